Background: an optimization exercise with open tools, aiming at small area, a short achievable clock period and few clock cycles per item. Do not read the settings as production practice. Only simulation tests tie the RTL to the original design; equivalence was not proved. Runs are listed by start time; runs that overlapped did not see each other's results, and the first one shown may already differ from the original design. The series may have gaps, and a smaller design here may also do less where the tests do not look.

--- flow/design.v ---
`timescale 1ns / 1ps
package sq8dvd_pkg;
	localparam int MUL_W  = 34;
	localparam int PROD_W = 2 * MUL_W;
	localparam int ACC_W  = 64;
	localparam int NUM_W  = 96;
	localparam int ROOT_W = 32;
	localparam int IN_W      = 104;
	localparam int OFS_QUERY = 0;
	localparam int OFS_CODE  = 32;
	localparam int OFS_MIN   = 40;
	localparam int OFS_STEP  = 72;
	localparam int CODE_W    = 8;
	localparam logic signed [ACC_W-1:0] ACC_MAX = {1'b0, {(ACC_W-1){1'b1}}};
	localparam logic signed [ACC_W-1:0] ACC_MIN = {1'b1, {(ACC_W-1){1'b0}}};
	localparam logic [2:0] MET_COSINE = 3'd0;
	localparam logic [2:0] MET_DOT    = 3'd1;
	localparam logic [2:0] MET_EUCLID = 3'd2;
	localparam logic [2:0] MET_MANHAT = 3'd3;
	localparam logic [2:0] MET_SQEUCL = 3'd4;
	localparam logic [1:0] STAT_OK       = 2'd0;
	localparam logic [1:0] STAT_ZERONORM = 2'd1;
	localparam logic [1:0] STAT_BADMET   = 2'd2;
	localparam logic [1:0] STAT_SAT      = 2'd3;
	localparam logic CFG_METRIC = 1'b0;
	localparam logic CFG_NORM   = 1'b1;
	typedef enum logic [3:0] {
		ST_IDLE,
		ST_SCALE,
		ST_DEQ,
		ST_CROSS,
		ST_QSQ,
		ST_YSQ,
		ST_DSQ,
		ST_DIFF,
		ST_FIN,
		ST_SQRT_A,
		ST_SQRT_B,
		ST_DEN_MUL,
		ST_DEN,
		ST_DIV,
		ST_OUT
	} state_t;
	typedef struct packed {
		logic                    sat;
		logic signed [ACC_W-1:0] val;
	} sres_t;
	typedef struct packed {
		logic busy;
		logic done;
	} unit_stat_t;
endpackage
`timescale 1ns / 1ps
module sq8dvd_mul (
	input  logic                                   clk,
	input  logic                                   en,
	input  logic signed [sq8dvd_pkg::MUL_W-1:0]    a,
	input  logic signed [sq8dvd_pkg::MUL_W-1:0]    b,
	output logic signed [sq8dvd_pkg::PROD_W-1:0]   p
);
	logic signed [sq8dvd_pkg::PROD_W-1:0] p_q;
	always_ff @(posedge clk) begin
		if (en) begin
			p_q <= sq8dvd_pkg::PROD_W'(a) * sq8dvd_pkg::PROD_W'(b);
		end
	end
	assign p = p_q;
endmodule
`timescale 1ns / 1ps
module sq8dvd_isqrt (
	input  logic                               clk,
	input  logic                               arst_n,
	input  logic                               start,
	input  logic [sq8dvd_pkg::ACC_W-1:0]       x,
	output sq8dvd_pkg::unit_stat_t             stat,
	output logic [sq8dvd_pkg::ROOT_W-1:0]      root
);
	logic [sq8dvd_pkg::ACC_W-1:0] x_q;
	logic [sq8dvd_pkg::ACC_W-1:0] res_q;
	logic [sq8dvd_pkg::ACC_W-1:0] bit_q;
	logic             busy_q;
	logic             done_q;
	logic [sq8dvd_pkg::ACC_W-1:0] trial;
	logic             ge;
	assign trial = res_q + bit_q;
	assign ge    = (x_q >= trial);
	always_ff @(posedge clk or negedge arst_n) begin
		if (!arst_n) begin
			busy_q <= 1'b0;
			done_q <= 1'b0;
		end else begin
			done_q <= 1'b0;
			if (start) begin
				busy_q <= 1'b1;
			end else if (busy_q && bit_q == sq8dvd_pkg::ACC_W'(1)) begin
				busy_q <= 1'b0;
				done_q <= 1'b1;
			end
		end
	end
	always_ff @(posedge clk) begin
		if (start) begin
			x_q   <= x;
			res_q <= '0;
			bit_q <= sq8dvd_pkg::ACC_W'(1) << (sq8dvd_pkg::ACC_W - 2);
		end else if (busy_q) begin
			if (ge) begin
				x_q   <= x_q - trial;
				res_q <= (res_q >> 1) + bit_q;
			end else begin
				res_q <= res_q >> 1;
			end
			bit_q <= bit_q >> 2;
		end
	end
	assign stat.busy = busy_q;
	assign stat.done = done_q;
	assign root      = res_q[sq8dvd_pkg::ROOT_W-1:0];
endmodule
`timescale 1ns / 1ps
module sq8dvd_div (
	input  logic                              clk,
	input  logic                              arst_n,
	input  logic                              start,
	input  logic [sq8dvd_pkg::NUM_W-1:0]      num,
	input  logic [sq8dvd_pkg::ACC_W-1:0]      den,
	output sq8dvd_pkg::unit_stat_t            stat,
	output logic [sq8dvd_pkg::NUM_W-1:0]      quot
);
	localparam int CNT_W = $clog2(sq8dvd_pkg::NUM_W);
	logic [sq8dvd_pkg::NUM_W-1:0] num_q;
	logic [sq8dvd_pkg::ACC_W-1:0] rem_q;
	logic [sq8dvd_pkg::ACC_W-1:0] den_q;
	logic [CNT_W-1:0] cnt_q;
	logic             busy_q;
	logic             done_q;
	logic [sq8dvd_pkg::ACC_W:0]   trial;
	logic [sq8dvd_pkg::ACC_W:0]   diff;
	logic             ge;
	assign trial = {rem_q, num_q[sq8dvd_pkg::NUM_W-1]};
	assign diff  = trial - {1'b0, den_q};
	assign ge    = (trial >= {1'b0, den_q});
	always_ff @(posedge clk or negedge arst_n) begin
		if (!arst_n) begin
			busy_q <= 1'b0;
			done_q <= 1'b0;
			cnt_q  <= '0;
		end else begin
			done_q <= 1'b0;
			if (start) begin
				busy_q <= 1'b1;
				cnt_q  <= '0;
			end else if (busy_q) begin
				cnt_q <= cnt_q + CNT_W'(1);
				if (cnt_q == CNT_W'(sq8dvd_pkg::NUM_W - 1)) begin
					busy_q <= 1'b0;
					done_q <= 1'b1;
				end
			end
		end
	end
	always_ff @(posedge clk) begin
		if (start) begin
			num_q <= num;
			rem_q <= '0;
			den_q <= den;
		end else if (busy_q) begin
			rem_q <= ge ? diff[sq8dvd_pkg::ACC_W-1:0] : trial[sq8dvd_pkg::ACC_W-1:0];
			num_q <= {num_q[sq8dvd_pkg::NUM_W-2:0], ge};
		end
	end
	assign stat.busy = busy_q;
	assign stat.done = done_q;
	assign quot      = num_q;
endmodule
`timescale 1ns / 1ps
module sq8_dequant_vector_distance_top #(
	parameter int VALUE_WIDTH   = 32,
	parameter int FRACTION_BITS = 16
) (
	input  logic         clk,
	input  logic         arst_n,
	input  logic         s_axis_tvalid,
	output logic         s_axis_tready,
	input  logic [103:0] s_axis_tdata,
	input  logic         s_axis_tlast,    
	output logic         m_axis_tvalid,
	input  logic         m_axis_tready,
	output logic [63:0]  m_axis_tdata,    
	output logic [1:0]   m_axis_tuser,    
	input  logic         cfg_valid,
	output logic         cfg_ready,
	input  logic         cfg_index,
	input  logic [2:0]   cfg_data
);
	localparam int SH_Q1 = 32 - FRACTION_BITS;
	localparam int SH_Q2 = 32 - 2 * FRACTION_BITS;
	localparam logic signed [sq8dvd_pkg::PROD_W-1:0] VMAX =
		sq8dvd_pkg::PROD_W'((64'sd1 <<< (VALUE_WIDTH - 1)) - 64'sd1);
	localparam logic signed [sq8dvd_pkg::PROD_W-1:0] VMIN = -VMAX - sq8dvd_pkg::PROD_W'(1);
	localparam logic signed [sq8dvd_pkg::ACC_W-1:0] ONE_Q32 = sq8dvd_pkg::ACC_W'(1) << 32;
	function automatic logic [sq8dvd_pkg::ACC_W:0] sat_add(input logic signed [sq8dvd_pkg::ACC_W-1:0] a,
			input logic signed [sq8dvd_pkg::ACC_W-1:0] b);
		logic signed [sq8dvd_pkg::ACC_W:0] s;
		logic r_sat;
		logic signed [sq8dvd_pkg::ACC_W-1:0] r_val;
		s = (sq8dvd_pkg::ACC_W+1)'(a) + (sq8dvd_pkg::ACC_W+1)'(b);
		r_sat = (s[sq8dvd_pkg::ACC_W] != s[sq8dvd_pkg::ACC_W-1]);
		if (r_sat) begin
			r_val = s[sq8dvd_pkg::ACC_W] ? sq8dvd_pkg::ACC_MIN : sq8dvd_pkg::ACC_MAX;
		end else begin
			r_val = s[sq8dvd_pkg::ACC_W-1:0];
		end
		sat_add = {r_sat, r_val};
	endfunction
	function automatic logic [sq8dvd_pkg::ACC_W:0] scale_q(input logic signed [sq8dvd_pkg::ACC_W-1:0] v, input int sh);
		logic signed [sq8dvd_pkg::ACC_W-1:0] hi;
		logic r_sat;
		logic signed [sq8dvd_pkg::ACC_W-1:0] r_val;
		r_sat = 1'b0;
		hi    = sq8dvd_pkg::ACC_MAX >>> ((sh < 0) ? 0 : sh);
		if (sh < 0) begin
			r_val = v >>> (-sh);
		end else if (v > hi) begin
			r_sat = 1'b1;
			r_val = sq8dvd_pkg::ACC_MAX;
		end else if (v < -hi - sq8dvd_pkg::ACC_W'(1)) begin
			r_sat = 1'b1;
			r_val = sq8dvd_pkg::ACC_MIN;
		end else begin
			r_val = v <<< sh;
		end
		scale_q = {r_sat, r_val};
	endfunction
	sq8dvd_pkg::state_t state_q, state_d;
	logic [2:0] metric_q;
	logic       norm_q;
	logic signed [sq8dvd_pkg::MUL_W-1:0] q_q, min_q, step_q, y_q;
	logic [sq8dvd_pkg::CODE_W-1:0]       code_q;
	logic                    last_q;
	logic signed [sq8dvd_pkg::ACC_W-1:0] cross_q, qe_q, ye_q, diff_q;
	logic                    sat_q;
	logic [sq8dvd_pkg::ROOT_W-1:0]       nq_q;
	logic signed [sq8dvd_pkg::ACC_W-1:0] res_dist_q;
	logic [1:0]              res_status_q;
	logic signed [sq8dvd_pkg::ACC_W-1:0] out_dist_q;
	logic [1:0]              out_status_q;
	logic                    out_valid_q;
	logic                     mul_en;
	logic signed [sq8dvd_pkg::MUL_W-1:0]  mul_a, mul_b;
	logic signed [sq8dvd_pkg::PROD_W-1:0] prod;
	logic                     sq_start;
	logic [sq8dvd_pkg::ACC_W-1:0]         sq_x;
	logic [1:0]               sq_stat;    
	logic [sq8dvd_pkg::ROOT_W-1:0]        sq_root;
	logic                     div_start;
	logic [sq8dvd_pkg::NUM_W-1:0]         div_num;
	logic [sq8dvd_pkg::ACC_W-1:0]         div_den;
	logic [1:0]               div_stat;    
	logic [sq8dvd_pkg::NUM_W-1:0]         div_quot;
	logic                    accept;
	logic                    out_free;
	logic signed [sq8dvd_pkg::MUL_W-1:0] d_w;
	logic signed [sq8dvd_pkg::ACC_W-1:0] add_a, add_b;
	logic                    add_r_sat;
	logic signed [sq8dvd_pkg::ACC_W-1:0] add_r_val;
	logic signed [sq8dvd_pkg::PROD_W-1:0] ysum;
	logic signed [sq8dvd_pkg::ACC_W-1:0] prod64;
	logic [sq8dvd_pkg::ACC_W-1:0]        mag;
	logic                    neg;
	logic                    use_ye;
	logic                    diff_sq, diff_abs;
	logic                    fin_r_sat;
	logic signed [sq8dvd_pkg::ACC_W-1:0] fin_r_val;
	logic                    fin_direct;
	logic                    zero_norm;
	logic                    cos_full;
	logic signed [sq8dvd_pkg::ACC_W-1:0] cos_sim;
	logic signed [sq8dvd_pkg::ACC_W-1:0] dot_q0;
	assign accept    = s_axis_tvalid && s_axis_tready;
	assign out_free  = !out_valid_q || m_axis_tready;
	assign d_w       = q_q - y_q;
	assign prod64    = prod[sq8dvd_pkg::ACC_W-1:0];
	assign {add_r_sat, add_r_val} = sat_add(add_a, add_b);
	assign ysum      = sq8dvd_pkg::PROD_W'(min_q) + (prod >>> 1);
	assign neg       = cross_q[sq8dvd_pkg::ACC_W-1];
	assign mag       = neg ? sq8dvd_pkg::ACC_W'(-cross_q) : sq8dvd_pkg::ACC_W'(cross_q);
	assign use_ye    = (metric_q == sq8dvd_pkg::MET_COSINE) || (metric_q == sq8dvd_pkg::MET_DOT && norm_q);
	assign diff_sq   = (metric_q == sq8dvd_pkg::MET_EUCLID) || (metric_q == sq8dvd_pkg::MET_SQEUCL);
	assign diff_abs  = (metric_q == sq8dvd_pkg::MET_MANHAT);
	assign zero_norm = (sq_root == '0) || (metric_q == sq8dvd_pkg::MET_COSINE && nq_q == '0);
	assign cos_full  = (mag >= sq8dvd_pkg::ACC_W'(prod[sq8dvd_pkg::ACC_W-1:0]));
	assign cos_sim   = sq8dvd_pkg::ACC_W'(div_quot[32:0]);
	assign dot_q0    = div_quot[sq8dvd_pkg::ACC_W-1:0];
	sq8dvd_mul u_mul (
		.clk (clk),
		.en  (mul_en),
		.a   (mul_a),
		.b   (mul_b),
		.p   (prod)
	);
	sq8dvd_isqrt u_isqrt (
		.clk    (clk),
		.arst_n (arst_n),
		.start  (sq_start),
		.x      (sq_x),
		.stat   (sq_stat),
		.root   (sq_root)
	);
	sq8dvd_div u_div (
		.clk    (clk),
		.arst_n (arst_n),
		.start  (div_start),
		.num    (div_num),
		.den    (div_den),
		.stat   (div_stat),
		.quot   (div_quot)
	);
	always_comb begin
		state_d = state_q;
		unique case (state_q)
			sq8dvd_pkg::ST_IDLE:    if (accept) state_d = sq8dvd_pkg::ST_SCALE;
			sq8dvd_pkg::ST_SCALE:   state_d = sq8dvd_pkg::ST_DEQ;
			sq8dvd_pkg::ST_DEQ:     state_d = sq8dvd_pkg::ST_CROSS;
			sq8dvd_pkg::ST_CROSS:   state_d = sq8dvd_pkg::ST_QSQ;
			sq8dvd_pkg::ST_QSQ:     state_d = sq8dvd_pkg::ST_YSQ;
			sq8dvd_pkg::ST_YSQ:     state_d = sq8dvd_pkg::ST_DSQ;
			sq8dvd_pkg::ST_DSQ:     state_d = sq8dvd_pkg::ST_DIFF;
			sq8dvd_pkg::ST_DIFF:    state_d = last_q ? sq8dvd_pkg::ST_FIN : sq8dvd_pkg::ST_IDLE;
			sq8dvd_pkg::ST_FIN: begin
				if (metric_q == sq8dvd_pkg::MET_COSINE || metric_q == sq8dvd_pkg::MET_EUCLID) begin
					state_d = sq8dvd_pkg::ST_SQRT_A;
				end else if (metric_q == sq8dvd_pkg::MET_DOT && norm_q) begin
					state_d = sq8dvd_pkg::ST_SQRT_B;
				end else begin
					state_d = sq8dvd_pkg::ST_OUT;
				end
			end
			sq8dvd_pkg::ST_SQRT_A: begin
				if (sq_stat[0]) begin
					state_d = (metric_q == sq8dvd_pkg::MET_COSINE) ? sq8dvd_pkg::ST_SQRT_B : sq8dvd_pkg::ST_OUT;
				end
			end
			sq8dvd_pkg::ST_SQRT_B: begin
				if (sq_stat[0]) begin
					if (zero_norm) state_d = sq8dvd_pkg::ST_OUT;
					else if (metric_q == sq8dvd_pkg::MET_COSINE) state_d = sq8dvd_pkg::ST_DEN_MUL;
					else state_d = sq8dvd_pkg::ST_DIV;
				end
			end
			sq8dvd_pkg::ST_DEN_MUL: state_d = sq8dvd_pkg::ST_DEN;
			sq8dvd_pkg::ST_DEN:     state_d = cos_full ? sq8dvd_pkg::ST_OUT : sq8dvd_pkg::ST_DIV;
			sq8dvd_pkg::ST_DIV:     if (div_stat[0]) state_d = sq8dvd_pkg::ST_OUT;
			sq8dvd_pkg::ST_OUT:     if (out_free) state_d = sq8dvd_pkg::ST_IDLE;
			default:    state_d = sq8dvd_pkg::ST_IDLE;
		endcase
	end
	always_comb begin
		mul_en    = 1'b0;
		mul_a     = q_q;
		mul_b     = q_q;
		add_a     = cross_q;
		add_b     = prod64;
		sq_start  = 1'b0;
		sq_x      = '0;
		div_start = 1'b0;
		div_num   = {mag, 32'b0};
		div_den   = prod[sq8dvd_pkg::ACC_W-1:0];
		unique case (state_q)
			sq8dvd_pkg::ST_SCALE: begin
				mul_en = 1'b1;
				mul_a  = step_q;
				mul_b  = sq8dvd_pkg::MUL_W'({code_q, 1'b1});
			end
			sq8dvd_pkg::ST_CROSS: begin
				mul_en = 1'b1;
				mul_b  = y_q;
			end
			sq8dvd_pkg::ST_QSQ: begin
				mul_en = 1'b1;
			end
			sq8dvd_pkg::ST_YSQ: begin
				mul_en = 1'b1;
				mul_a  = y_q;
				mul_b  = y_q;
				add_a  = qe_q;
			end
			sq8dvd_pkg::ST_DSQ: begin
				mul_en = 1'b1;
				mul_a  = d_w;
				mul_b  = d_w;
				add_a  = ye_q;
			end
			sq8dvd_pkg::ST_DIFF: begin
				add_a = diff_q;
				if (diff_abs) begin
					add_b = sq8dvd_pkg::ACC_W'((d_w < 0) ? -d_w : d_w);
				end else if (prod > sq8dvd_pkg::PROD_W'(sq8dvd_pkg::ACC_MAX)) begin
					add_b = sq8dvd_pkg::ACC_MAX;
				end else begin
					add_b = prod64;
				end
			end
			sq8dvd_pkg::ST_FIN: begin
				sq_start = (metric_q == sq8dvd_pkg::MET_COSINE) || (metric_q == sq8dvd_pkg::MET_EUCLID) ||
					(metric_q == sq8dvd_pkg::MET_DOT && norm_q);
				if (metric_q == sq8dvd_pkg::MET_COSINE) sq_x = qe_q[sq8dvd_pkg::ACC_W-1] ? '0 : sq8dvd_pkg::ACC_W'(qe_q);
				else if (metric_q == sq8dvd_pkg::MET_EUCLID) sq_x = diff_q[sq8dvd_pkg::ACC_W-1] ? '0 : sq8dvd_pkg::ACC_W'(diff_q);
				else sq_x = ye_q[sq8dvd_pkg::ACC_W-1] ? '0 : sq8dvd_pkg::ACC_W'(ye_q);
			end
			sq8dvd_pkg::ST_SQRT_A: begin
				sq_start = sq_stat[0] && (metric_q == sq8dvd_pkg::MET_COSINE);
				sq_x     = ye_q[sq8dvd_pkg::ACC_W-1] ? '0 : sq8dvd_pkg::ACC_W'(ye_q);
			end
			sq8dvd_pkg::ST_SQRT_B: begin
				div_start = sq_stat[0] && !zero_norm && (metric_q == sq8dvd_pkg::MET_DOT);
				div_num   = sq8dvd_pkg::NUM_W'(mag) << SH_Q1;
				div_den   = sq8dvd_pkg::ACC_W'(sq_root);
			end
			sq8dvd_pkg::ST_DEN_MUL: begin
				mul_en = 1'b1;
				mul_a  = sq8dvd_pkg::MUL_W'(nq_q);
				mul_b  = sq8dvd_pkg::MUL_W'(sq_root);
			end
			sq8dvd_pkg::ST_DEN: begin
				div_start = !cos_full;
			end
			default: begin
			end
		endcase
	end
	always_comb begin
		fin_direct = 1'b1;
		fin_r_sat  = 1'b0;
		fin_r_val  = '0;
		if (metric_q == sq8dvd_pkg::MET_DOT && !norm_q) begin
			{fin_r_sat, fin_r_val} = scale_q(cross_q, SH_Q2);
		end else if (metric_q == sq8dvd_pkg::MET_MANHAT) begin
			{fin_r_sat, fin_r_val} = scale_q(diff_q, SH_Q1);
		end else if (metric_q == sq8dvd_pkg::MET_SQEUCL) begin
			{fin_r_sat, fin_r_val} = scale_q(diff_q, SH_Q2);
		end else if (metric_q == sq8dvd_pkg::MET_EUCLID) begin
			fin_direct = 1'b0;
			{fin_r_sat, fin_r_val} = scale_q(sq8dvd_pkg::ACC_W'(sq_root), SH_Q1);
		end else begin
			fin_direct = 1'b0;
		end
	end
	assign cfg_ready = 1'b1;
	always_ff @(posedge clk or negedge arst_n) begin
		if (!arst_n) begin
			state_q      <= sq8dvd_pkg::ST_IDLE;
			metric_q     <= sq8dvd_pkg::MET_COSINE;
			norm_q       <= 1'b0;
			cross_q      <= '0;
			qe_q         <= '0;
			ye_q         <= '0;
			diff_q       <= '0;
			sat_q        <= 1'b0;
			out_valid_q  <= 1'b0;
		end else begin
			state_q <= state_d;
			if (cfg_valid) begin
				unique case (cfg_index)
					sq8dvd_pkg::CFG_METRIC: metric_q <= cfg_data;
					sq8dvd_pkg::CFG_NORM:   norm_q   <= cfg_data[0];
					default:    ;
				endcase
			end
			if (m_axis_tready && !(state_q == sq8dvd_pkg::ST_OUT && out_free)) out_valid_q <= 1'b0;
			unique case (state_q)
				sq8dvd_pkg::ST_DEQ: begin
					if (step_q != '0 && (ysum > VMAX || ysum < VMIN)) sat_q <= 1'b1;
				end
				sq8dvd_pkg::ST_QSQ: begin
					cross_q <= add_r_val;
					if (add_r_sat && (metric_q == sq8dvd_pkg::MET_COSINE || metric_q == sq8dvd_pkg::MET_DOT))
						sat_q <= 1'b1;
				end
				sq8dvd_pkg::ST_YSQ: begin
					qe_q <= add_r_val;
					if (add_r_sat && metric_q == sq8dvd_pkg::MET_COSINE) sat_q <= 1'b1;
				end
				sq8dvd_pkg::ST_DSQ: begin
					ye_q <= add_r_val;
					if (add_r_sat && use_ye) sat_q <= 1'b1;
				end
				sq8dvd_pkg::ST_DIFF: begin
					if (diff_sq || diff_abs) begin
						diff_q <= add_r_val;
						if (add_r_sat || (diff_sq && prod > sq8dvd_pkg::PROD_W'(sq8dvd_pkg::ACC_MAX))) sat_q <= 1'b1;
					end
				end
				sq8dvd_pkg::ST_OUT: begin
					if (out_free) begin
						out_valid_q <= 1'b1;
						cross_q     <= '0;
						qe_q        <= '0;
						ye_q        <= '0;
						diff_q      <= '0;
						sat_q       <= 1'b0;
					end
				end
				default: begin
				end
			endcase
		end
	end
	always_ff @(posedge clk) begin
		if (accept) begin
			q_q    <= sq8dvd_pkg::MUL_W'($signed(s_axis_tdata[sq8dvd_pkg::OFS_QUERY +: VALUE_WIDTH]));
			code_q <= s_axis_tdata[sq8dvd_pkg::OFS_CODE +: sq8dvd_pkg::CODE_W];
			min_q  <= sq8dvd_pkg::MUL_W'($signed(s_axis_tdata[sq8dvd_pkg::OFS_MIN +: VALUE_WIDTH]));
			step_q <= sq8dvd_pkg::MUL_W'($signed(s_axis_tdata[sq8dvd_pkg::OFS_STEP +: VALUE_WIDTH]));
			last_q <= s_axis_tlast;
		end
		if (state_q == sq8dvd_pkg::ST_DEQ) begin
			if (step_q == '0) y_q <= min_q;
			else if (ysum > VMAX) y_q <= VMAX[sq8dvd_pkg::MUL_W-1:0];
			else if (ysum < VMIN) y_q <= VMIN[sq8dvd_pkg::MUL_W-1:0];
			else y_q <= ysum[sq8dvd_pkg::MUL_W-1:0];
		end
		if (state_q == sq8dvd_pkg::ST_SQRT_A && sq_stat[0]) nq_q <= sq_root;
		if (state_q == sq8dvd_pkg::ST_FIN) begin
			if (fin_direct) begin
				res_dist_q   <= fin_r_val;
				res_status_q <= (sat_q || fin_r_sat) ? sq8dvd_pkg::STAT_SAT : sq8dvd_pkg::STAT_OK;
			end else begin
				res_dist_q   <= '0;
				res_status_q <= sq8dvd_pkg::STAT_BADMET;
			end
		end
		if (state_q == sq8dvd_pkg::ST_SQRT_A && sq_stat[0] && metric_q == sq8dvd_pkg::MET_EUCLID) begin
			res_dist_q   <= fin_r_val;
			res_status_q <= (sat_q || fin_r_sat) ? sq8dvd_pkg::STAT_SAT : sq8dvd_pkg::STAT_OK;
		end
		if (state_q == sq8dvd_pkg::ST_SQRT_B && sq_stat[0] && zero_norm) begin
			res_dist_q   <= '0;
			res_status_q <= sq8dvd_pkg::STAT_ZERONORM;
		end
		if (state_q == sq8dvd_pkg::ST_DEN && cos_full) begin
			res_dist_q   <= neg ? (ONE_Q32 + ONE_Q32) : '0;
			res_status_q <= sat_q ? sq8dvd_pkg::STAT_SAT : sq8dvd_pkg::STAT_OK;
		end
		if (state_q == sq8dvd_pkg::ST_DIV && div_stat[0]) begin
			if (metric_q == sq8dvd_pkg::MET_COSINE) begin
				res_dist_q   <= neg ? (ONE_Q32 + cos_sim) : (ONE_Q32 - cos_sim);
				res_status_q <= sat_q ? sq8dvd_pkg::STAT_SAT : sq8dvd_pkg::STAT_OK;
			end else if (div_quot[sq8dvd_pkg::NUM_W-1:sq8dvd_pkg::ACC_W-1] != '0) begin
				res_dist_q   <= neg ? sq8dvd_pkg::ACC_MIN : sq8dvd_pkg::ACC_MAX;
				res_status_q <= sq8dvd_pkg::STAT_SAT;
			end else begin
				res_dist_q   <= neg ? -dot_q0 : dot_q0;
				res_status_q <= sat_q ? sq8dvd_pkg::STAT_SAT : sq8dvd_pkg::STAT_OK;
			end
		end
		if (state_q == sq8dvd_pkg::ST_OUT && out_free) begin
			out_dist_q   <= res_dist_q;
			out_status_q <= res_status_q;
		end
	end
	assign s_axis_tready = (state_q == sq8dvd_pkg::ST_IDLE);
	assign m_axis_tvalid = out_valid_q;
	assign m_axis_tdata  = out_dist_q;
	assign m_axis_tuser  = out_status_q;
endmodule
--- flow/run.sh ---
#!/bin/bash
# synth_recipe.tcl (not shown) runs the flow's synth.tcl, then flattens the netlist and writes it again
# the make line also repeats each setting of config.mk as NAME=value (left out here)
make -C /OpenROAD-flow-scripts/flow DESIGN_CONFIG=/design/flow/config.mk WORK_HOME=/design/flow/orfs CLKGATE_MAP_FILE= SYNTH_SCRIPT=/design/flow/synth_recipe.tcl finish
--- flow/config.mk ---
export PLATFORM = sky130hd
export DESIGN_NAME = sq8_dequant_vector_distance_top
export DESIGN_NICKNAME = sq8_dequant_vector_distance_top
export VERILOG_FILES = /design/flow/design.v
export SDC_FILE = /design/flow/constraint.sdc
export NUM_CORES = 8
export LEC_CHECK = 0
export CAP_MARGIN = 20
export CORE_MARGIN = 2
export CORE_UTILIZATION = 40
export SLEW_MARGIN = 20
--- flow/constraint.sdc ---
create_clock -name core_clock -period 13.0 [get_ports {clk}]
set_input_delay 2.6000 -clock core_clock [delete_from_list [all_inputs] [get_ports {clk}]]
set_output_delay 2.6000 -clock core_clock [all_outputs]
set_load 0.01 [all_outputs]
==> results.env, run 1 <==
PLACE_WS_NS=0.3459
SYNTH_CELL_TYPES=102
FIN_TNS_SETUP_NS=0
FLOORPLAN.INITIALDENSITY_PCT=40.26
DETAILED_PLACE_HPWL_UM=375900
SYNTH.NET_COUNT=15360
SYNTH_AREA_PER_CELL_SQ_UM=8.604
ROOT_BUFFER='clkbuf_16'
DETAIL_ROUTE.VIAS_PER_CELL=5.962
SLEW_VIOLATIONS=0
WORST-SETUP-PATH-TYPE='reg2reg'
CTS-HTREE-LEVELS=3
LATEST_CLOCK_ARRIVAL_WITHIN_THE_WORST_SKEW_PAIR_NS=0.82
POSTLAYOUTSETUPSLACKWORST_NS=0.4854
CP_LAUNCH_TYPE='flop'
R2R.WORST_PATH.CELLS=43
CTS_SINKS=1032
STATUS='timing/DRC/antenna clean'
GRT_START_MAX_NET_PINS=138
POSTLAYOUTCELLAREA_SQ_UM=126400
ANTENNA_FOUND_INITIAL=38
CRIT_PATH_MAX_INCR_DELAY_NS=0.74
FINAL_COMMON_CELL='nand2_1'
CP_DATA_REQUIRED_TIME_NS=13.56
MAXCAPVIOLCOUNT=0
GRT-OVFL-TOTAL=0
LAYOUT_COMMON_CELLS='nand2_1, inv_1, nor2_1'
NETLIST_AREA_BEFORE_PLACEMENT_SQ_UM=115000
YS.WARNINGS.COUNT=4
PLACEDINSTANCEAREA_SQ_UM=122100
TIMING.HOLD.WORST.CLASS='reg2reg'
DIE_W_UM=540.3
PATH_BUF_INV=10
YS_ASYNC_SR_FRACTION_PCT=26.84
CLK_PATH_BUF_DEPTH=3
PATH_COMMON_CELL='fa_1'
CTS_BUFFERS=120
DRT_ITER0_MARKERS=12530
WORST_SETUP_PATH_END_KIND='flop'
WL_UM=481600
HIGHEST_ATTAINABLE_CLOCK_FREQUENCY_MHz=79.91
SYN-INSTANCE-COUNT=13370
YOSYS_REGISTER_BITS=1032
FILLERS=28236
CRITPATHMAXFANOUT=7
MIN_PATH_CELLS=0
SEQUENTIAL_FRACTION_OF_THE_SYNTHESIS_AREA_PCT=24.34
LAYOUT.AREA.SEQ_SQ_UM=28020
FIN_WORST_SKEW_NS=0.06791
NETS=15239
FINALSETUPVIOLCOUNT=0
MULTIINPUTGATEAREA_SQ_UM=78910
GRT_FIRST_PASS_WIRELENGTH_UM=692600
DETAIL_ROUTE.DRC_VIOLATIONS=0
WORST-ENDPOINT-ARRIVAL_NS=13.07
CTS_TREE='built'
IOPINCOUNT=183
PERIOD_NEEDED_NS=12.51
FLOORPLAN.ROWS=196
FIN_CRIT_SH_PCT=96.27
VIAS_IN_THE_FIRST_GLOBAL_ROUTE=98040
DRT.ANTENNA.VIOLATING_NETS=0
PORTBUFFERS=181
CORE_SQ_UM=285700
DETAIL_ROUTE.FIRST_PASS.ITERATIONS=8
WORST_SLEW_MARGIN_REL_PCT=10.02
CLK_TRANSITION_REPORTED_PATHS_NS=0.07
WORST_SLEW_PIN_SLEW_NS=1.345
CRITICAL-PATH-TOP-DELAY-FAMILY='adder cells'
VIAS=102167
SYNTH_TOP_FLOP_CELL='edfxtp_1'
FLOORPLAN.DIE_AREA_SQ_UM=291900
ROUTABILITY_DRIVEN_PLACEMENT_CONGESTION_RATIO=1.033
LAYOUT-DRIVE-GT1-SHARE_PCT=6.477
GRT_UTIL_ALL_LAYERS_PCT=32.40
CRITICAL-PATH-SLOWEST-CELL='a2111oi_0'
CP.DEPTH=43
CHIPHEIGHT_UM=540.3
SYNTH-EDFF-COUNT=595
AREA_GROWTH_SYN_TO_LAYOUT_PCT=9.879
AVGROUTEDWIREPERCELL_UM=28.10
FINALHOLDVIOLCOUNT=0
[stage by stage]
| step | instances | hold slack, ns | util [%] |
|---|---|---|---|
| floorplan | 13370 | 0.4003 | - |
| global placement | 16885 | 0.4013 | 42.72 |
| detailed placement | 16887 | 0.4045 | 42.74 |
| CTS | 17115 | 0.3840 | 44.18 |
| global route | 17120 | 0.4077 | 44.23 |
| finish | 17137 | 0.4048 | 44.24 |
[flip-flops by register name, summed over array words and instances (netlist names), 34 cells and up]
name / count
cross_q: 64
diff_q: 64
out_dist_q: 64
qe_q: 64
res_dist_q: 64
u_div.den_q: 64
u_div.num_q: 96
u_div.rem_q: 64
u_isqrt.res_q: 64
u_isqrt.x_q: 64
u_mul.p_q: 68
y_q: 34
ye_q: 64
[final timing paths]
kind | start | to | slack, ns
min in group asynchronous | arst_n | u_div.cnt_q[0] | 1.80
hold reg to reg | res_dist_q[60] | out_dist_q[60] | 0.40
setup reg to reg | q_q[0] | u_mul.p_q[62] | 0.49
setup / recovery | q_q[0] | u_mul.p_q[62] | 0.49
max in group asynchronous | arst_n | state_q[0] | 8.52
hold / removal | res_dist_q[60] | out_dist_q[60] | 0.40
[cells by family (layout without fill, tap and decap cells)]
family	after synthesis	after routing	share of synthesized area (%)
multiplexers	221	221	2.000
AO/OA/AOI/OAI	3254	3254	17.56
flip-flops	1032	1032	24.34
AND/OR/NAND/NOR	4069	4069	15.44
adder cells (fa/ha/maj)	1876	1876	28.54
other	1	21	0.003260
buffers and inverters	2331	2316	7.657
XOR/XNOR	586	586	4.462
[what timing repair did]
| item | 4_1_cts | 5_1_grt |
|---|---|---|
| resized for setup | 0 | 23 |
| hold buffers | 0 | 0 |
| setup endpoints to repair | 0 | 5 |
| setup buffers | 0 | 0 |
[layer usage]
metal	up-vias	track usage (%)	part of all wire, %
met5	-	0	0.048
met4	36	22.76	8.5
met3	1261	7.103	9.5
met2	5375	49.23	43
met1	50396	40.93	39
li1	45099	-	-
[cells in the mapped netlist (160+ instances only)]
cell type | instances | share of area (%)
nand2_1 | 1708 | 5.6
inv_1 | 1518 | 5.0
nor2_1 | 1334 | 4.4
fa_1 | 1246 | 22
a21oi_1 | 970 | 4.2
o21ai_0 | 832 | 3.6
clkbuf_1 | 745 | 2.4
ha_1 | 630 | 6.9
edfxtp_1 | 595 | 16
xnor2_1 | 359 | 2.7
dfrtp_1 | 277 | 6.0
a21o_1 | 263 | 1.7
xor2_1 | 227 | 1.7
a211oi_1 | 172 | 1.1
dfxtp_1 | 160 | 2.8
[worst register-to-register path, delay by kind of cell (launching register included)]
kind	cells	cell delay, ns
simple gates	8	1.89
flops	1	0.47
buf+inv	10	1.03
fa+ha+maj	11	5.07
compound gates	12	3.37
xor+xnor	2	0.47
[area by class of cell]
class                      instances  share of cell area [%]
multi-input combinational      10007                   62.43
sequential                      1032                   22.17
inverter                        1520                   4.525
timing repair buffer             568                   3.867
tap                             3762                   3.724
clock buffer                     155                   2.569
clock inverter                    73                  0.6811
antenna                           20                 0.03960
Testbench counts, summed over its fixed seeds: cycles 85,000, vectors 384.
Power of run 1 is left out: the tool's default activity adds up to more than one toggle a clock period on the data nets, which glitch-free logic cannot reach.
==> run 2: too many edits to list; what changed since run 1 <==
flow/design.v: 566 -> 5106 lines; modules unchanged: 0
  sq8dvd_mul: edited, 15 -> 3413 lines, shown in part
  sq8dvd_deq: new, 1090 lines, not shown
  sq8dvd_isqrt: edited, 50 -> 26 lines
  sq8dvd_div: edited, 55 -> 277 lines
  sq8_dequant_vector_distance_top: edited, 390 -> 287 lines
  code outside the modules changed too, not shown
==> module sq8dvd_mul, changes in run 2, first 105 of 3426 lines <==
@@ -1,15 +1,3413 @@
 module sq8dvd_mul (
-	input  logic                                   clk,
-	input  logic                                   en,
-	input  logic signed [sq8dvd_pkg::MUL_W-1:0]    a,
-	input  logic signed [sq8dvd_pkg::MUL_W-1:0]    b,
-	output logic signed [sq8dvd_pkg::PROD_W-1:0]   p
+	input  logic [32:0] a,
+	input  logic [32:0] b,
+	output logic [64:0] s,
+	output logic [64:0] c
 );
-	logic signed [sq8dvd_pkg::PROD_W-1:0] p_q;
-	always_ff @(posedge clk) begin
-		if (en) begin
-			p_q <= sq8dvd_pkg::PROD_W'(a) * sq8dvd_pkg::PROD_W'(b);
-		end
-	end
-	assign p = p_q;
+	logic one1;
+	logic two2;
+	logic neg3;
+	logic pp4;
+	logic pp5;
+	logic pp6;
+	logic pp7;
+	logic pp8;
+	logic pp9;
+	logic pp10;
+	logic pp11;
+	logic pp12;
+	logic pp13;
+	logic pp14;
+	logic pp15;
+	logic pp16;
+	logic pp17;
+	logic pp18;
+	logic pp19;
+	logic pp20;
+	logic pp21;
+	logic pp22;
+	logic pp23;
+	logic pp24;
+	logic pp25;
+	logic pp26;
+	logic pp27;
+	logic pp28;
+	logic pp29;
+	logic pp30;
+	logic pp31;
+	logic pp32;
+	logic pp33;
+	logic pp34;
+	logic pp35;
+	logic pp36;
+	logic pp37;
+	logic ns38;
+	logic one39;
+	logic two40;
+	logic neg41;
+	logic pp42;
+	logic pp43;
+	logic pp44;
+	logic pp45;
+	logic pp46;
+	logic pp47;
+	logic pp48;
+	logic pp49;
+	logic pp50;
+	logic pp51;
+	logic pp52;
+	logic pp53;
+	logic pp54;
+	logic pp55;
+	logic pp56;
+	logic pp57;
+	logic pp58;
+	logic pp59;
+	logic pp60;
+	logic pp61;
+	logic pp62;
+	logic pp63;
+	logic pp64;
+	logic pp65;
+	logic pp66;
+	logic pp67;
+	logic pp68;
+	logic pp69;
+	logic pp70;
+	logic pp71;
+	logic pp72;
+	logic pp73;
+	logic pp74;
+	logic pp75;
+	logic ns76;
+	logic one77;
+	logic two78;
+	logic neg79;
+	logic pp80;
+	logic pp81;
+	logic pp82;
+	logic pp83;
+	logic pp84;
+	logic pp85;
+	logic pp86;
==> module sq8dvd_isqrt as of run 2 <==
module sq8dvd_isqrt (
	input  logic [33:0] r,      
	input  logic [3:0]  x,      
	input  logic [31:0] q,      
	output logic [33:0] r_n,    
	output logic [1:0]  q_n     
);
	logic [39:0] t1, t2a, t2b, d1, d2a, d2b, r2, n2, n3, cs_s, cs_c;
	logic        g1, g2a, g2b;
	assign t1  = {4'd0, r, x[3:2]};
	assign d1  = t1 + ~{6'd0, q, 2'b00};
	assign g1  = !d1[39];
	assign t2a = {2'd0, r, x};
	assign d2a = t2a + ~{5'd0, q, 3'b000};
	assign t2b = {d1[37:0], x[1:0]};
	assign n2   = ~{4'd0, q, 4'b0011};
	assign n3   = ~{5'd0, q, 3'b100};
	assign cs_s = t2a ^ n2 ^ n3;
	assign cs_c = {(t2a[38:0] & n2[38:0]) | (t2a[38:0] & n3[38:0]) | (n2[38:0] & n3[38:0]), 1'b0};
	assign d2b  = cs_s + cs_c;
	assign g2a = !d2a[39];
	assign g2b = !d2b[39];
	assign r2  = g1 ? (g2b ? d2b : t2b) : (g2a ? d2a : t2a);
	assign r_n = r2[33:0];
	assign q_n = {g1, g1 ? g2b : g2a};
endmodule
==> module sq8dvd_div as of run 2 <==
module sq8dvd_div (
	input  logic        clk,
	input  logic        arst_n,
	input  logic        start,       
	input  logic        m_cos,
	input  logic        m_dotn,
	input  logic        m_eu,
	input  logic        m_man,
	input  logic        m_bad,
	input  logic [63:0] sum_a,       
	input  logic [63:0] sum_b,       
	input  logic [63:0] sum_c,       
	input  logic        vsat,
	input  logic        den_v,       
	input  logic [63:0] den,
	output logic        mreq,        
	output logic [31:0] mreq_a,
	output logic [31:0] mreq_b,
	output logic        ok_next,     
	input  logic        out_ready,
	output logic        out_valid,
	output logic [63:0] out_data,
	output logic [1:0]  out_stat
);
	localparam logic [63:0] ACC_MAX = sq8dvd_pkg::ACC_MAX;
	localparam logic [63:0] ACC_MIN = sq8dvd_pkg::ACC_MIN;
	localparam int S_IDLE = 0;
	localparam int S_SQ   = 1;    
	localparam int S_SQE  = 2;    
	localparam int S_MUL1 = 3;    
	localparam int S_MUL2 = 4;    
	localparam int S_DIV  = 5;    
	localparam int S_PL   = 6;    
	localparam int S_PS   = 7;    
	localparam int S_DONE = 8;    
	localparam int NS     = 9;
	localparam logic [3:0] R_F   = 4'd0;    
	localparam logic [3:0] R_X   = 4'd1;    
	localparam logic [3:0] R_XS  = 4'd2;    
	localparam logic [3:0] R_EU  = 4'd3;    
	localparam logic [3:0] R_CN  = 4'd4;    
	localparam logic [3:0] R_DP  = 4'd5;    
	localparam logic [3:0] R_C0  = 4'd6;    
	localparam logic [3:0] R_C2  = 4'd7;    
	localparam logic [3:0] R_MAX = 4'd8;
	localparam logic [3:0] R_MIN = 4'd9;
	logic [NS-1:0] st, st_d;
	logic [63:0] f_r, f_x, f_d, f_h, f_m;
	logic [6:0]  f_cnt, cnt_d;
	logic        c_1, c_2, c_8, c_ge2, c_ge8, c_le1, c_le2;
	logic [6:0]  fl_d, fl_m1, fl_m2, fl_m8;
	function automatic logic [6:0] cflags(input logic [6:0] v);
		cflags = {v == 7'd1, v == 7'd2, v == 7'd8, v >= 7'd2, v >= 7'd8, v <= 7'd1, v <= 7'd2};
	endfunction
	assign fl_m1 = cflags(f_cnt - 7'd1);
	assign fl_m2 = cflags(f_cnt - 7'd2);
	assign fl_m8 = cflags(f_cnt - 7'd8);
	logic        f_neg, f_sat, f_sq1, f_chk;
	logic [1:0]  f_stat;
	logic [3:0]  f_rsel;
	assign mreq   = st[S_MUL1];
	assign mreq_a = f_h[31:0];
	assign mreq_b = f_d[31:0];
	logic [33:0] sq_r;
	logic [1:0]  sq_b;
	logic        sq_skip, sq_last;
	sq8dvd_isqrt u_sq (
		.r   (f_r[33:0]),
		.x   (f_x[63:60]),
		.q   (f_d[31:0]),
		.r_n (sq_r),
		.q_n (sq_b)
	);
	assign sq_skip = (f_d[31:0] == 32'd0) && (f_x[63:56] == 8'd0) && c_ge2;
	assign sq_last = sq_skip ? c_2 : c_1;
	logic [64:0] sb_t;
	logic [65:0] sb_d;
	logic        sb_ge;
	assign sb_t  = {f_r, f_x[63]};
	assign sb_d  = {1'b0, sb_t} - {2'b0, f_d};
	assign sb_ge = !sb_d[65];
	logic [15:0] r_zero, d_big;
	logic        dv_skip, dv_last, dv_stop;
	always_comb begin
		r_zero[15] = (f_r[63:60] == 4'd0);
		d_big[15]  = (f_d[63:60] != 4'd0);
		for (int j = 14; j >= 0; j--) begin
			r_zero[j] = r_zero[j+1] && (f_r[4*j +: 4] == 4'd0);
			d_big[j]  = d_big[j+1] || (f_d[4*j +: 4] != 4'd0);
		end
		dv_skip = 1'b0;
		for (int j = 0; j <= 13; j++) dv_skip = dv_skip || (r_zero[j] && d_big[j+2]);
		dv_skip = dv_skip && c_ge8;
	end
	assign dv_last = dv_skip ? c_8 : c_1;
	assign dv_stop = f_chk && !dv_skip && sb_ge;    
	logic [63:0] mag_a;
	assign mag_a = sum_a[63] ? (64'd0 - sum_a) : sum_a;
	always_comb begin
		st_d  = '0;
		cnt_d = f_cnt;
		fl_d  = {c_1, c_2, c_8, c_ge2, c_ge8, c_le1, c_le2};
		if (st[S_IDLE]) begin
			if (start) begin
				if (m_cos || m_dotn || m_eu) st_d[S_SQ] = 1'b1;
				else st_d[S_DONE] = 1'b1;
				cnt_d = 7'd16;
				fl_d  = cflags(7'd16);
			end else st_d[S_IDLE] = 1'b1;
		end
		if (st[S_SQ]) begin
			cnt_d = f_cnt - (sq_skip ? 7'd2 : 7'd1);
			fl_d  = sq_skip ? fl_m2 : fl_m1;
			if (sq_last) st_d[S_SQE] = 1'b1;
			else st_d[S_SQ] = 1'b1;
		end
		if (st[S_SQE]) begin
			if (m_cos && f_sq1) begin
				st_d[S_SQ] = 1'b1;
				cnt_d = 7'd16;
				fl_d  = cflags(7'd16);
			end else if (m_cos) begin
				if (f_d[31:0] == 32'd0 || f_h[31:0] == 32'd0) st_d[S_DONE] = 1'b1;
				else st_d[S_MUL1] = 1'b1;
			end else if (m_dotn) begin
				if (f_d[31:0] == 32'd0) st_d[S_DONE] = 1'b1;
				else st_d[S_DIV] = 1'b1;
				cnt_d = 7'd64;
				fl_d  = cflags(7'd64);
			end else st_d[S_DONE] = 1'b1;
		end
		if (st[S_MUL1]) st_d[S_MUL2] = 1'b1;
		if (st[S_MUL2]) begin
			if (den_v) begin
				st_d[S_DIV] = 1'b1;
				cnt_d = 7'd33;
				fl_d  = cflags(7'd33);
			end else st_d[S_MUL2] = 1'b1;
		end
		if (st[S_DIV]) begin
			cnt_d = f_cnt - (dv_skip ? 7'd8 : 7'd1);
			fl_d  = dv_skip ? fl_m8 : fl_m1;
			if (dv_stop) st_d[S_DONE] = 1'b1;
			else if (dv_last) begin
				if (m_cos ? !f_neg : f_neg) st_d[S_PL] = 1'b1;
				else st_d[S_DONE] = 1'b1;
			end else st_d[S_DIV] = 1'b1;
		end
		if (st[S_PL]) st_d[S_PS] = 1'b1;
		if (st[S_PS]) st_d[S_DONE] = 1'b1;
		if (st[S_DONE]) begin
			if (out_valid) st_d[S_DONE] = 1'b1;
			else st_d[S_IDLE] = 1'b1;
		end
	end
	assign ok_next = (st[S_IDLE] && !start) || (!out_valid && (st[S_DONE] || st[S_PS] || st[S_PL] ||
		(st[S_DIV] && c_le1) || (m_eu && (st[S_SQE] || (st[S_SQ] && c_le2)))));
	always_ff @(posedge clk or negedge arst_n) begin
		if (!arst_n) begin
			st        <= NS'(1) << S_IDLE;
			out_valid <= 1'b0;
		end else begin
			st <= st_d;
			if (st[S_DONE] && !out_valid) out_valid <= 1'b1;
			else if (out_ready) out_valid <= 1'b0;
		end
	end
	always_ff @(posedge clk) begin
		f_cnt <= cnt_d;
		{c_1, c_2, c_8, c_ge2, c_ge8, c_le1, c_le2} <= fl_d;
		if (st[S_IDLE] && start) begin
			f_neg  <= sum_a[63];
			f_m    <= mag_a;
			f_sat  <= vsat;
			f_r    <= 64'd0;
			f_d    <= 64'd0;
			f_sq1  <= m_cos;
			f_x    <= (m_cos || m_dotn) ? sum_b : sum_a;
			f_h    <= sum_c;
			f_stat <= vsat ? sq8dvd_pkg::STAT_SAT : sq8dvd_pkg::STAT_OK;
			f_rsel <= R_X;
			if (m_bad) begin
				f_stat <= sq8dvd_pkg::STAT_BADMET;
				f_rsel <= R_C0;
			end else if (m_man) begin
				if (sum_a[63:47] != 17'd0) begin
					f_rsel <= R_MAX;
					f_stat <= sq8dvd_pkg::STAT_SAT;
				end else begin
					f_rsel <= R_XS;
				end
			end
		end
		if (st[S_SQ]) begin
			if (sq_skip) begin
				f_x <= {f_x[55:0], 8'd0};
			end else begin
				f_r <= {30'd0, sq_r};
				f_d <= {32'd0, f_d[29:0], sq_b};
				f_x <= {f_x[59:0], 4'd0};
			end
		end
		if (st[S_SQE]) begin
			if (m_cos && f_sq1) begin
				f_x   <= f_h;
				f_h   <= {32'd0, f_d[31:0]};
				f_r   <= 64'd0;
				f_d   <= 64'd0;
				f_sq1 <= 1'b0;
			end else if (m_cos) begin
				if (f_d[31:0] == 32'd0 || f_h[31:0] == 32'd0) begin
					f_rsel <= R_C0;
					f_stat <= sq8dvd_pkg::STAT_ZERONORM;
				end
			end else if (m_dotn) begin
				if (f_d[31:0] == 32'd0) begin
					f_rsel <= R_C0;
					f_stat <= sq8dvd_pkg::STAT_ZERONORM;
				end
				f_r   <= {48'd0, f_m[63:48]};
				f_x   <= {f_m[47:0], 16'd0};
				f_chk <= 1'b1;
			end else begin
				f_rsel <= R_EU;
			end
		end
		if (st[S_MUL2] && den_v) begin
			f_d   <= den;
			f_r   <= {1'b0, f_m[63:1]};
			f_x   <= {f_m[0], 63'd0};
			f_chk <= 1'b1;
		end
		if (st[S_DIV]) begin
			f_chk <= 1'b0;
			if (dv_skip) begin
				f_r <= {f_r[55:0], f_x[63:56]};
				f_x <= {f_x[55:0], 8'd0};
			end else begin
				f_r <= sb_ge ? sb_d[63:0] : sb_t[63:0];
				f_x <= {f_x[62:0], sb_ge};
			end
			if (dv_stop) begin
				if (m_cos) begin
					f_rsel <= f_neg ? R_C2 : R_C0;
				end else begin
					f_rsel <= f_neg ? R_MIN : R_MAX;
					f_stat <= sq8dvd_pkg::STAT_SAT;
				end
			end else if (m_cos) begin
				f_rsel <= f_neg ? R_CN : R_F;
			end else begin
				f_rsel <= f_neg ? R_F : R_DP;
			end
		end
		if (st[S_PL]) begin
			f_r <= {32'd0, m_cos, 31'd0};
			f_d <= m_cos ? {32'd0, f_x[31:0]} : {1'b0, f_x[62:0]};
			f_x <= 64'd0;
		end
		if (st[S_PS]) f_r <= sb_d[63:0];
		if (st[S_DONE] && !out_valid) begin
			out_stat <= f_stat;
			case (f_rsel)
				R_F:     out_data <= f_r;
				R_X:     out_data <= f_x;
				R_XS:    out_data <= {f_x[47:0], 16'd0};
				R_EU:    out_data <= {16'd0, f_d[31:0], 16'd0};
				R_CN:    out_data <= {31'd0, 1'b1, f_x[31:0]};
				R_DP:    out_data <= {1'b0, f_x[62:0]};
				R_C2:    out_data <= 64'h2_0000_0000;
				R_MAX:   out_data <= ACC_MAX;
				R_MIN:   out_data <= ACC_MIN;
				default: out_data <= 64'd0;
			endcase
		end
	end
endmodule
==> module sq8_dequant_vector_distance_top as of run 2 <==
module sq8_dequant_vector_distance_top #(
	parameter int VALUE_WIDTH   = 32,
	parameter int FRACTION_BITS = 16
) (
	input  logic         clk,
	input  logic         arst_n,
	input  logic         s_axis_tvalid,
	output logic         s_axis_tready,
	input  logic [103:0] s_axis_tdata,
	input  logic         s_axis_tlast,    
	output logic         m_axis_tvalid,
	input  logic         m_axis_tready,
	output logic [63:0]  m_axis_tdata,    
	output logic [1:0]   m_axis_tuser,    
	input  logic         cfg_valid,
	output logic         cfg_ready,
	input  logic         cfg_index,
	input  logic [2:0]   cfg_data
);
	localparam logic [63:0] ACC_MAX = sq8dvd_pkg::ACC_MAX;
	localparam logic [63:0] ACC_MIN = sq8dvd_pkg::ACC_MIN;
	logic [2:0] metric_q, metric_d;
	logic       norm_q, norm_d;
	always_comb begin
		metric_d = metric_q;
		norm_d   = norm_q;
		if (cfg_valid) begin
			if (cfg_index) norm_d = cfg_data[0];
			else metric_d = cfg_data;
		end
	end
	always_ff @(posedge clk or negedge arst_n) begin
		if (!arst_n) begin
			metric_q <= 3'd0;
			norm_q   <= 1'b0;
		end else begin
			metric_q <= metric_d;
			norm_q   <= norm_d;
		end
	end
	assign cfg_ready = 1'b1;
	logic m_cos, m_dotn, m_eu, m_man, m_sqe, m_dsq, m_bad;
	assign m_cos  = (metric_q == 3'd0);
	assign m_dotn = (metric_q == 3'd1) && norm_q;
	assign m_eu   = (metric_q == 3'd2);
	assign m_man  = (metric_q == 3'd3);
	assign m_sqe  = (metric_q == 3'd4);
	assign m_dsq  = m_eu || m_sqe;
	assign m_bad  = (metric_q > 3'd4);
	logic [40:0] ys_s, ys_c;
	sq8dvd_deq u_deq (
		.mn (s_axis_tdata[71:40]),
		.st (s_axis_tdata[103:72]),
		.cd (s_axis_tdata[39:32]),
		.s  (ys_s),
		.c  (ys_c)
	);
	logic        w_valid;
	logic [31:0] w_q;
	logic [40:0] w_ys, w_yc;
	logic        w_last;
	logic        w_ld, w_mv;
	logic        p1_valid, p1_ld, p1_mv;
	assign w_ld          = !w_valid || p1_ld;
	assign w_mv          = w_valid && p1_ld;
	assign s_axis_tready = w_ld;
	always_ff @(posedge clk or negedge arst_n) begin
		if (!arst_n) w_valid <= 1'b0;
		else if (w_ld) w_valid <= s_axis_tvalid;
	end
	always_ff @(posedge clk) begin
		if (w_ld) begin
			w_q    <= s_axis_tdata[31:0];
			w_ys   <= ys_s;
			w_yc   <= ys_c;
			w_last <= s_axis_tlast;
		end
	end
	logic [40:0] ysum;
	logic        y_hi, y_lo;
	assign ysum = w_ys + w_yc;
	assign y_hi = !ysum[40] && (ysum[39:31] != 9'h000);
	assign y_lo = ysum[40] && (ysum[39:31] != 9'h1ff);
	logic [31:0] p1_q, p1_y;
	logic        p1_dsat, p1_last, p1_first;
	logic        nf_q;    
	assign p1_ld = !p1_valid || p1_mv;
	always_ff @(posedge clk or negedge arst_n) begin
		if (!arst_n) begin
			p1_valid <= 1'b0;
			nf_q     <= 1'b1;
		end else begin
			if (p1_ld) p1_valid <= w_valid;
			if (w_mv) nf_q <= w_last;
		end
	end
	always_ff @(posedge clk) begin
		if (p1_ld) begin
			p1_q     <= w_q;
			p1_y     <= y_hi ? 32'h7fffffff : (y_lo ? 32'h80000000 : ysum[31:0]);
			p1_dsat  <= y_hi || y_lo;
			p1_last  <= w_last;
			p1_first <= nf_q;
		end
	end
	logic [1:0]  k_q, k_d;
	logic        lk_q, lk_d;        
	logic        lastok_q;          
	logic        f_mreq;            
	logic [31:0] f_mreq_a, f_mreq_b;
	logic        iss;
	assign iss   = p1_valid && !f_mreq && !(p1_last && (k_q == 2'd0) && !lastok_q);
	assign p1_mv = iss && lk_q;
	always_comb begin
		k_d = k_q;
		if (iss) k_d = lk_q ? 2'd0 : k_q + 2'd1;
		if (metric_d == 3'd0) lk_d = (k_d == 2'd2);
		else if (metric_d == 3'd1 && norm_d) lk_d = (k_d == 2'd1);
		else lk_d = 1'b1;
	end
	always_ff @(posedge clk or negedge arst_n) begin
		if (!arst_n) begin
			k_q  <= 2'd0;
			lk_q <= 1'b1;
		end else begin
			k_q  <= k_d;
			lk_q <= lk_d;
		end
	end
	logic [32:0] q33, y33, d33;
	assign q33 = {p1_q[31], p1_q};
	assign y33 = {p1_y[31], p1_y};
	assign d33 = q33 - y33;
	logic [32:0] op_a, op_b;
	always_comb begin
		op_a = q33;
		op_b = y33;
		if (f_mreq) begin
			op_a = {1'b0, f_mreq_a};
			op_b = {1'b0, f_mreq_b};
		end else if (m_dsq) begin
			op_a = d33;
			op_b = d33;
		end else if (m_man) begin
			op_a = d33;
			op_b = d33[32] ? {33{1'b1}} : 33'd1;
		end else if (m_cos) begin
			if (k_q == 2'd1) op_b = q33;
			else if (k_q == 2'd2) op_a = y33;
		end else if (m_dotn) begin
			if (k_q == 2'd1) op_a = y33;
		end
	end
	logic        p2_v, p2_den, p2_end, p2_first, p2_k0, p2_sat, p2_dsq;
	logic [32:0] p2_a, p2_b;
	logic        end_iss;
	assign end_iss = iss && lk_q && p1_last;
	always_ff @(posedge clk or negedge arst_n) begin
		if (!arst_n) begin
			p2_v   <= 1'b0;
			p2_den <= 1'b0;
			p2_end <= 1'b0;
		end else begin
			p2_v   <= iss;
			p2_den <= f_mreq;
			p2_end <= end_iss;
		end
	end
	always_ff @(posedge clk) begin
		p2_a     <= op_a;
		p2_b     <= op_b;
		p2_first <= f_mreq || p1_first;
		p2_k0    <= (k_q == 2'd0);
		p2_sat   <= (k_q == 2'd0) && p1_dsat;
		p2_dsq   <= m_dsq;
	end
	logic [64:0] mul_s, mul_c;
	sq8dvd_mul u_mul (
		.a (p2_a),
		.b (p2_b),
		.s (mul_s),
		.c (mul_c)
	);
	logic dclamp;
	assign dclamp = ($signed(p2_a) >= 33'sd3037000500) || ($signed(p2_a) <= -33'sd3037000500);
	logic        p3_v, p3_den, p3_end, p3_first, p3_k0, p3_sat, p3_clamp;
	logic [64:0] p3_s, p3_c;
	always_ff @(posedge clk or negedge arst_n) begin
		if (!arst_n) begin
			p3_v   <= 1'b0;
			p3_den <= 1'b0;
			p3_end <= 1'b0;
		end else begin
			p3_v   <= p2_v;
			p3_den <= p2_den;
			p3_end <= p2_v && p2_end;
		end
	end
	always_ff @(posedge clk) begin
		p3_s     <= mul_s;
		p3_c     <= mul_c;
		p3_first <= p2_first;
		p3_k0    <= p2_k0;
		p3_sat   <= p2_sat;
		p3_clamp <= p2_v && p2_dsq && dclamp;
	end
	logic [63:0] acc_a, acc_b, acc_c;
	logic [1:0]  sf_a, sf_b, sf_c;    
	logic        vsat;
	logic        p4_end;
	logic [63:0] acc_base;
	logic [64:0] add_s, add_c, acc_sum;
	logic        acc_ovf;
	logic [1:0]  acc_sf;
	function automatic logic [63:0] eff(input logic [63:0] raw, input logic [1:0] sf);
		eff = sf[1] ? (sf[0] ? ACC_MIN : ACC_MAX) : raw;
	endfunction
	assign acc_base = p3_first ? 64'd0 : eff(acc_a, sf_a);
	assign add_s    = p3_clamp ? {1'b0, ACC_MAX} : p3_s;
	assign add_c    = p3_clamp ? 65'd0 : p3_c;
	logic [64:0] acc_b65, cs_s, cs_c;
	assign acc_b65  = {acc_base[63], acc_base};
	assign cs_s     = acc_b65 ^ add_s ^ add_c;
	assign cs_c     = {(acc_b65[63:0] & add_s[63:0]) | (acc_b65[63:0] & add_c[63:0]) |
		(add_s[63:0] & add_c[63:0]), 1'b0};
	assign acc_sum  = cs_s + cs_c;
	assign acc_ovf  = acc_sum[64] ^ acc_sum[63];
	assign acc_sf   = {acc_ovf, acc_sum[64]};
	always_ff @(posedge clk or negedge arst_n) begin
		if (!arst_n) p4_end <= 1'b0;
		else p4_end <= p3_end;
	end
	always_ff @(posedge clk) begin
		if (p3_v) begin
			if (m_cos) begin
				acc_a <= acc_b;
				sf_a  <= sf_b;
				acc_b <= acc_c;
				sf_b  <= sf_c;
				acc_c <= acc_sum[63:0];
				sf_c  <= acc_sf;
			end else if (m_dotn) begin
				acc_a <= acc_b;
				sf_a  <= sf_b;
				acc_b <= acc_sum[63:0];
				sf_b  <= acc_sf;
			end else begin
				acc_a <= acc_sum[63:0];
				sf_a  <= acc_sf;
			end
			vsat <= ((p3_first && p3_k0) ? 1'b0 : vsat) | p3_sat | p3_clamp | acc_ovf;
		end
	end
	logic        fin_ok;
	logic [63:0] sum_a, sum_b, sum_c;
	assign sum_a = eff(acc_a, sf_a);
	assign sum_b = eff(acc_b, sf_b);
	assign sum_c = eff(acc_c, sf_c);
	sq8dvd_div u_fin (
		.clk       (clk),
		.arst_n    (arst_n),
		.start     (p4_end),
		.m_cos     (m_cos),
		.m_dotn    (m_dotn),
		.m_eu      (m_eu),
		.m_man     (m_man),
		.m_bad     (m_bad),
		.sum_a     (sum_a),
		.sum_b     (sum_b),
		.sum_c     (sum_c),
		.vsat      (vsat),
		.den_v     (p3_den),
		.den       (acc_sum[63:0]),
		.mreq      (f_mreq),
		.mreq_a    (f_mreq_a),
		.mreq_b    (f_mreq_b),
		.ok_next   (fin_ok),
		.out_ready (m_axis_tready),
		.out_valid (m_axis_tvalid),
		.out_data  (m_axis_tdata),
		.out_stat  (m_axis_tuser)
	);
	always_ff @(posedge clk or negedge arst_n) begin
		if (!arst_n) lastok_q <= 1'b0;
		else lastok_q <= !end_iss && !p2_end && !p3_end && fin_ok;
	end
endmodule
==> results.env, run 2 <==
VIAS=103404
TOPROUTINGLAYERUSED='met5'
GRT_FIRST_PASS_WIRELENGTH_UM=670000
FINISH.CELL_COUNT_WITHOUT_FILLERS=16481
YS.WARNINGS.COUNT=2
CTS_SINKS=1019
FIN_TNS_SETUP_NS=0
CRITPATHMAXFANOUT=62
PERIOD_NEEDED_NS=6.440
SYNTH.TOP_CELLS.BY_AREA='fa_1, edfxtp_1, dfxtp_1'
DETAIL_ROUTE.WIRELENGTH.MET1_UM=185100
SYNTH_MOST_COMMON_CELL='nand2_1'
WORST_SLEW_MARGIN_REL_PCT=17.40
YOSYS_REGISTER_BITS=1019
LARGEST_REGISTER='p3_s'
LATEST_CLOCK_ARRIVAL_WITHIN_THE_WORST_SKEW_PAIR_NS=0.84
DETAILED_PLACE_HPWL_UM=338600
WORST_SETUP_PATH_END_KIND='flop'
LARGEST_REG_FLOPS=65
DIE_W_UM=518.7
ANTENNA_FOUND_INITIAL=29
SYNTH_TOP_FLOP_CELL='edfxtp_1'
DETAIL_ROUTE.FIRST_PASS.ITERATIONS=8
WORST-SETUP-PATH-TYPE='reg2reg'
PORTBUFFERS=181
FINAL_COMMON_CELL='nand2_1'
DRT.ANTENNA.VIOLATING_NETS=0
TIMING.HOLD.WORST.CLASS='reg2reg'
CTS_BUFFERS=119
GRT_START_MAX_NET_PINS=105
WORST_SLEW_PIN_SLEW_NS=1.226
SEQUENTIAL_FRACTION_OF_THE_SYNTHESIS_AREA_PCT=24.20
GRT-OVFL-TOTAL=0
POST_SYNTH_MOST_FREQUENT_CELLS='nand2_1, a21oi_1, inv_1, nor2_1, o21ai_0'
FLOORPLAN.DIE_AREA_SQ_UM=269100
LAYOUT-DRIVE-GT1-SHARE_PCT=6.553
FLOORPLAN.ROWS=188
FLOORPLAN.INITIALDENSITY_PCT=40.29
SYNTH_TOP_AREA_CELL='fa_1'
SYNTH.NET_COUNT=14778
FIN_CRIT_SH_PCT=49.54
DETAIL_ROUTE.VIAS_PER_CELL=6.274
PLACE.DETAILED.INSTANCES=16241
SYNTH_AREA_PER_CELL_SQ_UM=7.859
CP_LAUNCH_TYPE='flop'
AVGROUTEDWIREPERCELL_UM=28.04
SYNTH_CELL_TYPES=105
WL_UM=462200
CORE_SQ_UM=263000
HIGHEST_ATTAINABLE_CLOCK_FREQUENCY_MHz=155.3
CTS_HOLD_BUFFERS=0
FINALHOLDVIOLCOUNT=0
ROUTABILITY_DRIVEN_PLACEMENT_CONGESTION_RATIO=1.062
MAXCAPVIOLCOUNT=0
RSZ_0062_RAISED_AFTER_GLOBAL_ROUTING='no'
CLK_PATH_BUF_DEPTH=3
CLK_TRANSITION_REPORTED_PATHS_NS=0.06
NETS=14143
VIAS_IN_THE_FIRST_GLOBAL_ROUTE=94791
FILLERS=26560
CTS_TREE='built'
YOSYS.AREA.TOP_TYPE_SHARE_PCT=15.15
RESIZE_COUNT_POST_CTS=0
CTS-HTREE-LEVELS=3
SYNTH-EDFF-COUNT=510
STATUS='timing/DRC/antenna clean'
ROOT_BUFFER='clkbuf_16'
IOPINCOUNT=183
DRT_ITER0_MARKERS=14566
AREA_GROWTH_SYN_TO_LAYOUT_PCT=7.961
NETLIST_AREA_BEFORE_PLACEMENT_SQ_UM=106000
MET2WIRELENGTH_UM=191900
FINALSETUPVIOLCOUNT=0
CHIPHEIGHT_UM=518.7
SYN-INSTANCE-COUNT=13484
CTS_POST_SETUP_BUFFERS_INSERTED=0
DETAIL_ROUTE.DRC_VIOLATIONS=0
WORST-ENDPOINT-ARRIVAL_NS=6.96
WL_MET3_UM=54960
FIN_WORST_SKEW_NS=0.1045
GRT_UTIL_ALL_LAYERS_PCT=33.03
SLEW_VIOLATIONS=0
YS_ASYNC_SR_FRACTION_PCT=2.748
LAYOUT_COMMON_CELLS='nand2_1, a21oi_1, inv_1'
CP_DATA_REQUIRED_TIME_NS=13.52
==> run 2: layout make-up <==
| cell class | instances | area, sq um | share of cell area [%] |
|---|---|---|---|
| Multi-Input combinational cell | 9943 | 71080 | 62.13 |
| Sequential cell | 1019 | 25780 | 22.53 |
| Clock buffer | 145 | 3192 | 2.790 |
| Tap cell | 3515 | 4398 | 3.844 |
| Clock inverter | 83 | 1066 | 0.9318 |
| Antenna cell | 10 | 25.02 | 0.02187 |
| Timing Repair Buffer | 473 | 4009 | 3.504 |
| Inverter | 1293 | 4860 | 4.248 |
==> run 2: through the flow <==
step	setup WS (ns)	util (%)	cell area, sq um	hold slack, ns
finish	6.560	43.50	114400	0.3314
global route	6.242	43.49	114400	0.3368
CTS	6.632	43.49	114400	0.3336
detailed placement	6.661	41.87	110100	0.3147
global placement	6.665	41.87	110100	0.3127
floorplan	6.786	-	106000	0.3096
==> run 2: worst max-delay path, stage by stage, from the launching register on <==
cell and delay (ns):
edfxtp_1 0.40, clkinv_2 0.09, buf_4 0.62, buf_4 0.55, a21oi_1 0.21, or2_2 0.34
fa_1 0.37, inv_1 0.07, ha_1 0.21, fa_1 0.23, a21o_1 0.15, o21ai_1 0.09
a31o_2 0.30, a311oi_2 0.49, a21oi_1 0.25, o21ai_1 0.38, o21ai_1 0.17, a2bb2oi_1 0.22
o31a_1 0.35, xnor2_2 0.27, xnor2_1 0.25, a21oi_1 0.11
==> run 2: routing by layer <==
metal | track usage (%) | up-vias
met2 | 48.35 | 6609
met4 | 17.19 | 26
li1 | - | 45615
met3 | 8.462 | 1383
met5 | 0 | -
met1 | 44.69 | 49771
==> run 2: kinds of logic (layout without fill, tap and decap cells) <==
family                   count (synthesis)  after routing  synth area share, %
AO/OA/AOI/OAI                         4457           4457                26.42
XOR/XNOR                               396            396                3.280
adder cells (fa/ha/maj)               1265           1265                20.42
buffers and inverters                 2522           1994                9.022
flip-flops                            1019           1019                24.20
multiplexers                           106            106                1.061
other                                    1             11             0.003539
AND/OR/NAND/NOR                       3718           3718                15.59
==> run 2: final timing paths <==
path	start	to	slack [ns]	cells after the start
worst min-delay path	p2_first	p3_first	0.33	0
max in group asynchronous	arst_n	u_fin.st[5]	10.69	1
worst max register to register	sf_a[1]	sf_b[1]	6.56	21
worst max-delay path	sf_a[1]	sf_b[1]	6.56	21
min in group asynchronous	arst_n	w_valid	1.82	1
worst min register to register	p2_first	p3_first	0.33	0
Testbench counts for the RTL of run 2, summed over its fixed seeds: cycles 15,484, vectors 384.
Power of run 2 is left out for the same reason.
## Run 3: large edit since run 2, in outline
flow/design.v: 5106 -> 5071 lines; modules unchanged: 2
  sq8dvd_mul: edited, 3413 -> 3313 lines, shown in part
  sq8dvd_div: edited, 277 -> 279 lines
  sq8_dequant_vector_distance_top: edited, 287 -> 350 lines
==> module sq8dvd_mul, changes in run 3, first 115 of 5878 lines <==
@@ -1,12 +1,14 @@
 module sq8dvd_mul (
 	input  logic [32:0] a,
-	input  logic [32:0] b,
+	input  logic [16:0] one,
+	input  logic [16:0] two,
+	input  logic [16:0] neg,
 	output logic [64:0] s,
 	output logic [64:0] c
 );
-	logic one1;
-	logic two2;
-	logic neg3;
+	logic pp1;
+	logic pp2;
+	logic pp3;
 	logic pp4;
 	logic pp5;
 	logic pp6;
@@ -38,13 +40,13 @@
 	logic pp32;
 	logic pp33;
 	logic pp34;
-	logic pp35;
+	logic ns35;
 	logic pp36;
 	logic pp37;
-	logic ns38;
-	logic one39;
-	logic two40;
-	logic neg41;
+	logic pp38;
+	logic pp39;
+	logic pp40;
+	logic pp41;
 	logic pp42;
 	logic pp43;
 	logic pp44;
@@ -73,16 +75,16 @@
 	logic pp67;
 	logic pp68;
 	logic pp69;
-	logic pp70;
+	logic ns70;
 	logic pp71;
 	logic pp72;
 	logic pp73;
 	logic pp74;
 	logic pp75;
-	logic ns76;
-	logic one77;
-	logic two78;
-	logic neg79;
+	logic pp76;
+	logic pp77;
+	logic pp78;
+	logic pp79;
 	logic pp80;
 	logic pp81;
 	logic pp82;
@@ -108,7 +110,7 @@
 	logic pp102;
 	logic pp103;
 	logic pp104;
-	logic pp105;
+	logic ns105;
 	logic pp106;
 	logic pp107;
 	logic pp108;
@@ -117,10 +119,10 @@
 	logic pp111;
 	logic pp112;
 	logic pp113;
-	logic ns114;
-	logic one115;
-	logic two116;
-	logic neg117;
+	logic pp114;
+	logic pp115;
+	logic pp116;
+	logic pp117;
 	logic pp118;
 	logic pp119;
 	logic pp120;
@@ -143,7 +145,7 @@
 	logic pp137;
 	logic pp138;
 	logic pp139;
-	logic pp140;
+	logic ns140;
 	logic pp141;
 	logic pp142;
 	logic pp143;
@@ -155,10 +157,10 @@
 	logic pp149;
 	logic pp150;
 	logic pp151;
-	logic ns152;
-	logic one153;
-	logic two154;
-	logic neg155;
+	logic pp152;
+	logic pp153;
+	logic pp154;
+	logic pp155;
 	logic pp156;
 	logic pp157;
 	logic pp158;
@@ -178,7 +180,7 @@
 	logic pp172;
 	logic pp173;
 	logic pp174;
-	logic pp175;
+	logic ns175;
 	logic pp176;
==> module sq8dvd_div, changes in run 3 <==
@@ -14,6 +14,7 @@
 	input  logic        den_v,       
 	input  logic [63:0] den,
 	output logic        mreq,        
+	output logic        mreq_next,
 	output logic [31:0] mreq_a,
 	output logic [31:0] mreq_b,
 	output logic        ok_next,     
@@ -58,7 +59,8 @@
 	logic        f_neg, f_sat, f_sq1, f_chk;
 	logic [1:0]  f_stat;
 	logic [3:0]  f_rsel;
-	assign mreq   = st[S_MUL1];
+	assign mreq      = st[S_MUL1];
+	assign mreq_next = st_d[S_MUL1];
 	assign mreq_a = f_h[31:0];
 	assign mreq_b = f_d[31:0];
 	logic [33:0] sq_r;
==> module sq8_dequant_vector_distance_top, changes in run 3 <==
@@ -39,14 +39,26 @@
 		end
 	end
 	assign cfg_ready = 1'b1;
-	logic m_cos, m_dotn, m_eu, m_man, m_sqe, m_dsq, m_bad;
-	assign m_cos  = (metric_q == 3'd0);
-	assign m_dotn = (metric_q == 3'd1) && norm_q;
-	assign m_eu   = (metric_q == 3'd2);
-	assign m_man  = (metric_q == 3'd3);
-	assign m_sqe  = (metric_q == 3'd4);
-	assign m_dsq  = m_eu || m_sqe;
-	assign m_bad  = (metric_q > 3'd4);
+	logic m_cos, m_dotn, m_eu, m_man, m_dsq, m_bad, m_rot;
+	always_ff @(posedge clk or negedge arst_n) begin
+		if (!arst_n) begin
+			m_cos  <= 1'b1;
+			m_dotn <= 1'b0;
+			m_eu   <= 1'b0;
+			m_man  <= 1'b0;
+			m_dsq  <= 1'b0;
+			m_bad  <= 1'b0;
+			m_rot  <= 1'b1;
+		end else begin
+			m_cos  <= (metric_d == 3'd0);
+			m_dotn <= (metric_d == 3'd1) && norm_d;
+			m_eu   <= (metric_d == 3'd2);
+			m_man  <= (metric_d == 3'd3);
+			m_dsq  <= (metric_d == 3'd2) || (metric_d == 3'd4);
+			m_bad  <= (metric_d > 3'd4);
+			m_rot  <= (metric_d == 3'd0) || ((metric_d == 3'd1) && norm_d);
+		end
+	end
 	logic [40:0] ys_s, ys_c;
 	sq8dvd_deq u_deq (
 		.mn (s_axis_tdata[71:40]),
@@ -61,9 +73,10 @@
 	logic        w_last;
 	logic        w_ld, w_mv;
 	logic        p1_valid, p1_ld, p1_mv;
-	assign w_ld          = !w_valid || p1_ld;
+	logic        tr_q;    
+	assign w_ld          = tr_q;
 	assign w_mv          = w_valid && p1_ld;
-	assign s_axis_tready = w_ld;
+	assign s_axis_tready = tr_q;
 	always_ff @(posedge clk or negedge arst_n) begin
 		if (!arst_n) w_valid <= 1'b0;
 		else if (w_ld) w_valid <= s_axis_tvalid;
@@ -107,6 +120,7 @@
 	logic        lk_q, lk_d;        
 	logic        lastok_q;          
 	logic        f_mreq;            
+	logic        f_mreq_d;
 	logic [31:0] f_mreq_a, f_mreq_b;
 	logic        iss;
 	assign iss   = p1_valid && !f_mreq && !(p1_last && (k_q == 2'd0) && !lastok_q);
@@ -132,6 +146,8 @@
 	assign y33 = {p1_y[31], p1_y};
 	assign d33 = q33 - y33;
 	logic [32:0] op_a, op_b;
+	logic dclamp;
+	assign dclamp = ($signed(d33) >= 33'sd3037000500) || ($signed(d33) <= -33'sd3037000500);
 	always_comb begin
 		op_a = q33;
 		op_b = y33;
@@ -151,8 +167,20 @@
 			if (k_q == 2'd1) op_a = y33;
 		end
 	end
-	logic        p2_v, p2_den, p2_end, p2_first, p2_k0, p2_sat, p2_dsq;
-	logic [32:0] p2_a, p2_b;
+	logic        p2_v, p2_den, p2_end, p2_first, p2_k0, p2_sat, p2_clamp;
+	logic [32:0] p2_a;
+	logic [16:0] p2_one, p2_two, p2_neg;    
+	logic [16:0] be_one, be_two, be_neg;
+	logic [34:0] be_b;
+	assign be_b = {op_b[32], op_b, 1'b0};
+	always_comb begin
+		for (int i = 0; i < 17; i++) begin
+			be_one[i] = be_b[2*i+1] ^ be_b[2*i];
+			be_two[i] = (be_b[2*i+2] && !be_b[2*i+1] && !be_b[2*i]) ||
+				(!be_b[2*i+2] && be_b[2*i+1] && be_b[2*i]);
+			be_neg[i] = be_b[2*i+2];
+		end
+	end
 	logic        end_iss;
 	assign end_iss = iss && lk_q && p1_last;
 	always_ff @(posedge clk or negedge arst_n) begin
@@ -168,21 +196,23 @@
 	end
 	always_ff @(posedge clk) begin
 		p2_a     <= op_a;
-		p2_b     <= op_b;
+		p2_one   <= be_one;
+		p2_two   <= be_two;
+		p2_neg   <= be_neg;
 		p2_first <= f_mreq || p1_first;
 		p2_k0    <= (k_q == 2'd0);
 		p2_sat   <= (k_q == 2'd0) && p1_dsat;
-		p2_dsq   <= m_dsq;
+		p2_clamp <= !f_mreq && m_dsq && dclamp;
 	end
 	logic [64:0] mul_s, mul_c;
 	sq8dvd_mul u_mul (
-		.a (p2_a),
-		.b (p2_b),
-		.s (mul_s),
-		.c (mul_c)
+		.a   (p2_a),
+		.one (p2_one),
+		.two (p2_two),
+		.neg (p2_neg),
+		.s   (mul_s),
+		.c   (mul_c)
 	);
-	logic dclamp;
-	assign dclamp = ($signed(p2_a) >= 33'sd3037000500) || ($signed(p2_a) <= -33'sd3037000500);
 	logic        p3_v, p3_den, p3_end, p3_first, p3_k0, p3_sat, p3_clamp;
 	logic [64:0] p3_s, p3_c;
 	always_ff @(posedge clk or negedge arst_n) begin
@@ -197,12 +227,12 @@
 		end
 	end
 	always_ff @(posedge clk) begin
-		p3_s     <= mul_s;
-		p3_c     <= mul_c;
+		p3_s     <= p2_clamp ? {1'b0, ACC_MAX} : mul_s;
+		p3_c     <= p2_clamp ? 65'd0 : mul_c;
 		p3_first <= p2_first;
 		p3_k0    <= p2_k0;
 		p3_sat   <= p2_sat;
-		p3_clamp <= p2_v && p2_dsq && dclamp;
+		p3_clamp <= p2_v && p2_clamp;
 	end
 	logic [63:0] acc_a, acc_b, acc_c;
 	logic [1:0]  sf_a, sf_b, sf_c;    
@@ -215,9 +245,28 @@
 	function automatic logic [63:0] eff(input logic [63:0] raw, input logic [1:0] sf);
 		eff = sf[1] ? (sf[0] ? ACC_MIN : ACC_MAX) : raw;
 	endfunction
-	assign acc_base = p3_first ? 64'd0 : eff(acc_a, sf_a);
-	assign add_s    = p3_clamp ? {1'b0, ACC_MAX} : p3_s;
-	assign add_c    = p3_clamp ? 65'd0 : p3_c;
+	logic [1:0] sf_a_d;
+	logic       kr_d, cl_d, ct_d;
+	logic       kr0, kr1n, cl0, cl1n, ct0, ct1n;
+	assign sf_a_d = p3_v ? (m_rot ? sf_b : acc_sf) : sf_a;
+	assign kr_d   = !p2_first && !sf_a_d[1];
+	assign cl_d   = !p2_first && sf_a_d[1] && !sf_a_d[0];
+	assign ct_d   = !p2_first && sf_a_d[1] && sf_a_d[0];
+	always_ff @(posedge clk) begin
+		kr0  <= kr_d;
+		kr1n <= !kr_d;
+		cl0  <= cl_d;
+		cl1n <= !cl_d;
+		ct0  <= ct_d;
+		ct1n <= !ct_d;
+	end
+	always_comb begin
+		for (int i = 0; i < 32; i++) acc_base[i] = (acc_a[i] && kr0) || cl0;
+		for (int i = 32; i < 63; i++) acc_base[i] = (acc_a[i] && !kr1n) || !cl1n;
+		acc_base[63] = (acc_a[63] && !kr1n) || (ct0 && !ct1n);
+	end
+	assign add_s    = p3_s;
+	assign add_c    = p3_c;
 	logic [64:0] acc_b65, cs_s, cs_c;
 	assign acc_b65  = {acc_base[63], acc_base};
 	assign cs_s     = acc_b65 ^ add_s ^ add_c;
@@ -272,6 +321,7 @@
 		.den_v     (p3_den),
 		.den       (acc_sum[63:0]),
 		.mreq      (f_mreq),
+		.mreq_next (f_mreq_d),
 		.mreq_a    (f_mreq_a),
 		.mreq_b    (f_mreq_b),
 		.ok_next   (fin_ok),
@@ -280,8 +330,21 @@
 		.out_data  (m_axis_tdata),
 		.out_stat  (m_axis_tuser)
 	);
+	logic lastok_d;
+	assign lastok_d = !end_iss && !p2_end && !p3_end && fin_ok;
+	logic w_valid_d, p1_valid_d, p1_last_d, iss_d, tr_d;
+	assign w_valid_d  = w_ld ? s_axis_tvalid : w_valid;
+	assign p1_valid_d = p1_ld ? w_valid : p1_valid;
+	assign p1_last_d  = p1_ld ? w_last : p1_last;
+	assign iss_d      = p1_valid_d && !f_mreq_d && !(p1_last_d && (k_d == 2'd0) && !lastok_d);
+	assign tr_d       = !w_valid_d || !p1_valid_d || (iss_d && lk_d);
 	always_ff @(posedge clk or negedge arst_n) begin
-		if (!arst_n) lastok_q <= 1'b0;
-		else lastok_q <= !end_iss && !p2_end && !p3_end && fin_ok;
+		if (!arst_n) begin
+			lastok_q <= 1'b0;
+			tr_q     <= 1'b1;
+		end else begin
+			lastok_q <= lastok_d;
+			tr_q     <= tr_d;
+		end
 	end
 endmodule
--- a/flow/config.mk
+++ b/flow/config.mk
@@ -5,7 +5,8 @@
 export SDC_FILE = /design/flow/constraint.sdc
 export NUM_CORES = 8
 export LEC_CHECK = 0
-export CAP_MARGIN = 20
+export ABC_AREA = 1
+export CAP_MARGIN = 50
 export CORE_MARGIN = 2
 export CORE_UTILIZATION = 40
-export SLEW_MARGIN = 20
+export SLEW_MARGIN = 70
==> results.env, run 3 <==
WORST-SETUP-PATH-TYPE='in2reg'
FIN_WORST_SKEW_NS=0.07959
GRT_START_MAX_NET_PINS=65
DETAIL_ROUTE.FIRST_PASS.ITERATIONS=7
CP_LAUNCH_TYPE='input pin'
CORE_SQ_UM=256200
DRT.ANTENNA.VIOLATING_NETS=0
AREA_GROWTH_SYN_TO_LAYOUT_PCT=12.55
SYNTH_TOP_AREA_CELL='fa_1'
PORTBUFFERS=181
LAYOUT-DRIVE-GT1-SHARE_PCT=8.182
WORST_SETUP_PATH_END_KIND='flop'
SYNTH_CELL_TYPES=85
DIE_W_UM=510.9
LAYOUT_COMMON_CELLS='nand2_1, inv_1, fa_1'
SYNTH.TOP_CELLS.BY_AREA='fa_1, edfxtp_1, dfxtp_1'
FLOORPLAN.ROWS=186
FINAL_COMMON_CELL='nand2_1'
ANTENNA_FOUND_INITIAL=41
SYNTH-EDFF-COUNT=509
SYNTH_AREA_PER_CELL_SQ_UM=7.524
VIAS_IN_THE_FIRST_GLOBAL_ROUTE=94960
CTS-HTREE-LEVELS=3
MAXCAPVIOLCOUNT=0
SYN-INSTANCE-COUNT=13658
YS.WARNINGS.COUNT=2
YS_ASYNC_SR_FRACTION_PCT=3.429
SYNTH.NET_COUNT=14952
ROUTABILITY_DRIVEN_PLACEMENT_CONGESTION_RATIO=1.044
FLOORPLAN.INITIALDENSITY_PCT=40.11
GRT-OVFL-TOTAL=0
AVGROUTEDWIREPERCELL_UM=27.53
SEQUENTIAL_FRACTION_OF_THE_SYNTHESIS_AREA_PCT=25.60
CRITPATHMAXFANOUT=32
CP_DATA_REQUIRED_TIME_NS=13.52
LARGEST_REGISTER='p3_s'
CTS_BUFFERS=121
FIN_CRIT_SH_PCT=42.00
CTS_HOLD_BUFFERS=0
GRT_UTIL_ALL_LAYERS_PCT=35.05
WORST_SLEW_MARGIN_REL_PCT=62.03
DETAIL_ROUTE.VIAS_PER_CELL=5.892
RESIZE_COUNT_POST_CTS=0
CTS_TREE='built'
CLK_TRANSITION_REPORTED_PATHS_NS=0.07
YOSYS_REGISTER_BITS=1050
CTS_SINKS=1050
POST_SYNTH_MOST_FREQUENT_CELLS='nand2_1, inv_1, o21ai_0, a21oi_1, fa_1'
WORST-ENDPOINT-ARRIVAL_NS=5.98
WORST_SLEW_PIN_SLEW_NS=0.5644
CHIPHEIGHT_UM=510.9
FINALSETUPVIOLCOUNT=0
PERIOD_NEEDED_NS=5.459
SYNTH_MOST_COMMON_CELL='nand2_1'
DETAIL_ROUTE.DRC_VIOLATIONS=0
HIGHEST_ATTAINABLE_CLOCK_FREQUENCY_MHz=183.2
YOSYS.AREA.TOP_TYPE_SHARE_PCT=15.62
LARGEST_REG_FLOPS=65
IOPINCOUNT=183
FIN_TNS_SETUP_NS=0
SLEW_VIOLATIONS=0
LATEST_CLOCK_ARRIVAL_WITHIN_THE_WORST_SKEW_PAIR_NS=0.84
CLK_PATH_BUF_DEPTH=3
STATUS='timing/DRC/antenna clean'
GRT_FIRST_PASS_WIRELENGTH_UM=676700
CTS_POST_SETUP_BUFFERS_INSERTED=0
TIMING.HOLD.WORST.CLASS='reg2reg'
VIAS=100433
NETLIST_AREA_BEFORE_PLACEMENT_SQ_UM=102800
RSZ_0062_RAISED_AFTER_GLOBAL_ROUTING='no'
FINALHOLDVIOLCOUNT=0
ROOT_BUFFER='clkbuf_16'
WL_UM=469200
DETAILED_PLACE_HPWL_UM=354600
NETS=14825
SYNTH_TOP_FLOP_CELL='edfxtp_1'
DRT_ITER0_MARKERS=14883
FLOORPLAN.DIE_AREA_SQ_UM=261000
-- run 3: critical path, cell delays in order --
cell	delay, ns
clkdlybuf4s50_1	0.47
buf_6	0.29
nand2_1	0.11
fa_1	0.53
fa_1	0.45
fa_1	0.46
fa_1	0.53
inv_1	0.06
fa_1	0.47
-- run 3: final cells by class --
| class | count | area (sq um) |
|---|---|---|
| sequential | 1050 | 26400 |
| multi-input combinational | 9378 | 65910 |
| antenna | 21 | 52.55 |
| timing repair buffer | 494 | 5226 |
| clock inverter | 70 | 934.6 |
| inverter | 2486 | 9495 |
| clock buffer | 162 | 3397 |
| fill | 25915 | 140600 |
| tap | 3384 | 4234 |
-- run 3: per-layer routing --
metal	vias up	global-route usage, %	routed length (um)
met5	-	0.2009	215
met4	22	20.10	33460
met3	1565	9.612	56470
met2	6738	51.94	197500
met1	48066	45.79	181500
li1	44042	-	-
-- run 3: cell families (layout without fill, tap and decap cells) --
family	count (synthesis)	after routing	share of synthesized area [%]
xor+xnor	885	885	7.543
mux	7	7	0.06940
simple gates	4342	4342	17.59
other cells	1	22	0.003649
flops	1050	1050	25.60
buf+inv	3230	3212	12.00
compound gates	2963	2963	16.97
fa+ha+maj	1180	1180	20.23
-- run 3: path summary, 6_finish.rpt --
kind	slack (ns)	cells after the start	start	end
hold reg to reg	0.32	0	p2_sat	p3_sat
setup reg to reg	7.98	13	p2_neg[2]	p3_s[39]
setup / recovery	7.54	9	s_axis_tdata[32]	w_yc[23]
hold / removal	0.32	0	p2_sat	p3_sat
max in group asynchronous	10.96	1	arst_n	nf_q
min in group asynchronous	1.67	1	arst_n	u_fin.st[1]
-- run 3: metrics by stage --
stage	instance area, sq um	utilization (%)	setup slack (ns)	hold WS, ns	std cells
finish	115700	45.14	7.541	0.3233	17045
global route	115600	45.12	7.450	0.3421	17026
CTS	115000	44.86	7.511	0.3278	17006
detailed placement	110600	43.17	6.640	0.3136	16774
global placement	107500	41.97	6.653	0.3118	16689
floorplan	102800	-	7.398	0.3096	13658
Testbench counts for the RTL of run 3, summed over its fixed seeds: cycles 15,484, vectors 384.
Power of run 3 is left out for the same reason.
==> run 4, diff against run 3 <==
==> flow/flow/run.sh (new file) <==
#!/bin/bash
set -euo pipefail
bash standard.sh SETUP_SLACK_MARGIN=8.5 finish > standard.log 2>&1
==> flow/standard.sh (new file) <==
#!/bin/bash
# synth_recipe.tcl (not shown) runs the flow's synth.tcl, then flattens the netlist and writes it again
# the make line also repeats each setting of config.mk as NAME=value (left out here)
make -C /OpenROAD-flow-scripts/flow DESIGN_CONFIG=/design/flow/config.mk WORK_HOME=/design/flow/orfs CLKGATE_MAP_FILE= SYNTH_SCRIPT=/design/flow/synth_recipe.tcl "${@:-finish}"
removed: flow/run.sh
==> results.env, run 4 <==
STATUS='timing/DRC/antenna clean'
FIN_CRIT_SH_PCT=37.77
LAYOUT.AREA.SEQ_SQ_UM=26480
CTS_TREE='built'
POST_SYNTH_MOST_FREQUENT_CELLS='nand2_1, inv_1, o21ai_0, a21oi_1, fa_1'
AVGROUTEDWIREPERCELL_UM=28.01
TIMING.HOLD.WORST.CLASS='reg2reg'
PORTBUFFERS=181
IOPINCOUNT=183
FINALHOLDVIOLCOUNT=0
LAYOUT-DRIVE-GT1-SHARE_PCT=13.14
FINAL_COMMON_CELL='nand2_1'
ROOT_BUFFER='clkbuf_16'
WORST-ENDPOINT-ARRIVAL_NS=5.44
DETAIL_ROUTE.DRC_VIOLATIONS=0
CTS_SINKS=1050
CP_DATA_REQUIRED_TIME_NS=13.53
PERIOD_NEEDED_NS=4.910
DRT.ANTENNA.VIOLATING_NETS=0
LAYOUT_COMMON_CELLS='nand2_1, inv_1, o21ai_0'
SYNTH_TOP_FLOP_CELL='edfxtp_1'
VIAS_IN_THE_FIRST_GLOBAL_ROUTE=96514
CLK_PATH_BUF_DEPTH=3
CHIPHEIGHT_UM=510.9
GRT_FIRST_PASS_WIRELENGTH_UM=682200
DRT_ITER0_MARKERS=14776
GRT-OVFL-TOTAL=0
NETS=15033
FLOORPLAN.DIE_AREA_SQ_UM=261000
WORST_SLEW_MARGIN_REL_PCT=65.24
TIMING.CRITICAL_PATH.TO='w_yc[20]'
LATEST_CLOCK_ARRIVAL_WITHIN_THE_WORST_SKEW_PAIR_NS=0.85
SYNTH_CELL_TYPES=85
WORST_SETUP_PATH_END_KIND='flop'
CRITICAL_PATH.STARTPOINT='s_axis_tdata[32]'
WORST-SETUP-PATH-TYPE='in2reg'
FLOORPLAN.ROWS=186
YOSYS_REGISTER_BITS=1050
SYNTH_TOP_AREA_CELL='fa_1'
ROUTABILITY_DRIVEN_PLACEMENT_CONGESTION_RATIO=1.064
YS_ASYNC_SR_FRACTION_PCT=3.429
CTS-HTREE-LEVELS=4
NETLIST_AREA_BEFORE_PLACEMENT_SQ_UM=102800
CP_LAUNCH_TYPE='input pin'
GRT_UTIL_ALL_LAYERS_PCT=35.35
AREA_GROWTH_SYN_TO_LAYOUT_PCT=17.41
VIAS=102761
FIN_TNS_SETUP_NS=0
FRACTION_OF_THE_MAPPED_NETLIST_AREA_IN_COMPOUND_GATES_PCT=16.97
R2R-END='p3_c[30]'
R2R.WORST_PATH.CELLS=18
SYNTH_AREA_PER_CELL_SQ_UM=7.524
DETAIL_ROUTE.VIAS_PER_CELL=5.956
WL_UM=483200
DETAILED_PLACE_HPWL_UM=351600
YS.WARNINGS.COUNT=2
FIN_WORST_SKEW_NS=0.06100
DIE_W_UM=510.9
LARGEST_REG_FLOPS=65
CORE_SQ_UM=256200
RSZ_0062_RAISED_AFTER_GLOBAL_ROUTING='yes'
CTS_HOLD_BUFFERS=0
SLEW_VIOLATIONS=0
SYNTHXORXNORAREAFRAC_PCT=7.543
CLK_TRANSITION_REPORTED_PATHS_NS=0.06
SYN-INSTANCE-COUNT=13658
WORST_SLEW_PIN_SLEW_NS=0.5190
SYNTH-SIMPLE-AREA-SHARE_PCT=17.59
SEQUENTIAL_FRACTION_OF_THE_SYNTHESIS_AREA_PCT=25.60
SYNTH.TOP_CELLS.BY_AREA='fa_1, edfxtp_1, dfxtp_1'
CRITPATHMAXFANOUT=5
YOSYS.AREA.TOP_TYPE_SHARE_PCT=15.62
MULTIINPUTGATEAREA_SQ_UM=67320
DETAIL_ROUTE.FIRST_PASS.ITERATIONS=9
FILLERS=25316
SYNTHADDERAREAFRAC_PCT=20.23
MAXCAPVIOLCOUNT=0
FLOORPLAN.INITIALDENSITY_PCT=40.11
MAIN_COMBINATIONAL_CELL_FAMILY_BY_AREA_AFTER_SYNTHESIS='adder cells'
LARGEST_REGISTER='p3_s'
WORSTREG2REGSTART='p2_one[7]'
ANTENNA_FOUND_INITIAL=36
CTS_BUFFERS=132
SYNTH.NET_COUNT=14952
SYNTH-EDFF-COUNT=509
HIGHEST_ATTAINABLE_CLOCK_FREQUENCY_MHz=203.6
GRT_START_MAX_NET_PINS=65
SYNTH_MOST_COMMON_CELL='nand2_1'
FINALSETUPVIOLCOUNT=0
SYNTHMUXAREASHARE_PCT=0.06940
FF2FF_SETUP_SLACK_NS=8.38
run 4: cell counts after synthesis:
No cell type changed its count.
run 4: cells by family after synthesis:
| kind of cell | Yosys count |
|---|---|
| XOR/XNOR | 885 |
| buffers and inverters | 3230 |
| other | 1 |
| AO/OA/AOI/OAI | 2963 |
| AND/OR/NAND/NOR | 4342 |
| flip-flops | 1050 |
| multiplexers | 7 |
| adder cells (fa/ha/maj) | 1180 |
run 4: area by class of cell:
class,count,share of cell area (%)
Antenna cell,22,0.04563
Clock inverter,61,0.6471
Sequential cell,1050,21.95
Inverter,2486,8.036
Multi-Input combinational cell,9378,55.80
Timing Repair Buffer,691,6.897
Tap cell,3384,3.509
Clock buffer,182,3.120
run 4: critical path, cell delays in order:
cell and delay (ns):
buf_8 0.10, buf_12 0.14, buf_4 0.14, buf_8 0.12, nand2_4 0.07, fa_2 0.47, fa_2 0.35, inv_2 0.06
fa_1 0.41, inv_2 0.07, fa_1 0.42, inv_2 0.07, fa_2 0.41
run 4: per-layer routing:
metal  wire [um]  part of all wire [%]  track usage, %  up-vias
li1            -                     -               -    44485
met1      182100                    38           45.48    48997
met2      199300                    41           52.05     7362
met3       61550                    13           10.27     1883
met4       40070                   8.3           21.93       34
met5         265                 0.055          0.2009        -
run 4: how the worst min path moves through the flow:
stage	start	endpoint	slack, ns	cells past startpoint
after floorplan	p2_k0	p3_k0	0.31	0
after detailed placement	p2_k0	p3_k0	0.31	0
final	p2_k0	p3_k0	0.33	0
after global routing	p2_k0	p3_k0	0.33	0
after global placement	p2_k0	p3_k0	0.31	0
after CTS	p2_k0	p3_k0	0.32	0
run 4: through the flow:
stage / utilization, % / setup WS [ns] / area, sq um / cells / hold slack [ns]
2_1_floorplan: - / 7.647 / 103900 / 13658 / 0.3096
3_3_place_gp: 42.20 / 6.856 / 108100 / 16700 / 0.3122
3_5_place_dp: 43.38 / 6.847 / 111200 / 16789 / 0.3121
4_1_cts: 45.93 / 8.139 / 117700 / 17108 / 0.3219
5_1_grt: 47.07 / 8.050 / 120600 / 17235 / 0.3333
6_report: 47.09 / 8.090 / 120700 / 17254 / 0.3268
run 4: what timing repair did:
item / CTS / global route
pin swaps: 68 / 137
hold endpoints to repair: 0 / 0
endpoints found under the setup margin: 129 / 153
cloned: 27 / 22
setup buffers: 49 / 87
resized for setup: 354 / 325
Power of run 4 is left out for the same reason.
==> run 5, diff against run 4 <==
--- a/flow/design.v
+++ b/flow/design.v
@@ -3326,7 +3326,8 @@
 	input  logic [31:0] st,
 	input  logic [7:0]  cd,
 	output logic [40:0] s,
-	output logic [40:0] c
+	output logic [40:0] c,
+	output logic [40:0] e
 );
 	logic ns1;
 	logic ns2;
@@ -3790,84 +3791,6 @@
 	logic c460;
 	logic s461;
 	logic c462;
-	logic s463;
-	logic c464;
-	logic s465;
-	logic c466;
-	logic s467;
-	logic c468;
-	logic s469;
-	logic c470;
-	logic s471;
-	logic c472;
-	logic s473;
-	logic c474;
-	logic s475;
-	logic c476;
-	logic s477;
-	logic c478;
-	logic s479;
-	logic c480;
-	logic s481;
-	logic c482;
-	logic s483;
-	logic c484;
-	logic s485;
-	logic c486;
-	logic s487;
-	logic c488;
-	logic s489;
-	logic c490;
-	logic s491;
-	logic c492;
-	logic s493;
-	logic c494;
-	logic s495;
-	logic c496;
-	logic s497;
-	logic c498;
-	logic s499;
-	logic c500;
-	logic s501;
-	logic c502;
-	logic s503;
-	logic c504;
-	logic s505;
-	logic c506;
-	logic s507;
-	logic c508;
-	logic s509;
-	logic c510;
-	logic s511;
-	logic c512;
-	logic s513;
-	logic c514;
-	logic s515;
-	logic c516;
-	logic s517;
-	logic c518;
-	logic s519;
-	logic c520;
-	logic s521;
-	logic c522;
-	logic s523;
-	logic c524;
-	logic s525;
-	logic c526;
-	logic s527;
-	logic c528;
-	logic s529;
-	logic c530;
-	logic s531;
-	logic c532;
-	logic s533;
-	logic c534;
-	logic s535;
-	logic c536;
-	logic s537;
-	logic c538;
-	logic s539;
-	logic c540;
 	assign ns1 = ~(mn[31]);
 	assign ns2 = ~(st[31]);
 	assign ns3 = ~((cd[0] & st[31]));
@@ -4330,110 +4253,36 @@
 	assign c460 = (c382 & c384) | (c382 & s385) | (c384 & s385);
 	assign s461 = c386 ^ ns10;
 	assign c462 = c386 & ns10;
-	assign s463 = mn[0] ^ st[1];
-	assign c464 = mn[0] & st[1];
-	assign s465 = s387 ^ (cd[0] & st[1]) ^ (cd[1] & st[0]);
-	assign c466 = (s387 & (cd[0] & st[1])) | (s387 & (cd[1] & st[0])) | ((cd[0] & st[1]) & (cd[1] & st[0]));
-	assign s467 = c388 ^ s389 ^ (cd[2] & st[0]);
-	assign c468 = (c388 & s389) | (c388 & (cd[2] & st[0])) | (s389 & (cd[2] & st[0]));
-	assign s469 = c390 ^ s391 ^ (cd[3] & st[0]);
-	assign c470 = (c390 & s391) | (c390 & (cd[3] & st[0])) | (s391 & (cd[3] & st[0]));
-	assign s471 = c392 ^ s393 ^ s255;
-	assign c472 = (c392 & s393) | (c392 & s255) | (s393 & s255);
-	assign s473 = c394 ^ s395 ^ s259;
-	assign c474 = (c394 & s395) | (c394 & s259) | (s395 & s259);
-	assign s475 = c396 ^ s397 ^ s263;
-	assign c476 = (c396 & s397) | (c396 & s263) | (s397 & s263);
-	assign s477 = c398 ^ s399 ^ s267;
-	assign c478 = (c398 & s399) | (c398 & s267) | (s399 & s267);
-	assign s479 = c400 ^ s401 ^ s271;
-	assign c480 = (c400 & s401) | (c400 & s271) | (s401 & s271);
-	assign s481 = c402 ^ s403 ^ s275;
-	assign c482 = (c402 & s403) | (c402 & s275) | (s403 & s275);
-	assign s483 = c404 ^ s405 ^ s279;
-	assign c484 = (c404 & s405) | (c404 & s279) | (s405 & s279);
-	assign s485 = c406 ^ s407 ^ s283;
-	assign c486 = (c406 & s407) | (c406 & s283) | (s407 & s283);
-	assign s487 = c408 ^ s409 ^ s287;
-	assign c488 = (c408 & s409) | (c408 & s287) | (s409 & s287);
-	assign s489 = c410 ^ s411 ^ s291;
-	assign c490 = (c410 & s411) | (c410 & s291) | (s411 & s291);
-	assign s491 = c412 ^ s413 ^ s295;
-	assign c492 = (c412 & s413) | (c412 & s295) | (s413 & s295);
-	assign s493 = c414 ^ s415 ^ s299;
-	assign c494 = (c414 & s415) | (c414 & s299) | (s415 & s299);
-	assign s495 = c416 ^ s417 ^ s303;
-	assign c496 = (c416 & s417) | (c416 & s303) | (s417 & s303);
-	assign s497 = c418 ^ s419 ^ s307;
-	assign c498 = (c418 & s419) | (c418 & s307) | (s419 & s307);
-	assign s499 = c420 ^ s421 ^ s311;
-	assign c500 = (c420 & s421) | (c420 & s311) | (s421 & s311);
-	assign s501 = c422 ^ s423 ^ s315;
-	assign c502 = (c422 & s423) | (c422 & s315) | (s423 & s315);
-	assign s503 = c424 ^ s425 ^ s319;
-	assign c504 = (c424 & s425) | (c424 & s319) | (s425 & s319);
-	assign s505 = c426 ^ s427 ^ s323;
-	assign c506 = (c426 & s427) | (c426 & s323) | (s427 & s323);
-	assign s507 = c428 ^ s429 ^ s327;
-	assign c508 = (c428 & s429) | (c428 & s327) | (s429 & s327);
-	assign s509 = c430 ^ s431 ^ s331;
-	assign c510 = (c430 & s431) | (c430 & s331) | (s431 & s331);
-	assign s511 = c432 ^ s433 ^ s335;
-	assign c512 = (c432 & s433) | (c432 & s335) | (s433 & s335);
-	assign s513 = c434 ^ s435 ^ s339;
-	assign c514 = (c434 & s435) | (c434 & s339) | (s435 & s339);
-	assign s515 = c436 ^ s437 ^ s343;
-	assign c516 = (c436 & s437) | (c436 & s343) | (s437 & s343);
-	assign s517 = c438 ^ s439 ^ s347;
-	assign c518 = (c438 & s439) | (c438 & s347) | (s439 & s347);
-	assign s519 = c440 ^ s441 ^ s351;
-	assign c520 = (c440 & s441) | (c440 & s351) | (s441 & s351);
-	assign s521 = c442 ^ s443 ^ s355;
-	assign c522 = (c442 & s443) | (c442 & s355) | (s443 & s355);
-	assign s523 = c444 ^ s445 ^ s359;
-	assign c524 = (c444 & s445) | (c444 & s359) | (s445 & s359);
-	assign s525 = c446 ^ s447 ^ s363;
-	assign c526 = (c446 & s447) | (c446 & s363) | (s447 & s363);
-	assign s527 = c448 ^ s449 ^ s367;
-	assign c528 = (c448 & s449) | (c448 & s367) | (s449 & s367);
-	assign s529 = c450 ^ s451 ^ s371;
-	assign c530 = (c450 & s451) | (c450 & s371) | (s451 & s371);
-	assign s531 = c452 ^ s453 ^ s375;
-	assign c532 = (c452 & s453) | (c452 & s375) | (s453 & s375);
-	assign s533 = c454 ^ s455 ^ s379;
-	assign c534 = (c454 & s455) | (c454 & s379) | (s455 & s379);
-	assign s535 = c456 ^ s457 ^ s383;
-	assign c536 = (c456 & s457) | (c456 & s383) | (s457 & s383);
-	assign s537 = c458 ^ s459 ^ 1'b1;
-	assign c538 = (c458 & s459) | (c458 & 1'b1) | (s459 & 1'b1);
-	assign s539 = c460 ^ s461 ^ 1'b1;
-	assign c540 = (c460 & s461) | (c460 & 1'b1) | (s461 & 1'b1);
-	assign s = {1'b1, c540, c538, c536, c534, c532, c530, c528, c526, c524, c522, c520, c518, c516, c514, c512, c510, c508, c506, c504, c502, c500, c498, c496, c494, c492, c490, c488, c486, c484, c482, c480, c478, c476, c474, c472, c470, c468, c466, c464, s463};
-	assign c = {1'b0, c462, s539, s537, s535, s533, s531, s529, s527, s525, s523, s521, s519, s517, s515, s513, s511, s509, s507, s505, s503, s501, s499, s497, s495, s493, s491, s489, s487, s485, s483, s481, s479, s477, s475, s473, s471, s469, s467, s465, (cd[0] & st[0])};
+	assign s = {1'b1, c462, c460, c458, c456, c454, c452, c450, c448, c446, c444, c442, c440, c438, c436, c434, c432, c430, c428, c426, c424, c422, c420, c418, c416, c414, c412, c410, c408, c406, c404, c402, c400, c398, c396, c394, c392, c390, c388, s387, mn[0]};
+	assign c = {1'b0, 1'b0, s461, s459, s457, s455, s453, s451, s449, s447, s445, s443, s441, s439, s437, s435, s433, s431, s429, s427, s425, s423, s421, s419, s417, s415, s413, s411, s409, s407, s405, s403, s401, s399, s397, s395, s393, s391, s389, (cd[0] & st[1]), st[1]};
+	assign e = {1'b0, 1'b0, 1'b1, 1'b1, s383, s379, s375, s371, s367, s363, s359, s355, s351, s347, s343, s339, s335, s331, s327, s323, s319, s315, s311, s307, s303, s299, s295, s291, s287, s283, s279, s275, s271, s267, s263, s259, s255, (cd[3] & st[0]), (cd[2] & st[0]), (cd[1] & st[0]), (cd[0] & st[0])};
 endmodule
 `timescale 1ns / 1ps
 module sq8dvd_isqrt (
-	input  logic [33:0] r,      
-	input  logic [3:0]  x,      
-	input  logic [31:0] q,      
+	input  logic [3:0]  dv,
+	input  logic [33:0] r,
+	input  logic [3:0]  x,
+	input  logic [31:0] q,
 	output logic [33:0] r_n,    
 	output logic [1:0]  q_n     
 );
-	logic [39:0] t1, t2a, t2b, d1, d2a, d2b, r2, n2, n3, cs_s, cs_c;
+	logic [39:0] t1, t2a, t2b, s1, s2a, b1, b2, d1, d2a, d2b, cs_s, cs_c, r2;
 	logic        g1, g2a, g2b;
-	assign t1  = {4'd0, r, x[3:2]};
-	assign d1  = t1 + ~{6'd0, q, 2'b00};
+	assign t1  = dv[0] ? {5'd0, r, x[3]}   : {4'd0, r, x[3:2]};
+	assign t2a = dv[1] ? {4'd0, r, x[3:2]} : {2'd0, r, x};
+	assign s1  = dv[2] ? {8'd0, q}         : {6'd0, q, 2'b01};
+	assign s2a = dv[2] ? {8'd0, q}         : {5'd0, q, 3'b001};
+	assign b1  = dv[3] ? {8'd0, q}         : {4'd0, q, 4'b0100};
+	assign b2  = dv[3] ? {7'd0, q, 1'b0}   : {5'd0, q, 3'b101};
+	assign d1  = t1 - s1;
+	assign d2a = t2a - s2a;
+	assign cs_s = t2a ^ ~b1 ^ ~b2;
+	assign cs_c = (t2a & ~b1) | (t2a & ~b2) | (~b1 & ~b2);
+	assign d2b  = cs_s - ~{cs_c[38:0], 1'b1};
 	assign g1  = !d1[39];
-	assign t2a = {2'd0, r, x};
-	assign d2a = t2a + ~{5'd0, q, 3'b000};
-	assign t2b = {d1[37:0], x[1:0]};
-	assign n2   = ~{4'd0, q, 4'b0011};
-	assign n3   = ~{5'd0, q, 3'b100};
-	assign cs_s = t2a ^ n2 ^ n3;
-	assign cs_c = {(t2a[38:0] & n2[38:0]) | (t2a[38:0] & n3[38:0]) | (n2[38:0] & n3[38:0]), 1'b0};
-	assign d2b  = cs_s + cs_c;
 	assign g2a = !d2a[39];
 	assign g2b = !d2b[39];
+	assign t2b = dv[0] ? {d1[38:0], x[2]} : {d1[37:0], x[1:0]};
 	assign r2  = g1 ? (g2b ? d2b : t2b) : (g2a ? d2a : t2a);
 	assign r_n = r2[33:0];
 	assign q_n = {g1, g1 ? g2b : g2a};
@@ -4489,10 +4338,11 @@
 	logic [NS-1:0] st, st_d;
 	logic [63:0] f_r, f_x, f_d, f_h, f_m;
 	logic [6:0]  f_cnt, cnt_d;
-	logic        c_1, c_2, c_8, c_ge2, c_ge8, c_le1, c_le2;
-	logic [6:0]  fl_d, fl_m1, fl_m2, fl_m8;
-	function automatic logic [6:0] cflags(input logic [6:0] v);
-		cflags = {v == 7'd1, v == 7'd2, v == 7'd8, v >= 7'd2, v >= 7'd8, v <= 7'd1, v <= 7'd2};
+	logic        c_1, c_2, c_8, c_ge2, c_ge8, c_le2, c_le3, c_le4;
+	logic [7:0]  fl_d, fl_m1, fl_m2, fl_m8;
+	function automatic logic [7:0] cflags(input logic [6:0] v);
+		cflags = {v == 7'd1, v == 7'd2, v == 7'd8, v >= 7'd2, v >= 7'd8, v <= 7'd2, v <= 7'd3,
+			v <= 7'd4};
 	endfunction
 	assign fl_m1 = cflags(f_cnt - 7'd1);
 	assign fl_m2 = cflags(f_cnt - 7'd2);
@@ -4507,7 +4357,9 @@
 	logic [33:0] sq_r;
 	logic [1:0]  sq_b;
 	logic        sq_skip, sq_last;
+	logic dv_a, dv_bn, dv_c, dv_dn;
 	sq8dvd_isqrt u_sq (
+		.dv  ({!dv_dn, dv_c, !dv_bn, dv_a}),
 		.r   (f_r[33:0]),
 		.x   (f_x[63:60]),
 		.q   (f_d[31:0]),
@@ -4535,14 +4387,16 @@
 		for (int j = 0; j <= 13; j++) dv_skip = dv_skip || (r_zero[j] && d_big[j+2]);
 		dv_skip = dv_skip && c_ge8;
 	end
-	assign dv_last = dv_skip ? c_8 : c_1;
+	logic dv_r4;
+	assign dv_r4   = m_dotn && !f_chk && c_ge2;    
+	assign dv_last = dv_skip ? c_8 : (dv_r4 ? c_2 : c_1);
 	assign dv_stop = f_chk && !dv_skip && sb_ge;    
 	logic [63:0] mag_a;
 	assign mag_a = sum_a[63] ? (64'd0 - sum_a) : sum_a;
 	always_comb begin
 		st_d  = '0;
 		cnt_d = f_cnt;
-		fl_d  = {c_1, c_2, c_8, c_ge2, c_ge8, c_le1, c_le2};
+		fl_d  = {c_1, c_2, c_8, c_ge2, c_ge8, c_le2, c_le3, c_le4};
 		if (st[S_IDLE]) begin
 			if (start) begin
 				if (m_cos || m_dotn || m_eu) st_d[S_SQ] = 1'b1;
@@ -4581,8 +4435,8 @@
 			end else st_d[S_MUL2] = 1'b1;
 		end
 		if (st[S_DIV]) begin
-			cnt_d = f_cnt - (dv_skip ? 7'd8 : 7'd1);
-			fl_d  = dv_skip ? fl_m8 : fl_m1;
+			cnt_d = f_cnt - (dv_skip ? 7'd8 : (dv_r4 ? 7'd2 : 7'd1));
+			fl_d  = dv_skip ? fl_m8 : (dv_r4 ? fl_m2 : fl_m1);
 			if (dv_stop) st_d[S_DONE] = 1'b1;
 			else if (dv_last) begin
 				if (m_cos ? !f_neg : f_neg) st_d[S_PL] = 1'b1;
@@ -4597,7 +4451,7 @@
 		end
 	end
 	assign ok_next = (st[S_IDLE] && !start) || (!out_valid && (st[S_DONE] || st[S_PS] || st[S_PL] ||
-		(st[S_DIV] && c_le1) || (m_eu && (st[S_SQE] || (st[S_SQ] && c_le2)))));
+		(st[S_DIV] && (m_cos ? c_le3 : c_le4)) || (m_eu && (st[S_SQE] || (st[S_SQ] && c_le2)))));
 	always_ff @(posedge clk or negedge arst_n) begin
 		if (!arst_n) begin
 			st        <= NS'(1) << S_IDLE;
@@ -4609,8 +4463,12 @@
 		end
 	end
 	always_ff @(posedge clk) begin
+		dv_a  <= st_d[S_DIV];
+		dv_bn <= !st_d[S_DIV];
+		dv_c  <= st_d[S_DIV] && m_dotn;
+		dv_dn <= !(st_d[S_DIV] && m_dotn);
 		f_cnt <= cnt_d;
-		{c_1, c_2, c_8, c_ge2, c_ge8, c_le1, c_le2} <= fl_d;
+		{c_1, c_2, c_8, c_ge2, c_ge8, c_le2, c_le3, c_le4} <= fl_d;
 		if (st[S_IDLE] && start) begin
 			f_neg  <= sum_a[63];
 			f_m    <= mag_a;
@@ -4678,6 +4536,9 @@
 			if (dv_skip) begin
 				f_r <= {f_r[55:0], f_x[63:56]};
 				f_x <= {f_x[55:0], 8'd0};
+			end else if (dv_r4) begin
+				f_r <= {30'd0, sq_r};
+				f_x <= {f_x[61:0], sq_b};
 			end else begin
 				f_r <= sb_ge ? sb_d[63:0] : sb_t[63:0];
 				f_x <= {f_x[62:0], sb_ge};
@@ -4780,22 +4641,24 @@
 			m_rot  <= (metric_d == 3'd0) || ((metric_d == 3'd1) && norm_d);
 		end
 	end
-	logic [40:0] ys_s, ys_c;
+	logic [40:0] ys_s, ys_c, ys_e;
 	sq8dvd_deq u_deq (
 		.mn (s_axis_tdata[71:40]),
 		.st (s_axis_tdata[103:72]),
 		.cd (s_axis_tdata[39:32]),
 		.s  (ys_s),
-		.c  (ys_c)
+		.c  (ys_c),
+		.e  (ys_e)
 	);
 	logic        w_valid;
 	logic [31:0] w_q;
-	logic [40:0] w_ys, w_yc;
+	logic [40:0] w_ys, w_yc, w_ye;
 	logic        w_last;
 	logic        w_ld, w_mv;
 	logic        p1_valid, p1_ld, p1_mv;
 	logic        tr_q;    
-	assign w_ld          = tr_q;
+	logic        trn_q;   
+	assign w_ld          = !trn_q;
 	assign w_mv          = w_valid && p1_ld;
 	assign s_axis_tready = tr_q;
 	always_ff @(posedge clk or negedge arst_n) begin
@@ -4807,12 +4670,16 @@
 			w_q    <= s_axis_tdata[31:0];
 			w_ys   <= ys_s;
 			w_yc   <= ys_c;
+			w_ye   <= ys_e;
 			w_last <= s_axis_tlast;
 		end
 	end
 	logic [40:0] ysum;
 	logic        y_hi, y_lo;
-	assign ysum = w_ys + w_yc;
+	logic [40:0] yc_s, yc_c;
+	assign yc_s = w_ys ^ w_yc ^ w_ye;
+	assign yc_c = {(w_ys[39:0] & w_yc[39:0]) | (w_ys[39:0] & w_ye[39:0]) | (w_yc[39:0] & w_ye[39:0]), 1'b0};
+	assign ysum = yc_s + yc_c;
 	assign y_hi = !ysum[40] && (ysum[39:31] != 9'h000);
 	assign y_lo = ysum[40] && (ysum[39:31] != 9'h1ff);
 	logic [31:0] p1_q, p1_y;
@@ -5063,9 +4930,11 @@
 		if (!arst_n) begin
 			lastok_q <= 1'b0;
 			tr_q     <= 1'b1;
+			trn_q    <= 1'b0;
 		end else begin
 			lastok_q <= lastok_d;
 			tr_q     <= tr_d;
+			trn_q    <= !tr_d;
 		end
 	end
 endmodule
==> flow/run.sh (new file) <==
#!/bin/bash
# synth_recipe.tcl (not shown) runs the flow's synth.tcl, then flattens the netlist and writes it again
# the make line also repeats each setting of config.mk as NAME=value (left out here)
make -C /OpenROAD-flow-scripts/flow DESIGN_CONFIG=/design/flow/config.mk WORK_HOME=/design/flow/orfs CLKGATE_MAP_FILE= SYNTH_SCRIPT=/design/flow/synth_recipe.tcl finish
removed: flow/flow/run.sh
removed: flow/standard.sh
==> results.env, run 5 <==
STATUS='timing/DRC/antenna clean'
GRT-OVFL-TOTAL=0
FINALSETUPVIOLCOUNT=0
WORST-ENDPOINT-ARRIVAL_NS=6.14
FF2FF_SETUP_SLACK_NS=7.61
TIMING.CRITICAL_PATH.TO='p3_s[41]'
CRITICAL_PATH.STARTPOINT='p2_one[7]'
CRITICAL-PATH-SLOWEST-CELL='dfxtp_1'
WORST_SLEW_MARGIN_REL_PCT=64.39
PERIOD_NEEDED_NS=5.391
CP.DEPTH=14
SYNTH.NET_COUNT=15554
LARGEST_REG_FLOPS=65
GRT_FIRST_PASS_WIRELENGTH_UM=715100
YS_ASYNC_SR_FRACTION_PCT=3.388
FINALHOLDVIOLCOUNT=0
CLK_TRANSITION_REPORTED_PATHS_NS=0.06
SYNTH-EDFF-COUNT=545
YS.WARNINGS.COUNT=2
DETAIL_ROUTE.VIAS_PER_CELL=6.009
CTS_TREE='built'
YOSYS.AREA.TOP_TYPE_SHARE_PCT=15.27
VIAS_IN_THE_FIRST_GLOBAL_ROUTE=101645
WORST_SLEW_PIN_SLEW_NS=0.5336
TIMING.HOLD.WORST.CLASS='reg2reg'
LAYOUT_COMMON_CELLS='nand2_1, inv_1, o21ai_0'
SYNTH_MOST_COMMON_CELL='nand2_1'
PATH_BUF_INV=5
SYNTH_TOP_FLOP_CELL='edfxtp_1'
LATEST_CLOCK_ARRIVAL_WITHIN_THE_WORST_SKEW_PAIR_NS=0.88
SYN-INSTANCE-COUNT=14223
GRT_UTIL_ALL_LAYERS_PCT=35.87
VIAS=106632
SYNTH_TOP_AREA_CELL='edfxtp_1'
SLEW_VIOLATIONS=0
CRITPATHMAXFANOUT=19
RESIZE_COUNT_POST_CTS=0
FIN_CRIT_SH_PCT=41.47
CRITICAL_PATH.CELL_CHAIN='clkinv_2, buf_4, o22ai_1, xor2_1, fa_1, fa_1, inv_1, fa_1, inv_1, fa_1, fa_1, inv_1, fa_1, or2_2'
WORST-SETUP-PATH-TYPE='reg2reg'
CTS_POST_SETUP_BUFFERS_INSERTED=0
NETS=15385
AREA_GROWTH_SYN_TO_LAYOUT_PCT=12.72
ROUTABILITY_DRIVEN_PLACEMENT_CONGESTION_RATIO=1.095
CTS_BUFFERS=138
CLK_PATH_BUF_DEPTH=3
ROOT_BUFFER='clkbuf_16'
WORST_SETUP_PATH_END_KIND='flop'
CHIPHEIGHT_UM=521.7
POST_SYNTH_MOST_FREQUENT_CELLS='nand2_1, inv_1, o21ai_0, a21oi_1, nor2_1'
DRT.ANTENNA.VIOLATING_NETS=0
MAXCAPVIOLCOUNT=0
GRT_START_MAX_NET_PINS=71
DETAILED_PLACE_HPWL_UM=379700
DETAIL_ROUTE.FIRST_PASS.ITERATIONS=10
IOPINCOUNT=183
CORE_SQ_UM=267200
CRIT_PATH_MAX_INCR_DELAY_NS=0.61
HIGHEST_ATTAINABLE_CLOCK_FREQUENCY_MHz=185.5
CTS_HOLD_BUFFERS=0
ANTENNA_FOUND_INITIAL=53
FIN_WORST_SKEW_NS=0.06862
LAYOUT.AREA.SEQ_SQ_UM=27640
FLOORPLAN.DIE_AREA_SQ_UM=272200
YOSYS_REGISTER_BITS=1092
WORSTREG2REGSTART='p2_one[7]'
FLOORPLAN.ROWS=190
AVGROUTEDWIREPERCELL_UM=28.26
WL_UM=501500
PATH_COMMON_CELL='fa_1'
DRT_ITER0_MARKERS=15627
LARGEST_REGISTER='p3_s'
MULTIINPUTGATEAREA_SQ_UM=69160
CTS_SINKS=1092
SEQUENTIAL_FRACTION_OF_THE_SYNTHESIS_AREA_PCT=25.66
FINAL_COMMON_CELL='nand2_1'
CTS-HTREE-LEVELS=4
DETAIL_ROUTE.DRC_VIOLATIONS=0
FLOORPLAN.INITIALDENSITY_PCT=40.12
PORTBUFFERS=181
CP_DATA_REQUIRED_TIME_NS=13.75
FIN_TNS_SETUP_NS=0
R2R.WORST_PATH.CELLS=14
SYNTH.TOP_CELLS.BY_AREA='edfxtp_1, fa_1, dfxtp_1'
NETLIST_AREA_BEFORE_PLACEMENT_SQ_UM=107200
CP_LAUNCH_TYPE='flop'
RSZ_0062_RAISED_AFTER_GLOBAL_ROUTING='no'
CRITICAL-PATH-TOP-DELAY-FAMILY='adder cells'
SYNTH_CELL_TYPES=95
LAYOUT-DRIVE-GT1-SHARE_PCT=8.633
R2R-END='p3_s[41]'
FILLERS=26920
DIE_W_UM=521.7
SYNTH_AREA_PER_CELL_SQ_UM=7.537
run 5: cell count changes after synthesis, sizes merged, moves of 43 or more:
cell    previous run  this run
o21ai            925      1170
a21oi            814       929
clkbuf           576       648
a221oi            36       105
o22ai            585       651
o211ai           141        92
nand2           2679      2631
inv             2478      2431
nor2             804       847
run 5: how the worst min path moves through the flow:
stage | start | cells past startpoint | slack, ns | endpoint
2_1_floorplan | p2_k0 | 0 | 0.31 | p3_k0
3_3_place_gp | p2_k0 | 0 | 0.31 | p3_k0
3_5_place_dp | p2_k0 | 0 | 0.31 | p3_k0
4_1_cts | p2_k0 | 0 | 0.33 | p3_k0
5_1_grt | p2_k0 | 0 | 0.33 | p3_k0
6_report | p2_k0 | 0 | 0.33 | p3_k0
run 5: final cells by class:
cell class / count / area share (%)
multi-input cells: 9865 / 57.23
clock inverters: 80 / 0.8957
inverters: 2445 / 7.755
diodes: 25 / 0.05177
repair buffers: 512 / 4.471
clock buffers: 173 / 3.041
flip-flops and latches: 1092 / 22.88
well taps: 3552 / 3.678
run 5: worst reg2reg max path: cells and delay by family, from the launching register on:
family	cells	cell delay [ns]
and+or+nand+nor	1	0.27
AOI/OAI and AO/OA	1	0.23
adders and majority gates	6	2.84
xor gates and xnor gates	1	0.22
DFF	1	0.61
buffers and inverters	5	1.09
run 5: cells by family after synthesis:
family,share of synthesized area [%]
AO/OA/AOI/OAI,18.48
multiplexers,0.04902
other,0.003498
XOR/XNOR,7.239
buffers and inverters,11.73
adder cells (fa/ha/maj),19.86
AND/OR/NAND/NOR,16.98
flip-flops,25.66
run 5: per-layer routing:
metal / wire length [um] / part of all wire [%] / global-route usage (%)
met4: 43870 / 8.7 / 25.08
met2: 210500 / 42 / 53.26
met3: 63880 / 13 / 10.83
met1: 182900 / 36 / 44.45
met5: 243 / 0.048 / 0.05265
run 5: stage by stage:
stage	cell area [sq um]	instances	util (%)	worst slack, ns	hold slack, ns
finish	120800	17744	45.22	7.609	0.3259
global route	120800	17724	45.20	7.543	0.3338
CTS	120100	17695	44.94	7.883	0.3267
detailed placement	115300	17442	43.16	7.220	0.3121
global placement	111900	17357	41.87	7.245	0.3116
floorplan	107200	14223	-	7.689	0.3096
Testbench counts for the RTL of run 5, summed over its fixed seeds: cycles 14,371, vectors 384.
Power of run 5 is left out for the same reason.
==> run 6, diff against run 5 <==
==> flow/flow/run.sh (new file) <==
#!/bin/bash
set -euo pipefail
bash standard.sh SETUP_SLACK_MARGIN=8.5 finish > standard.log 2>&1
==> flow/standard.sh (new file) <==
#!/bin/bash
# synth_recipe.tcl (not shown) runs the flow's synth.tcl, then flattens the netlist and writes it again
# the make line also repeats each setting of config.mk as NAME=value (left out here)
make -C /OpenROAD-flow-scripts/flow DESIGN_CONFIG=/design/flow/config.mk WORK_HOME=/design/flow/orfs CLKGATE_MAP_FILE= SYNTH_SCRIPT=/design/flow/synth_recipe.tcl "${@:-finish}"
removed: flow/run.sh
==> results.env, run 6 <==
CRITICAL_PATH.STARTPOINT='p2_a[24]'
CTS_SINKS=1092
ANTENNA_FOUND_INITIAL=50
CP_LAUNCH_TYPE='flop'
TIMING.CRITICAL_PATH.TO='p3_c[30]'
YOSYS.AREA.TOP_TYPE_SHARE_PCT=15.27
WL_UM=524100
R2R-END='p3_c[30]'
POST_SYNTH_MOST_FREQUENT_CELLS='nand2_1, inv_1, o21ai_0, a21oi_1, nor2_1'
SEQUENTIAL_FRACTION_OF_THE_SYNTHESIS_AREA_PCT=25.66
SYNTH.NET_COUNT=15554
DETAIL_ROUTE.VIAS_PER_CELL=6.019
RSZ_0062_RAISED_AFTER_GLOBAL_ROUTING='yes'
GRT_START_MAX_NET_PINS=75
DRT.ANTENNA.VIOLATING_NETS=0
CTS-HTREE-LEVELS=4
TIMING.HOLD.WORST.CLASS='reg2reg'
IOPINCOUNT=183
R2R.WORST_PATH.CELLS=15
FILLERS=26739
CRITPATHMAXFANOUT=6
PATH_BUF_INV=6
PORTBUFFERS=181
CRITICAL_PATH.CELL_CHAIN='inv_4, buf_12, buf_4, o22ai_1, xor2_1, fa_1, fa_2, fa_1, fa_1, inv_2, fa_1, inv_2, fa_2, inv_2, nor2_4'
WORSTREG2REGSTART='p2_a[24]'
FINAL_COMMON_CELL='nand2_1'
LAYOUT_COMMON_CELLS='nand2_1, inv_1, o21ai_0'
DETAIL_ROUTE.FIRST_PASS.ITERATIONS=7
SYNTH_AREA_PER_CELL_SQ_UM=7.537
GRT_UTIL_ALL_LAYERS_PCT=37.10
WORST_SETUP_PATH_END_KIND='flop'
SYN-INSTANCE-COUNT=14223
CLK_PATH_BUF_DEPTH=3
FLOORPLAN.INITIALDENSITY_PCT=40.12
AREA_GROWTH_SYN_TO_LAYOUT_PCT=16.69
SYNTH_TOP_FLOP_CELL='edfxtp_1'
VIAS_IN_THE_FIRST_GLOBAL_ROUTE=102123
VIAS=107740
SYNTH_TOP_AREA_CELL='edfxtp_1'
SLEW_VIOLATIONS=0
CP.DEPTH=15
DETAIL_ROUTE.DRC_VIOLATIONS=0
SYNTH.TOP_CELLS.BY_AREA='edfxtp_1, fa_1, dfxtp_1'
FLOORPLAN.DIE_AREA_SQ_UM=272200
YS.WARNINGS.COUNT=2
CTS_TREE='built'
WORST_SLEW_MARGIN_REL_PCT=64.41
ROUTABILITY_DRIVEN_PLACEMENT_CONGESTION_RATIO=1.079
FLOORPLAN.ROWS=190
DIE_W_UM=521.7
NETS=15538
GRT-OVFL-TOTAL=0
PLACE.DETAILED.INSTANCES=17428
CRITICAL-PATH-TOP-DELAY-FAMILY='adder cells'
CRITICAL-PATH-SLOWEST-CELL='fa_1'
FINISH.CELL_COUNT_WITHOUT_FILLERS=17899
FINALHOLDVIOLCOUNT=0
FIN_TNS_SETUP_NS=0
FF2FF_SETUP_SLACK_NS=8.40
AVGROUTEDWIREPERCELL_UM=29.28
FINALSETUPVIOLCOUNT=0
CRIT_PATH_MAX_INCR_DELAY_NS=0.57
WORST-SETUP-PATH-TYPE='reg2reg'
HIGHEST_ATTAINABLE_CLOCK_FREQUENCY_MHz=217.2
WORST_SLEW_PIN_SLEW_NS=0.5332
CLK_TRANSITION_REPORTED_PATHS_NS=0.06
WORST-ENDPOINT-ARRIVAL_NS=5.36
PERIOD_NEEDED_NS=4.603
FIN_WORST_SKEW_NS=0.07615
CORE_SQ_UM=267200
CHIPHEIGHT_UM=521.7
LAYOUT-DRIVE-GT1-SHARE_PCT=12.76
DRT_ITER0_MARKERS=14608
SYNTH_MOST_COMMON_CELL='nand2_1'
LAYOUT.AREA.SEQ_SQ_UM=27790
MAXCAPVIOLCOUNT=0
YS_ASYNC_SR_FRACTION_PCT=3.388
LARGEST_REGISTER='p3_s'
STATUS='timing/DRC/antenna clean'
PATH_COMMON_CELL='fa_1'
ROOT_BUFFER='clkbuf_16'
LARGEST_REG_FLOPS=65
MULTIINPUTGATEAREA_SQ_UM=70860
YOSYS_REGISTER_BITS=1092
WORST_HOLD_MARGIN_NS=0.3266
FIN_CRIT_SH_PCT=35.41
LATEST_CLOCK_ARRIVAL_WITHIN_THE_WORST_SKEW_PAIR_NS=0.87
SYNTH_CELL_TYPES=95
SYNTH-EDFF-COUNT=545
CP_DATA_REQUIRED_TIME_NS=13.76
DETAILED_PLACE_HPWL_UM=386400
CTS_BUFFERS=135
GRT_FIRST_PASS_WIRELENGTH_UM=734200
NETLIST_AREA_BEFORE_PLACEMENT_SQ_UM=107200
[run 6: cell counts after synthesis]
Identical to the previous run, type by type.
[run 6: cell families after synthesis]
logic type	synth area share [%]
AO/OA/AOI/OAI	18.48
XOR/XNOR	7.239
adder cells (fa/ha/maj)	19.86
buffers and inverters	11.73
flip-flops	25.66
multiplexers	0.04902
other	0.003498
AND/OR/NAND/NOR	16.98
[run 6: stage by stage]
| stage | worst slack, ns | util [%] | instance area [sq um] |
|---|---|---|---|
| detailed placement | 7.408 | 43.17 | 115300 |
| finish | 8.397 | 46.82 | 125100 |
| global placement | 6.902 | 42.01 | 112300 |
| global route | 8.344 | 46.80 | 125000 |
| CTS | 8.428 | 45.57 | 121800 |
| floorplan | 8.151 | - | 108100 |
[run 6: what timing repair did]
action,4_1_cts,5_1_grt
pin swaps,25,106
endpoints found under the hold margin,0,0
resized for setup,264,406
hold buffers,0,0
cloned,19,20
endpoints found under the setup margin,192,167
setup buffers,54,76
[run 6: how the worst min path moves through the flow]
stage	slack, ns	to	start	depth (start not counted)
detailed placement	0.31	p3_sat	p2_sat	0
floorplan	0.31	p3_k0	p2_k0	0
CTS	0.33	p3_sat	p2_sat	0
finish	0.33	p3_sat	p2_sat	0
global route	0.33	p3_sat	p2_sat	0
global placement	0.31	p3_sat	p2_sat	0
[run 6: area by class of cell]
class / count / share of cell area (%)
multi-input combinational: 9868 / 56.64
sequential: 1092 / 22.21
inverter: 2445 / 7.632
timing repair buffer: 664 / 6.287
tap: 3552 / 3.553
clock buffer: 180 / 2.975
clock inverter: 72 / 0.6431
antenna: 25 / 0.05001
timing repair inverter: 1 / 0.007001
[run 6: worst reg2reg max path, stage by stage (launching register included)]
cell     delay [ns]
dfxtp_2        0.35
inv_4          0.07
buf_12         0.15
buf_4          0.18
o22ai_1        0.22
xor2_1         0.25
fa_1           0.49
fa_2           0.38
fa_1           0.47
fa_1           0.57
inv_2          0.04
fa_1           0.53
inv_2          0.05
fa_2           0.57
inv_2          0.05
nor2_4         0.15
[run 6: layer usage]
layer	part of all wire, %	vias up	global-route usage, %
met5	0.11	-	0.08775
met2	42	7422	55.08
met3	13	2099	12.54
met4	8.8	44	25.79
met1	37	51551	45.19
li1	-	46624	-
Power of run 6 is left out for the same reason.
==> run 7, diff against run 6 <==
--- a/flow/design.v
+++ b/flow/design.v
@@ -4815,8 +4815,8 @@
 		end
 	end
 	always_ff @(posedge clk) begin
-		p3_s     <= p2_clamp ? {1'b0, ACC_MAX} : mul_s;
-		p3_c     <= p2_clamp ? 65'd0 : mul_c;
+		p3_s     <= mul_s;
+		p3_c     <= mul_c;
 		p3_first <= p2_first;
 		p3_k0    <= p2_k0;
 		p3_sat   <= p2_sat;
@@ -4862,7 +4862,7 @@
 		(add_s[63:0] & add_c[63:0]), 1'b0};
 	assign acc_sum  = cs_s + cs_c;
 	assign acc_ovf  = acc_sum[64] ^ acc_sum[63];
-	assign acc_sf   = {acc_ovf, acc_sum[64]};
+	assign acc_sf   = p3_clamp ? 2'b10 : {acc_ovf, acc_sum[64]};
 	always_ff @(posedge clk or negedge arst_n) begin
 		if (!arst_n) p4_end <= 1'b0;
 		else p4_end <= p3_end;
==> flow/flow/run.sh (replaced) <==
#!/bin/bash
set -euo pipefail
bash standard.sh SETUP_SLACK_MARGIN=8.8 finish > standard.log 2>&1
--- a/flow/config.mk
+++ b/flow/config.mk
@@ -6,7 +6,7 @@
 export NUM_CORES = 8
 export LEC_CHECK = 0
 export ABC_AREA = 1
-export CAP_MARGIN = 50
+export CAP_MARGIN = 40
 export CORE_MARGIN = 2
 export CORE_UTILIZATION = 40
-export SLEW_MARGIN = 70
+export SLEW_MARGIN = 30
==> results.env, run 7 <==
YS.WARNINGS.COUNT=2
RSZ_0062_RAISED_AFTER_GLOBAL_ROUTING='yes'
SYNTH.TOP_CELLS.BY_AREA='edfxtp_1, fa_1, nand2_1'
CRITICAL_PATH.CELL_CHAIN='clkinvlp_4, buf_8, buf_6, o22ai_2, xor2_1, fa_1, fa_1, inv_2, fa_2, inv_2, fa_2, fa_1, inv_2, fa_2'
DETAIL_ROUTE.WIRELENGTH.MET1_UM=201800
HIGHEST_ATTAINABLE_CLOCK_FREQUENCY_MHz=221.5
CRITICAL-PATH-SLOWEST-CELL='fa_2'
SYNTH_CELL_TYPES=73
NETS=15684
MAXCAPVIOLCOUNT=0
WORST_SLEW_PIN_SLEW_NS=1.029
AVGROUTEDWIREPERCELL_UM=29.77
FIN_WORST_SKEW_NS=0.09496
LAYOUT-DRIVE-GT1-SHARE_PCT=13.34
LAYOUT_COMMON_CELLS='nand2_1, inv_1, o21ai_0'
WORST_SLEW_MARGIN_REL_PCT=30.80
DRT_ITER0_MARKERS=15892
FLOORPLAN.INITIALDENSITY_PCT=40.25
LARGEST_REGISTER='p3_s'
SYN-INSTANCE-COUNT=14295
PATH_BUF_INV=6
ROUTABILITY_DRIVEN_PLACEMENT_CONGESTION_RATIO=1.080
FINALSETUPVIOLCOUNT=0
YS_ASYNC_SR_FRACTION_PCT=3.388
SYNTH_TOP_FLOP_CELL='edfxtp_1'
PERIOD_NEEDED_NS=4.515
WL_MET3_UM=66610
CRITICAL-PATH-TOP-DELAY-FAMILY='adder cells'
CP_LAUNCH_TYPE='flop'
YOSYS_REGISTER_BITS=1092
DETAILED_PLACE_HPWL_UM=393200
ANTENNA_FOUND_INITIAL=41
FLOORPLAN.ROWS=189
GRT_FIRST_PASS_WIRELENGTH_UM=743700
LARGEST_REG_FLOPS=65
DIE_W_UM=520.7
SYNTH_TOP_AREA_CELL='edfxtp_1'
SYNTH_AREA_PER_CELL_SQ_UM=7.470
FIN_CRIT_SH_PCT=34.73
DETAIL_ROUTE.DRC_VIOLATIONS=0
WORST-SETUP-PATH-TYPE='reg2reg'
WORST_SETUP_PATH_END_KIND='flop'
VIAS_IN_THE_FIRST_GLOBAL_ROUTE=102163
SYNTH_MOST_COMMON_CELL='nand2_1'
SEQUENTIAL_FRACTION_OF_THE_SYNTHESIS_AREA_PCT=25.76
SLEW_VIOLATIONS=0
CRITPATHMAXFANOUT=4
DETAIL_ROUTE.VIAS_PER_CELL=6.036
YOSYS.AREA.TOP_TYPE_SHARE_PCT=15.33
PLACE_WS_NS=7.329
CTS_TREE='built'
VIAS=108754
GRT_START_MAX_NET_PINS=81
WORST-ENDPOINT-ARRIVAL_NS=5.25
TIMING.HOLD.WORST.CLASS='reg2reg'
SYNTH-EDFF-COUNT=545
WL_UM=536500
WORST_HOLD_MARGIN_NS=0.3259
POST_SYNTH_MOST_FREQUENT_CELLS='nand2_1, inv_1, o21ai_0, a21oi_1, fa_1'
LATEST_CLOCK_ARRIVAL_WITHIN_THE_WORST_SKEW_PAIR_NS=0.85
FLOORPLAN.DIE_AREA_SQ_UM=271100
FF2FF_SETUP_SLACK_NS=8.48
PORTBUFFERS=181
FINAL_COMMON_CELL='nand2_1'
CTS_BUFFERS=140
FIN_TNS_SETUP_NS=0
CTS_HOLD_BUFFERS=0
STATUS='timing/DRC/antenna clean'
GRT-OVFL-TOTAL=0
CLK_PATH_BUF_DEPTH=4
AREA_GROWTH_SYN_TO_LAYOUT_PCT=17.66
FILLERS=26531
CTS_SINKS=1092
TOPROUTINGLAYERUSED='met5'
NETLIST_AREA_BEFORE_PLACEMENT_SQ_UM=106800
DETAIL_ROUTE.FIRST_PASS.ITERATIONS=8
IOPINCOUNT=183
FINALHOLDVIOLCOUNT=0
ROOT_BUFFER='clkbuf_16'
MET2WIRELENGTH_UM=223100
CTS-HTREE-LEVELS=4
CLK_TRANSITION_REPORTED_PATHS_NS=0.07
CHIPHEIGHT_UM=520.7
CORE_SQ_UM=265300
CRIT_PATH_MAX_INCR_DELAY_NS=0.62
DRT.ANTENNA.VIOLATING_NETS=0
POSTLAYOUTSETUPSLACKWORST_NS=8.485
SYNTH.NET_COUNT=15626
GRT_UTIL_ALL_LAYERS_PCT=37.64
CP_DATA_REQUIRED_TIME_NS=13.74
-- run 7: timing repair --
action / in CTS / in global routing
resized for setup: 1045 / 704
pin swaps: 228 / 273
setup buffers: 103 / 112
gates cloned: 17 / 31
setup endpoints to repair: 568 / 333
-- run 7: metal layers --
metal | track usage (%) | vias to the layer above
li1 | - | 46951
met1 | 48.39 | 52121
met5 | 0.2984 | -
met4 | 23.47 | 49
met3 | 10.74 | 1858
met2 | 55.60 | 7775
-- run 7: metrics by stage --
step	area [sq um]	util [%]	cells
2_1_floorplan	107800	-	14295
6_report	125600	47.36	18018
4_1_cts	121200	45.68	17834
5_1_grt	125600	47.33	17989
3_3_place_gp	112100	42.23	17428
3_5_place_dp	112700	42.48	17469
-- run 7: layout make-up --
class                   count  area, sq um  area share, %
repair inverters            4        70.07        0.05576
diodes                     29        72.57        0.05776
flip-flops and latches   1092        27690          22.04
repair buffers            718         8005          6.371
well taps                3533         4420          3.518
inverters                2420         9398          7.479
clock inverters            59        598.1         0.4760
multi-input cells        9977        71520          56.92
clock buffers             186         3874          3.083
-- run 7: final timing paths --
check / depth (start not counted) / from / to
setup / recovery: 14 / p2_a[22] / p3_c[30]
hold / removal: 0 / p2_sat / p3_sat
setup reg to reg: 14 / p2_a[22] / p3_c[30]
hold reg to reg: 0 / p2_sat / p3_sat
max in group asynchronous: 2 / arst_n / nf_q
min in group asynchronous: 1 / arst_n / p4_end
-- run 7: cells by family (layout without fill, tap and decap cells) --
family                   Yosys count  count (layout)  share of synthesized area (%)
buffers and inverters           3232            3387                          11.53
XOR/XNOR                         879             879                          7.209
adder cells (fa/ha/maj)         1217            1217                          19.94
AND/OR/NAND/NOR                 4544            4550                          17.49
multiplexers                       8               8                        0.07616
flip-flops                      1092            1092                          25.76
other                              1              30                       0.003512
AO/OA/AOI/OAI                   3322            3322                          18.00
-- run 7: worst register-to-register path, cell delays in order (launching register included) --
cell,delay (ns)
dfxtp_2,0.38
clkinvlp_4,0.22
buf_8,0.22
buf_6,0.12
o22ai_2,0.09
xor2_1,0.21
fa_1,0.50
fa_1,0.54
inv_2,0.06
fa_2,0.55
inv_2,0.04
fa_2,0.34
fa_1,0.51
inv_2,0.04
fa_2,0.62
Testbench counts for the RTL of run 7, summed over its fixed seeds: cycles 14,371, vectors 384.
Power of run 7 is left out for the same reason.
==> run 8, diff against run 7 <==
--- a/flow/config.mk
+++ b/flow/config.mk
@@ -6,7 +6,7 @@
 export NUM_CORES = 8
 export LEC_CHECK = 0
 export ABC_AREA = 1
-export CAP_MARGIN = 40
+export CAP_MARGIN = 35
 export CORE_MARGIN = 2
 export CORE_UTILIZATION = 40
-export SLEW_MARGIN = 30
+export SLEW_MARGIN = 25
==> results.env, run 8 <==
STATUS='timing/DRC/antenna clean'
SYNTH_TOP_FLOP_CELL='edfxtp_1'
FINISH.CELL_COUNT_WITHOUT_FILLERS=17917
FILLERS=26743
FLOORPLAN.ROWS=189
CTS_TREE='built'
WORST-ENDPOINT-ARRIVAL_NS=5.24
FINALSETUPVIOLCOUNT=0
SYNTH-EDFF-COUNT=545
SLEW_VIOLATIONS=0
LAYOUT_COMMON_CELLS='nand2_1, inv_1, o21ai_0'
DETAIL_ROUTE.WIRELENGTH.MET1_UM=201000
NETLIST_AREA_BEFORE_PLACEMENT_SQ_UM=106800
CORE_SQ_UM=265300
WORST_SLEW_PIN_SLEW_NS=1.040
WL_MET3_UM=64930
CTS-HTREE-LEVELS=4
LAYOUT-DRIVE-GT1-SHARE_PCT=12.06
CLK_TRANSITION_REPORTED_PATHS_NS=0.07
ANTENNA_FOUND_INITIAL=36
ROOT_BUFFER='clkbuf_16'
LARGEST_REGISTER='p3_s'
GRT_START_MAX_NET_PINS=93
FIN_WORST_SKEW_NS=0.07289
GRT_UTIL_ALL_LAYERS_PCT=37.56
LARGEST_REG_FLOPS=65
FIN_CRIT_SH_PCT=34.57
CP_LAUNCH_TYPE='flop'
YOSYS_REGISTER_BITS=1092
YS.WARNINGS.COUNT=2
DRT.ANTENNA.VIOLATING_NETS=0
CRITPATHMAXFANOUT=5
CHIPHEIGHT_UM=520.7
DETAIL_ROUTE.VIAS_PER_CELL=6.027
SYNTH_AREA_PER_CELL_SQ_UM=7.470
DETAIL_ROUTE.FIRST_PASS.ITERATIONS=10
YOSYS.AREA.TOP_TYPE_SHARE_PCT=15.33
FLOORPLAN.DIE_AREA_SQ_UM=271100
GRT_FIRST_PASS_WIRELENGTH_UM=740300
WL_UM=529800
VIAS_IN_THE_FIRST_GLOBAL_ROUTE=101442
FINALHOLDVIOLCOUNT=0
PORTBUFFERS=181
FIN_TNS_SETUP_NS=0
SYN-INSTANCE-COUNT=14295
MET2WIRELENGTH_UM=221400
WORST-SETUP-PATH-TYPE='reg2reg'
CTS_BUFFERS=130
DETAILED_PLACE_HPWL_UM=391100
SEQUENTIAL_FRACTION_OF_THE_SYNTHESIS_AREA_PCT=25.76
CP_DATA_REQUIRED_TIME_NS=13.74
CTS_HOLD_BUFFERS=0
DIE_W_UM=520.7
SYNTH_TOP_AREA_CELL='edfxtp_1'
TIMING.HOLD.WORST.CLASS='reg2reg'
TOPROUTINGLAYERUSED='met5'
AVGROUTEDWIREPERCELL_UM=29.57
NETS=15581
DETAIL_ROUTE.DRC_VIOLATIONS=0
SYNTH_CELL_TYPES=73
LATEST_CLOCK_ARRIVAL_WITHIN_THE_WORST_SKEW_PAIR_NS=0.85
WORST_SETUP_PATH_END_KIND='flop'
FLOORPLAN.INITIALDENSITY_PCT=40.25
SYNTH.TOP_CELLS.BY_AREA='edfxtp_1, fa_1, nand2_1'
DRT_ITER0_MARKERS=15489
PERIOD_NEEDED_NS=4.494
VIAS=107993
WORST_SLEW_MARGIN_REL_PCT=30.66
POST_SYNTH_MOST_FREQUENT_CELLS='nand2_1, inv_1, o21ai_0, a21oi_1, fa_1'
MAXCAPVIOLCOUNT=0
HIGHEST_ATTAINABLE_CLOCK_FREQUENCY_MHz=222.5
YS_ASYNC_SR_FRACTION_PCT=3.388
SYNTH_MOST_COMMON_CELL='nand2_1'
FINAL_COMMON_CELL='nand2_1'
SYNTH.NET_COUNT=15626
CLK_PATH_BUF_DEPTH=3
CTS_SINKS=1092
RSZ_0062_RAISED_AFTER_GLOBAL_ROUTING='yes'
PLACE.DETAILED.INSTANCES=17451
ROUTABILITY_DRIVEN_PLACEMENT_CONGESTION_RATIO=1.080
IOPINCOUNT=183
AREA_GROWTH_SYN_TO_LAYOUT_PCT=15.60
GRT-OVFL-TOTAL=0
==> run 8: layout make-up <==
cell class | count | area [sq um] | area share (%)
inverters | 2420 | 9379 | 7.598
well taps | 3533 | 4420 | 3.581
repair buffers | 626 | 6716 | 5.441
clock inverters | 65 | 798.3 | 0.6467
repair inverters | 1 | 11.26 | 0.009122
flip-flops and latches | 1092 | 27660 | 22.40
clock buffers | 176 | 3623 | 2.935
diodes | 25 | 62.56 | 0.05068
multi-input cells | 9979 | 70780 | 57.34
==> run 8: path summary, 6_finish.rpt <==
path	startpoint	to	slack [ns]	cells past startpoint
setup / recovery	p2_one[2]	p3_c[27]	8.51	15
hold / removal	p2_sat	p3_sat	0.33	0
setup reg to reg	p2_one[2]	p3_c[27]	8.51	15
hold reg to reg	p2_sat	p3_sat	0.33	0
max in group asynchronous	arst_n	tr_q	10.74	2
min in group asynchronous	arst_n	u_fin.out_valid	1.71	1
==> run 8: cells by family after synthesis <==
family	after synthesis	share of synthesized area (%)
simple gates	4544	17.49
xor+xnor	879	7.209
compound gates	3322	18.00
buf+inv	3232	11.53
fa+ha+maj	1217	19.94
flops	1092	25.76
other cells	1	0.003512
mux	8	0.07616
==> run 8: worst max-delay path: stages (launching register included) <==
cell and delay (ns):
dfxtp_4 0.37, clkinvlp_4 0.22, clkbuf_16 0.25, buf_12 0.13, o22ai_4 0.18, xor2_2 0.09
fa_1 0.53, inv_2 0.04, fa_1 0.52, inv_1 0.06, fa_2 0.52, inv_2 0.04
fa_2 0.33, fa_2 0.54, inv_2 0.04, fa_2 0.54
==> run 8: what timing repair did <==
item / in CTS / in global routing
resized for setup: 947 / 604
endpoints found under the setup margin: 570 / 383
gates cloned: 14 / 20
pin swaps: 182 / 187
setup buffers: 85 / 71
==> run 8: per-stage QoR <==
step | cell area (sq um) | hold WS, ns | utilization [%] | setup slack, ns
after detailed placement | 112400 | 0.3121 | 42.36 | 7.342
after global routing | 123400 | 0.3355 | 46.50 | 8.461
after global placement | 112100 | 0.3131 | 42.23 | 7.234
final | 123400 | 0.3260 | 46.53 | 8.506
after CTS | 119900 | 0.3251 | 45.20 | 8.566
after floorplan | 107800 | 0.3096 | - | 8.171
==> run 8: per-layer routing <==
metal | GRT usage [%] | vias up
met5 | 0 | -
met4 | 23.14 | 34
met3 | 10.28 | 1665
met2 | 55.57 | 7602
met1 | 48.61 | 51946
li1 | - | 46746
Power of run 8 is left out for the same reason.
==> run 9, diff against run 8 <==
--- a/flow/design.v
+++ b/flow/design.v
@@ -13,8 +13,11 @@
 	input  logic [16:0] one,
 	input  logic [16:0] two,
 	input  logic [16:0] neg,
-	output logic [64:0] s,
-	output logic [64:0] c
+	input  logic [16:0] onen,
+	input  logic [16:0] twon,
+	input  logic [16:0] negn,
+	output logic [65:0] s,
+	output logic [65:0] c
 );
 	logic pp1;
 	logic pp2;
@@ -1684,23 +1687,23 @@
 	assign pp15 = ((one[0] & a[14]) | (two[0] & a[13])) ^ neg[0];
 	assign pp16 = ((one[0] & a[15]) | (two[0] & a[14])) ^ neg[0];
 	assign pp17 = ((one[0] & a[16]) | (two[0] & a[15])) ^ neg[0];
-	assign pp18 = ((one[0] & a[17]) | (two[0] & a[16])) ^ neg[0];
-	assign pp19 = ((one[0] & a[18]) | (two[0] & a[17])) ^ neg[0];
-	assign pp20 = ((one[0] & a[19]) | (two[0] & a[18])) ^ neg[0];
-	assign pp21 = ((one[0] & a[20]) | (two[0] & a[19])) ^ neg[0];
-	assign pp22 = ((one[0] & a[21]) | (two[0] & a[20])) ^ neg[0];
-	assign pp23 = ((one[0] & a[22]) | (two[0] & a[21])) ^ neg[0];
-	assign pp24 = ((one[0] & a[23]) | (two[0] & a[22])) ^ neg[0];
-	assign pp25 = ((one[0] & a[24]) | (two[0] & a[23])) ^ neg[0];
-	assign pp26 = ((one[0] & a[25]) | (two[0] & a[24])) ^ neg[0];
-	assign pp27 = ((one[0] & a[26]) | (two[0] & a[25])) ^ neg[0];
-	assign pp28 = ((one[0] & a[27]) | (two[0] & a[26])) ^ neg[0];
-	assign pp29 = ((one[0] & a[28]) | (two[0] & a[27])) ^ neg[0];
-	assign pp30 = ((one[0] & a[29]) | (two[0] & a[28])) ^ neg[0];
-	assign pp31 = ((one[0] & a[30]) | (two[0] & a[29])) ^ neg[0];
-	assign pp32 = ((one[0] & a[31]) | (two[0] & a[30])) ^ neg[0];
-	assign pp33 = ((one[0] & a[32]) | (two[0] & a[31])) ^ neg[0];
-	assign pp34 = ((one[0] & a[32]) | (two[0] & a[32])) ^ neg[0];
+	assign pp18 = ((~onen[0] & a[17]) | (~twon[0] & a[16])) ^ ~negn[0];
+	assign pp19 = ((~onen[0] & a[18]) | (~twon[0] & a[17])) ^ ~negn[0];
+	assign pp20 = ((~onen[0] & a[19]) | (~twon[0] & a[18])) ^ ~negn[0];
+	assign pp21 = ((~onen[0] & a[20]) | (~twon[0] & a[19])) ^ ~negn[0];
+	assign pp22 = ((~onen[0] & a[21]) | (~twon[0] & a[20])) ^ ~negn[0];
+	assign pp23 = ((~onen[0] & a[22]) | (~twon[0] & a[21])) ^ ~negn[0];
+	assign pp24 = ((~onen[0] & a[23]) | (~twon[0] & a[22])) ^ ~negn[0];
+	assign pp25 = ((~onen[0] & a[24]) | (~twon[0] & a[23])) ^ ~negn[0];
+	assign pp26 = ((~onen[0] & a[25]) | (~twon[0] & a[24])) ^ ~negn[0];
+	assign pp27 = ((~onen[0] & a[26]) | (~twon[0] & a[25])) ^ ~negn[0];
+	assign pp28 = ((~onen[0] & a[27]) | (~twon[0] & a[26])) ^ ~negn[0];
+	assign pp29 = ((~onen[0] & a[28]) | (~twon[0] & a[27])) ^ ~negn[0];
+	assign pp30 = ((~onen[0] & a[29]) | (~twon[0] & a[28])) ^ ~negn[0];
+	assign pp31 = ((~onen[0] & a[30]) | (~twon[0] & a[29])) ^ ~negn[0];
+	assign pp32 = ((~onen[0] & a[31]) | (~twon[0] & a[30])) ^ ~negn[0];
+	assign pp33 = ((~onen[0] & a[32]) | (~twon[0] & a[31])) ^ ~negn[0];
+	assign pp34 = ((~onen[0] & a[32]) | (~twon[0] & a[32])) ^ ~negn[0];
 	assign ns35 = ~(pp34);
 	assign pp36 = ((one[1] & a[0]) | (two[1] & 1'b0)) ^ neg[1];
 	assign pp37 = ((one[1] & a[1]) | (two[1] & a[0])) ^ neg[1];
@@ -1719,23 +1722,23 @@
 	assign pp50 = ((one[1] & a[14]) | (two[1] & a[13])) ^ neg[1];
 	assign pp51 = ((one[1] & a[15]) | (two[1] & a[14])) ^ neg[1];
 	assign pp52 = ((one[1] & a[16]) | (two[1] & a[15])) ^ neg[1];
-	assign pp53 = ((one[1] & a[17]) | (two[1] & a[16])) ^ neg[1];
-	assign pp54 = ((one[1] & a[18]) | (two[1] & a[17])) ^ neg[1];
-	assign pp55 = ((one[1] & a[19]) | (two[1] & a[18])) ^ neg[1];
-	assign pp56 = ((one[1] & a[20]) | (two[1] & a[19])) ^ neg[1];
-	assign pp57 = ((one[1] & a[21]) | (two[1] & a[20])) ^ neg[1];
-	assign pp58 = ((one[1] & a[22]) | (two[1] & a[21])) ^ neg[1];
-	assign pp59 = ((one[1] & a[23]) | (two[1] & a[22])) ^ neg[1];
-	assign pp60 = ((one[1] & a[24]) | (two[1] & a[23])) ^ neg[1];
-	assign pp61 = ((one[1] & a[25]) | (two[1] & a[24])) ^ neg[1];
-	assign pp62 = ((one[1] & a[26]) | (two[1] & a[25])) ^ neg[1];
-	assign pp63 = ((one[1] & a[27]) | (two[1] & a[26])) ^ neg[1];
-	assign pp64 = ((one[1] & a[28]) | (two[1] & a[27])) ^ neg[1];
-	assign pp65 = ((one[1] & a[29]) | (two[1] & a[28])) ^ neg[1];
-	assign pp66 = ((one[1] & a[30]) | (two[1] & a[29])) ^ neg[1];
-	assign pp67 = ((one[1] & a[31]) | (two[1] & a[30])) ^ neg[1];
-	assign pp68 = ((one[1] & a[32]) | (two[1] & a[31])) ^ neg[1];
-	assign pp69 = ((one[1] & a[32]) | (two[1] & a[32])) ^ neg[1];
+	assign pp53 = ((~onen[1] & a[17]) | (~twon[1] & a[16])) ^ ~negn[1];
+	assign pp54 = ((~onen[1] & a[18]) | (~twon[1] & a[17])) ^ ~negn[1];
+	assign pp55 = ((~onen[1] & a[19]) | (~twon[1] & a[18])) ^ ~negn[1];
+	assign pp56 = ((~onen[1] & a[20]) | (~twon[1] & a[19])) ^ ~negn[1];
+	assign pp57 = ((~onen[1] & a[21]) | (~twon[1] & a[20])) ^ ~negn[1];
+	assign pp58 = ((~onen[1] & a[22]) | (~twon[1] & a[21])) ^ ~negn[1];
+	assign pp59 = ((~onen[1] & a[23]) | (~twon[1] & a[22])) ^ ~negn[1];
+	assign pp60 = ((~onen[1] & a[24]) | (~twon[1] & a[23])) ^ ~negn[1];
+	assign pp61 = ((~onen[1] & a[25]) | (~twon[1] & a[24])) ^ ~negn[1];
+	assign pp62 = ((~onen[1] & a[26]) | (~twon[1] & a[25])) ^ ~negn[1];
+	assign pp63 = ((~onen[1] & a[27]) | (~twon[1] & a[26])) ^ ~negn[1];
+	assign pp64 = ((~onen[1] & a[28]) | (~twon[1] & a[27])) ^ ~negn[1];
+	assign pp65 = ((~onen[1] & a[29]) | (~twon[1] & a[28])) ^ ~negn[1];
+	assign pp66 = ((~onen[1] & a[30]) | (~twon[1] & a[29])) ^ ~negn[1];
+	assign pp67 = ((~onen[1] & a[31]) | (~twon[1] & a[30])) ^ ~negn[1];
+	assign pp68 = ((~onen[1] & a[32]) | (~twon[1] & a[31])) ^ ~negn[1];
+	assign pp69 = ((~onen[1] & a[32]) | (~twon[1] & a[32])) ^ ~negn[1];
 	assign ns70 = ~(pp69);
 	assign pp71 = ((one[2] & a[0]) | (two[2] & 1'b0)) ^ neg[2];
 	assign pp72 = ((one[2] & a[1]) | (two[2] & a[0])) ^ neg[2];
@@ -1754,23 +1757,23 @@
 	assign pp85 = ((one[2] & a[14]) | (two[2] & a[13])) ^ neg[2];
 	assign pp86 = ((one[2] & a[15]) | (two[2] & a[14])) ^ neg[2];
 	assign pp87 = ((one[2] & a[16]) | (two[2] & a[15])) ^ neg[2];
-	assign pp88 = ((one[2] & a[17]) | (two[2] & a[16])) ^ neg[2];
-	assign pp89 = ((one[2] & a[18]) | (two[2] & a[17])) ^ neg[2];
-	assign pp90 = ((one[2] & a[19]) | (two[2] & a[18])) ^ neg[2];
-	assign pp91 = ((one[2] & a[20]) | (two[2] & a[19])) ^ neg[2];
-	assign pp92 = ((one[2] & a[21]) | (two[2] & a[20])) ^ neg[2];
-	assign pp93 = ((one[2] & a[22]) | (two[2] & a[21])) ^ neg[2];
-	assign pp94 = ((one[2] & a[23]) | (two[2] & a[22])) ^ neg[2];
-	assign pp95 = ((one[2] & a[24]) | (two[2] & a[23])) ^ neg[2];
-	assign pp96 = ((one[2] & a[25]) | (two[2] & a[24])) ^ neg[2];
-	assign pp97 = ((one[2] & a[26]) | (two[2] & a[25])) ^ neg[2];
-	assign pp98 = ((one[2] & a[27]) | (two[2] & a[26])) ^ neg[2];
-	assign pp99 = ((one[2] & a[28]) | (two[2] & a[27])) ^ neg[2];
-	assign pp100 = ((one[2] & a[29]) | (two[2] & a[28])) ^ neg[2];
-	assign pp101 = ((one[2] & a[30]) | (two[2] & a[29])) ^ neg[2];
-	assign pp102 = ((one[2] & a[31]) | (two[2] & a[30])) ^ neg[2];
-	assign pp103 = ((one[2] & a[32]) | (two[2] & a[31])) ^ neg[2];
-	assign pp104 = ((one[2] & a[32]) | (two[2] & a[32])) ^ neg[2];
+	assign pp88 = ((~onen[2] & a[17]) | (~twon[2] & a[16])) ^ ~negn[2];
+	assign pp89 = ((~onen[2] & a[18]) | (~twon[2] & a[17])) ^ ~negn[2];
+	assign pp90 = ((~onen[2] & a[19]) | (~twon[2] & a[18])) ^ ~negn[2];
+	assign pp91 = ((~onen[2] & a[20]) | (~twon[2] & a[19])) ^ ~negn[2];
+	assign pp92 = ((~onen[2] & a[21]) | (~twon[2] & a[20])) ^ ~negn[2];
+	assign pp93 = ((~onen[2] & a[22]) | (~twon[2] & a[21])) ^ ~negn[2];
+	assign pp94 = ((~onen[2] & a[23]) | (~twon[2] & a[22])) ^ ~negn[2];
+	assign pp95 = ((~onen[2] & a[24]) | (~twon[2] & a[23])) ^ ~negn[2];
+	assign pp96 = ((~onen[2] & a[25]) | (~twon[2] & a[24])) ^ ~negn[2];
+	assign pp97 = ((~onen[2] & a[26]) | (~twon[2] & a[25])) ^ ~negn[2];
+	assign pp98 = ((~onen[2] & a[27]) | (~twon[2] & a[26])) ^ ~negn[2];
+	assign pp99 = ((~onen[2] & a[28]) | (~twon[2] & a[27])) ^ ~negn[2];
+	assign pp100 = ((~onen[2] & a[29]) | (~twon[2] & a[28])) ^ ~negn[2];
+	assign pp101 = ((~onen[2] & a[30]) | (~twon[2] & a[29])) ^ ~negn[2];
+	assign pp102 = ((~onen[2] & a[31]) | (~twon[2] & a[30])) ^ ~negn[2];
+	assign pp103 = ((~onen[2] & a[32]) | (~twon[2] & a[31])) ^ ~negn[2];
+	assign pp104 = ((~onen[2] & a[32]) | (~twon[2] & a[32])) ^ ~negn[2];
 	assign ns105 = ~(pp104);
 	assign pp106 = ((one[3] & a[0]) | (two[3] & 1'b0)) ^ neg[3];
 	assign pp107 = ((one[3] & a[1]) | (two[3] & a[0])) ^ neg[3];
@@ -1789,23 +1792,23 @@
 	assign pp120 = ((one[3] & a[14]) | (two[3] & a[13])) ^ neg[3];
 	assign pp121 = ((one[3] & a[15]) | (two[3] & a[14])) ^ neg[3];
 	assign pp122 = ((one[3] & a[16]) | (two[3] & a[15])) ^ neg[3];
-	assign pp123 = ((one[3] & a[17]) | (two[3] & a[16])) ^ neg[3];
-	assign pp124 = ((one[3] & a[18]) | (two[3] & a[17])) ^ neg[3];
-	assign pp125 = ((one[3] & a[19]) | (two[3] & a[18])) ^ neg[3];
-	assign pp126 = ((one[3] & a[20]) | (two[3] & a[19])) ^ neg[3];
-	assign pp127 = ((one[3] & a[21]) | (two[3] & a[20])) ^ neg[3];
-	assign pp128 = ((one[3] & a[22]) | (two[3] & a[21])) ^ neg[3];
-	assign pp129 = ((one[3] & a[23]) | (two[3] & a[22])) ^ neg[3];
-	assign pp130 = ((one[3] & a[24]) | (two[3] & a[23])) ^ neg[3];
-	assign pp131 = ((one[3] & a[25]) | (two[3] & a[24])) ^ neg[3];
-	assign pp132 = ((one[3] & a[26]) | (two[3] & a[25])) ^ neg[3];
-	assign pp133 = ((one[3] & a[27]) | (two[3] & a[26])) ^ neg[3];
-	assign pp134 = ((one[3] & a[28]) | (two[3] & a[27])) ^ neg[3];
-	assign pp135 = ((one[3] & a[29]) | (two[3] & a[28])) ^ neg[3];
-	assign pp136 = ((one[3] & a[30]) | (two[3] & a[29])) ^ neg[3];
-	assign pp137 = ((one[3] & a[31]) | (two[3] & a[30])) ^ neg[3];
-	assign pp138 = ((one[3] & a[32]) | (two[3] & a[31])) ^ neg[3];
-	assign pp139 = ((one[3] & a[32]) | (two[3] & a[32])) ^ neg[3];
+	assign pp123 = ((~onen[3] & a[17]) | (~twon[3] & a[16])) ^ ~negn[3];
+	assign pp124 = ((~onen[3] & a[18]) | (~twon[3] & a[17])) ^ ~negn[3];
+	assign pp125 = ((~onen[3] & a[19]) | (~twon[3] & a[18])) ^ ~negn[3];
+	assign pp126 = ((~onen[3] & a[20]) | (~twon[3] & a[19])) ^ ~negn[3];
+	assign pp127 = ((~onen[3] & a[21]) | (~twon[3] & a[20])) ^ ~negn[3];
+	assign pp128 = ((~onen[3] & a[22]) | (~twon[3] & a[21])) ^ ~negn[3];
+	assign pp129 = ((~onen[3] & a[23]) | (~twon[3] & a[22])) ^ ~negn[3];
+	assign pp130 = ((~onen[3] & a[24]) | (~twon[3] & a[23])) ^ ~negn[3];
+	assign pp131 = ((~onen[3] & a[25]) | (~twon[3] & a[24])) ^ ~negn[3];
+	assign pp132 = ((~onen[3] & a[26]) | (~twon[3] & a[25])) ^ ~negn[3];
+	assign pp133 = ((~onen[3] & a[27]) | (~twon[3] & a[26])) ^ ~negn[3];
+	assign pp134 = ((~onen[3] & a[28]) | (~twon[3] & a[27])) ^ ~negn[3];
+	assign pp135 = ((~onen[3] & a[29]) | (~twon[3] & a[28])) ^ ~negn[3];
+	assign pp136 = ((~onen[3] & a[30]) | (~twon[3] & a[29])) ^ ~negn[3];
+	assign pp137 = ((~onen[3] & a[31]) | (~twon[3] & a[30])) ^ ~negn[3];
+	assign pp138 = ((~onen[3] & a[32]) | (~twon[3] & a[31])) ^ ~negn[3];
+	assign pp139 = ((~onen[3] & a[32]) | (~twon[3] & a[32])) ^ ~negn[3];
 	assign ns140 = ~(pp139);
 	assign pp141 = ((one[4] & a[0]) | (two[4] & 1'b0)) ^ neg[4];
 	assign pp142 = ((one[4] & a[1]) | (two[4] & a[0])) ^ neg[4];
@@ -1824,23 +1827,23 @@
 	assign pp155 = ((one[4] & a[14]) | (two[4] & a[13])) ^ neg[4];
 	assign pp156 = ((one[4] & a[15]) | (two[4] & a[14])) ^ neg[4];
 	assign pp157 = ((one[4] & a[16]) | (two[4] & a[15])) ^ neg[4];
-	assign pp158 = ((one[4] & a[17]) | (two[4] & a[16])) ^ neg[4];
-	assign pp159 = ((one[4] & a[18]) | (two[4] & a[17])) ^ neg[4];
-	assign pp160 = ((one[4] & a[19]) | (two[4] & a[18])) ^ neg[4];
-	assign pp161 = ((one[4] & a[20]) | (two[4] & a[19])) ^ neg[4];
-	assign pp162 = ((one[4] & a[21]) | (two[4] & a[20])) ^ neg[4];
-	assign pp163 = ((one[4] & a[22]) | (two[4] & a[21])) ^ neg[4];
-	assign pp164 = ((one[4] & a[23]) | (two[4] & a[22])) ^ neg[4];
-	assign pp165 = ((one[4] & a[24]) | (two[4] & a[23])) ^ neg[4];
-	assign pp166 = ((one[4] & a[25]) | (two[4] & a[24])) ^ neg[4];
-	assign pp167 = ((one[4] & a[26]) | (two[4] & a[25])) ^ neg[4];
-	assign pp168 = ((one[4] & a[27]) | (two[4] & a[26])) ^ neg[4];
-	assign pp169 = ((one[4] & a[28]) | (two[4] & a[27])) ^ neg[4];
-	assign pp170 = ((one[4] & a[29]) | (two[4] & a[28])) ^ neg[4];
-	assign pp171 = ((one[4] & a[30]) | (two[4] & a[29])) ^ neg[4];
-	assign pp172 = ((one[4] & a[31]) | (two[4] & a[30])) ^ neg[4];
-	assign pp173 = ((one[4] & a[32]) | (two[4] & a[31])) ^ neg[4];
-	assign pp174 = ((one[4] & a[32]) | (two[4] & a[32])) ^ neg[4];
+	assign pp158 = ((~onen[4] & a[17]) | (~twon[4] & a[16])) ^ ~negn[4];
+	assign pp159 = ((~onen[4] & a[18]) | (~twon[4] & a[17])) ^ ~negn[4];
+	assign pp160 = ((~onen[4] & a[19]) | (~twon[4] & a[18])) ^ ~negn[4];
+	assign pp161 = ((~onen[4] & a[20]) | (~twon[4] & a[19])) ^ ~negn[4];
+	assign pp162 = ((~onen[4] & a[21]) | (~twon[4] & a[20])) ^ ~negn[4];
+	assign pp163 = ((~onen[4] & a[22]) | (~twon[4] & a[21])) ^ ~negn[4];
+	assign pp164 = ((~onen[4] & a[23]) | (~twon[4] & a[22])) ^ ~negn[4];
+	assign pp165 = ((~onen[4] & a[24]) | (~twon[4] & a[23])) ^ ~negn[4];
+	assign pp166 = ((~onen[4] & a[25]) | (~twon[4] & a[24])) ^ ~negn[4];
+	assign pp167 = ((~onen[4] & a[26]) | (~twon[4] & a[25])) ^ ~negn[4];
+	assign pp168 = ((~onen[4] & a[27]) | (~twon[4] & a[26])) ^ ~negn[4];
+	assign pp169 = ((~onen[4] & a[28]) | (~twon[4] & a[27])) ^ ~negn[4];
+	assign pp170 = ((~onen[4] & a[29]) | (~twon[4] & a[28])) ^ ~negn[4];
+	assign pp171 = ((~onen[4] & a[30]) | (~twon[4] & a[29])) ^ ~negn[4];
+	assign pp172 = ((~onen[4] & a[31]) | (~twon[4] & a[30])) ^ ~negn[4];
+	assign pp173 = ((~onen[4] & a[32]) | (~twon[4] & a[31])) ^ ~negn[4];
+	assign pp174 = ((~onen[4] & a[32]) | (~twon[4] & a[32])) ^ ~negn[4];
 	assign ns175 = ~(pp174);
 	assign pp176 = ((one[5] & a[0]) | (two[5] & 1'b0)) ^ neg[5];
 	assign pp177 = ((one[5] & a[1]) | (two[5] & a[0])) ^ neg[5];
@@ -1859,23 +1862,23 @@
 	assign pp190 = ((one[5] & a[14]) | (two[5] & a[13])) ^ neg[5];
 	assign pp191 = ((one[5] & a[15]) | (two[5] & a[14])) ^ neg[5];
 	assign pp192 = ((one[5] & a[16]) | (two[5] & a[15])) ^ neg[5];
-	assign pp193 = ((one[5] & a[17]) | (two[5] & a[16])) ^ neg[5];
-	assign pp194 = ((one[5] & a[18]) | (two[5] & a[17])) ^ neg[5];
-	assign pp195 = ((one[5] & a[19]) | (two[5] & a[18])) ^ neg[5];
-	assign pp196 = ((one[5] & a[20]) | (two[5] & a[19])) ^ neg[5];
-	assign pp197 = ((one[5] & a[21]) | (two[5] & a[20])) ^ neg[5];
-	assign pp198 = ((one[5] & a[22]) | (two[5] & a[21])) ^ neg[5];
-	assign pp199 = ((one[5] & a[23]) | (two[5] & a[22])) ^ neg[5];
-	assign pp200 = ((one[5] & a[24]) | (two[5] & a[23])) ^ neg[5];
-	assign pp201 = ((one[5] & a[25]) | (two[5] & a[24])) ^ neg[5];
-	assign pp202 = ((one[5] & a[26]) | (two[5] & a[25])) ^ neg[5];
-	assign pp203 = ((one[5] & a[27]) | (two[5] & a[26])) ^ neg[5];
-	assign pp204 = ((one[5] & a[28]) | (two[5] & a[27])) ^ neg[5];
-	assign pp205 = ((one[5] & a[29]) | (two[5] & a[28])) ^ neg[5];
-	assign pp206 = ((one[5] & a[30]) | (two[5] & a[29])) ^ neg[5];
-	assign pp207 = ((one[5] & a[31]) | (two[5] & a[30])) ^ neg[5];
-	assign pp208 = ((one[5] & a[32]) | (two[5] & a[31])) ^ neg[5];
-	assign pp209 = ((one[5] & a[32]) | (two[5] & a[32])) ^ neg[5];
+	assign pp193 = ((~onen[5] & a[17]) | (~twon[5] & a[16])) ^ ~negn[5];
+	assign pp194 = ((~onen[5] & a[18]) | (~twon[5] & a[17])) ^ ~negn[5];
+	assign pp195 = ((~onen[5] & a[19]) | (~twon[5] & a[18])) ^ ~negn[5];
+	assign pp196 = ((~onen[5] & a[20]) | (~twon[5] & a[19])) ^ ~negn[5];
+	assign pp197 = ((~onen[5] & a[21]) | (~twon[5] & a[20])) ^ ~negn[5];
+	assign pp198 = ((~onen[5] & a[22]) | (~twon[5] & a[21])) ^ ~negn[5];
+	assign pp199 = ((~onen[5] & a[23]) | (~twon[5] & a[22])) ^ ~negn[5];
+	assign pp200 = ((~onen[5] & a[24]) | (~twon[5] & a[23])) ^ ~negn[5];
+	assign pp201 = ((~onen[5] & a[25]) | (~twon[5] & a[24])) ^ ~negn[5];
+	assign pp202 = ((~onen[5] & a[26]) | (~twon[5] & a[25])) ^ ~negn[5];
+	assign pp203 = ((~onen[5] & a[27]) | (~twon[5] & a[26])) ^ ~negn[5];
+	assign pp204 = ((~onen[5] & a[28]) | (~twon[5] & a[27])) ^ ~negn[5];
+	assign pp205 = ((~onen[5] & a[29]) | (~twon[5] & a[28])) ^ ~negn[5];
+	assign pp206 = ((~onen[5] & a[30]) | (~twon[5] & a[29])) ^ ~negn[5];
+	assign pp207 = ((~onen[5] & a[31]) | (~twon[5] & a[30])) ^ ~negn[5];
+	assign pp208 = ((~onen[5] & a[32]) | (~twon[5] & a[31])) ^ ~negn[5];
+	assign pp209 = ((~onen[5] & a[32]) | (~twon[5] & a[32])) ^ ~negn[5];
 	assign ns210 = ~(pp209);
 	assign pp211 = ((one[6] & a[0]) | (two[6] & 1'b0)) ^ neg[6];
 	assign pp212 = ((one[6] & a[1]) | (two[6] & a[0])) ^ neg[6];
@@ -1894,23 +1897,23 @@
 	assign pp225 = ((one[6] & a[14]) | (two[6] & a[13])) ^ neg[6];
 	assign pp226 = ((one[6] & a[15]) | (two[6] & a[14])) ^ neg[6];
 	assign pp227 = ((one[6] & a[16]) | (two[6] & a[15])) ^ neg[6];
-	assign pp228 = ((one[6] & a[17]) | (two[6] & a[16])) ^ neg[6];
-	assign pp229 = ((one[6] & a[18]) | (two[6] & a[17])) ^ neg[6];
-	assign pp230 = ((one[6] & a[19]) | (two[6] & a[18])) ^ neg[6];
-	assign pp231 = ((one[6] & a[20]) | (two[6] & a[19])) ^ neg[6];
-	assign pp232 = ((one[6] & a[21]) | (two[6] & a[20])) ^ neg[6];
-	assign pp233 = ((one[6] & a[22]) | (two[6] & a[21])) ^ neg[6];
-	assign pp234 = ((one[6] & a[23]) | (two[6] & a[22])) ^ neg[6];
-	assign pp235 = ((one[6] & a[24]) | (two[6] & a[23])) ^ neg[6];
-	assign pp236 = ((one[6] & a[25]) | (two[6] & a[24])) ^ neg[6];
-	assign pp237 = ((one[6] & a[26]) | (two[6] & a[25])) ^ neg[6];
-	assign pp238 = ((one[6] & a[27]) | (two[6] & a[26])) ^ neg[6];
-	assign pp239 = ((one[6] & a[28]) | (two[6] & a[27])) ^ neg[6];
-	assign pp240 = ((one[6] & a[29]) | (two[6] & a[28])) ^ neg[6];
-	assign pp241 = ((one[6] & a[30]) | (two[6] & a[29])) ^ neg[6];
-	assign pp242 = ((one[6] & a[31]) | (two[6] & a[30])) ^ neg[6];
-	assign pp243 = ((one[6] & a[32]) | (two[6] & a[31])) ^ neg[6];
-	assign pp244 = ((one[6] & a[32]) | (two[6] & a[32])) ^ neg[6];
+	assign pp228 = ((~onen[6] & a[17]) | (~twon[6] & a[16])) ^ ~negn[6];
+	assign pp229 = ((~onen[6] & a[18]) | (~twon[6] & a[17])) ^ ~negn[6];
+	assign pp230 = ((~onen[6] & a[19]) | (~twon[6] & a[18])) ^ ~negn[6];
+	assign pp231 = ((~onen[6] & a[20]) | (~twon[6] & a[19])) ^ ~negn[6];
+	assign pp232 = ((~onen[6] & a[21]) | (~twon[6] & a[20])) ^ ~negn[6];
+	assign pp233 = ((~onen[6] & a[22]) | (~twon[6] & a[21])) ^ ~negn[6];
+	assign pp234 = ((~onen[6] & a[23]) | (~twon[6] & a[22])) ^ ~negn[6];
+	assign pp235 = ((~onen[6] & a[24]) | (~twon[6] & a[23])) ^ ~negn[6];
+	assign pp236 = ((~onen[6] & a[25]) | (~twon[6] & a[24])) ^ ~negn[6];
+	assign pp237 = ((~onen[6] & a[26]) | (~twon[6] & a[25])) ^ ~negn[6];
+	assign pp238 = ((~onen[6] & a[27]) | (~twon[6] & a[26])) ^ ~negn[6];
+	assign pp239 = ((~onen[6] & a[28]) | (~twon[6] & a[27])) ^ ~negn[6];
+	assign pp240 = ((~onen[6] & a[29]) | (~twon[6] & a[28])) ^ ~negn[6];
+	assign pp241 = ((~onen[6] & a[30]) | (~twon[6] & a[29])) ^ ~negn[6];
+	assign pp242 = ((~onen[6] & a[31]) | (~twon[6] & a[30])) ^ ~negn[6];
+	assign pp243 = ((~onen[6] & a[32]) | (~twon[6] & a[31])) ^ ~negn[6];
+	assign pp244 = ((~onen[6] & a[32]) | (~twon[6] & a[32])) ^ ~negn[6];
 	assign ns245 = ~(pp244);
 	assign pp246 = ((one[7] & a[0]) | (two[7] & 1'b0)) ^ neg[7];
 	assign pp247 = ((one[7] & a[1]) | (two[7] & a[0])) ^ neg[7];
@@ -1929,23 +1932,23 @@
 	assign pp260 = ((one[7] & a[14]) | (two[7] & a[13])) ^ neg[7];
 	assign pp261 = ((one[7] & a[15]) | (two[7] & a[14])) ^ neg[7];
 	assign pp262 = ((one[7] & a[16]) | (two[7] & a[15])) ^ neg[7];
-	assign pp263 = ((one[7] & a[17]) | (two[7] & a[16])) ^ neg[7];
-	assign pp264 = ((one[7] & a[18]) | (two[7] & a[17])) ^ neg[7];
-	assign pp265 = ((one[7] & a[19]) | (two[7] & a[18])) ^ neg[7];
-	assign pp266 = ((one[7] & a[20]) | (two[7] & a[19])) ^ neg[7];
-	assign pp267 = ((one[7] & a[21]) | (two[7] & a[20])) ^ neg[7];
-	assign pp268 = ((one[7] & a[22]) | (two[7] & a[21])) ^ neg[7];
-	assign pp269 = ((one[7] & a[23]) | (two[7] & a[22])) ^ neg[7];
-	assign pp270 = ((one[7] & a[24]) | (two[7] & a[23])) ^ neg[7];
-	assign pp271 = ((one[7] & a[25]) | (two[7] & a[24])) ^ neg[7];
-	assign pp272 = ((one[7] & a[26]) | (two[7] & a[25])) ^ neg[7];
-	assign pp273 = ((one[7] & a[27]) | (two[7] & a[26])) ^ neg[7];
-	assign pp274 = ((one[7] & a[28]) | (two[7] & a[27])) ^ neg[7];
-	assign pp275 = ((one[7] & a[29]) | (two[7] & a[28])) ^ neg[7];
-	assign pp276 = ((one[7] & a[30]) | (two[7] & a[29])) ^ neg[7];
-	assign pp277 = ((one[7] & a[31]) | (two[7] & a[30])) ^ neg[7];
-	assign pp278 = ((one[7] & a[32]) | (two[7] & a[31])) ^ neg[7];
-	assign pp279 = ((one[7] & a[32]) | (two[7] & a[32])) ^ neg[7];
+	assign pp263 = ((~onen[7] & a[17]) | (~twon[7] & a[16])) ^ ~negn[7];
+	assign pp264 = ((~onen[7] & a[18]) | (~twon[7] & a[17])) ^ ~negn[7];
+	assign pp265 = ((~onen[7] & a[19]) | (~twon[7] & a[18])) ^ ~negn[7];
+	assign pp266 = ((~onen[7] & a[20]) | (~twon[7] & a[19])) ^ ~negn[7];
+	assign pp267 = ((~onen[7] & a[21]) | (~twon[7] & a[20])) ^ ~negn[7];
+	assign pp268 = ((~onen[7] & a[22]) | (~twon[7] & a[21])) ^ ~negn[7];
+	assign pp269 = ((~onen[7] & a[23]) | (~twon[7] & a[22])) ^ ~negn[7];
+	assign pp270 = ((~onen[7] & a[24]) | (~twon[7] & a[23])) ^ ~negn[7];
+	assign pp271 = ((~onen[7] & a[25]) | (~twon[7] & a[24])) ^ ~negn[7];
+	assign pp272 = ((~onen[7] & a[26]) | (~twon[7] & a[25])) ^ ~negn[7];
+	assign pp273 = ((~onen[7] & a[27]) | (~twon[7] & a[26])) ^ ~negn[7];
+	assign pp274 = ((~onen[7] & a[28]) | (~twon[7] & a[27])) ^ ~negn[7];
+	assign pp275 = ((~onen[7] & a[29]) | (~twon[7] & a[28])) ^ ~negn[7];
+	assign pp276 = ((~onen[7] & a[30]) | (~twon[7] & a[29])) ^ ~negn[7];
+	assign pp277 = ((~onen[7] & a[31]) | (~twon[7] & a[30])) ^ ~negn[7];
+	assign pp278 = ((~onen[7] & a[32]) | (~twon[7] & a[31])) ^ ~negn[7];
+	assign pp279 = ((~onen[7] & a[32]) | (~twon[7] & a[32])) ^ ~negn[7];
 	assign ns280 = ~(pp279);
 	assign pp281 = ((one[8] & a[0]) | (two[8] & 1'b0)) ^ neg[8];
 	assign pp282 = ((one[8] & a[1]) | (two[8] & a[0])) ^ neg[8];
@@ -1964,23 +1967,23 @@
 	assign pp295 = ((one[8] & a[14]) | (two[8] & a[13])) ^ neg[8];
 	assign pp296 = ((one[8] & a[15]) | (two[8] & a[14])) ^ neg[8];
 	assign pp297 = ((one[8] & a[16]) | (two[8] & a[15])) ^ neg[8];
-	assign pp298 = ((one[8] & a[17]) | (two[8] & a[16])) ^ neg[8];
-	assign pp299 = ((one[8] & a[18]) | (two[8] & a[17])) ^ neg[8];
-	assign pp300 = ((one[8] & a[19]) | (two[8] & a[18])) ^ neg[8];
-	assign pp301 = ((one[8] & a[20]) | (two[8] & a[19])) ^ neg[8];
-	assign pp302 = ((one[8] & a[21]) | (two[8] & a[20])) ^ neg[8];
-	assign pp303 = ((one[8] & a[22]) | (two[8] & a[21])) ^ neg[8];
-	assign pp304 = ((one[8] & a[23]) | (two[8] & a[22])) ^ neg[8];
-	assign pp305 = ((one[8] & a[24]) | (two[8] & a[23])) ^ neg[8];
-	assign pp306 = ((one[8] & a[25]) | (two[8] & a[24])) ^ neg[8];
-	assign pp307 = ((one[8] & a[26]) | (two[8] & a[25])) ^ neg[8];
-	assign pp308 = ((one[8] & a[27]) | (two[8] & a[26])) ^ neg[8];
-	assign pp309 = ((one[8] & a[28]) | (two[8] & a[27])) ^ neg[8];
-	assign pp310 = ((one[8] & a[29]) | (two[8] & a[28])) ^ neg[8];
-	assign pp311 = ((one[8] & a[30]) | (two[8] & a[29])) ^ neg[8];
-	assign pp312 = ((one[8] & a[31]) | (two[8] & a[30])) ^ neg[8];
-	assign pp313 = ((one[8] & a[32]) | (two[8] & a[31])) ^ neg[8];
-	assign pp314 = ((one[8] & a[32]) | (two[8] & a[32])) ^ neg[8];
+	assign pp298 = ((~onen[8] & a[17]) | (~twon[8] & a[16])) ^ ~negn[8];
+	assign pp299 = ((~onen[8] & a[18]) | (~twon[8] & a[17])) ^ ~negn[8];
+	assign pp300 = ((~onen[8] & a[19]) | (~twon[8] & a[18])) ^ ~negn[8];
+	assign pp301 = ((~onen[8] & a[20]) | (~twon[8] & a[19])) ^ ~negn[8];
+	assign pp302 = ((~onen[8] & a[21]) | (~twon[8] & a[20])) ^ ~negn[8];
+	assign pp303 = ((~onen[8] & a[22]) | (~twon[8] & a[21])) ^ ~negn[8];
+	assign pp304 = ((~onen[8] & a[23]) | (~twon[8] & a[22])) ^ ~negn[8];
+	assign pp305 = ((~onen[8] & a[24]) | (~twon[8] & a[23])) ^ ~negn[8];
+	assign pp306 = ((~onen[8] & a[25]) | (~twon[8] & a[24])) ^ ~negn[8];
+	assign pp307 = ((~onen[8] & a[26]) | (~twon[8] & a[25])) ^ ~negn[8];
+	assign pp308 = ((~onen[8] & a[27]) | (~twon[8] & a[26])) ^ ~negn[8];
+	assign pp309 = ((~onen[8] & a[28]) | (~twon[8] & a[27])) ^ ~negn[8];
+	assign pp310 = ((~onen[8] & a[29]) | (~twon[8] & a[28])) ^ ~negn[8];
+	assign pp311 = ((~onen[8] & a[30]) | (~twon[8] & a[29])) ^ ~negn[8];
+	assign pp312 = ((~onen[8] & a[31]) | (~twon[8] & a[30])) ^ ~negn[8];
+	assign pp313 = ((~onen[8] & a[32]) | (~twon[8] & a[31])) ^ ~negn[8];
+	assign pp314 = ((~onen[8] & a[32]) | (~twon[8] & a[32])) ^ ~negn[8];
 	assign ns315 = ~(pp314);
 	assign pp316 = ((one[9] & a[0]) | (two[9] & 1'b0)) ^ neg[9];
 	assign pp317 = ((one[9] & a[1]) | (two[9] & a[0])) ^ neg[9];
@@ -1999,23 +2002,23 @@
 	assign pp330 = ((one[9] & a[14]) | (two[9] & a[13])) ^ neg[9];
 	assign pp331 = ((one[9] & a[15]) | (two[9] & a[14])) ^ neg[9];
 	assign pp332 = ((one[9] & a[16]) | (two[9] & a[15])) ^ neg[9];
-	assign pp333 = ((one[9] & a[17]) | (two[9] & a[16])) ^ neg[9];
-	assign pp334 = ((one[9] & a[18]) | (two[9] & a[17])) ^ neg[9];
-	assign pp335 = ((one[9] & a[19]) | (two[9] & a[18])) ^ neg[9];
-	assign pp336 = ((one[9] & a[20]) | (two[9] & a[19])) ^ neg[9];
-	assign pp337 = ((one[9] & a[21]) | (two[9] & a[20])) ^ neg[9];
-	assign pp338 = ((one[9] & a[22]) | (two[9] & a[21])) ^ neg[9];
-	assign pp339 = ((one[9] & a[23]) | (two[9] & a[22])) ^ neg[9];
-	assign pp340 = ((one[9] & a[24]) | (two[9] & a[23])) ^ neg[9];
-	assign pp341 = ((one[9] & a[25]) | (two[9] & a[24])) ^ neg[9];
-	assign pp342 = ((one[9] & a[26]) | (two[9] & a[25])) ^ neg[9];
-	assign pp343 = ((one[9] & a[27]) | (two[9] & a[26])) ^ neg[9];
-	assign pp344 = ((one[9] & a[28]) | (two[9] & a[27])) ^ neg[9];
-	assign pp345 = ((one[9] & a[29]) | (two[9] & a[28])) ^ neg[9];
-	assign pp346 = ((one[9] & a[30]) | (two[9] & a[29])) ^ neg[9];
-	assign pp347 = ((one[9] & a[31]) | (two[9] & a[30])) ^ neg[9];
-	assign pp348 = ((one[9] & a[32]) | (two[9] & a[31])) ^ neg[9];
-	assign pp349 = ((one[9] & a[32]) | (two[9] & a[32])) ^ neg[9];
+	assign pp333 = ((~onen[9] & a[17]) | (~twon[9] & a[16])) ^ ~negn[9];
+	assign pp334 = ((~onen[9] & a[18]) | (~twon[9] & a[17])) ^ ~negn[9];
+	assign pp335 = ((~onen[9] & a[19]) | (~twon[9] & a[18])) ^ ~negn[9];
+	assign pp336 = ((~onen[9] & a[20]) | (~twon[9] & a[19])) ^ ~negn[9];
+	assign pp337 = ((~onen[9] & a[21]) | (~twon[9] & a[20])) ^ ~negn[9];
+	assign pp338 = ((~onen[9] & a[22]) | (~twon[9] & a[21])) ^ ~negn[9];
+	assign pp339 = ((~onen[9] & a[23]) | (~twon[9] & a[22])) ^ ~negn[9];
+	assign pp340 = ((~onen[9] & a[24]) | (~twon[9] & a[23])) ^ ~negn[9];
+	assign pp341 = ((~onen[9] & a[25]) | (~twon[9] & a[24])) ^ ~negn[9];
+	assign pp342 = ((~onen[9] & a[26]) | (~twon[9] & a[25])) ^ ~negn[9];
+	assign pp343 = ((~onen[9] & a[27]) | (~twon[9] & a[26])) ^ ~negn[9];
+	assign pp344 = ((~onen[9] & a[28]) | (~twon[9] & a[27])) ^ ~negn[9];
+	assign pp345 = ((~onen[9] & a[29]) | (~twon[9] & a[28])) ^ ~negn[9];
+	assign pp346 = ((~onen[9] & a[30]) | (~twon[9] & a[29])) ^ ~negn[9];
+	assign pp347 = ((~onen[9] & a[31]) | (~twon[9] & a[30])) ^ ~negn[9];
+	assign pp348 = ((~onen[9] & a[32]) | (~twon[9] & a[31])) ^ ~negn[9];
+	assign pp349 = ((~onen[9] & a[32]) | (~twon[9] & a[32])) ^ ~negn[9];
 	assign ns350 = ~(pp349);
 	assign pp351 = ((one[10] & a[0]) | (two[10] & 1'b0)) ^ neg[10];
 	assign pp352 = ((one[10] & a[1]) | (two[10] & a[0])) ^ neg[10];
@@ -2034,23 +2037,23 @@
 	assign pp365 = ((one[10] & a[14]) | (two[10] & a[13])) ^ neg[10];
 	assign pp366 = ((one[10] & a[15]) | (two[10] & a[14])) ^ neg[10];
 	assign pp367 = ((one[10] & a[16]) | (two[10] & a[15])) ^ neg[10];
-	assign pp368 = ((one[10] & a[17]) | (two[10] & a[16])) ^ neg[10];
-	assign pp369 = ((one[10] & a[18]) | (two[10] & a[17])) ^ neg[10];
-	assign pp370 = ((one[10] & a[19]) | (two[10] & a[18])) ^ neg[10];
-	assign pp371 = ((one[10] & a[20]) | (two[10] & a[19])) ^ neg[10];
-	assign pp372 = ((one[10] & a[21]) | (two[10] & a[20])) ^ neg[10];
-	assign pp373 = ((one[10] & a[22]) | (two[10] & a[21])) ^ neg[10];
-	assign pp374 = ((one[10] & a[23]) | (two[10] & a[22])) ^ neg[10];
-	assign pp375 = ((one[10] & a[24]) | (two[10] & a[23])) ^ neg[10];
-	assign pp376 = ((one[10] & a[25]) | (two[10] & a[24])) ^ neg[10];
-	assign pp377 = ((one[10] & a[26]) | (two[10] & a[25])) ^ neg[10];
-	assign pp378 = ((one[10] & a[27]) | (two[10] & a[26])) ^ neg[10];
-	assign pp379 = ((one[10] & a[28]) | (two[10] & a[27])) ^ neg[10];
-	assign pp380 = ((one[10] & a[29]) | (two[10] & a[28])) ^ neg[10];
-	assign pp381 = ((one[10] & a[30]) | (two[10] & a[29])) ^ neg[10];
-	assign pp382 = ((one[10] & a[31]) | (two[10] & a[30])) ^ neg[10];
-	assign pp383 = ((one[10] & a[32]) | (two[10] & a[31])) ^ neg[10];
-	assign pp384 = ((one[10] & a[32]) | (two[10] & a[32])) ^ neg[10];
+	assign pp368 = ((~onen[10] & a[17]) | (~twon[10] & a[16])) ^ ~negn[10];
+	assign pp369 = ((~onen[10] & a[18]) | (~twon[10] & a[17])) ^ ~negn[10];
+	assign pp370 = ((~onen[10] & a[19]) | (~twon[10] & a[18])) ^ ~negn[10];
+	assign pp371 = ((~onen[10] & a[20]) | (~twon[10] & a[19])) ^ ~negn[10];
+	assign pp372 = ((~onen[10] & a[21]) | (~twon[10] & a[20])) ^ ~negn[10];
+	assign pp373 = ((~onen[10] & a[22]) | (~twon[10] & a[21])) ^ ~negn[10];
+	assign pp374 = ((~onen[10] & a[23]) | (~twon[10] & a[22])) ^ ~negn[10];
+	assign pp375 = ((~onen[10] & a[24]) | (~twon[10] & a[23])) ^ ~negn[10];
+	assign pp376 = ((~onen[10] & a[25]) | (~twon[10] & a[24])) ^ ~negn[10];
+	assign pp377 = ((~onen[10] & a[26]) | (~twon[10] & a[25])) ^ ~negn[10];
+	assign pp378 = ((~onen[10] & a[27]) | (~twon[10] & a[26])) ^ ~negn[10];
+	assign pp379 = ((~onen[10] & a[28]) | (~twon[10] & a[27])) ^ ~negn[10];
+	assign pp380 = ((~onen[10] & a[29]) | (~twon[10] & a[28])) ^ ~negn[10];
+	assign pp381 = ((~onen[10] & a[30]) | (~twon[10] & a[29])) ^ ~negn[10];
+	assign pp382 = ((~onen[10] & a[31]) | (~twon[10] & a[30])) ^ ~negn[10];
+	assign pp383 = ((~onen[10] & a[32]) | (~twon[10] & a[31])) ^ ~negn[10];
+	assign pp384 = ((~onen[10] & a[32]) | (~twon[10] & a[32])) ^ ~negn[10];
 	assign ns385 = ~(pp384);
 	assign pp386 = ((one[11] & a[0]) | (two[11] & 1'b0)) ^ neg[11];
 	assign pp387 = ((one[11] & a[1]) | (two[11] & a[0])) ^ neg[11];
@@ -2069,23 +2072,23 @@
 	assign pp400 = ((one[11] & a[14]) | (two[11] & a[13])) ^ neg[11];
 	assign pp401 = ((one[11] & a[15]) | (two[11] & a[14])) ^ neg[11];
 	assign pp402 = ((one[11] & a[16]) | (two[11] & a[15])) ^ neg[11];
-	assign pp403 = ((one[11] & a[17]) | (two[11] & a[16])) ^ neg[11];
-	assign pp404 = ((one[11] & a[18]) | (two[11] & a[17])) ^ neg[11];
-	assign pp405 = ((one[11] & a[19]) | (two[11] & a[18])) ^ neg[11];
-	assign pp406 = ((one[11] & a[20]) | (two[11] & a[19])) ^ neg[11];
-	assign pp407 = ((one[11] & a[21]) | (two[11] & a[20])) ^ neg[11];
-	assign pp408 = ((one[11] & a[22]) | (two[11] & a[21])) ^ neg[11];
-	assign pp409 = ((one[11] & a[23]) | (two[11] & a[22])) ^ neg[11];
-	assign pp410 = ((one[11] & a[24]) | (two[11] & a[23])) ^ neg[11];
-	assign pp411 = ((one[11] & a[25]) | (two[11] & a[24])) ^ neg[11];
-	assign pp412 = ((one[11] & a[26]) | (two[11] & a[25])) ^ neg[11];
-	assign pp413 = ((one[11] & a[27]) | (two[11] & a[26])) ^ neg[11];
-	assign pp414 = ((one[11] & a[28]) | (two[11] & a[27])) ^ neg[11];
-	assign pp415 = ((one[11] & a[29]) | (two[11] & a[28])) ^ neg[11];
-	assign pp416 = ((one[11] & a[30]) | (two[11] & a[29])) ^ neg[11];
-	assign pp417 = ((one[11] & a[31]) | (two[11] & a[30])) ^ neg[11];
-	assign pp418 = ((one[11] & a[32]) | (two[11] & a[31])) ^ neg[11];
-	assign pp419 = ((one[11] & a[32]) | (two[11] & a[32])) ^ neg[11];
+	assign pp403 = ((~onen[11] & a[17]) | (~twon[11] & a[16])) ^ ~negn[11];
+	assign pp404 = ((~onen[11] & a[18]) | (~twon[11] & a[17])) ^ ~negn[11];
+	assign pp405 = ((~onen[11] & a[19]) | (~twon[11] & a[18])) ^ ~negn[11];
+	assign pp406 = ((~onen[11] & a[20]) | (~twon[11] & a[19])) ^ ~negn[11];
+	assign pp407 = ((~onen[11] & a[21]) | (~twon[11] & a[20])) ^ ~negn[11];
+	assign pp408 = ((~onen[11] & a[22]) | (~twon[11] & a[21])) ^ ~negn[11];
+	assign pp409 = ((~onen[11] & a[23]) | (~twon[11] & a[22])) ^ ~negn[11];
+	assign pp410 = ((~onen[11] & a[24]) | (~twon[11] & a[23])) ^ ~negn[11];
+	assign pp411 = ((~onen[11] & a[25]) | (~twon[11] & a[24])) ^ ~negn[11];
+	assign pp412 = ((~onen[11] & a[26]) | (~twon[11] & a[25])) ^ ~negn[11];
+	assign pp413 = ((~onen[11] & a[27]) | (~twon[11] & a[26])) ^ ~negn[11];
+	assign pp414 = ((~onen[11] & a[28]) | (~twon[11] & a[27])) ^ ~negn[11];
+	assign pp415 = ((~onen[11] & a[29]) | (~twon[11] & a[28])) ^ ~negn[11];
+	assign pp416 = ((~onen[11] & a[30]) | (~twon[11] & a[29])) ^ ~negn[11];
+	assign pp417 = ((~onen[11] & a[31]) | (~twon[11] & a[30])) ^ ~negn[11];
+	assign pp418 = ((~onen[11] & a[32]) | (~twon[11] & a[31])) ^ ~negn[11];
+	assign pp419 = ((~onen[11] & a[32]) | (~twon[11] & a[32])) ^ ~negn[11];
 	assign ns420 = ~(pp419);
 	assign pp421 = ((one[12] & a[0]) | (two[12] & 1'b0)) ^ neg[12];
 	assign pp422 = ((one[12] & a[1]) | (two[12] & a[0])) ^ neg[12];
@@ -2104,23 +2107,23 @@
 	assign pp435 = ((one[12] & a[14]) | (two[12] & a[13])) ^ neg[12];
 	assign pp436 = ((one[12] & a[15]) | (two[12] & a[14])) ^ neg[12];
 	assign pp437 = ((one[12] & a[16]) | (two[12] & a[15])) ^ neg[12];
-	assign pp438 = ((one[12] & a[17]) | (two[12] & a[16])) ^ neg[12];
-	assign pp439 = ((one[12] & a[18]) | (two[12] & a[17])) ^ neg[12];
-	assign pp440 = ((one[12] & a[19]) | (two[12] & a[18])) ^ neg[12];
-	assign pp441 = ((one[12] & a[20]) | (two[12] & a[19])) ^ neg[12];
-	assign pp442 = ((one[12] & a[21]) | (two[12] & a[20])) ^ neg[12];
-	assign pp443 = ((one[12] & a[22]) | (two[12] & a[21])) ^ neg[12];
-	assign pp444 = ((one[12] & a[23]) | (two[12] & a[22])) ^ neg[12];
-	assign pp445 = ((one[12] & a[24]) | (two[12] & a[23])) ^ neg[12];
-	assign pp446 = ((one[12] & a[25]) | (two[12] & a[24])) ^ neg[12];
-	assign pp447 = ((one[12] & a[26]) | (two[12] & a[25])) ^ neg[12];
-	assign pp448 = ((one[12] & a[27]) | (two[12] & a[26])) ^ neg[12];
-	assign pp449 = ((one[12] & a[28]) | (two[12] & a[27])) ^ neg[12];
-	assign pp450 = ((one[12] & a[29]) | (two[12] & a[28])) ^ neg[12];
-	assign pp451 = ((one[12] & a[30]) | (two[12] & a[29])) ^ neg[12];
-	assign pp452 = ((one[12] & a[31]) | (two[12] & a[30])) ^ neg[12];
-	assign pp453 = ((one[12] & a[32]) | (two[12] & a[31])) ^ neg[12];
-	assign pp454 = ((one[12] & a[32]) | (two[12] & a[32])) ^ neg[12];
+	assign pp438 = ((~onen[12] & a[17]) | (~twon[12] & a[16])) ^ ~negn[12];
+	assign pp439 = ((~onen[12] & a[18]) | (~twon[12] & a[17])) ^ ~negn[12];
+	assign pp440 = ((~onen[12] & a[19]) | (~twon[12] & a[18])) ^ ~negn[12];
+	assign pp441 = ((~onen[12] & a[20]) | (~twon[12] & a[19])) ^ ~negn[12];
+	assign pp442 = ((~onen[12] & a[21]) | (~twon[12] & a[20])) ^ ~negn[12];
+	assign pp443 = ((~onen[12] & a[22]) | (~twon[12] & a[21])) ^ ~negn[12];
+	assign pp444 = ((~onen[12] & a[23]) | (~twon[12] & a[22])) ^ ~negn[12];
+	assign pp445 = ((~onen[12] & a[24]) | (~twon[12] & a[23])) ^ ~negn[12];
+	assign pp446 = ((~onen[12] & a[25]) | (~twon[12] & a[24])) ^ ~negn[12];
+	assign pp447 = ((~onen[12] & a[26]) | (~twon[12] & a[25])) ^ ~negn[12];
+	assign pp448 = ((~onen[12] & a[27]) | (~twon[12] & a[26])) ^ ~negn[12];
+	assign pp449 = ((~onen[12] & a[28]) | (~twon[12] & a[27])) ^ ~negn[12];
+	assign pp450 = ((~onen[12] & a[29]) | (~twon[12] & a[28])) ^ ~negn[12];
+	assign pp451 = ((~onen[12] & a[30]) | (~twon[12] & a[29])) ^ ~negn[12];
+	assign pp452 = ((~onen[12] & a[31]) | (~twon[12] & a[30])) ^ ~negn[12];
+	assign pp453 = ((~onen[12] & a[32]) | (~twon[12] & a[31])) ^ ~negn[12];
+	assign pp454 = ((~onen[12] & a[32]) | (~twon[12] & a[32])) ^ ~negn[12];
 	assign ns455 = ~(pp454);
 	assign pp456 = ((one[13] & a[0]) | (two[13] & 1'b0)) ^ neg[13];
 	assign pp457 = ((one[13] & a[1]) | (two[13] & a[0])) ^ neg[13];
@@ -2139,23 +2142,23 @@
 	assign pp470 = ((one[13] & a[14]) | (two[13] & a[13])) ^ neg[13];
 	assign pp471 = ((one[13] & a[15]) | (two[13] & a[14])) ^ neg[13];
 	assign pp472 = ((one[13] & a[16]) | (two[13] & a[15])) ^ neg[13];
-	assign pp473 = ((one[13] & a[17]) | (two[13] & a[16])) ^ neg[13];
-	assign pp474 = ((one[13] & a[18]) | (two[13] & a[17])) ^ neg[13];
-	assign pp475 = ((one[13] & a[19]) | (two[13] & a[18])) ^ neg[13];
-	assign pp476 = ((one[13] & a[20]) | (two[13] & a[19])) ^ neg[13];
-	assign pp477 = ((one[13] & a[21]) | (two[13] & a[20])) ^ neg[13];
-	assign pp478 = ((one[13] & a[22]) | (two[13] & a[21])) ^ neg[13];
-	assign pp479 = ((one[13] & a[23]) | (two[13] & a[22])) ^ neg[13];
-	assign pp480 = ((one[13] & a[24]) | (two[13] & a[23])) ^ neg[13];
-	assign pp481 = ((one[13] & a[25]) | (two[13] & a[24])) ^ neg[13];
-	assign pp482 = ((one[13] & a[26]) | (two[13] & a[25])) ^ neg[13];
-	assign pp483 = ((one[13] & a[27]) | (two[13] & a[26])) ^ neg[13];
-	assign pp484 = ((one[13] & a[28]) | (two[13] & a[27])) ^ neg[13];
-	assign pp485 = ((one[13] & a[29]) | (two[13] & a[28])) ^ neg[13];
-	assign pp486 = ((one[13] & a[30]) | (two[13] & a[29])) ^ neg[13];
-	assign pp487 = ((one[13] & a[31]) | (two[13] & a[30])) ^ neg[13];
-	assign pp488 = ((one[13] & a[32]) | (two[13] & a[31])) ^ neg[13];
-	assign pp489 = ((one[13] & a[32]) | (two[13] & a[32])) ^ neg[13];
+	assign pp473 = ((~onen[13] & a[17]) | (~twon[13] & a[16])) ^ ~negn[13];
+	assign pp474 = ((~onen[13] & a[18]) | (~twon[13] & a[17])) ^ ~negn[13];
+	assign pp475 = ((~onen[13] & a[19]) | (~twon[13] & a[18])) ^ ~negn[13];
+	assign pp476 = ((~onen[13] & a[20]) | (~twon[13] & a[19])) ^ ~negn[13];
+	assign pp477 = ((~onen[13] & a[21]) | (~twon[13] & a[20])) ^ ~negn[13];
+	assign pp478 = ((~onen[13] & a[22]) | (~twon[13] & a[21])) ^ ~negn[13];
+	assign pp479 = ((~onen[13] & a[23]) | (~twon[13] & a[22])) ^ ~negn[13];
+	assign pp480 = ((~onen[13] & a[24]) | (~twon[13] & a[23])) ^ ~negn[13];
+	assign pp481 = ((~onen[13] & a[25]) | (~twon[13] & a[24])) ^ ~negn[13];
+	assign pp482 = ((~onen[13] & a[26]) | (~twon[13] & a[25])) ^ ~negn[13];
+	assign pp483 = ((~onen[13] & a[27]) | (~twon[13] & a[26])) ^ ~negn[13];
+	assign pp484 = ((~onen[13] & a[28]) | (~twon[13] & a[27])) ^ ~negn[13];
+	assign pp485 = ((~onen[13] & a[29]) | (~twon[13] & a[28])) ^ ~negn[13];
+	assign pp486 = ((~onen[13] & a[30]) | (~twon[13] & a[29])) ^ ~negn[13];
+	assign pp487 = ((~onen[13] & a[31]) | (~twon[13] & a[30])) ^ ~negn[13];
+	assign pp488 = ((~onen[13] & a[32]) | (~twon[13] & a[31])) ^ ~negn[13];
+	assign pp489 = ((~onen[13] & a[32]) | (~twon[13] & a[32])) ^ ~negn[13];
 	assign ns490 = ~(pp489);
 	assign pp491 = ((one[14] & a[0]) | (two[14] & 1'b0)) ^ neg[14];
 	assign pp492 = ((one[14] & a[1]) | (two[14] & a[0])) ^ neg[14];
@@ -2174,23 +2177,23 @@
 	assign pp505 = ((one[14] & a[14]) | (two[14] & a[13])) ^ neg[14];
 	assign pp506 = ((one[14] & a[15]) | (two[14] & a[14])) ^ neg[14];
 	assign pp507 = ((one[14] & a[16]) | (two[14] & a[15])) ^ neg[14];
-	assign pp508 = ((one[14] & a[17]) | (two[14] & a[16])) ^ neg[14];
-	assign pp509 = ((one[14] & a[18]) | (two[14] & a[17])) ^ neg[14];
-	assign pp510 = ((one[14] & a[19]) | (two[14] & a[18])) ^ neg[14];
-	assign pp511 = ((one[14] & a[20]) | (two[14] & a[19])) ^ neg[14];
-	assign pp512 = ((one[14] & a[21]) | (two[14] & a[20])) ^ neg[14];
-	assign pp513 = ((one[14] & a[22]) | (two[14] & a[21])) ^ neg[14];
-	assign pp514 = ((one[14] & a[23]) | (two[14] & a[22])) ^ neg[14];
-	assign pp515 = ((one[14] & a[24]) | (two[14] & a[23])) ^ neg[14];
-	assign pp516 = ((one[14] & a[25]) | (two[14] & a[24])) ^ neg[14];
-	assign pp517 = ((one[14] & a[26]) | (two[14] & a[25])) ^ neg[14];
-	assign pp518 = ((one[14] & a[27]) | (two[14] & a[26])) ^ neg[14];
-	assign pp519 = ((one[14] & a[28]) | (two[14] & a[27])) ^ neg[14];
-	assign pp520 = ((one[14] & a[29]) | (two[14] & a[28])) ^ neg[14];
-	assign pp521 = ((one[14] & a[30]) | (two[14] & a[29])) ^ neg[14];
-	assign pp522 = ((one[14] & a[31]) | (two[14] & a[30])) ^ neg[14];
-	assign pp523 = ((one[14] & a[32]) | (two[14] & a[31])) ^ neg[14];
-	assign pp524 = ((one[14] & a[32]) | (two[14] & a[32])) ^ neg[14];
+	assign pp508 = ((~onen[14] & a[17]) | (~twon[14] & a[16])) ^ ~negn[14];
+	assign pp509 = ((~onen[14] & a[18]) | (~twon[14] & a[17])) ^ ~negn[14];
+	assign pp510 = ((~onen[14] & a[19]) | (~twon[14] & a[18])) ^ ~negn[14];
+	assign pp511 = ((~onen[14] & a[20]) | (~twon[14] & a[19])) ^ ~negn[14];
+	assign pp512 = ((~onen[14] & a[21]) | (~twon[14] & a[20])) ^ ~negn[14];
+	assign pp513 = ((~onen[14] & a[22]) | (~twon[14] & a[21])) ^ ~negn[14];
+	assign pp514 = ((~onen[14] & a[23]) | (~twon[14] & a[22])) ^ ~negn[14];
+	assign pp515 = ((~onen[14] & a[24]) | (~twon[14] & a[23])) ^ ~negn[14];
+	assign pp516 = ((~onen[14] & a[25]) | (~twon[14] & a[24])) ^ ~negn[14];
+	assign pp517 = ((~onen[14] & a[26]) | (~twon[14] & a[25])) ^ ~negn[14];
+	assign pp518 = ((~onen[14] & a[27]) | (~twon[14] & a[26])) ^ ~negn[14];
+	assign pp519 = ((~onen[14] & a[28]) | (~twon[14] & a[27])) ^ ~negn[14];
+	assign pp520 = ((~onen[14] & a[29]) | (~twon[14] & a[28])) ^ ~negn[14];
+	assign pp521 = ((~onen[14] & a[30]) | (~twon[14] & a[29])) ^ ~negn[14];
+	assign pp522 = ((~onen[14] & a[31]) | (~twon[14] & a[30])) ^ ~negn[14];
+	assign pp523 = ((~onen[14] & a[32]) | (~twon[14] & a[31])) ^ ~negn[14];
+	assign pp524 = ((~onen[14] & a[32]) | (~twon[14] & a[32])) ^ ~negn[14];
 	assign ns525 = ~(pp524);
 	assign pp526 = ((one[15] & a[0]) | (two[15] & 1'b0)) ^ neg[15];
 	assign pp527 = ((one[15] & a[1]) | (two[15] & a[0])) ^ neg[15];
@@ -2209,23 +2212,23 @@
 	assign pp540 = ((one[15] & a[14]) | (two[15] & a[13])) ^ neg[15];
 	assign pp541 = ((one[15] & a[15]) | (two[15] & a[14])) ^ neg[15];
 	assign pp542 = ((one[15] & a[16]) | (two[15] & a[15])) ^ neg[15];
-	assign pp543 = ((one[15] & a[17]) | (two[15] & a[16])) ^ neg[15];
-	assign pp544 = ((one[15] & a[18]) | (two[15] & a[17])) ^ neg[15];
-	assign pp545 = ((one[15] & a[19]) | (two[15] & a[18])) ^ neg[15];
-	assign pp546 = ((one[15] & a[20]) | (two[15] & a[19])) ^ neg[15];
-	assign pp547 = ((one[15] & a[21]) | (two[15] & a[20])) ^ neg[15];
-	assign pp548 = ((one[15] & a[22]) | (two[15] & a[21])) ^ neg[15];
-	assign pp549 = ((one[15] & a[23]) | (two[15] & a[22])) ^ neg[15];
-	assign pp550 = ((one[15] & a[24]) | (two[15] & a[23])) ^ neg[15];
-	assign pp551 = ((one[15] & a[25]) | (two[15] & a[24])) ^ neg[15];
-	assign pp552 = ((one[15] & a[26]) | (two[15] & a[25])) ^ neg[15];
-	assign pp553 = ((one[15] & a[27]) | (two[15] & a[26])) ^ neg[15];
-	assign pp554 = ((one[15] & a[28]) | (two[15] & a[27])) ^ neg[15];
-	assign pp555 = ((one[15] & a[29]) | (two[15] & a[28])) ^ neg[15];
-	assign pp556 = ((one[15] & a[30]) | (two[15] & a[29])) ^ neg[15];
-	assign pp557 = ((one[15] & a[31]) | (two[15] & a[30])) ^ neg[15];
-	assign pp558 = ((one[15] & a[32]) | (two[15] & a[31])) ^ neg[15];
-	assign pp559 = ((one[15] & a[32]) | (two[15] & a[32])) ^ neg[15];
+	assign pp543 = ((~onen[15] & a[17]) | (~twon[15] & a[16])) ^ ~negn[15];
+	assign pp544 = ((~onen[15] & a[18]) | (~twon[15] & a[17])) ^ ~negn[15];
+	assign pp545 = ((~onen[15] & a[19]) | (~twon[15] & a[18])) ^ ~negn[15];
+	assign pp546 = ((~onen[15] & a[20]) | (~twon[15] & a[19])) ^ ~negn[15];
+	assign pp547 = ((~onen[15] & a[21]) | (~twon[15] & a[20])) ^ ~negn[15];
+	assign pp548 = ((~onen[15] & a[22]) | (~twon[15] & a[21])) ^ ~negn[15];
+	assign pp549 = ((~onen[15] & a[23]) | (~twon[15] & a[22])) ^ ~negn[15];
+	assign pp550 = ((~onen[15] & a[24]) | (~twon[15] & a[23])) ^ ~negn[15];
+	assign pp551 = ((~onen[15] & a[25]) | (~twon[15] & a[24])) ^ ~negn[15];
+	assign pp552 = ((~onen[15] & a[26]) | (~twon[15] & a[25])) ^ ~negn[15];
+	assign pp553 = ((~onen[15] & a[27]) | (~twon[15] & a[26])) ^ ~negn[15];
+	assign pp554 = ((~onen[15] & a[28]) | (~twon[15] & a[27])) ^ ~negn[15];
+	assign pp555 = ((~onen[15] & a[29]) | (~twon[15] & a[28])) ^ ~negn[15];
+	assign pp556 = ((~onen[15] & a[30]) | (~twon[15] & a[29])) ^ ~negn[15];
+	assign pp557 = ((~onen[15] & a[31]) | (~twon[15] & a[30])) ^ ~negn[15];
+	assign pp558 = ((~onen[15] & a[32]) | (~twon[15] & a[31])) ^ ~negn[15];
+	assign pp559 = ((~onen[15] & a[32]) | (~twon[15] & a[32])) ^ ~negn[15];
 	assign ns560 = ~(pp559);
 	assign pp561 = ((one[16] & a[0]) | (two[16] & 1'b0)) ^ neg[16];
 	assign pp562 = ((one[16] & a[1]) | (two[16] & a[0])) ^ neg[16];
@@ -2244,23 +2247,23 @@
 	assign pp575 = ((one[16] & a[14]) | (two[16] & a[13])) ^ neg[16];
 	assign pp576 = ((one[16] & a[15]) | (two[16] & a[14])) ^ neg[16];
 	assign pp577 = ((one[16] & a[16]) | (two[16] & a[15])) ^ neg[16];
-	assign pp578 = ((one[16] & a[17]) | (two[16] & a[16])) ^ neg[16];
-	assign pp579 = ((one[16] & a[18]) | (two[16] & a[17])) ^ neg[16];
-	assign pp580 = ((one[16] & a[19]) | (two[16] & a[18])) ^ neg[16];
-	assign pp581 = ((one[16] & a[20]) | (two[16] & a[19])) ^ neg[16];
-	assign pp582 = ((one[16] & a[21]) | (two[16] & a[20])) ^ neg[16];
-	assign pp583 = ((one[16] & a[22]) | (two[16] & a[21])) ^ neg[16];
-	assign pp584 = ((one[16] & a[23]) | (two[16] & a[22])) ^ neg[16];
-	assign pp585 = ((one[16] & a[24]) | (two[16] & a[23])) ^ neg[16];
-	assign pp586 = ((one[16] & a[25]) | (two[16] & a[24])) ^ neg[16];
-	assign pp587 = ((one[16] & a[26]) | (two[16] & a[25])) ^ neg[16];
-	assign pp588 = ((one[16] & a[27]) | (two[16] & a[26])) ^ neg[16];
-	assign pp589 = ((one[16] & a[28]) | (two[16] & a[27])) ^ neg[16];
-	assign pp590 = ((one[16] & a[29]) | (two[16] & a[28])) ^ neg[16];
-	assign pp591 = ((one[16] & a[30]) | (two[16] & a[29])) ^ neg[16];
-	assign pp592 = ((one[16] & a[31]) | (two[16] & a[30])) ^ neg[16];
-	assign pp593 = ((one[16] & a[32]) | (two[16] & a[31])) ^ neg[16];
-	assign pp594 = ((one[16] & a[32]) | (two[16] & a[32])) ^ neg[16];
+	assign pp578 = ((~onen[16] & a[17]) | (~twon[16] & a[16])) ^ ~negn[16];
+	assign pp579 = ((~onen[16] & a[18]) | (~twon[16] & a[17])) ^ ~negn[16];
+	assign pp580 = ((~onen[16] & a[19]) | (~twon[16] & a[18])) ^ ~negn[16];
+	assign pp581 = ((~onen[16] & a[20]) | (~twon[16] & a[19])) ^ ~negn[16];
+	assign pp582 = ((~onen[16] & a[21]) | (~twon[16] & a[20])) ^ ~negn[16];
+	assign pp583 = ((~onen[16] & a[22]) | (~twon[16] & a[21])) ^ ~negn[16];
+	assign pp584 = ((~onen[16] & a[23]) | (~twon[16] & a[22])) ^ ~negn[16];
+	assign pp585 = ((~onen[16] & a[24]) | (~twon[16] & a[23])) ^ ~negn[16];
+	assign pp586 = ((~onen[16] & a[25]) | (~twon[16] & a[24])) ^ ~negn[16];
+	assign pp587 = ((~onen[16] & a[26]) | (~twon[16] & a[25])) ^ ~negn[16];
+	assign pp588 = ((~onen[16] & a[27]) | (~twon[16] & a[26])) ^ ~negn[16];
+	assign pp589 = ((~onen[16] & a[28]) | (~twon[16] & a[27])) ^ ~negn[16];
+	assign pp590 = ((~onen[16] & a[29]) | (~twon[16] & a[28])) ^ ~negn[16];
+	assign pp591 = ((~onen[16] & a[30]) | (~twon[16] & a[29])) ^ ~negn[16];
+	assign pp592 = ((~onen[16] & a[31]) | (~twon[16] & a[30])) ^ ~negn[16];
+	assign pp593 = ((~onen[16] & a[32]) | (~twon[16] & a[31])) ^ ~negn[16];
+	assign pp594 = ((~onen[16] & a[32]) | (~twon[16] & a[32])) ^ ~negn[16];
 	assign ns595 = ~(pp594);
 	assign s596 = pp25 ^ pp58;
 	assign c597 = pp25 & pp58;
@@ -3318,8 +3321,8 @@
 	assign c1649 = (c1525 & ns560) | (c1525 & pp592) | (ns560 & pp592);
 	assign s1650 = pp593 ^ 1'b1;
 	assign c1651 = pp593 & 1'b1;
-	assign s = {c1649, c1647, c1645, c1643, c1641, c1639, c1637, c1635, c1633, c1631, c1629, c1627, c1625, c1623, c1621, c1619, c1617, c1615, c1613, c1611, c1609, c1607, c1605, c1603, c1601, c1599, c1597, c1595, c1593, c1591, c1589, c1587, c1585, c1583, c1581, c1579, c1577, c1575, c1573, c1571, c1569, c1567, c1565, c1563, c1561, c1559, c1557, c1555, c1553, c1551, c1549, c1547, c1545, c1543, c1541, c1539, c1537, c1535, c1533, c1531, c1529, c1527, s1526, pp2, pp1};
-	assign c = {s1650, s1648, s1646, s1644, s1642, s1640, s1638, s1636, s1634, s1632, s1630, s1628, s1626, s1624, s1622, s1620, s1618, s1616, s1614, s1612, s1610, s1608, s1606, s1604, s1602, s1600, s1598, s1596, s1594, s1592, s1590, s1588, s1586, s1584, s1582, s1580, s1578, s1576, s1574, s1572, s1570, s1568, s1566, s1564, s1562, s1560, s1558, s1556, s1554, s1552, s1550, s1548, s1546, s1544, s1542, s1540, s1538, s1536, s1534, s1532, s1530, s1528, neg[1], 1'b0, neg[0]};
+	assign s = {c1651, c1649, c1647, c1645, c1643, c1641, c1639, c1637, c1635, c1633, c1631, c1629, c1627, c1625, c1623, c1621, c1619, c1617, c1615, c1613, c1611, c1609, c1607, c1605, c1603, c1601, c1599, c1597, c1595, c1593, c1591, c1589, c1587, c1585, c1583, c1581, c1579, c1577, c1575, c1573, c1571, c1569, c1567, c1565, c1563, c1561, c1559, c1557, c1555, c1553, c1551, c1549, c1547, c1545, c1543, c1541, c1539, c1537, c1535, c1533, c1531, c1529, c1527, s1526, pp2, pp1};
+	assign c = {ns595, s1650, s1648, s1646, s1644, s1642, s1640, s1638, s1636, s1634, s1632, s1630, s1628, s1626, s1624, s1622, s1620, s1618, s1616, s1614, s1612, s1610, s1608, s1606, s1604, s1602, s1600, s1598, s1596, s1594, s1592, s1590, s1588, s1586, s1584, s1582, s1580, s1578, s1576, s1574, s1572, s1570, s1568, s1566, s1564, s1562, s1560, s1558, s1556, s1554, s1552, s1550, s1548, s1546, s1544, s1542, s1540, s1538, s1536, s1534, s1532, s1530, s1528, neg[1], 1'b0, neg[0]};
 endmodule
 module sq8dvd_deq (
 	input  logic [31:0] mn,
@@ -4259,7 +4262,7 @@
 endmodule
 `timescale 1ns / 1ps
 module sq8dvd_isqrt (
-	input  logic [3:0]  dv,
+	input  logic [7:0]  dv,
 	input  logic [33:0] r,
 	input  logic [3:0]  x,
 	input  logic [31:0] q,
@@ -4271,9 +4274,9 @@
 	assign t1  = dv[0] ? {5'd0, r, x[3]}   : {4'd0, r, x[3:2]};
 	assign t2a = dv[1] ? {4'd0, r, x[3:2]} : {2'd0, r, x};
 	assign s1  = dv[2] ? {8'd0, q}         : {6'd0, q, 2'b01};
-	assign s2a = dv[2] ? {8'd0, q}         : {5'd0, q, 3'b001};
-	assign b1  = dv[3] ? {8'd0, q}         : {4'd0, q, 4'b0100};
-	assign b2  = dv[3] ? {7'd0, q, 1'b0}   : {5'd0, q, 3'b101};
+	assign s2a = dv[3] ? {8'd0, q}         : {5'd0, q, 3'b001};
+	assign b1  = dv[4] ? {8'd0, q}         : {4'd0, q, 4'b0100};
+	assign b2  = dv[5] ? {7'd0, q, 1'b0}   : {5'd0, q, 3'b101};
 	assign d1  = t1 - s1;
 	assign d2a = t2a - s2a;
 	assign cs_s = t2a ^ ~b1 ^ ~b2;
@@ -4282,7 +4285,7 @@
 	assign g1  = !d1[39];
 	assign g2a = !d2a[39];
 	assign g2b = !d2b[39];
-	assign t2b = dv[0] ? {d1[38:0], x[2]} : {d1[37:0], x[1:0]};
+	assign t2b = dv[6] ? {d1[38:0], x[2]} : {d1[37:0], x[1:0]};
 	assign r2  = g1 ? (g2b ? d2b : t2b) : (g2a ? d2a : t2a);
 	assign r_n = r2[33:0];
 	assign q_n = {g1, g1 ? g2b : g2a};
@@ -4357,9 +4360,9 @@
 	logic [33:0] sq_r;
 	logic [1:0]  sq_b;
 	logic        sq_skip, sq_last;
-	logic dv_a, dv_bn, dv_c, dv_dn;
+	logic [6:0] dv_q;
 	sq8dvd_isqrt u_sq (
-		.dv  ({!dv_dn, dv_c, !dv_bn, dv_a}),
+		.dv  ({1'b0, dv_q[6], !dv_q[5], dv_q[4], !dv_q[3], dv_q[2], !dv_q[1], dv_q[0]}),
 		.r   (f_r[33:0]),
 		.x   (f_x[63:60]),
 		.q   (f_d[31:0]),
@@ -4463,10 +4466,13 @@
 		end
 	end
 	always_ff @(posedge clk) begin
-		dv_a  <= st_d[S_DIV];
-		dv_bn <= !st_d[S_DIV];
-		dv_c  <= st_d[S_DIV] && m_dotn;
-		dv_dn <= !(st_d[S_DIV] && m_dotn);
+		dv_q[0] <= st_d[S_DIV];
+		dv_q[1] <= !st_d[S_DIV];
+		dv_q[2] <= st_d[S_DIV] && m_dotn;
+		dv_q[3] <= !(st_d[S_DIV] && m_dotn);
+		dv_q[4] <= st_d[S_DIV] && !m_cos;
+		dv_q[5] <= !(st_d[S_DIV] && !m_cos);
+		dv_q[6] <= st_d[S_DIV] && !m_eu;
 		f_cnt <= cnt_d;
 		{c_1, c_2, c_8, c_ge2, c_ge8, c_le2, c_le3, c_le4} <= fl_d;
 		if (st[S_IDLE] && start) begin
@@ -4734,8 +4740,6 @@
 	assign y33 = {p1_y[31], p1_y};
 	assign d33 = q33 - y33;
 	logic [32:0] op_a, op_b;
-	logic dclamp;
-	assign dclamp = ($signed(d33) >= 33'sd3037000500) || ($signed(d33) <= -33'sd3037000500);
 	always_comb begin
 		op_a = q33;
 		op_b = y33;
@@ -4755,9 +4759,10 @@
 			if (k_q == 2'd1) op_a = y33;
 		end
 	end
-	logic        p2_v, p2_den, p2_end, p2_first, p2_k0, p2_sat, p2_clamp;
+	logic        p2_v, p2_den, p2_end, p2_first, p2_k0, p2_sat;
 	logic [32:0] p2_a;
 	logic [16:0] p2_one, p2_two, p2_neg;    
+	logic [16:0] p2_onen, p2_twon, p2_negn;  
 	logic [16:0] be_one, be_two, be_neg;
 	logic [34:0] be_b;
 	assign be_b = {op_b[32], op_b, 1'b0};
@@ -4787,22 +4792,27 @@
 		p2_one   <= be_one;
 		p2_two   <= be_two;
 		p2_neg   <= be_neg;
+		p2_onen  <= ~be_one;
+		p2_twon  <= ~be_two;
+		p2_negn  <= ~be_neg;
 		p2_first <= f_mreq || p1_first;
 		p2_k0    <= (k_q == 2'd0);
 		p2_sat   <= (k_q == 2'd0) && p1_dsat;
-		p2_clamp <= !f_mreq && m_dsq && dclamp;
 	end
-	logic [64:0] mul_s, mul_c;
+	logic [65:0] mul_s, mul_c;
 	sq8dvd_mul u_mul (
 		.a   (p2_a),
 		.one (p2_one),
 		.two (p2_two),
 		.neg (p2_neg),
+		.onen (p2_onen),
+		.twon (p2_twon),
+		.negn (p2_negn),
 		.s   (mul_s),
 		.c   (mul_c)
 	);
-	logic        p3_v, p3_den, p3_end, p3_first, p3_k0, p3_sat, p3_clamp;
-	logic [64:0] p3_s, p3_c;
+	logic        p3_v, p3_den, p3_end, p3_first, p3_k0, p3_sat;
+	logic [65:0] p3_s, p3_c;
 	always_ff @(posedge clk or negedge arst_n) begin
 		if (!arst_n) begin
 			p3_v   <= 1'b0;
@@ -4820,14 +4830,13 @@
 		p3_first <= p2_first;
 		p3_k0    <= p2_k0;
 		p3_sat   <= p2_sat;
-		p3_clamp <= p2_v && p2_clamp;
 	end
 	logic [63:0] acc_a, acc_b, acc_c;
 	logic [1:0]  sf_a, sf_b, sf_c;    
 	logic        vsat;
 	logic        p4_end;
 	logic [63:0] acc_base;
-	logic [64:0] add_s, add_c, acc_sum;
+	logic [65:0] add_s, add_c, acc_sum;
 	logic        acc_ovf;
 	logic [1:0]  acc_sf;
 	function automatic logic [63:0] eff(input logic [63:0] raw, input logic [1:0] sf);
@@ -4855,14 +4864,14 @@
 	end
 	assign add_s    = p3_s;
 	assign add_c    = p3_c;
-	logic [64:0] acc_b65, cs_s, cs_c;
-	assign acc_b65  = {acc_base[63], acc_base};
-	assign cs_s     = acc_b65 ^ add_s ^ add_c;
-	assign cs_c     = {(acc_b65[63:0] & add_s[63:0]) | (acc_b65[63:0] & add_c[63:0]) |
-		(add_s[63:0] & add_c[63:0]), 1'b0};
+	logic [65:0] acc_b66, cs_s, cs_c;
+	assign acc_b66  = {{2{acc_base[63]}}, acc_base};
+	assign cs_s     = acc_b66 ^ add_s ^ add_c;
+	assign cs_c     = {(acc_b66[64:0] & add_s[64:0]) | (acc_b66[64:0] & add_c[64:0]) |
+		(add_s[64:0] & add_c[64:0]), 1'b0};
 	assign acc_sum  = cs_s + cs_c;
-	assign acc_ovf  = acc_sum[64] ^ acc_sum[63];
-	assign acc_sf   = p3_clamp ? 2'b10 : {acc_ovf, acc_sum[64]};
+	assign acc_ovf  = !((acc_sum[65:63] == 3'b000) || (acc_sum[65:63] == 3'b111));
+	assign acc_sf   = {acc_ovf, acc_sum[65]};
 	always_ff @(posedge clk or negedge arst_n) begin
 		if (!arst_n) p4_end <= 1'b0;
 		else p4_end <= p3_end;
@@ -4885,7 +4894,7 @@
 				acc_a <= acc_sum[63:0];
 				sf_a  <= acc_sf;
 			end
-			vsat <= ((p3_first && p3_k0) ? 1'b0 : vsat) | p3_sat | p3_clamp | acc_ovf;
+			vsat <= ((p3_first && p3_k0) ? 1'b0 : vsat) | p3_sat | acc_ovf;
 		end
 	end
 	logic        fin_ok;
==> results.env, run 9 <==
STATUS='timing/DRC/antenna clean'
DETAILED_PLACE_HPWL_UM=385200
VIAS_IN_THE_FIRST_GLOBAL_ROUTE=102344
CRIT_PATH_MAX_INCR_DELAY_NS=0.60
SYNTH_TOP_FLOP_CELL='dfxtp_1'
VIAS=108396
CRITPATHMAXFANOUT=5
DETAIL_ROUTE.VIAS_PER_CELL=5.957
IOPINCOUNT=183
FLOORPLAN.DIE_AREA_SQ_UM=274300
WL_MET3_UM=67380
AVGROUTEDWIREPERCELL_UM=28.63
CTS_SINKS=1144
TIMING.HOLD.WORST.CLASS='reg2reg'
POSTLAYOUTSETUPSLACKWORST_NS=8.635
LAYOUT_COMMON_CELLS='nand2_1, inv_1, o21ai_0'
NETLIST_AREA_BEFORE_PLACEMENT_SQ_UM=108000
RSZ_0062_RAISED_AFTER_GLOBAL_ROUTING='yes'
FIN_WORST_SKEW_NS=0.08100
FINAL_COMMON_CELL='nand2_1'
CTS_BUFFERS=149
FLOORPLAN.INITIALDENSITY_PCT=40.25
SEQUENTIAL_FRACTION_OF_THE_SYNTHESIS_AREA_PCT=26.43
DETAIL_ROUTE.FIRST_PASS.ITERATIONS=8
SYNTH-EDFF-COUNT=545
CRITICAL-PATH-SLOWEST-CELL='fa_2'
YS_ASYNC_SR_FRACTION_PCT=3.234
WL_UM=520900
HIGHEST_ATTAINABLE_CLOCK_FREQUENCY_MHz=229.1
SLEW_VIOLATIONS=0
DRT_ITER0_MARKERS=16708
YOSYS.AREA.TOP_TYPE_SHARE_PCT=15.15
ANTENNA_FOUND_INITIAL=37
CTS-HTREE-LEVELS=4
CRITICAL_PATH.CELL_CHAIN='clkinvlp_4, buf_12, buf_6, o22ai_2, xor2_1, fa_2, inv_2, fa_2, fa_2, fa_1, inv_2, fa_1, inv_2, fa_2'
MET2WIRELENGTH_UM=215100
YS.WARNINGS.COUNT=2
NETS=15840
TOPROUTINGLAYERUSED='met5'
LATEST_CLOCK_ARRIVAL_WITHIN_THE_WORST_SKEW_PAIR_NS=0.87
WORST-ENDPOINT-ARRIVAL_NS=5.12
LAYOUT-DRIVE-GT1-SHARE_PCT=13.42
DRT.ANTENNA.VIOLATING_NETS=0
CLK_PATH_BUF_DEPTH=4
FIN_TNS_SETUP_NS=0
SYNTH.NET_COUNT=15778
WORST-SETUP-PATH-TYPE='reg2reg'
LARGEST_REG_FLOPS=66
AREA_GROWTH_SYN_TO_LAYOUT_PCT=17.19
MAXCAPVIOLCOUNT=0
YOSYS_REGISTER_BITS=1144
POSTLAYOUTCELLAREA_SQ_UM=126600
POST_SYNTH_MOST_FREQUENT_CELLS='nand2_1, inv_1, o21ai_0, nor2_1, fa_1'
CTS_TREE='built'
FLOORPLAN.ROWS=190
SYNTH.TOP_CELLS.BY_AREA='edfxtp_1, fa_1, dfxtp_1'
CP_DATA_REQUIRED_TIME_NS=13.75
CRITICAL-PATH-TOP-DELAY-FAMILY='adder cells'
PATH_BUF_INV=6
GRT_UTIL_ALL_LAYERS_PCT=36.50
GRT_START_MAX_NET_PINS=82
SYNTH_MOST_COMMON_CELL='nand2_1'
FIN_CRIT_SH_PCT=33.58
FF2FF_SETUP_SLACK_NS=8.64
SYN-INSTANCE-COUNT=14445
CP_LAUNCH_TYPE='flop'
WORST_SETUP_PATH_END_KIND='flop'
WORST_SLEW_PIN_SLEW_NS=1.187
PORTBUFFERS=181
FINALSETUPVIOLCOUNT=0
DETAIL_ROUTE.DRC_VIOLATIONS=0
ROUTABILITY_DRIVEN_PLACEMENT_CONGESTION_RATIO=1.098
LAYOUT.AREA.SEQ_SQ_UM=28830
CORE_SQ_UM=268400
SYNTH_AREA_PER_CELL_SQ_UM=7.479
CLK_TRANSITION_REPORTED_PATHS_NS=0.06
FILLERS=26866
LARGEST_REGISTER='p3_s'
CTS_HOLD_BUFFERS=0
DETAIL_ROUTE.WIRELENGTH.MET1_UM=199800
WORST_SLEW_MARGIN_REL_PCT=20.88
SYNTH_CELL_TYPES=82
PERIOD_NEEDED_NS=4.365
SYNTH_TOP_AREA_CELL='edfxtp_1'
DIE_W_UM=523.7
FINALHOLDVIOLCOUNT=0
MULTIINPUTGATEAREA_SQ_UM=70820
GRT_FIRST_PASS_WIRELENGTH_UM=731800
GRT-OVFL-TOTAL=0
CHIPHEIGHT_UM=523.7
PLACE_WS_NS=7.314
PLACEDINSTANCEAREA_SQ_UM=113600
PATH_COMMON_CELL='fa_2'
ROOT_BUFFER='clkbuf_16'
==> run 9: cells by family (layout without fill, tap and decap cells) <==
kind of cell,after synthesis,after routing,synth area share [%]
xor+xnor,848,848,6.889
mux,6,6,0.06022
other cells,1,26,0.003471
fa+ha+maj,1219,1219,19.75
buf+inv,3317,3488,11.66
compound gates,3324,3324,17.73
flops,1144,1144,26.43
simple gates,4586,4588,17.48
==> run 9: area by class of cell <==
cell class / count / area share [%]
multi-input combinational: 9986 / 55.94
sequential: 1144 / 22.77
inverter: 2512 / 7.790
timing repair buffer: 707 / 6.103
tap: 3552 / 3.510
clock buffer: 186 / 3.152
clock inverter: 76 / 0.6404
antenna: 25 / 0.04942
timing repair inverter: 7 / 0.04349
==> run 9: layer usage <==
layer  GRT usage [%]  vias to the layer above
li1                -                    47251
met1           47.84                    51779
met2           53.25                     7577
met3           10.36                     1749
met4           21.85                       40
met5          0.1906                        -
==> run 9: per-stage QoR <==
stage	std cells	utilization, %	hold slack, ns
3_3_place_gp	17578	42.20	0.3126
3_5_place_dp	17600	42.32	0.3121
6_report	18195	47.17	0.3023
2_1_floorplan	14445	-	0.3096
4_1_cts	18020	45.66	0.3364
5_1_grt	18173	47.15	0.3286
==> run 9: repair_timing <==
action,CTS,global route
setup endpoints to repair,603,357
resized for setup,989,663
setup buffers,122,121
cloned,36,19
pin swaps,125,206
==> run 9: path summary, 6_finish.rpt <==
kind,startpoint,to,cells after the start
setup / recovery,p2_a[29],p3_c[34],14
setup reg to reg,p2_a[29],p3_c[34],14
max in group asynchronous,arst_n,m_rot,2
min in group asynchronous,arst_n,metric_q[1],1
hold / removal,p2_sat,p3_sat,0
hold reg to reg,p2_sat,p3_sat,0
Testbench counts for the RTL of run 9, summed over its fixed seeds: cycles 14,371, vectors 384.
Power of run 9 is left out for the same reason.
==> run 10, diff against run 9 <==
--- a/flow/design.v
+++ b/flow/design.v
@@ -4341,11 +4341,11 @@
 	logic [NS-1:0] st, st_d;
 	logic [63:0] f_r, f_x, f_d, f_h, f_m;
 	logic [6:0]  f_cnt, cnt_d;
-	logic        c_1, c_2, c_8, c_ge2, c_ge8, c_le2, c_le3, c_le4;
-	logic [7:0]  fl_d, fl_m1, fl_m2, fl_m8;
-	function automatic logic [7:0] cflags(input logic [6:0] v);
+	logic        c_1, c_2, c_8, c_ge2, c_ge8, c_le2, c_le3, c_le4, c_le5, c_le8;
+	logic [9:0]  fl_d, fl_m1, fl_m2, fl_m8;
+	function automatic logic [9:0] cflags(input logic [6:0] v);
 		cflags = {v == 7'd1, v == 7'd2, v == 7'd8, v >= 7'd2, v >= 7'd8, v <= 7'd2, v <= 7'd3,
-			v <= 7'd4};
+			v <= 7'd4, v <= 7'd5, v <= 7'd8};
 	endfunction
 	assign fl_m1 = cflags(f_cnt - 7'd1);
 	assign fl_m2 = cflags(f_cnt - 7'd2);
@@ -4399,7 +4399,7 @@
 	always_comb begin
 		st_d  = '0;
 		cnt_d = f_cnt;
-		fl_d  = {c_1, c_2, c_8, c_ge2, c_ge8, c_le2, c_le3, c_le4};
+		fl_d  = {c_1, c_2, c_8, c_ge2, c_ge8, c_le2, c_le3, c_le4, c_le5, c_le8};
 		if (st[S_IDLE]) begin
 			if (start) begin
 				if (m_cos || m_dotn || m_eu) st_d[S_SQ] = 1'b1;
@@ -4454,7 +4454,7 @@
 		end
 	end
 	assign ok_next = (st[S_IDLE] && !start) || (!out_valid && (st[S_DONE] || st[S_PS] || st[S_PL] ||
-		(st[S_DIV] && (m_cos ? c_le3 : c_le4)) || (m_eu && (st[S_SQE] || (st[S_SQ] && c_le2)))));
+		(st[S_DIV] && (m_cos ? (f_neg ? c_le5 : c_le3) : (f_neg ? c_le4 : c_le8))) || (m_eu && (st[S_SQE] || (st[S_SQ] && c_le2)))));
 	always_ff @(posedge clk or negedge arst_n) begin
 		if (!arst_n) begin
 			st        <= NS'(1) << S_IDLE;
@@ -4474,7 +4474,7 @@
 		dv_q[5] <= !(st_d[S_DIV] && !m_cos);
 		dv_q[6] <= st_d[S_DIV] && !m_eu;
 		f_cnt <= cnt_d;
-		{c_1, c_2, c_8, c_ge2, c_ge8, c_le2, c_le3, c_le4} <= fl_d;
+		{c_1, c_2, c_8, c_ge2, c_ge8, c_le2, c_le3, c_le4, c_le5, c_le8} <= fl_d;
 		if (st[S_IDLE] && start) begin
 			f_neg  <= sum_a[63];
 			f_m    <= mag_a;
==> results.env, run 10 <==
STATUS='timing/DRC/antenna clean'
FLOORPLAN.INITIALDENSITY_PCT=40.15
CLK_TRANSITION_REPORTED_PATHS_NS=0.06
CORE_SQ_UM=273100
RSZ_0062_RAISED_AFTER_GLOBAL_ROUTING='yes'
CP_LAUNCH_TYPE='flop'
CRIT_PATH_MAX_INCR_DELAY_NS=0.63
FINALSETUPVIOLCOUNT=0
ROUTABILITY_DRIVEN_PLACEMENT_CONGESTION_RATIO=1.096
NETLIST_AREA_BEFORE_PLACEMENT_SQ_UM=109700
AVGROUTEDWIREPERCELL_UM=30.09
LARGEST_REGISTER='p3_s'
VIAS_IN_THE_FIRST_GLOBAL_ROUTE=105440
SYNTH_MOST_COMMON_CELL='nand2_1'
LAYOUT-DRIVE-GT1-SHARE_PCT=12.96
SYNTH_TOP_FLOP_CELL='dfxtp_1'
AREA_GROWTH_SYN_TO_LAYOUT_PCT=16.54
WORST_SLEW_MARGIN_REL_PCT=24.49
IOPINCOUNT=183
GRT_BUSIEST_LAYER='met2'
CRITICAL-PATH-SLOWEST-CELL='fa_2'
DETAILED_PLACE_HPWL_UM=418300
WORST-ENDPOINT-ARRIVAL_NS=5.15
FIN_TNS_SETUP_NS=0
CRITICAL_PATH.CELL_CHAIN='clkinvlp_4, buf_12, buf_4, o22ai_2, xor2_1, fa_1, inv_1, fa_1, inv_2, fa_2, inv_1, fa_2, fa_1, inv_1, fa_2'
GRT_FIRST_PASS_WIRELENGTH_UM=782800
LATEST_CLOCK_ARRIVAL_WITHIN_THE_WORST_SKEW_PAIR_NS=0.89
DETAIL_ROUTE.VIAS_PER_CELL=5.974
GRT_START_MAX_NET_PINS=125
PERIOD_NEEDED_NS=4.407
YOSYS.AREA.TOP_TYPE_SHARE_PCT=14.92
YOSYS_REGISTER_BITS=1146
SYN-INSTANCE-COUNT=14865
CRITPATHMAXFANOUT=15
DETAIL_ROUTE.FIRST_PASS.ITERATIONS=10
CTS_BUFFERS=149
PORTBUFFERS=181
TIMING.HOLD.WORST.CLASS='reg2reg'
SYNTH.TOP_CELLS.BY_AREA='edfxtp_1, fa_1, nand2_1'
SYNTH.NET_COUNT=16199
POST_SYNTH_MOST_FREQUENT_CELLS='nand2_1, inv_1, o21ai_0, nor2_1, a21oi_1'
DETAIL_ROUTE.DRC_VIOLATIONS=0
VIAS=111354
YS_ASYNC_SR_FRACTION_PCT=3.229
FLOORPLAN.DIE_AREA_SQ_UM=278400
SLEW_VIOLATIONS=0
FINAL_COMMON_CELL='nand2_1'
WORST_SETUP_PATH_END_KIND='flop'
CP_DATA_REQUIRED_TIME_NS=13.74
CTS_SINKS=1146
DRT_ITER0_MARKERS=15879
DIE_W_UM=527.6
SYNTH_AREA_PER_CELL_SQ_UM=7.377
WL_UM=560900
LARGEST_REG_FLOPS=66
HIGHEST_ATTAINABLE_CLOCK_FREQUENCY_MHz=226.9
CHIPHEIGHT_UM=527.6
FLOORPLAN.ROWS=192
WORST_SLEW_PIN_SLEW_NS=1.133
GRT.MET2_USAGE_PCT=58.43
YS.WARNINGS.COUNT=2
CLK_PATH_BUF_DEPTH=4
SYNTH-EDFF-COUNT=545
ROOT_BUFFER='clkbuf_16'
SYNTH_CELL_TYPES=81
GRT_UTIL_ALL_LAYERS_PCT=38.70
SEQUENTIAL_FRACTION_OF_THE_SYNTHESIS_AREA_PCT=26.07
CTS-HTREE-LEVELS=4
DRT.ANTENNA.VIOLATING_NETS=0
MAXCAPVIOLCOUNT=0
WORST-SETUP-PATH-TYPE='reg2reg'
ANTENNA_FOUND_INITIAL=51
CTS_TREE='built'
NETS=16249
FINALHOLDVIOLCOUNT=0
LAYOUT_COMMON_CELLS='nand2_1, inv_1, o21ai_0'
SYNTH_TOP_AREA_CELL='edfxtp_1'
GRT_USE_MET3_PCT=9.489
FIN_CRIT_SH_PCT=33.90
GRT-OVFL-TOTAL=0
FIN_WORST_SKEW_NS=0.09763
CTS_HOLD_BUFFERS=0
USE_MET1_PCT=50.53
run 10: changes by cell type after synthesis, sizes merged, moves of 27 or more:
cell	before	now
o22ai	654	685
o211ai	74	106
a211oi	11	46
o21ai	1336	1221
nand2	2824	3133
nor2	832	890
o221ai	78	51
a21oi	762	846
nand3	583	647
a221oi	119	63
a31oi	96	44
run 10: final timing paths:
check                           cells after the start      from           to  slack, ns
worst max-delay path                               15  p2_a[26]     p3_c[30]       8.59
worst min-delay path                                0    p2_sat       p3_sat       0.33
worst max register to register                     15  p2_a[26]     p3_c[30]       8.59
worst min register to register                      0    p2_sat       p3_sat       0.33
max in group asynchronous                           2    arst_n  u_fin.st[0]      10.83
min in group asynchronous                           1    arst_n  metric_q[1]       1.64
run 10: cell families after synthesis:
logic type	count (synthesis)	synth area share (%)
simple gates	5032	18.99
buf+inv	3363	11.76
compound gates	3268	17.03
fa+ha+maj	1220	19.46
flops	1146	26.07
xor+xnor	827	6.605
mux	8	0.07986
other cells	1	0.003420
run 10: layout make-up:
cell class / instances / area [sq um]
fillers: 27519 / 145300
multi-input cells: 10359 / 71670
flip-flops and latches: 1146 / 28870
inverters: 2525 / 9894
repair buffers: 732 / 7973
well taps: 3589 / 4491
clock buffers: 194 / 4100
clock inverters: 69 / 737.0
diodes: 23 / 57.56
repair inverters: 2 / 15.01
run 10: layer usage:
layer,vias up,wire [um]
met5,-,437
met4,40,41890
met3,1884,64800
met2,7575,236100
met1,53415,217700
li1,48440,-
run 10: worst max-delay path: cells and delay by family (launching register included):
family	cells	cell delay (ns)
xor gates and xnor gates	1	0.11
buffers and inverters	7	0.63
adders and majority gates	6	3.02
AOI/OAI and AO/OA	1	0.12
DFF	1	0.37
run 10: per-stage QoR:
stage                     worst slack [ns]  cells  utilization [%]  instance area (sq um)  hold WS, ns
after global placement               6.681  18014            42.05                 114900       0.3141
after global routing                 8.521  18617            46.77                 127800       0.3424
after CTS                            8.612  18510            45.68                 124800       0.3286
after detailed placement             6.733  18048            42.20                 115300       0.3151
after floorplan                      8.174  14865                -                 110700       0.3096
final                                8.593  18639            46.79                 127800       0.3272
run 10: repair_timing:
item | in CTS | in global routing
gates cloned | 39 | 14
pin swaps | 160 | 199
endpoints found under the setup margin | 540 | 331
setup buffers | 160 | 88
resized for setup | 1012 | 563
Testbench counts for the RTL of run 10, summed over its fixed seeds: cycles 14,319, vectors 384.
Power of run 10 is left out for the same reason.

==> port drivers added, routing unchanged <==
How much do the figures lean on ideal ports? The routed layouts below were timed once more, with nothing changed but the port constraints.
Step 1 sets driving cells, clkbuf_16 on the clock port and buf_2 on the other inputs (assumed; they add their load-dependent delay and slew).
Step 2 adds t to the input delays and takes it off the output delays; t is the mean of the earliest and latest rising clock arrival at the registers after step 1. Input paths then give back, and output paths get back, about the clock's delay inside the block.
Three values: ideal, step 1, step 2; two values: the first two.
run	t, ns	setup WS [ns]	worst setup path at the end	clock arrival spread, ns	worst slew at a driven data input, ns
run 1	0.880	0.485 / 0.485 / 0.485	register to register	0.070 / 0.070	0.08
run 2	0.893	6.560 / 6.560 / 6.560	register to register	0.115 / 0.115	0.13
run 3	0.893	7.541 / 7.604 / 6.711	input to register	0.080 / 0.079	0.12
run 4	0.931	8.090 / 8.163 / 7.231	input to register	0.066 / 0.067	0.12
run 5	0.938	7.609 / 7.609 / 7.249	input to register	0.074 / 0.074	0.08
run 6	0.933	8.397 / 8.397 / 7.734	input to register	0.076 / 0.077	0.23
run 7	0.897	8.485 / 8.485 / 7.720	input to register	0.094 / 0.095	0.28
run 8	0.918	8.506 / 8.506 / 7.758	input to register	0.072 / 0.073	0.27
run 9	0.944	8.635 / 8.635 / 7.799	input to register	0.081 / 0.081	0.09
run 10	0.955	8.593 / 8.593 / 7.786	input to register	0.099 / 0.099	0.13
After both steps every run listed still meets setup and hold. For run 4, which loses most, drivers alone change the setup slack by +0.073 ns; drivers and shift together by -0.859 ns.
